This design comes from an exercise in tuning for small area and a short achievable clock period on the open sky130 flow, not from production work.
Only simulation tests tie the RTL to the original design; equivalence was not proved.
Order is by start time. A run may have started before the one above it ended, and the first run may already hold edits.
Some runs may be left out. An edit can pass the tests and still lose a function that they never use.

$ cat flow/design.v
module ingress_queue #(
	parameter int DEPTH  = 8,
	parameter int CTRL_W = 8,
	parameter int DATA_W = 16
) (
	input  logic              clk,
	input  logic              rst,
	input  logic              wr_en,
	input  logic [CTRL_W-1:0] din_ctrl,
	input  logic [DATA_W-1:0] din_data,
	input  logic              rd_en,
	output logic [CTRL_W-1:0] dout_ctrl,
	output logic [DATA_W-1:0] dout_data,
	output logic              empty,
	output logic              full
);
	localparam int AW = $clog2(DEPTH);
	localparam int CW = $clog2(DEPTH + 1);
	logic [CTRL_W-1:0] ctrl_mem [DEPTH];
	logic [DATA_W-1:0] data_mem [DEPTH];
	logic [AW-1:0] wr_ptr;
	logic [AW-1:0] rd_ptr;
	logic [CW-1:0] count;
	logic          push;
	logic          pop;
	assign empty = (count == '0);
	assign full  = (count == CW'(DEPTH));
	assign push = wr_en && !full;
	assign pop  = rd_en && !empty;
	assign dout_ctrl = ctrl_mem[rd_ptr];
	assign dout_data = data_mem[rd_ptr];
	always_ff @(posedge clk) begin
		if (push) begin
			ctrl_mem[wr_ptr] <= din_ctrl;
			data_mem[wr_ptr] <= din_data;
		end
	end
	always_ff @(posedge clk or negedge rst) begin
		if (!rst) begin
			wr_ptr <= '0;
			rd_ptr <= '0;
			count  <= '0;
		end else begin
			if (push) begin
				wr_ptr <= wr_ptr + 1'b1;
			end
			if (pop) begin
				rd_ptr <= rd_ptr + 1'b1;
			end
			case ({push, pop})
				2'b10: count <= count + 1'b1;
				2'b01: count <= count - 1'b1;
				default: count <= count;
			endcase
		end
	end
endmodule
module port_scheduler #(
	parameter int PORTS  = 4,
	parameter int CTRL_W = 8,
	parameter int DEST_W = 2
) (
	input  logic [PORTS*CTRL_W-1:0] head_ctrl,
	input  logic [PORTS-1:0]        empty,
	output logic [PORTS-1:0]        grant_valid,
	output logic [PORTS*DEST_W-1:0] grant_src,
	output logic [PORTS-1:0]        rd_en
);
	logic [PORTS-1:0]  taken;
	logic [DEST_W-1:0] dest [PORTS];
	always_comb begin
		for (int i = 0; i < PORTS; i++) begin
			dest[i] = head_ctrl[i*CTRL_W +: DEST_W];
		end
	end
	always_comb begin
		taken       = '0;
		rd_en       = '0;
		grant_valid = '0;
		grant_src   = '0;
		for (int i = 0; i < PORTS; i++) begin
			if (!empty[i] && !taken[dest[i]]) begin
				taken[dest[i]]                   = 1'b1;
				rd_en[i]                         = 1'b1;
				grant_valid[dest[i]]             = 1'b1;
				grant_src[dest[i]*DEST_W +: DEST_W] = DEST_W'(i);
			end
		end
	end
endmodule
module crossbar_switch #(
	parameter int PORTS  = 4,
	parameter int CTRL_W = 8,
	parameter int DATA_W = 16,
	parameter int DEST_W = 2
) (
	input  logic                    clk,
	input  logic                    rst,
	input  logic [PORTS*CTRL_W-1:0] head_ctrl,
	input  logic [PORTS*DATA_W-1:0] head_data,
	input  logic [PORTS-1:0]        grant_valid,
	input  logic [PORTS*DEST_W-1:0] grant_src,
	output logic [PORTS-1:0]        out_wr,
	output logic [PORTS*CTRL_W-1:0] out_ctrl,
	output logic [PORTS*DATA_W-1:0] out_data
);
	always_ff @(posedge clk or negedge rst) begin
		if (!rst) begin
			out_wr   <= '0;
			out_ctrl <= '0;
			out_data <= '0;
		end else begin
			for (int o = 0; o < PORTS; o++) begin
				out_wr[o] <= grant_valid[o];
				if (grant_valid[o]) begin
					out_ctrl[o*CTRL_W +: CTRL_W] <= head_ctrl[grant_src[o*DEST_W +: DEST_W]*CTRL_W +: CTRL_W];
					out_data[o*DATA_W +: DATA_W] <= head_data[grant_src[o*DEST_W +: DEST_W]*DATA_W +: DATA_W];
				end
			end
		end
	end
endmodule
module xbar_top (
	input  logic                    clk,
	input  logic                    rst,
	input  logic                    in_valid0,
	input  logic [8-1:0] in_ctrl0,
	input  logic [16-1:0] in_data0,
	input  logic                    in_valid1,
	input  logic [8-1:0] in_ctrl1,
	input  logic [16-1:0] in_data1,
	input  logic                    in_valid2,
	input  logic [8-1:0] in_ctrl2,
	input  logic [16-1:0] in_data2,
	input  logic                    in_valid3,
	input  logic [8-1:0] in_ctrl3,
	input  logic [16-1:0] in_data3,
	output logic                    in_full0,
	output logic                    in_full1,
	output logic                    in_full2,
	output logic                    in_full3,
	output logic                    out_wr0,
	output logic [8-1:0] out_ctrl0,
	output logic [16-1:0] out_data0,
	output logic                    out_wr1,
	output logic [8-1:0] out_ctrl1,
	output logic [16-1:0] out_data1,
	output logic                    out_wr2,
	output logic [8-1:0] out_ctrl2,
	output logic [16-1:0] out_data2,
	output logic                    out_wr3,
	output logic [8-1:0] out_ctrl3,
	output logic [16-1:0] out_data3
);
	localparam int P  = 4;
	localparam int CW = 8;
	localparam int DW = 16;
	localparam int SW = 2;
	logic [P-1:0]    in_valid;
	logic [P-1:0]    in_full;
	logic [P*CW-1:0] in_ctrl;
	logic [P*DW-1:0] in_data;
	logic [P*CW-1:0] head_ctrl;
	logic [P*DW-1:0] head_data;
	logic [P-1:0]    head_empty;
	logic [P-1:0]    rd_en;
	logic [P-1:0]    grant_valid;
	logic [P*SW-1:0] grant_src;
	logic [P-1:0]    out_wr;
	logic [P*CW-1:0] out_ctrl;
	logic [P*DW-1:0] out_data;
	assign in_valid = {in_valid3, in_valid2, in_valid1, in_valid0};
	assign in_ctrl  = {in_ctrl3, in_ctrl2, in_ctrl1, in_ctrl0};
	assign in_data  = {in_data3, in_data2, in_data1, in_data0};
	assign {in_full3, in_full2, in_full1, in_full0} = in_full;
	assign {out_wr3, out_wr2, out_wr1, out_wr0}     = out_wr;
	assign {out_ctrl3, out_ctrl2, out_ctrl1, out_ctrl0} = out_ctrl;
	assign {out_data3, out_data2, out_data1, out_data0} = out_data;
	for (genvar i = 0; i < P; i++) begin : g_queue
		ingress_queue u_queue (
			.clk       (clk),
			.rst       (rst),
			.wr_en     (in_valid[i]),
			.din_ctrl  (in_ctrl[i*CW +: CW]),
			.din_data  (in_data[i*DW +: DW]),
			.rd_en     (rd_en[i]),
			.dout_ctrl (head_ctrl[i*CW +: CW]),
			.dout_data (head_data[i*DW +: DW]),
			.empty     (head_empty[i]),
			.full      (in_full[i])
		);
	end
	port_scheduler u_sched (
		.head_ctrl   (head_ctrl),
		.empty       (head_empty),
		.grant_valid (grant_valid),
		.grant_src   (grant_src),
		.rd_en       (rd_en)
	);
	crossbar_switch u_switch (
		.clk         (clk),
		.rst         (rst),
		.head_ctrl   (head_ctrl),
		.head_data   (head_data),
		.grant_valid (grant_valid),
		.grant_src   (grant_src),
		.out_wr      (out_wr),
		.out_ctrl    (out_ctrl),
		.out_data    (out_data)
	);
endmodule
$ cat flow/run.sh
#!/bin/bash
# synth_recipe.tcl (not shown) runs the flow's synth.tcl, then flattens the netlist and writes it again
# the make line also repeats each setting of config.mk as NAME=value (left out here)
make -C /OpenROAD-flow-scripts/flow DESIGN_CONFIG=/design/flow/config.mk WORK_HOME=/design/flow/orfs CLKGATE_MAP_FILE= SYNTH_SCRIPT=/design/flow/synth_recipe.tcl finish
$ cat flow/config.mk
export PLATFORM = sky130hd
export DESIGN_NAME = xbar_top
export DESIGN_NICKNAME = xbar_top
export VERILOG_FILES = /design/flow/design.v
export SDC_FILE = /design/flow/constraint.sdc
export NUM_CORES = 4
export LEC_CHECK = 0
export CAP_MARGIN = 20
export CORE_MARGIN = 2
export CORE_UTILIZATION = 45
export PLACE_DENSITY = 0.6
export SLEW_MARGIN = 20
$ cat flow/constraint.sdc
create_clock -name core_clock -period 4.0 [get_ports {clk}]
set_input_delay 0.8000 -clock core_clock [delete_from_list [all_inputs] [get_ports {clk}]]
set_output_delay 0.8000 -clock core_clock [all_outputs]
set_load 0.01 [all_outputs]
==> impl_results.md, run 1 <==
* Status: complete, no violations
* Pin count of the biggest net entering global routing at 68
* P&R area growth vs syn at 19.3%
* Dpl ws at approximately 0.26 ns
* Vias per cell at ~6.0
* Routed Antenna Nets at 0
* Number of setup violations in the final report at 0
* Top-level port count at just over 200
* # rows at 105
* Pre-Repair DR Iteration Count at 5
* H-tree lvl count at 3
* DIE AREA at approximately 85,000 um2
* Initial antenna violation count at 7
* HPWL after DPL at just under 70,000 um
* Die width at 291 um
* Post-route setup TNS at 0 ns
* Core ar. at approximately 82,000 um2
* Slowest-stage cell, CP: mux4_2
* Cell chain of the critical path: mux2i_1 > mux4_2 > nor3_1 > buf_4 > nor3_1 > o21a_1 > nor3_1 > buf_4 > inv_1 > ha_1 > ha_1 > a21o_1 > a21oi_1 > xnor2_1 > nor2_1 > xor2_1
* Nets at 2,504
* Synth top area cells: edfxtp_1 62%, mux4_2 11%, dfrtp_1 9.4%, mux2_2 2.3%, mux2i_1 1.5%
* M2 GR Usage at a little under two fifths
* Tmin final at roughly 3.8 ns
* CP max stage delay at between 0.6 and 0.7 ns
* Avg Cell Area, Syn at 18.1 um2
* Worst setup EP type: register
* Predominant post-synthesis flop cell: edfxtp_1
* Worst Setup Start Kind: register
* Grt ovf at 0
* Starting density of the core at between 40% and 50%
* Met1 global-route usage at approximately a third
* Worst slew pin tran at approximately 1.1 ns
* MaxCap Viol Count at 0
* Synth area leader: edfxtp_1
* Die height at 291 um
* Pins Over Slew Limit at 0
* TritonCTS Buffers at 95
* Met3 Resource Use GR at 6.40%
* Routability cong. at around 0.94
* Number of global-route vias before repair at approximately 21k
* Skew-Pair Late Insertion Delay at 0.66 ns
* Num Clock Sinks at approximately 910
* Most frequent CP cell: nor3_1
* CP max FO at 9
* Post-synthesis instance area at 37,100 um2
* Count leader, synth: edfxtp_1
* WS Path Type: register to register
* Crit-path leading delay family: multiplexers
* Drt drc at 0
* CTS Buffer Depth at 3
* Fin Clk Skew at ~0.025 ns
* Yosys reg bits at 908
* Root buf cell: clkbuf_16
* Post-CTS sizing at 0
* Commonest cells in the netlist: 768 x edfxtp_1, 187 x mux4_2, 140 x dfrtp_1
* # fillers at between 6k and 7k
* Final period util at between 90% and 100%
* Vias at 21.2k
* Global Route Usage Sum at approximately a quarter
* Synth top area share at between 60% and 70%
* Fmax at approximately 260 MHz
* First-pass GRT wire length at roughly 150,000 um
* Yosys warns at 4
* Port-buffer cells at about 200
* Sequential area share after synthesis at a little under three quarters
* Worst path buffer plus inverter count at 3
* # hold bufs at CTS at 0
* Slew Limit Headroom at about 25%
* Drt wl/cell at approximately 29 um
* Top Usage Layer GRT: met2
* Final worst slack at approximately 0.19 ns
* Initial DRC count at 2,060
* Number of flops mapped to enable cells by yosys at approximately 770
* Final hold violation count at 0
* Layout cell share with drive strength beyond 1 at 23.9%
* Async SR Flop Fraction at about 15%
* Clk slew on worst S/H paths at 0.06 ns
* CTS tree: built
* Setup Fix Bufs, Post-CTS at 0
* Gate Count Post-Synth at about 2.1k
* Detailed Route WL at ~100,000 um
* Hold Crit Class: input pin to asynchronous set/reset pin
* Yosys cell types at 68
* Worst path arrival time at ~4.3 ns
* Worst Path Required at between 4 and 5 ns
* RSZ-0062 raised after global routing: no
## area by class of cell
type / count / area, um2 / area share, %
Antenna cell: 3 / 7.51 / 0.0169
Clock buffer: 128 / 2570 / 5.81
Clock inverter: 44 / 410 / 0.926
Inverter: 28 / 105 / 0.237
Multi-Input combinational cell: 1003 / 10100 / 22.9
Sequential cell: 908 / 26600 / 60.0
Tap cell: 1070 / 1340 / 3.02
Timing Repair Buffer: 342 / 3160 / 7.12
## logic make-up (layout without fill, tap and decap cells)
family | after synthesis | count (layout) | synth area share [%]
adder cells (fa/ha/maj) | 24 | 24 | 0.889
AO/OA/AOI/OAI | 271 | 271 | 5.32
flip-flops | 908 | 908 | 71.5
XOR/XNOR | 33 | 33 | 0.778
other | 0 | 3 | 0
AND/OR/NAND/NOR | 340 | 340 | 4.27
buffers and inverters | 144 | 542 | 1.56
multiplexers | 335 | 335 | 15.7
## path summary, 6_finish.rpt
path | startpoint | to | slack [ns] | depth (start not counted)
max | g_queue[1].u_queue.rd_ptr[0]$_DFFE_PN0P_ | g_queue[2].u_queue.count[3]$_DFFE_PN0P_ | 0.19 | 16
min | rst | u_switch.out_wr[1]$_DFF_PN0_ | 0.14 | 1
max reg2reg | g_queue[1].u_queue.rd_ptr[0]$_DFFE_PN0P_ | g_queue[2].u_queue.count[3]$_DFFE_PN0P_ | 0.19 | 16
min reg2reg | u_switch.out_ctrl[9]$_DFFE_PN0P_ | u_switch.out_ctrl[9]$_DFFE_PN0P_ | 0.50 | 1
max in group asynchronous | rst | g_queue[2].u_queue.rd_ptr[1]$_DFFE_PN0P_ | 2.99 | 2
min in group core_clock | u_switch.out_ctrl[9]$_DFFE_PN0P_ | u_switch.out_ctrl[9]$_DFFE_PN0P_ | 0.50 | 1
## cells in the final DEF (no fill, tap or decap), types with 9 or more instances in the layout
cell type	instances
clkbuf_1	28
a22oi_1	9
ha_1	20
clkdlybuf4s50_1	204
mux4_2	187
o21ai_0	37
edfxtp_1	768
xnor2_1	23
clkbuf_16	97
and3_1	12
nor2_1	75
dfrtp_1	132
xor2_1	10
o22ai_1	33
clkinv_2	11
o211ai_1	34
nor3_2	13
inv_1	26
a211oi_1	9
nor3_1	16
a221oi_1	9
mux2_2	77
buf_4	131
clkinv_1	17
nand2b_1	16
o221ai_1	10
nand2_1	104
a221o_1	33
mux2_1	14
nor2_2	23
a21oi_1	38
mux2i_1	56
nand3_1	38
## registers in the layout, summed over array words and instances (netlist names)
| signal | cells |
|---|---|
| g_queue.u_queue.data_mem | 512 |
| g_queue.u_queue.ctrl_mem | 256 |
| u_switch.out_data | 64 |
| u_switch.out_ctrl | 32 |
| g_queue.u_queue.count | 16 |
| g_queue.u_queue.rd_ptr | 12 |
| g_queue.u_queue.wr_ptr | 12 |
| u_switch.out_wr | 4 |
## per-layer routing
metal / up-vias / part of all wire [%]
met5: - / 0.088
met4: 14 / 2.9
met3: 171 / 8.9
met2: 931 / 47
met1: 11000 / 41
li1: 9004 / -
## stage by stage
| stage | utilization (%) | instances | cell area [um2] | hold slack [ns] |
|---|---|---|---|---|
| 6_report | 54.1 | 3526 | 44300 | 0.137 |
| 5_1_grt | 54.1 | 3525 | 44300 | 0.154 |
| 4_1_cts | 54.1 | 3523 | 44300 | 0.122 |
| 3_5_place_dp | 50.5 | 3351 | 41300 | 0.460 |
| 3_3_place_gp | 50.5 | 3351 | 41300 | 0.451 |
| 2_1_floorplan | - | 2055 | 37100 | 0.463 |
Power of run 1 is not shown: the default activity estimate is doubtful for this run.
==> inputs of run 2 (changes only) <==
==> flow/design.v (replaced) <==
module ingress_queue #(
	parameter int DEPTH  = 8,
	parameter int CTRL_W = 8,
	parameter int DATA_W = 16,
	parameter int PORTS  = 4,
	parameter int DEST_W = 2
) (
	input  logic                     clk,
	input  logic                     rst,
	input  logic                     wr_en,
	input  logic [CTRL_W-1:0]        din_ctrl,
	input  logic [DATA_W-1:0]        din_data,
	input  logic                     rd_en,
	output logic [CTRL_W+DATA_W-1:0] dout,
	output logic [PORTS-1:0]         req,
	output logic                     full
);
	localparam int W = CTRL_W + DATA_W;
	logic [W-1:0]     mem [DEPTH];
	logic [DEPTH-1:0] wptr;
	logic [DEPTH-1:0] rptr;
	logic [DEPTH-1:0] wptr_nx;
	logic [DEPTH-1:0] rptr_nx;
	logic             push;
	logic             pop;
	logic             ne;
	logic             last;
	logic             afull;
	logic [DEST_W-1:0] next_dest;
	logic [PORTS-1:0] req_in;
	logic [PORTS-1:0] req_next;
	assign wptr_nx = {wptr[DEPTH-2:0], wptr[DEPTH-1]};
	assign rptr_nx = {rptr[DEPTH-2:0], rptr[DEPTH-1]};
	assign push  = wr_en && !full;
	assign pop   = rd_en;
	assign ne    = |req;
	assign last  = |(rptr_nx & wptr);
	assign afull = |(wptr_nx & rptr);
	always_comb begin
		dout      = '0;
		next_dest = '0;
		for (int k = 0; k < DEPTH; k++) begin
			dout      = dout | ({W{rptr[k]}} & mem[k]);
			next_dest = next_dest | ({DEST_W{rptr_nx[k]}} & mem[k][DATA_W +: DEST_W]);
		end
	end
	always_comb begin
		req_in = '0;
		req_in[din_ctrl[DEST_W-1:0]] = push;
		if (pop) begin
			if (last) begin
				req_next = req_in;
			end else begin
				req_next = '0;
				req_next[next_dest] = 1'b1;
			end
		end else if (ne) begin
			req_next = req;
		end else begin
			req_next = req_in;
		end
	end
	always_ff @(posedge clk) begin
		for (int k = 0; k < DEPTH; k++) begin
			if (push && wptr[k]) begin
				mem[k] <= {din_ctrl, din_data};
			end
		end
	end
	always_ff @(posedge clk or negedge rst) begin
		if (!rst) begin
			wptr <= DEPTH'(1);
			rptr <= DEPTH'(1);
			full <= 1'b0;
			req  <= '0;
		end else begin
			if (push) begin
				wptr <= wptr_nx;
			end
			if (pop) begin
				rptr <= rptr_nx;
			end
			full <= (full && !pop) || (push && !pop && afull);
			req  <= req_next;
		end
	end
endmodule
module port_scheduler #(
	parameter int PORTS = 4
) (
	input  logic [PORTS*PORTS-1:0] req,    
	output logic [PORTS*PORTS-1:0] grant,  
	output logic [PORTS-1:0]       grant_valid,
	output logic [PORTS-1:0]       rd_en
);
	logic [PORTS*PORTS-1:0] seen;  
	always_comb begin
		for (int o = 0; o < PORTS; o++) begin
			seen[o*PORTS] = 1'b0;
			for (int i = 1; i < PORTS; i++) begin
				seen[o*PORTS + i] = seen[o*PORTS + i - 1] | req[(i-1)*PORTS + o];
			end
			for (int i = 0; i < PORTS; i++) begin
				grant[o*PORTS + i] = req[i*PORTS + o] & ~seen[o*PORTS + i];
			end
			grant_valid[o] = seen[o*PORTS + PORTS - 1] | req[(PORTS-1)*PORTS + o];
		end
		for (int i = 0; i < PORTS; i++) begin
			rd_en[i] = 1'b0;
			for (int o = 0; o < PORTS; o++) begin
				rd_en[i] = rd_en[i] | grant[o*PORTS + i];
			end
		end
	end
endmodule
module crossbar_switch #(
	parameter int PORTS  = 4,
	parameter int CTRL_W = 8,
	parameter int DATA_W = 16
) (
	input  logic                             clk,
	input  logic                             rst,
	input  logic [PORTS*(CTRL_W+DATA_W)-1:0] head,
	input  logic [PORTS*PORTS-1:0]           grant,
	input  logic [PORTS-1:0]                 grant_valid,
	output logic [PORTS-1:0]                 out_wr,
	output logic [PORTS*(CTRL_W+DATA_W)-1:0] out_cell
);
	localparam int W = CTRL_W + DATA_W;
	logic [PORTS*W-1:0] sel;
	always_comb begin
		for (int o = 0; o < PORTS; o++) begin
			sel[o*W +: W] = {W{!grant_valid[o]}} & out_cell[o*W +: W];
			for (int i = 0; i < PORTS; i++) begin
				sel[o*W +: W] = sel[o*W +: W] | ({W{grant[o*PORTS + i]}} & head[i*W +: W]);
			end
		end
	end
	always_ff @(posedge clk or negedge rst) begin
		if (!rst) begin
			out_wr   <= '0;
			out_cell <= '0;
		end else begin
			out_wr   <= grant_valid;
			out_cell <= sel;
		end
	end
endmodule
module xbar_top (
	input  logic                    clk,
	input  logic                    rst,
	input  logic                    in_valid0,
	input  logic [8-1:0] in_ctrl0,
	input  logic [16-1:0] in_data0,
	input  logic                    in_valid1,
	input  logic [8-1:0] in_ctrl1,
	input  logic [16-1:0] in_data1,
	input  logic                    in_valid2,
	input  logic [8-1:0] in_ctrl2,
	input  logic [16-1:0] in_data2,
	input  logic                    in_valid3,
	input  logic [8-1:0] in_ctrl3,
	input  logic [16-1:0] in_data3,
	output logic                    in_full0,
	output logic                    in_full1,
	output logic                    in_full2,
	output logic                    in_full3,
	output logic                    out_wr0,
	output logic [8-1:0] out_ctrl0,
	output logic [16-1:0] out_data0,
	output logic                    out_wr1,
	output logic [8-1:0] out_ctrl1,
	output logic [16-1:0] out_data1,
	output logic                    out_wr2,
	output logic [8-1:0] out_ctrl2,
	output logic [16-1:0] out_data2,
	output logic                    out_wr3,
	output logic [8-1:0] out_ctrl3,
	output logic [16-1:0] out_data3
);
	localparam int P  = 4;
	localparam int CW = 8;
	localparam int DW = 16;
	localparam int W  = CW + DW;
	logic [P-1:0]   in_valid;
	logic [P-1:0]   in_full;
	logic [P*CW-1:0] in_ctrl;
	logic [P*DW-1:0] in_data;
	logic [P*W-1:0] head;
	logic [P*P-1:0] req;
	logic [P*P-1:0] grant;
	logic [P-1:0]   grant_valid;
	logic [P-1:0]   rd_en;
	logic [P-1:0]   out_wr;
	logic [P*W-1:0] out_cell;
	assign in_valid = {in_valid3, in_valid2, in_valid1, in_valid0};
	assign in_ctrl  = {in_ctrl3, in_ctrl2, in_ctrl1, in_ctrl0};
	assign in_data  = {in_data3, in_data2, in_data1, in_data0};
	assign {in_full3, in_full2, in_full1, in_full0} = in_full;
	assign {out_wr3, out_wr2, out_wr1, out_wr0}     = out_wr;
	assign {out_ctrl3, out_data3} = out_cell[3*W +: W];
	assign {out_ctrl2, out_data2} = out_cell[2*W +: W];
	assign {out_ctrl1, out_data1} = out_cell[1*W +: W];
	assign {out_ctrl0, out_data0} = out_cell[0*W +: W];
	for (genvar i = 0; i < P; i++) begin : g_queue
		ingress_queue u_queue (
			.clk      (clk),
			.rst      (rst),
			.wr_en    (in_valid[i]),
			.din_ctrl (in_ctrl[i*CW +: CW]),
			.din_data (in_data[i*DW +: DW]),
			.rd_en    (rd_en[i]),
			.dout     (head[i*W +: W]),
			.req      (req[i*P +: P]),
			.full     (in_full[i])
		);
	end
	port_scheduler u_sched (
		.req         (req),
		.grant       (grant),
		.grant_valid (grant_valid),
		.rd_en       (rd_en)
	);
	crossbar_switch u_switch (
		.clk         (clk),
		.rst         (rst),
		.head        (head),
		.grant       (grant),
		.grant_valid (grant_valid),
		.out_wr      (out_wr),
		.out_cell    (out_cell)
	);
endmodule
==> run 2 against run 1 <==
Design area is 1.9% lower. Clock skew grew 0.012 ns. Critical path type unchanged. Critical endpoint is now g_queue[2].u_queue.req[1]$_DFFE_PN0P_. Non-clock buffer count decreased by 47. Final cell count increased by 3.8%. Hold slack better by 0.0052 ns. Fmax grew 23%.
==> impl_results.md, run 2 <==
* Routed Antenna Nets at 0
* Layout cell share with drive strength beyond 1 at between 10% and 20%
* MaxCap Viol Count at 0
* Register area at 27,700 um2
* WS Path Type: register to register
* Detailed Route WL at approximately 110,000 um
* Dpl ws at between 0.9 and 1 ns
* Port-buffer cells at around 200
* First-pass GRT wire length at between 150,000 and 200,000 um
* Fmax at about 320 MHz
* Met3 Resource Use GR at between 6 and 7%
* CP max FO at 22
* XOR/XNOR Fraction of Synth Area at 0%
* Inserted Diodes at 0
* Most frequent cells in the layout: 768 x edfxtp_1, 574 x a22oi_1, 204 x clkdlybuf4s50_1
* Inst Count DP at about 3.5k
* Top-level port count at roughly 210
* Max reg flops at around 770
* Worst R2R End: g_queue[2].u_queue.req[1]$_DFFE_PN0P_
* Yosys warns at 4
* Worst path buffer plus inverter count at 0
* H-tree lvl count at 3
* # rows at around 100
* Tmin final at between 3 and 4 ns
* Skew-Pair Late Insertion Delay at 0.68 ns
* Drt drc at 0
* CP max stage delay at 1.02 ns
* # hold bufs at CTS at 0
* Largest family of logic cells by synthesized area: compound AO/OA/AOI/OAI gates
* Number of global-route vias before repair at between 20k and 25k
* R2R depth at 5
* Post-route setup TNS at 0 ns
* Grt ovf at 0
* Launching point of the worst reg2reg path: g_queue[1].u_queue.req[2]$_DFFE_PN0P_
* Hold Crit Class: input pin to asynchronous set/reset pin
* Adder and majority gate portion of the synthesized area at less than 1%
* Setup Fix Bufs, Post-CTS at 0
* Worst Setup Start Kind: register
* Slowest-stage cell, CP: dfrtp_1
* CTS tree: built
* Mux contribution to synthesized area at 1.22%
* DIE AREA at roughly 84,000 um2
* Routability cong. at approximately 0.86
* Final hold violation count at 0
* Crit-path leading delay family: compound AO/OA/AOI/OAI gates
* Non-Filler Instances at between 3k and 4k
* Biggest register: g_queue.u_queue.mem
* Async SR Flop Fraction at roughly a fifth
* Initial antenna violation count at 2
* Worst Path Required at 4.51 ns
* CTS Buffer Depth at 3
* Drt wl/cell at approximately 30 um
* Worst slew pin tran at approximately 1.1 ns
* # fillers at around 6.4k
* Count leader, synth: edfxtp_1
* Root buf cell: clkbuf_16
* Global Route Usage Sum at a little over a quarter
* Flop-to-flop setup slack at 0.91 ns
* Core ar. at 80,400 um2
* Crit path from: g_queue[1].u_queue.req[2]$_DFFE_PN0P_
* Clk slew on worst S/H paths at 0.06 ns
* Top Usage Layer GRT: met2
* Die width at between 200 and 300 um
* Pre-Repair DR Iteration Count at 8
* Sequential area share after synthesis at between 70% and 80%
* Yosys reg bits at roughly 950
* Gate Count Post-Synth at about 2.3k
* Starting density of the core at between 40 and 50%
* RSZ-0062 raised after global routing: no
* Worst setup EP type: register
* Initial DRC count at ~3.3k
* Vias at ~23k
* HPWL after DPL at around 73,000 um
* TritonCTS Buffers at between 90 and 100
* M2 GR Usage at around 40%
* Num Clock Sinks at around 950
* Post-synthesis compound-gate area fraction at between 15 and 20%
* Predominant post-synthesis flop cell: edfxtp_1
* Largest regs: g_queue.u_queue.mem x768, u_switch.out_cell x96
* Simple-gate share of the synthesized area at under 10%
* Vias per cell at between 6 and 7
* Commonest cells in the netlist: 768 x edfxtp_1, 574 x a22oi_1, 176 x dfrtp_1
* Pin count of the biggest net entering global routing at 83
* Final worst slack at just over 0.9 ns
* Nets at 2,625
* Post-synthesis instance area at around 37,000 um2
* Synth area leader: edfxtp_1
* Most common cell after layout, fill and taps aside: edfxtp_1
* Final period util at 77.3%
* Met1 global-route usage at 37.4%
* Pins Over Slew Limit at 0
* Fin Clk Skew at 0.0367 ns
* Post-CTS sizing at 0
* Cell chain of the critical path: nor3b_2 > a2111oi_4 > o41ai_1 > nor2_1 > a31oi_1
* Die height at between 200 and 300 um
* Avg Cell Area, Syn at between 15 and 20 um2
* Number of flops mapped to enable cells by yosys at 768
* Area occupied by multi-input gates at approximately 8300 um2
* Yosys cell types at 49
* Worst path arrival time at between 3 and 4 ns
* Status: complete, no violations
* Synth top area share at a little over three fifths
* Number of setup violations in the final report at 0
* Synth top area cells: edfxtp_1 63%, dfrtp_1 12%, a22oi_1 12%, nand4_1 1.9%, a221o_1 1.6%
* Slew Limit Headroom at 23.6%
* P&R area growth vs syn at 19.0%
==> run 2: area by class of cell <==
cell class	count	share of cell area [%]
Clock buffer	132	6.14
Sequential cell	952	63.6
Inverter	14	0.121
Multi-Input combinational cell	1159	19.1
Timing Repair Buffer	295	6.54
Clock inverter	47	1.44
Tap cell	1060	3.05
==> run 2: worst max path at each step <==
stage	cells past startpoint	end	slack, ns
2_1_floorplan	2	g_queue[2].u_queue.mem[0][0]$_DFFE_PP_	1.84
4_1_cts	5	g_queue[2].u_queue.req[1]$_DFFE_PN0P_	1.02
6_report	5	g_queue[2].u_queue.req[1]$_DFFE_PN0P_	0.91
3_5_place_dp	4	g_queue[2].u_queue.mem[2][10]$_DFFE_PP_	0.96
5_1_grt	5	g_queue[2].u_queue.req[1]$_DFFE_PN0P_	0.65
3_3_place_gp	4	g_queue[2].u_queue.mem[2][2]$_DFFE_PP_	0.96
==> run 2: per-stage QoR <==
stage	util, %	area [um2]	hold WS [ns]
floorplan	-	36500	0.486
global placement	50.0	40200	0.463
detailed placement	50.0	40200	0.492
CTS	54.1	43500	0.169
global route	54.1	43500	0.187
finish	54.1	43500	0.142
==> run 2: layer usage <==
layer,part of all wire [%],up-vias
met3,11,180
met4,3.1,4
met1,41,12000
met5,0.021,-
met2,45,1410
li1,-,9935
==> run 2: kinds of logic (layout without fill, tap and decap cells) <==
logic type | count (synthesis) | count (layout)
fa+ha+maj | 4 | 4
compound gates | 758 | 758
flops | 952 | 952
mux | 40 | 40
simple gates | 357 | 357
buf+inv | 172 | 488
Power of run 2 is not shown: the default activity estimate is doubtful for this run.
==> inputs of run 3 (changes only) <==
--- a/flow/config.mk
+++ b/flow/config.mk
@@ -5,8 +5,10 @@
 export SDC_FILE = /design/flow/constraint.sdc
 export NUM_CORES = 4
 export LEC_CHECK = 0
+export ABC_CLOCK_PERIOD_IN_PS = 2000
 export CAP_MARGIN = 20
 export CORE_MARGIN = 2
 export CORE_UTILIZATION = 45
 export PLACE_DENSITY = 0.6
+export SETUP_SLACK_MARGIN = 2.0
 export SLEW_MARGIN = 20
==> run 3 against run 2 <==
Sequential share of layout area fell by 3.7 points. First-iteration DRC count fell by 9.1%. Non-clock buffer count increased by 225. Synthesized cell count is the same. Core utilization grew 3.7 points. Wire length rose by 6.2%.
==> impl_results.md, run 3 <==
* Drt drc at 0
* Final period util at 52.0%
* Vias per cell at roughly 6.4
* Die width at about 290 um
* DIE AREA at approximately 84,000 um2
* Yosys cell types at 49
* Number of setup violations in the final report at 0
* Count leader, synth: edfxtp_1
* Num Clock Sinks at about 950
* Global Route Usage Sum at a little over a quarter
* # fillers at ~6k
* Detailed Route WL at around 120,000 um
* Worst Path Required at roughly 3.2 ns
* Routability cong. at slightly below 0.9
* Most common cell after layout, fill and taps aside: edfxtp_1
* Worst path buffer plus inverter count at 1
* Biggest register: g_queue.u_queue.mem
* Fmax at 480 MHz
* Die height at 289 um
* CP max stage delay at approximately 0.48 ns
* Fin Clk Skew at approximately 0.036 ns
* Synth area leader: edfxtp_1
* Tmin final at approximately 2.1 ns
* Skew-Pair Late Insertion Delay at between 0.6 and 0.7 ns
* Most frequent cells in the layout: 768 x edfxtp_1, 529 x a22oi_1, 246 x buf_4
* Yosys warns at 4
* Initial DRC count at ~3k
* First-pass GRT wire length at ~160,000 um
* Synth top area share at between 60% and 70%
* Vias at between 20k and 30k
* CTS Buffer Depth at 3
* CTS tree: built
* Final hold violation count at 0
* # rows at ~100
* Core ar. at around 80,000 um2
* Gate Count Post-Synth at 2,283
* Layout cell share with drive strength beyond 1 at 29.7%
* CP max FO at 2
* Grt ovf at 0
* WS Path Type: register to output pin
* Largest regs: g_queue.u_queue.mem x768, u_switch.out_cell x96
* Pre-Repair DR Iteration Count at 6
* Number of global-route vias before repair at about 23k
* TritonCTS Buffers at 97
* Hold Crit Class: input pin to asynchronous set/reset pin
* Async SR Flop Fraction at 19.3%
* Pins Over Slew Limit at 0
* Slowest-stage cell, CP: dfrtp_2
* HPWL after DPL at a little under 70,000 um
* Nets at about 2.9k
* RSZ-0062 raised after global routing: yes
* Crit path from: u_switch.out_cell[91]$_DFF_PN0_
* Post-route setup TNS at 0 ns
* Slew Limit Headroom at between 40 and 50%
* Worst Setup Start Kind: register
* Clk slew on worst S/H paths at ~0.07 ns
* Predominant post-synthesis flop cell: edfxtp_1
* H-tree lvl count at 3
* Worst setup EP type: output pin
* P&R area growth vs syn at 27.2%
* Worst slew pin tran at between 0.8 and 0.9 ns
* Number of flops mapped to enable cells by yosys at 768
* Synth top area cells: edfxtp_1 63%, dfrtp_1 12%, a22oi_1 12%, nand4_1 1.9%, a221o_1 1.6%
* Root buf cell: clkbuf_16
* Sequential area share after synthesis at 75.7%
* Status: complete, no violations
* # hold bufs at CTS at 0
* Yosys reg bits at between 900 and 1k
* Port-buffer cells at approximately 200
* Initial antenna violation count at 2
* Top-level port count at 206
* Pin count of the biggest net entering global routing at 84
* Avg Cell Area, Syn at about 16 um2
* MaxCap Viol Count at 0
* Routed Antenna Nets at 0
* Worst path arrival time at between 1 and 1.5 ns
* Crit-path leading delay family: flip-flops
* Launching point of the worst reg2reg path: g_queue[0].u_queue.req[0]$_DFFE_PN0P_
* Max reg flops at 768
* Commonest cells in the netlist: 768 x edfxtp_1, 574 x a22oi_1, 176 x dfrtp_1
* Starting density of the core at 45.4%
* Drt wl/cell at between 30 and 40 um
* Cell chain of the critical path: buf_6
* Post-synthesis instance area at 36,500 um2
-- run 3: cell counts after synthesis --
No cell type changed its count.
-- run 3: cells by family (layout without fill, tap and decap cells) --
group,after synthesis,count (layout),share of synthesized area (%)
mux,40,40,1.22
compound gates,758,758,15.6
flops,952,952,75.7
buf+inv,172,714,1.84
simple gates,357,366,5.43
other cells,0,2,0
fa+ha+maj,4,4,0.137
-- run 3: cell type report --
type                       count  area (um2)  share of cell area, %
antenna                        2        5.00                 0.0108
timing repair buffer         520        5010                   10.8
tap                         1060        1330                   2.85
clock inverter                59         726                   1.56
inverter                      14        52.6                  0.113
sequential                   952       27900                   59.9
multi-input combinational   1168        8860                   19.0
clock buffer                 121        2650                   5.71
-- run 3: routing by layer --
layer / wire length (um) / vias up / global-route usage (%)
met5: 0 / - / 0
met4: 4050 / 0 / 9.03
met3: 13600 / 214 / 6.40
met2: 52900 / 1635 / 40.1
met1: 46900 / 12800 / 38.4
li1: - / 10400 / -
-- run 3: what timing repair did --
item | 4_1_cts | 5_1_grt
gates cloned | 3 | 17
setup buffers | 169 | 75
pin swaps | 67 | 54
hold endpoints to repair | 0 | 0
endpoints found under the setup margin | 1022 | 994
gates resized for setup | 668 | 192
-- run 3: worst paths after layout --
path                                                     endpoint  slack [ns]  depth (start not counted)
max                                                  out_ctrl3[3]        1.92                          1
min                        g_queue[0].u_queue.rptr[3]$_DFFE_PN0N_        0.18                          1
max reg2reg                g_queue[2].u_queue.rptr[7]$_DFFE_PN0N_        1.92                          6
min reg2reg                g_queue[3].u_queue.rptr[6]$_DFFE_PN0P_        0.53                          1
max in group asynchronous  g_queue[1].u_queue.wptr[0]$_DFFE_PN1P_        2.83                          2
min in group core_clock    g_queue[3].u_queue.rptr[6]$_DFFE_PN0P_        0.53                          1
-- run 3: through the flow --
| stage | instance area, um2 | util (%) | setup WS, ns | hold slack [ns] | instances |
|---|---|---|---|---|---|
| after global routing | 46500 | 57.8 | 1.86 | 0.234 | 3896 |
| after detailed placement | 39900 | 49.6 | 1.10 | 0.502 | 3450 |
| after floorplan | 36600 | - | 2.06 | 0.486 | 2283 |
| after global placement | 39900 | 49.6 | 1.18 | 0.497 | 3450 |
| after CTS | 45000 | 56.0 | 1.79 | 0.211 | 3802 |
| final | 46500 | 57.8 | 1.92 | 0.176 | 3896 |
Power of run 3 is not shown: the default activity estimate is doubtful for this run.
==> inputs of run 4 (changes only) <==
==> flow/config.mk (replaced) <==
export PLATFORM = sky130hd
export DESIGN_NAME = xbar_top
export DESIGN_NICKNAME = xbar_top
export VERILOG_FILES = /design/flow/design.v
export SDC_FILE = /design/flow/constraint.sdc
export NUM_CORES = 4
export LEC_CHECK = 0
export ABC_CLOCK_PERIOD_IN_PS = 1600
export CAP_MARGIN = 20
export CORE_MARGIN = 2
export CORE_UTILIZATION = 45
export PLACE_DENSITY = 0.6
export SETUP_SLACK_MARGIN = 2.4
export SLEW_MARGIN = 20
==> run 4 against run 3 <==
Clock skew rose by 0.0041 ns. Critical path depth rose by 8. First-iteration DRC count rose by 35%. Non-clock buffer count rose by 203. Hold slack got worse by 0.074 ns. Clock-buffer cell count rose by 8. Die area did not move. Sequential share of layout area fell by 4.9 points. Register-to-register slack got worse by 0.05 ns. Synthesized cell count did not move. Global-route usage rose by 4.9 points.
==> impl_results.md, run 4 <==
* Status: complete, no violations
* MaxCap Viol Count at 0
* Nets at around 3.1k
* Simple-gate share of the synthesized area at roughly 5.4%
* CP max stage delay at approximately 0.46 ns
* Met3 Resource Use GR at under 10%
* Met1 global-route usage at 43.6%
* Yosys cell types at 49
* Crit-path leading delay family: buffers and inverters
* Synth top area share at between 60% and 70%
* Die height at approximately 290 um
* Most frequent CP cell: buf_4
* Fin area at between 50,000 and 60,000 um2
* RSZ-0062 raised after global routing: yes
* WS Path Type: register to register
* # rows at around 100
* DIE AREA at 83,500 um2
* Global Route Usage Sum at a little under a third
* Worst path buffer plus inverter count at 6
* Post-route setup TNS at 0 ns
* Initial DRC count at just over 4k
* Top Usage Layer GRT: met2
* Largest family of logic cells by synthesized area: compound AO/OA/AOI/OAI gates
* Area occupied by multi-input gates at roughly 11,000 um2
* Sequential area share after synthesis at between 70 and 80%
* Gate Count Post-Synth at around 2.3k
* CTS tree: built
* Cell chain of the critical path: buf_8 > nor4b_4 > buf_4 > buf_4 > nor4_4 > buf_6 > buf_4 > buf_6 > mux2_2
* Worst R2R End: g_queue[3].u_queue.rptr[5]$_DFFE_PN0P_
* Clk slew on worst S/H paths at approximately 0.060 ns
* Hold Crit Class: input pin to asynchronous set/reset pin
* Pins Over Slew Limit at 0
* Worst Setup Start Kind: register
* Routed Antenna Nets at 0
* Yosys warns at 4
* Biggest register: g_queue.u_queue.mem
* Final period util at a little over half
* HPWL after DPL at roughly 71,000 um
* Grt ovf at 0
* Initial antenna violation count at 4
* Routability cong. at ~0.86
* Synth top area cells: edfxtp_1 63%, dfrtp_1 12%, a22oi_1 12%, nand4_1 1.9%, a221o_1 1.6%
* Worst Path Required at between 4 and 5 ns
* Mux contribution to synthesized area at roughly 1.2%
* Post-synthesis instance area at ~37,000 um2
* Most common cell after layout, fill and taps aside: edfxtp_1
* Flop-to-flop setup slack at about 1.9 ns
* Fmax at ~470 MHz
* Commonest cells in the netlist: 768 x edfxtp_1, 574 x a22oi_1, 176 x dfrtp_1
* R2R depth at 9
* Port-buffer cells at roughly 210
* Pin count of the biggest net entering global routing at 90
* Vias per cell at ~6.6
* Launching point of the worst reg2reg path: g_queue[0].u_queue.req[1]$_DFFE_PN0P_
* Number of flops mapped to enable cells by yosys at approximately 770
* Vias at about 27k
* Largest regs: g_queue.u_queue.mem x768, u_switch.out_cell x96
* Avg Cell Area, Syn at around 16 um2
* Synth area leader: edfxtp_1
* Worst path arrival time at around 2.7 ns
* Num Clock Sinks at 952
* Worst setup EP type: register
* Drt wl/cell at ~33 um
* Fin Clk Skew at around 0.04 ns
* Top-level port count at 206
* Predominant post-synthesis flop cell: edfxtp_1
* CP max FO at 6
* Most frequent cells in the layout: 768 x edfxtp_1, 337 x a22oi_1, 260 x buf_4
* H-tree lvl count at 3
* Pre-Repair DR Iteration Count at 6
* Number of setup violations in the final report at 0
* Layout cell share with drive strength beyond 1 at between 40% and 50%
* P&R area growth vs syn at 38.6%
* Worst slew pin tran at 0.687 ns
* CTS Buffer Depth at 3
* Slowest-stage cell, CP: dfrtp_2
* Die width at between 200 and 300 um
* Yosys reg bits at approximately 950
* Slew Limit Headroom at approximately 54%
* Count leader, synth: edfxtp_1
* Final hold violation count at 0
* Post-synthesis compound-gate area fraction at between 10% and 20%
* TritonCTS Buffers at around 100
* Tmin final at 2.13 ns
* Adder and majority gate portion of the synthesized area at less than 1%
* Max reg flops at roughly 770
* # fillers at about 5.6k
* Root buf cell: clkbuf_16
* Number of global-route vias before repair at 26.0k
* XOR/XNOR Fraction of Synth Area at 0%
* Placed Instance Area at approximately 40,000 um2
* Starting density of the core at 45.4%
* M2 GR Usage at 46.8%
* Core ar. at around 80,000 um2
* Drt drc at 0
* Detailed Route WL at roughly 140,000 um
* Async SR Flop Fraction at 19.3%
* Register area at around 28,000 um2
* Skew-Pair Late Insertion Delay at roughly 0.67 ns
* First-pass GRT wire length at between 150,000 and 200,000 um
* # hold bufs at CTS at 0
-- run 4: worst max-delay path by stage --
stage,end,depth (start not counted),start
final,g_queue[3].u_queue.rptr[5]$_DFFE_PN0P_,9,g_queue[0].u_queue.req[1]$_DFFE_PN0P_
after global routing,g_queue[3].u_queue.req[1]$_DFFE_PN0P_,8,g_queue[0].u_queue.req[2]$_DFFE_PN0P_
after CTS,out_ctrl1[5],1,u_switch.out_cell[45]$_DFF_PN0_
after detailed placement,g_queue[0].u_queue.req[0]$_DFFE_PN0P_,5,in_ctrl0[0]
after global placement,g_queue[0].u_queue.req[3]$_DFFE_PN0P_,5,in_ctrl0[0]
after floorplan,g_queue[0].u_queue.req[1]$_DFFE_PN0P_,6,g_queue[0].u_queue.req[0]$_DFFE_PN0P_
-- run 4: logic make-up (layout without fill, tap and decap cells) --
logic type | count (synthesis) | count (layout)
flops | 952 | 952
compound gates | 758 | 758
simple gates | 357 | 402
buf+inv | 172 | 920
mux | 40 | 40
fa+ha+maj | 4 | 4
other cells | 0 | 1
-- run 4: final cells by class --
cell class	count	area share [%]
antenna	1	0.00494
clock buffer	129	5.30
clock inverter	54	0.738
inverter	14	0.109
multi-input combinational	1204	20.7
sequential	952	55.0
tap	1060	2.62
timing repair buffer	723	15.5
-- run 4: layer usage --
layer / vias up / wire length [um] / part of all wire (%)
met3: 493 / 19000 / 14
met2: 2273 / 59900 / 44
met1: 13700 / 50200 / 37
li1: 10900 / - / -
met5: - / 34 / 0.025
met4: 6 / 7680 / 5.6
-- run 4: what timing repair did --
| action | 4_1_cts | 5_1_grt |
|---|---|---|
| gates cloned | 60 | 10 |
| endpoints found under the setup margin | 1053 | 496 |
| pin swaps | 266 | 135 |
| resized for setup | 1217 | 150 |
| setup buffers | 356 | 82 |
-- run 4: through the flow --
step                hold WS, ns  instances  setup slack (ns)  utilization [%]
global route              0.135       4137              1.84             63.0
floorplan                 0.486       2283              2.08                -
global placement          0.478       3445              1.32             49.8
detailed placement        0.499       3445              1.25             49.8
CTS                       0.102       4044              1.89             61.3
finish                    0.103       4137              1.87             63.0
Power of run 4 is not shown: the default activity estimate is doubtful for this run.
==> inputs of run 5 (changes only) <==
==> flow/config.mk (replaced) <==
export PLATFORM = sky130hd
export DESIGN_NAME = xbar_top
export DESIGN_NICKNAME = xbar_top
export VERILOG_FILES = /design/flow/design.v
export SDC_FILE = /design/flow/constraint.sdc
export NUM_CORES = 4
export LEC_CHECK = 0
export ABC_CLOCK_PERIOD_IN_PS = 2000
export CAP_MARGIN = 20
export CORE_MARGIN = 2
export CORE_UTILIZATION = 60
export CTS_CLUSTER_DIAMETER = 80
export CTS_CLUSTER_SIZE = 25
export PLACE_DENSITY = 0.7
export SETUP_SLACK_MARGIN = 1.95
export SLEW_MARGIN = 20
==> run 5 against run 4 <==
Sequential share of layout area grew 10 points. Via count fell by 10%. Sequential cell count did not move.
==> impl_results.md, run 5 <==
* Count leader, synth: edfxtp_1
* Yosys cell types at between 40 and 50
* Crit-path leading delay family: compound AO/OA/AOI/OAI gates
* Worst path buffer plus inverter count at 1
* Skew-Pair Late Insertion Delay at between 0.6 and 0.7 ns
* Die width at 251 um
* Routability cong. at around 0.94
* Predominant post-synthesis flop cell: edfxtp_1
* Worst path arrival time at between 2 and 3 ns
* Initial antenna violation count at 3
* Final period util at between 50% and 60%
* Dpl ws at 1.11 ns
* Drt wl/cell at 31.7 um
* WS Path Type: register to register
* Gate Count Post-Synth at ~2.3k
* Crit path from: g_queue[3].u_queue.rptr[4]$_DFFE_PN0P_
* Number of global-route vias before repair at about 23k
* Drt drc at 0
* CTS Buffer Depth at 3
* Area occupied by multi-input gates at between 8000 and 9000 um2
* Post-synthesis instance area at ~37,000 um2
* Detailed Route WL at about 110,000 um
* Pre-Repair DR Iteration Count at 9
* Layout cell share with drive strength beyond 1 at 23.2%
* Async SR Flop Fraction at 19.3%
* Met3 wire len at around 13,000 um
* Slowest-stage cell, CP: nand4_1
* Fmax at roughly 470 MHz
* Worst Path Required at ~4.5 ns
* Post-route setup TNS at 0 ns
* Yosys warns at 4
* Most frequent cells in the layout: 768 x edfxtp_1, 563 x a22oi_1, 234 x buf_4
* RSZ-0062 raised after global routing: yes
* Root buf cell: clkbuf_16
* Top-level port count at between 200 and 250
* Cell chain of the critical path: buf_4 > a22oi_1 > nand4_1 > a22oi_1 > nand3_1
* Tmin final at 2.12 ns
* Most frequent CP cell: a22oi_1
* Slew Limit Headroom at between 30% and 40%
* Nets at between 2k and 3k
* Core ar. at between 60,000 and 70,000 um2
* H-tree lvl count at 2
* First-pass GRT wire length at ~150,000 um
* Largest regs: g_queue.u_queue.mem x768, u_switch.out_cell x96
* Grt ovf at 0
* Non-Filler Instances at 3,471
* Synth top area share at a little over three fifths
* Worst slew pin tran at between 0.9 and 1 ns
* Routed Antenna Nets at 0
* Die height at 251 um
* Starting density of the core at between 60% and 70%
* Yosys reg bits at between 900 and 1k
* DIE AREA at 62,900 um2
* Flop-to-flop setup slack at 1.88 ns
* Max reg flops at roughly 770
* Uppermost routed layer: met5
* Avg Cell Area, Syn at 16.0 um2
* Fin Clk Skew at around 0.034 ns
* Clk slew on worst S/H paths at ~0.10 ns
* Metal1 wirelength at about 40,000 um
* Inst Count DP at 3,170
* Pin count of the biggest net entering global routing at 74
* Sequential area share after synthesis at between 70% and 80%
* Most common cell after layout, fill and taps aside: edfxtp_1
* Biggest register: g_queue.u_queue.mem
* P&R area growth vs syn at 17.0%
* TritonCTS Buffers at 44
* Launching point of the worst reg2reg path: g_queue[3].u_queue.rptr[4]$_DFFE_PN0P_
* Num Clock Sinks at around 950
* Vias per cell at about 7.1
* Worst Setup Start Kind: register
* Global Route Usage Sum at 33.7%
* Number of setup violations in the final report at 0
* Number of flops mapped to enable cells by yosys at roughly 770
* Final hold violation count at 0
* Worst setup EP type: register
* CP max stage delay at 0.48 ns
* CP max FO at 30
* MaxCap Viol Count at 0
* Initial DRC count at about 3.7k
* HPWL after DPL at approximately 67,000 um
* # hold bufs at CTS at 0
* Pins Over Slew Limit at 0
* Status: complete, no violations
* Final worst slack at about 1.9 ns
* Commonest cells in the netlist: 768 x edfxtp_1, 574 x a22oi_1, 176 x dfrtp_1
* Port-buffer cells at just over 200
* DR WL met2 at approximately 52,000 um
* Synth top area cells: edfxtp_1 63%, dfrtp_1 12%, a22oi_1 12%, nand4_1 1.9%, a221o_1 1.6%
* CTS tree: built
* Synth area leader: edfxtp_1
* # rows at 90
* Hold Crit Class: input pin to asynchronous set/reset pin
* # fillers at slightly below 4k
* Register area at between 20,000 and 30,000 um2
* Vias at around 25k
## run 5: cell counts after synthesis
No cell type changed its count.
## run 5: cell type report
type                    count  area share (%)
flip-flops and latches    952            65.1
multi-input cells        1163            20.0
repair buffers            477            9.49
clock buffers              75            2.90
well taps                 782            2.29
clock inverters             7           0.176
inverters                  14           0.123
diodes                      1         0.00585
## run 5: path summary, 6_finish.rpt
path | to | depth (start not counted)
max | u_switch.out_cell[9]$_DFF_PN0_ | 5
min reg2reg | g_queue[1].u_queue.wptr[0]$_DFFE_PN1P_ | 1
max reg2reg | u_switch.out_cell[9]$_DFF_PN0_ | 5
max in group asynchronous | g_queue[0].u_queue.rptr[7]$_DFFE_PN0N_ | 2
min in group core_clock | g_queue[1].u_queue.wptr[0]$_DFFE_PN1P_ | 1
min | g_queue[2].u_queue.rptr[7]$_DFFE_PN0N_ | 1
## run 5: cells by family after synthesis
group,count (synthesis),share of synthesized area [%]
adder cells (fa/ha/maj),4,0.137
flip-flops,952,75.7
AND/OR/NAND/NOR,357,5.43
AO/OA/AOI/OAI,758,15.6
buffers and inverters,172,1.84
multiplexers,40,1.22
## run 5: per-stage QoR
stage / instance area (um2) / util [%] / hold slack (ns)
after floorplan: 36600 / - / 0.486
after global placement: 39500 / 65.6 / 0.509
after detailed placement: 39500 / 65.6 / 0.512
after CTS: 41800 / 69.4 / 0.160
after global routing: 42800 / 71.0 / 0.186
final: 42800 / 71.0 / 0.166
## run 5: repair_timing
| item | in CTS | in global routing |
|---|---|---|
| pin swaps | 55 | 29 |
| gates resized for setup | 544 | 92 |
| setup endpoints to repair | 1010 | 851 |
| setup buffers | 145 | 69 |
| gates cloned | 0 | 4 |
## run 5: metal layers
metal / vias to the layer above / track usage (%)
met5: - / 0
met4: 4 / 13.0
met3: 304 / 6.82
met2: 1785 / 52.7
met1: 12300 / 47.5
li1: 10100 / -
Power of run 5 is not shown: the default activity estimate is doubtful for this run.
==> inputs of run 6 (changes only) <==
--- a/flow/config.mk
+++ b/flow/config.mk
@@ -9,8 +9,6 @@
 export CAP_MARGIN = 20
 export CORE_MARGIN = 2
 export CORE_UTILIZATION = 60
-export CTS_CLUSTER_DIAMETER = 80
-export CTS_CLUSTER_SIZE = 25
 export PLACE_DENSITY = 0.7
 export SETUP_SLACK_MARGIN = 1.95
 export SLEW_MARGIN = 20
==> run 6 against run 5 <==
Still clean on timing, DRC and antenna. Via count grew 1.6%. Hold slack lost 0.033 ns. Sequential share of layout area shrank 2.8 points. Global-route usage grew 0.71 points. Synthesized area is the same. Sequential cell count is the same. Wire length grew 0.91%. Design area grew 4.5%. First-iteration DRC count shrank 3.9%. Clock-buffer cell count grew 49. Clock skew shrank 0.010 ns. Critical path depth shrank 2.
==> impl_results.md, run 6 <==
* TritonCTS Buffers at 92
* Gate Count Post-Synth at roughly 2.3k
* Drt wl/cell at between 30 and 40 um
* R2R depth at 3
* Worst setup EP type: register
* Flop-to-flop setup slack at around 1.9 ns
* DIE AREA at about 63,000 um2
* Pre-Repair DR Iteration Count at 10
* Fmax at between 400 and 500 MHz
* RSZ-0062 raised after global routing: yes
* Pins Over Slew Limit at 0
* CTS Buffer Depth at 3
* Worst path arrival time at approximately 2.5 ns
* Worst Setup Start Kind: input pin
* Layout cell share with drive strength beyond 1 at 26.1%
* Port-buffer cells at 205
* Core ar. at 60,200 um2
* Async SR Flop Fraction at 19.3%
* Synth top area cells: edfxtp_1 63%, dfrtp_1 12%, a22oi_1 12%, nand4_1 1.9%, a221o_1 1.6%
* Vias per cell at ~7.0
* Worst path buffer plus inverter count at 1
* Sequential area share after synthesis at 75.7%
* WS Path Type: input pin to register
* Count leader, synth: edfxtp_1
* Cell chain of the critical path: clkdlybuf4s50_1 > nor2b_1 > and2_2
* MaxCap Viol Count at 0
* Worst slew pin tran at 1.03 ns
* Root buf cell: clkbuf_16
* Skew-Pair Late Insertion Delay at about 0.66 ns
* Initial DRC count at approximately 3.6k
* Status: complete, no violations
* Num Clock Sinks at around 950
* Routed Antenna Nets at 0
* Top-level port count at between 200 and 250
* Routability cong. at 0.937
* Commonest cells in the netlist: 768 x edfxtp_1, 574 x a22oi_1, 176 x dfrtp_1
* Max reg flops at 768
* Yosys cell types at 49
* Launching point of the worst reg2reg path: g_queue[2].u_queue.full$_DFF_PN0_
* Area occupied by multi-input gates at between 8000 and 9000 um2
* Final period util at a little under three fifths
* Slowest-stage cell, CP: and2_2
* CTS tree: built
* H-tree lvl count at 3
* Pin count of the biggest net entering global routing at 74
* Fin Clk Skew at roughly 0.023 ns
* Grt ovf at 0
* Synth top area share at 63.1%
* Yosys warns at 4
* Largest regs: g_queue.u_queue.mem x768, u_switch.out_cell x96
* Predominant post-synthesis flop cell: edfxtp_1
* Vias at around 25k
* Die width at 251 um
* Starting density of the core at between 60% and 70%
* Biggest register: g_queue.u_queue.mem
* # fillers at ~3.6k
* Drt drc at 0
* CP max stage delay at between 0.7 and 0.8 ns
* Detailed Route WL at 111,000 um
* Register area at about 28,000 um2
* Die height at 251 um
* HPWL after DPL at ~67,000 um
* Hold Crit Class: input pin to asynchronous set/reset pin
* Avg Cell Area, Syn at between 15 and 20 um2
* Most common cell after layout, fill and taps aside: edfxtp_1
* Nets at about 2.8k
* Number of setup violations in the final report at 0
* Final hold violation count at 0
* First-pass GRT wire length at between 150,000 and 200,000 um
* # rows at 90
* Post-synthesis instance area at between 30,000 and 40,000 um2
* Number of global-route vias before repair at ~24k
* Yosys reg bits at about 950
* Crit-path leading delay family: simple AND/OR/NAND/NOR gates
* Tmin final at between 2 and 2.5 ns
* Most frequent cells in the layout: 768 x edfxtp_1, 547 x a22oi_1, 225 x buf_4
* Clk slew on worst S/H paths at approximately 0.060 ns
* Slew Limit Headroom at a little under a third
* P&R area growth vs syn at 22.3%
* CP max FO at 25
* Initial antenna violation count at 4
* Post-route setup TNS at 0 ns
* Worst R2R End: g_queue[2].u_queue.mem[0][13]$_DFFE_PP_
* Synth area leader: edfxtp_1
* Number of flops mapped to enable cells by yosys at between 700 and 800
* Worst Path Required at between 4 and 5 ns
* Global Route Usage Sum at approximately a third
## run 6: cell counts after synthesis
No cell type changed its count.
## run 6: metal layers
metal	vias to the layer above	part of all wire, %	GRT usage (%)
li1	10300	-	-
met1	12500	37	47.4
met2	1825	46	53.4
met3	367	12	8.37
met4	4	5.0	14.4
met5	-	0.024	0
## run 6: worst register-to-register path: cells and delay by family, from the launching register on
family                 cells  cell delay [ns]
buffers and inverters      1             0.16
flip-flops                 1             0.42
AND/OR/NAND/NOR            2             1.16
## run 6: final cells by class
class                      instances  area share (%)
antenna                            2          0.0112
clock buffer                     124            5.76
clock inverter                    47            1.21
inverter                          14           0.118
multi-input combinational       1161            19.3
sequential                       952            62.3
tap                              782            2.19
timing repair buffer             473            9.17
## run 6: per-stage QoR
step           hold WS [ns]  cells  setup WS (ns)  util, %  instance area [um2]
3_5_place_dp          0.512   3170           1.11     65.6                39500
6_report              0.134   3555           1.74     74.2                44700
2_1_floorplan         0.486   2283           2.06        -                36600
4_1_cts               0.138   3487           1.80     72.5                43700
5_1_grt               0.155   3555           1.71     74.2                44700
3_3_place_gp          0.509   3170           1.19     65.6                39500
## run 6: worst max path at each step
stage	startpoint	end	slack, ns	cells after the start
global route	in_valid2	g_queue[2].u_queue.mem[0][20]$_DFFE_PP_	1.71	3
global placement	in_valid2	g_queue[2].u_queue.mem[2][0]$_DFFE_PP_	1.19	3
CTS	in_valid2	g_queue[2].u_queue.mem[2][5]$_DFFE_PP_	1.80	3
finish	in_valid2	g_queue[2].u_queue.mem[0][13]$_DFFE_PP_	1.74	3
detailed placement	in_ctrl2[0]	g_queue[2].u_queue.req[3]$_DFFE_PN0P_	1.11	6
floorplan	g_queue[2].u_queue.req[2]$_DFFE_PN0P_	g_queue[2].u_queue.rptr[1]$_DFFE_PN0N_	2.06	4
## run 6: logic make-up (layout without fill, tap and decap cells)
logic type	count (synthesis)	count (layout)	share of synthesized area, %
flip-flops	952	952	75.7
AO/OA/AOI/OAI	758	758	15.6
AND/OR/NAND/NOR	357	359	5.43
adder cells (fa/ha/maj)	4	4	0.137
other	0	2	0
buffers and inverters	172	658	1.84
multiplexers	40	40	1.22
## run 6: timing repair
| action | in CTS | in global routing |
|---|---|---|
| hold buffers | 0 | 0 |
| setup endpoints to repair | 994 | 809 |
| gates resized for setup | 553 | 109 |
| setup buffers | 146 | 62 |
| cloned | 0 | 4 |
| pin swaps | 61 | 31 |
Power of run 6 is not shown: the default activity estimate is doubtful for this run.
==> inputs of run 7 (changes only) <==
--- a/flow/design.v
+++ b/flow/design.v
@@ -17,9 +17,10 @@
 );
 	localparam int W = CTRL_W + DATA_W;
 	logic [W-1:0]     mem [DEPTH];
-	logic [DEPTH-1:0] wptr;
+	localparam int AW = $clog2(DEPTH);
+	logic [AW-1:0]    wptr;
 	logic [DEPTH-1:0] rptr;
-	logic [DEPTH-1:0] wptr_nx;
+	logic [AW-1:0]    wptr_nx;
 	logic [DEPTH-1:0] rptr_nx;
 	logic             push;
 	logic             pop;
@@ -29,13 +30,13 @@
 	logic [DEST_W-1:0] next_dest;
 	logic [PORTS-1:0] req_in;
 	logic [PORTS-1:0] req_next;
-	assign wptr_nx = {wptr[DEPTH-2:0], wptr[DEPTH-1]};
+	assign wptr_nx = wptr + 1'b1;
 	assign rptr_nx = {rptr[DEPTH-2:0], rptr[DEPTH-1]};
 	assign push  = wr_en && !full;
 	assign pop   = rd_en;
 	assign ne    = |req;
-	assign last  = |(rptr_nx & wptr);
-	assign afull = |(wptr_nx & rptr);
+	assign last  = rptr_nx[wptr];
+	assign afull = rptr[wptr_nx];
 	always_comb begin
 		dout      = '0;
 		next_dest = '0;
@@ -62,14 +63,14 @@
 	end
 	always_ff @(posedge clk) begin
 		for (int k = 0; k < DEPTH; k++) begin
-			if (push && wptr[k]) begin
+			if (push && wptr == AW'(k)) begin
 				mem[k] <= {din_ctrl, din_data};
 			end
 		end
 	end
 	always_ff @(posedge clk or negedge rst) begin
 		if (!rst) begin
-			wptr <= DEPTH'(1);
+			wptr <= '0;
 			rptr <= DEPTH'(1);
 			full <= 1'b0;
 			req  <= '0;
==> flow/flow/run.sh (new file) <==
#!/bin/bash
# Own layout flow: the standard flow (standard synthesis unchanged), with the
# port buffers made from plain buf_2 cells instead of the delay buffer that
# buffer_ports picks on its own. Every tool's output goes to the ORFS logs under
# orfs/logs/, and make's own output to flow_make.log in the work folder.
set -euo pipefail
export BUFFER_PORTS_ARGS="-buffer_cell sky130_fd_sc_hd__buf_2"
bash standard.sh finish > flow_make.log 2>&1
==> flow/standard.sh (new file) <==
#!/bin/bash
# synth_recipe.tcl (not shown) runs the flow's synth.tcl, then flattens the netlist and writes it again
# the make line also repeats each setting of config.mk as NAME=value (left out here)
make -C /OpenROAD-flow-scripts/flow DESIGN_CONFIG=/design/flow/config.mk WORK_HOME=/design/flow/orfs CLKGATE_MAP_FILE= SYNTH_SCRIPT=/design/flow/synth_recipe.tcl "${@:-finish}"
--- a/flow/config.mk
+++ b/flow/config.mk
@@ -8,7 +8,7 @@
 export ABC_CLOCK_PERIOD_IN_PS = 2000
 export CAP_MARGIN = 20
 export CORE_MARGIN = 2
-export CORE_UTILIZATION = 60
-export PLACE_DENSITY = 0.7
+export CORE_UTILIZATION = 45
+export PLACE_DENSITY = 0.6
 export SETUP_SLACK_MARGIN = 1.95
 export SLEW_MARGIN = 20
removed: flow/run.sh
==> run 7 against run 6 <==
Hold slack worse by 0.071 ns. Final cell count is 8.6% higher. Via count decreased by 2.2%. Register-to-register slack better by 0.02 ns. First-iteration DRC count shrank 20%. Clock-buffer cell count shrank 4. Synthesized area down 0.47%. Highest routed layer unchanged.
==> impl_results.md, run 7 <==
* Status: complete, no violations
* Nets at about 2.8k
* Pin count of the biggest net entering global routing at 84
* Largest regs: g_queue.u_queue.mem x768, u_switch.out_cell x96, g_queue.u_queue.rptr x32
* Yosys cell types at 50
* Crit-path leading delay family: flip-flops
* Clk slew on worst S/H paths at 0.06 ns
* Yosys reg bits at 932
* Grt ovf at 0
* Worst slew pin tran at between 0.7 and 0.8 ns
* Drt wl/cell at approximately 29 um
* Routability cong. at between 0.8 and 0.9
* Worst path arrival time at between 1 and 1.5 ns
* Uppermost routed layer: met5
* Launching point of the worst reg2reg path: g_queue[1].u_queue.req[3]$_DFFE_PN0P_
* CP max FO at 2
* Crit path from: u_switch.out_cell[40]$_DFF_PN0_
* Starting density of the core at between 40 and 50%
* Min Hold Slack at about 0.063 ns
* Count leader, synth: edfxtp_1
* Synth area leader: edfxtp_1
* Initial DRC count at roughly 2.9k
* Number of setup violations in the final report at 0
* Inst Count DP at roughly 3.4k
* H-tree lvl count at 3
* Die width at 288 um
* HPWL after DPL at between 60,000 and 70,000 um
* Post-synthesis instance area at 36,400 um2
* Flop-to-flop setup slack at about 1.9 ns
* Tmin final at 2.12 ns
* Detailed Route WL at around 110,000 um
* DR WL met2 at around 52,000 um
* Routed Antenna Nets at 0
* Worst setup EP type: output pin
* Biggest register: g_queue.u_queue.mem
* Gate Count Post-Synth at about 2.3k
* First-pass GRT wire length at about 160,000 um
* Top-level port count at 206
* Metal1 wirelength at 43,600 um
* Drt drc at 0
* DIE AREA at 83,100 um2
* Async SR Flop Fraction at approximately 18%
* Final period util at ~53%
* Root buf cell: clkbuf_16
* Non-Filler Instances at between 3k and 4k
* Fmax at 473 MHz
* P&R area growth vs syn at 23.6%
* Core ar. at around 80,000 um2
* Worst Setup Start Kind: register
* Slew Limit Headroom at a little under half
* Yosys warns at 4
* Number of global-route vias before repair at 23.2k
* Commonest cells in the netlist: 768 x edfxtp_1, 516 x a22oi_1, 160 x dfrtp_1
* Synth top area share at around 63%
* CTS tree: built
* Die height at between 200 and 300 um
* Vias per cell at approximately 6.3
* Max reg flops at around 770
* Pins Over Slew Limit at 0
* Avg Cell Area, Syn at around 16 um2
* Num Clock Sinks at slightly above 900
* Post-route setup TNS at 0 ns
* CTS Buffer Depth at 3
* Predominant post-synthesis flop cell: edfxtp_1
* Most common cell after layout, fill and taps aside: edfxtp_1
* Worst Path Required at 3.20 ns
* Layout cell share with drive strength beyond 1 at 30.6%
* # rows at between 100 and 150
* Synth top area cells: edfxtp_1 63%, dfrtp_1 11%, a22oi_1 11%, a221o_1 1.9%, nand4_1 1.8%
* CP max stage delay at 0.49 ns
* Worst path buffer plus inverter count at 1
* Port-buffer cells at 205
* WS Path Type: register to output pin
* Vias at ~24k
* Slowest-stage cell, CP: dfrtp_2
* Most frequent cells in the layout: 768 x edfxtp_1, 492 x a22oi_1, 282 x buf_4
* Skew-Pair Late Insertion Delay at around 0.68 ns
* Global Route Usage Sum at 26.4%
* MaxCap Viol Count at 0
* Final hold violation count at 0
* Number of flops mapped to enable cells by yosys at about 770
* Pre-Repair DR Iteration Count at 9
* Met3 wire len at 12,400 um
* RSZ-0062 raised after global routing: yes
* TritonCTS Buffers at between 90 and 100
* Fin Clk Skew at 0.0376 ns
* Initial antenna violation count at 5
* Cell chain of the critical path: buf_6
* Sequential area share after synthesis at roughly 75%
* Hold Crit Class: input pin to asynchronous set/reset pin
==> run 7: cell types whose count changed after synthesis, moves of 25 or more <==
cell	before	now
a21o_1	33	0
and2_1	33	8
nand2_1	110	146
nand3_1	37	7
a22oi_1	574	516
==> run 7: metal layers <==
layer  vias up  GRT usage (%)
li1      10300              -
met1     12500           35.5
met2      1309           40.9
met3       221           7.54
met4         2           10.2
met5         -              0
==> run 7: kinds of logic (layout without fill, tap and decap cells) <==
kind of cell | count (synthesis) | after routing | share of synthesized area (%)
simple gates | 354 | 354 | 5.36
compound gates | 714 | 714 | 14.8
mux | 51 | 51 | 1.98
buf+inv | 192 | 713 | 2.06
flops | 932 | 932 | 74.7
other cells | 0 | 4 | 0
xor+xnor | 4 | 4 | 0.0963
fa+ha+maj | 28 | 28 | 0.963
==> run 7: final cells by class <==
type | instances | area, um2
sequential | 932 | 27300
multi-input combinational | 1151 | 9010
inverter | 28 | 105
antenna | 4 | 10.0
timing repair buffer | 508 | 4100
fill | 6189 | 35300
clock buffer | 120 | 2620
clock inverter | 57 | 543
tap | 1060 | 1330
==> run 7: what timing repair did <==
item	CTS	global route
hold buffers	0	0
setup buffers	151	88
setup endpoints to repair	755	771
resized for setup	217	115
gates cloned	5	0
pin swaps	59	43
==> run 7: final timing paths <==
| path | cells past startpoint | end |
|---|---|---|
| max | 1 | out_ctrl1[0] |
| min | 1 | g_queue[0].u_queue.full$_DFF_PN0_ |
| max reg2reg | 5 | g_queue[1].u_queue.req[1]$_DFFE_PN0P_ |
| min reg2reg | 1 | u_switch.out_cell[65]$_DFF_PN0_ |
| max in group asynchronous | 2 | g_queue[1].u_queue.rptr[3]$_DFFE_PN0N_ |
| min in group core_clock | 1 | g_queue[2].u_queue.mem[2][12]$_DFFE_PP_ |
==> run 7: stage by stage <==
step / setup slack [ns] / utilization (%) / area [um2]
4_1_cts: 1.85 / 54.7 / 43900
6_report: 1.88 / 56.0 / 45000
2_1_floorplan: 1.97 / - / 36400
3_5_place_dp: 1.00 / 48.2 / 38700
3_3_place_gp: 1.12 / 48.2 / 38700
5_1_grt: 1.86 / 56.0 / 45000
Power of run 7 is not shown: the default activity estimate is doubtful for this run.
==> inputs of run 8 (changes only) <==
--- a/flow/design.v
+++ b/flow/design.v
@@ -16,73 +16,79 @@
 	output logic                     full
 );
 	localparam int W = CTRL_W + DATA_W;
-	logic [W-1:0]     mem [DEPTH];
-	localparam int AW = $clog2(DEPTH);
-	logic [AW-1:0]    wptr;
-	logic [DEPTH-1:0] rptr;
-	logic [AW-1:0]    wptr_nx;
-	logic [DEPTH-1:0] rptr_nx;
+	localparam int R = DEPTH - 1;  
+	logic [W-1:0]     head;
+	logic [W-1:0]     mem [R];
+	logic [R-1:0]     wptr;
+	logic [R-1:0]     rptr;
+	logic [R-1:0]     wptr_nx;
+	logic [R-1:0]     rptr_nx;
+	logic             mem_ne;    
 	logic             push;
 	logic             pop;
 	logic             ne;
-	logic             last;
-	logic             afull;
-	logic [DEST_W-1:0] next_dest;
+	logic             mem_wr;
+	logic             mem_rd;
+	logic             head_ld;
+	logic             mem_last;
+	logic             mem_afull;
+	logic [W-1:0]     din;
+	logic [W-1:0]     mem_head;
 	logic [PORTS-1:0] req_in;
-	logic [PORTS-1:0] req_next;
-	assign wptr_nx = wptr + 1'b1;
-	assign rptr_nx = {rptr[DEPTH-2:0], rptr[DEPTH-1]};
-	assign push  = wr_en && !full;
-	assign pop   = rd_en;
-	assign ne    = |req;
-	assign last  = rptr_nx[wptr];
-	assign afull = rptr[wptr_nx];
-	always_comb begin
-		dout      = '0;
-		next_dest = '0;
-		for (int k = 0; k < DEPTH; k++) begin
-			dout      = dout | ({W{rptr[k]}} & mem[k]);
-			next_dest = next_dest | ({DEST_W{rptr_nx[k]}} & mem[k][DATA_W +: DEST_W]);
-		end
-	end
-	always_comb begin
-		req_in = '0;
-		req_in[din_ctrl[DEST_W-1:0]] = push;
-		if (pop) begin
-			if (last) begin
-				req_next = req_in;
-			end else begin
-				req_next = '0;
-				req_next[next_dest] = 1'b1;
-			end
-		end else if (ne) begin
-			req_next = req;
-		end else begin
-			req_next = req_in;
-		end
-	end
+	logic [PORTS-1:0] req_mem;
+	assign din     = {din_ctrl, din_data};
+	assign wptr_nx = {wptr[R-2:0], wptr[R-1]};
+	assign rptr_nx = {rptr[R-2:0], rptr[R-1]};
+	assign push   = wr_en && !full;
+	assign pop    = rd_en;
+	assign ne     = |req;
+	assign head_ld = pop || !ne;
+	assign mem_wr = push && ne && (mem_ne || !pop);
+	assign mem_rd = pop && mem_ne;
+	assign mem_last  = |(rptr_nx & wptr);
+	assign mem_afull = |(wptr_nx & rptr);
+	always_comb begin
+		mem_head = '0;
+		for (int k = 0; k < R; k++) begin
+			mem_head = mem_head | ({W{rptr[k]}} & mem[k]);
+		end
+	end
+	always_comb begin
+		req_in  = '0;
+		req_mem = '0;
+		req_in[din_ctrl[DEST_W-1:0]]             = push;
+		req_mem[mem_head[DATA_W +: DEST_W]]      = 1'b1;
+	end
+	assign dout = head;
 	always_ff @(posedge clk) begin
-		for (int k = 0; k < DEPTH; k++) begin
-			if (push && wptr == AW'(k)) begin
-				mem[k] <= {din_ctrl, din_data};
+		if (head_ld) begin
+			head <= mem_ne ? mem_head : din;
+		end
+		for (int k = 0; k < R; k++) begin
+			if (mem_wr && wptr[k]) begin
+				mem[k] <= din;
 			end
 		end
 	end
 	always_ff @(posedge clk or negedge rst) begin
 		if (!rst) begin
-			wptr <= '0;
-			rptr <= DEPTH'(1);
-			full <= 1'b0;
-			req  <= '0;
+			wptr   <= R'(1);
+			rptr   <= R'(1);
+			mem_ne <= 1'b0;
+			full   <= 1'b0;
+			req    <= '0;
 		end else begin
-			if (push) begin
+			if (mem_wr) begin
 				wptr <= wptr_nx;
 			end
-			if (pop) begin
+			if (mem_rd) begin
 				rptr <= rptr_nx;
 			end
-			full <= (full && !pop) || (push && !pop && afull);
-			req  <= req_next;
+			mem_ne <= mem_wr || (mem_ne && !(mem_rd && mem_last));
+			full   <= (full && !mem_rd) || (mem_wr && !mem_rd && mem_afull);
+			if (head_ld) begin
+				req <= mem_ne ? req_mem : req_in;
+			end
 		end
 	end
 endmodule
==> flow/run.sh (new file) <==
#!/bin/bash
# synth_recipe.tcl (not shown) runs the flow's synth.tcl, then flattens the netlist and writes it again
# the make line also repeats each setting of config.mk as NAME=value (left out here)
make -C /OpenROAD-flow-scripts/flow DESIGN_CONFIG=/design/flow/config.mk WORK_HOME=/design/flow/orfs CLKGATE_MAP_FILE= SYNTH_SCRIPT=/design/flow/synth_recipe.tcl finish
--- a/flow/config.mk
+++ b/flow/config.mk
@@ -8,7 +8,9 @@
 export ABC_CLOCK_PERIOD_IN_PS = 2000
 export CAP_MARGIN = 20
 export CORE_MARGIN = 2
-export CORE_UTILIZATION = 45
-export PLACE_DENSITY = 0.6
+export CORE_UTILIZATION = 60
+export CTS_CLUSTER_DIAMETER = 80
+export CTS_CLUSTER_SIZE = 25
+export PLACE_DENSITY = 0.7
 export SETUP_SLACK_MARGIN = 1.95
 export SLEW_MARGIN = 20
removed: flow/flow/run.sh
removed: flow/standard.sh
==> run 8 against run 7 <==
Global-route usage up 8.1 points. Via count rose by 3.4%. Non-clock buffer count shrank 130. Die area is 24% lower.
==> impl_results.md, run 8 <==
* P&R area growth vs syn at 16.6%
* Core ar. at about 61,000 um2
* Crit-path leading delay family: buffers and inverters
* Avg Cell Area, Syn at approximately 16 um2
* Initial antenna violation count at 2
* Fmax at approximately 460 MHz
* Min Hold Slack at 0.246 ns
* Root buf cell: clkbuf_16
* WS Path Type: register to register
* Routability cong. at ~0.93
* Dpl ws at between 1 and 1.5 ns
* Initial DRC count at about 4.2k
* First-pass GRT wire length at 159,000 um
* Async SR Flop Fraction at between 10% and 20%
* Yosys warns at 4
* Worst path buffer plus inverter count at 4
* Synth top area cells: edfxtp_1 63%, dfrtp_1 12%, a22oi_1 6.2%, a222oi_1 2.8%, a41oi_1 2.1%
* Number of global-route vias before repair at about 24k
* DIE AREA at 63,400 um2
* Max reg flops at ~670
* Status: complete, no violations
* Cell chain of the critical path: buf_4 > nor4b_4 > buf_12 > nor4_4 > buf_4 > buf_2 > nand2b_4 > mux2_2
* Num Clock Sinks at 948
* Worst Path Required at roughly 4.5 ns
* Skew-Pair Late Insertion Delay at ~0.63 ns
* Adder and majority gate portion of the synthesized area at less than 1%
* TritonCTS Buffers at between 40 and 50
* CP max FO at 8
* Clk slew on worst S/H paths at around 0.1 ns
* Yosys cell types at 64
* Nets at around 2.8k
* Worst path arrival time at roughly 2.7 ns
* Predominant post-synthesis flop cell: edfxtp_1
* Routed Antenna Nets at 0
* Worst slew pin tran at 1.02 ns
* Post-synthesis instance area at 36,800 um2
* Sequential area share after synthesis at about three quarters
* Final hold violation count at 0
* Pins Over Slew Limit at 0
* Top-level port count at 206
* CP max stage delay at between 0.5 and 0.6 ns
* RSZ-0062 raised after global routing: yes
* Simple-gate share of the synthesized area at roughly 5.4%
* Worst Setup Start Kind: register
* Pre-Repair DR Iteration Count at 6
* Drt wl/cell at approximately 32 um
* XOR/XNOR Fraction of Synth Area at 0%
* Final period util at 54.6%
* Synth area leader: edfxtp_1
* Pin count of the biggest net entering global routing at between 100 and 150
* Most frequent cells in the layout: 768 x edfxtp_1, 302 x a22oi_1, 150 x nand2_1
* Slowest-stage cell, CP: dfrtp_4
* Largest regs: g_queue.u_queue.mem x672, g_queue.u_queue.head x96, u_switch.out_cell x96
* Detailed Route WL at between 100,000 and 150,000 um
* Post-route setup TNS at 0 ns
* Die height at approximately 250 um
* Worst setup EP type: register
* Fin Clk Skew at approximately 0.023 ns
* Drt drc at 0
* Vias at ~25k
* Mux contribution to synthesized area at 1.94%
* Synth top area share at between 60 and 70%
* H-tree lvl count at 2
* Largest family of logic cells by synthesized area: compound AO/OA/AOI/OAI gates
* Tmin final at between 2 and 2.5 ns
* Starting density of the core at approximately 61%
* Hold Crit Class: input pin to asynchronous set/reset pin
* # fillers at a little under 4k
* Most common cell after layout, fill and taps aside: edfxtp_1
* Number of setup violations in the final report at 0
* CTS Buffer Depth at 3
* HPWL after DPL at between 60,000 and 70,000 um
* Number of flops mapped to enable cells by yosys at around 770
* Commonest cells in the netlist: 768 x edfxtp_1, 302 x a22oi_1, 172 x dfrtp_1
* Biggest register: g_queue.u_queue.mem
* CTS tree: built
* Vias per cell at roughly 7.1
* Post-synthesis compound-gate area fraction at between 10% and 20%
* Most frequent CP cell: buf_4
* # rows at 90
* Gate Count Post-Synth at about 2.4k
* Yosys reg bits at 948
* Slew Limit Headroom at a little under a third
* Port-buffer cells at around 210
* Die width at ~250 um
* # hold bufs at CTS at 0
* MaxCap Viol Count at 0
* Count leader, synth: edfxtp_1
* Global Route Usage Sum at about 34%
* Grt ovf at 0
* Layout cell share with drive strength beyond 1 at 22.0%
* Final worst slack at roughly 1.8 ns
==> run 8: final cells by class <==
cell class	count	area, um2	area share, %
Sequential cell	948	27700	64.4
Timing Repair Buffer	378	3190	7.43
Tap cell	782	978	2.28
Clock inverter	8	70.1	0.163
Multi-Input combinational cell	1315	9680	22.5
Clock buffer	76	1280	2.99
Timing Repair inverter	1	7.51	0.0175
Inverter	21	87.6	0.204
Antenna cell	1	2.50	0.00582
==> run 8: worst paths after layout <==
check	cells after the start	end	slack (ns)	start
max	8	g_queue[3].u_queue.rptr[1]$_DFFE_PN0P_	1.82	g_queue[1].u_queue.req[3]$_DFFE_PN0P_
min	1	u_switch.out_wr[0]$_DFF_PN0_	0.25	rst
max reg2reg	8	g_queue[3].u_queue.rptr[1]$_DFFE_PN0P_	1.82	g_queue[1].u_queue.req[3]$_DFFE_PN0P_
min reg2reg	2	u_switch.out_cell[37]$_DFF_PN0_	0.56	u_switch.out_cell[37]$_DFF_PN0_
max in group asynchronous	2	g_queue[1].u_queue.rptr[0]$_DFFE_PN1P_	2.69	rst
min in group core_clock	1	g_queue[3].u_queue.mem[1][16]$_DFFE_PP_	0.53	in_ctrl3[0]
==> run 8: per-stage QoR <==
stage	util (%)	instance area [um2]	cells
2_1_floorplan	-	37000	2387
3_3_place_gp	65.6	39700	3236
3_5_place_dp	65.6	39700	3238
4_1_cts	70.1	42500	3493
5_1_grt	70.9	43000	3529
6_report	70.9	43000	3530
==> run 8: what timing repair did <==
item,in CTS,in global routing
endpoints found under the setup margin,1001,705
gates cloned,71,13
pin swaps,45,19
resized for setup,585,61
setup buffers,100,23
==> run 8: kinds of logic (layout without fill, tap and decap cells) <==
logic type	after synthesis	count (layout)
fa+ha+maj	4	4
other cells	1	25
simple gates	410	479
flops	948	948
buf+inv	205	484
compound gates	733	745
mux	63	63
==> run 8: layer usage <==
layer	vias up	wire length [um]	share of wire [%]	global-route usage, %
met5	-	17	0.015	0
met1	12600	42100	38	49.7
met2	1989	51300	46	53.0
li1	10400	-	-	-
met3	285	13500	12	6.60
met4	2	4990	4.5	13.1
Power of run 8 is not shown: the default activity estimate is doubtful for this run.
==> inputs of run 9 (changes only) <==
==> flow/design.v: back to that of run 7 <==
==> flow/flow/run.sh (new file) <==
#!/bin/bash
# Own layout flow: the standard flow (standard synthesis unchanged), with the
# port buffers made from plain buf_2 cells instead of the delay buffer that
# buffer_ports picks on its own. Every tool's output goes to the ORFS logs under
# orfs/logs/, and make's own output to flow_make.log in the work folder.
set -euo pipefail
export BUFFER_PORTS_ARGS="-buffer_cell sky130_fd_sc_hd__buf_2"
bash standard.sh finish > flow_make.log 2>&1
==> flow/standard.sh (new file) <==
#!/bin/bash
# synth_recipe.tcl (not shown) runs the flow's synth.tcl, then flattens the netlist and writes it again
# the make line also repeats each setting of config.mk as NAME=value (left out here)
make -C /OpenROAD-flow-scripts/flow DESIGN_CONFIG=/design/flow/config.mk WORK_HOME=/design/flow/orfs CLKGATE_MAP_FILE= SYNTH_SCRIPT=/design/flow/synth_recipe.tcl "${@:-finish}"
removed: flow/run.sh
==> run 9 against run 8 <==
Still clean on timing, DRC and antenna. Sequential share of layout area is essentially flat. Fmax rose by 2.6%. Wire length fell by 4.8%. Largest cell class unchanged. Highest routed layer unchanged.
==> impl_results.md, run 9 <==
* Pre-Repair DR Iteration Count at 9
* Tmin final at ~2.1 ns
* Final period util at between 50% and 60%
* WS Path Type: register to register
* Num Clock Sinks at roughly 930
* Worst path arrival time at about 2.7 ns
* Nets at 2,759
* DIE AREA at around 63,000 um2
* Hold Crit Class: input pin to asynchronous set/reset pin
* MaxCap Viol Count at 0
* Top-level port count at between 200 and 250
* Routability cong. at 0.951
* Predominant post-synthesis flop cell: edfxtp_1
* Max reg flops at 768
* Async SR Flop Fraction at between 10% and 20%
* Worst Path Required at roughly 4.5 ns
* Grt ovf at 0
* # fillers at roughly 3.8k
* P&R area growth vs syn at 16.6%
* Port-buffer cells at just over 200
* Met3 wire len at about 13,000 um
* Layout cell share with drive strength beyond 1 at between 20 and 30%
* Worst setup EP type: register
* Yosys reg bits at a little over 900
* Worst slew pin tran at 0.863 ns
* Yosys warns at 4
* Gate Count Post-Synth at between 2k and 2.5k
* Most common cell after layout, fill and taps aside: edfxtp_1
* RSZ-0062 raised after global routing: yes
* Largest regs: g_queue.u_queue.mem x768, u_switch.out_cell x96, g_queue.u_queue.rptr x32
* Detailed Route WL at 107,000 um
* H-tree lvl count at 2
* Core ar. at approximately 60,000 um2
* Global Route Usage Sum at 33.2%
* Die height at 250 um
* Register area at 27,300 um2
* Avg Cell Area, Syn at 16.0 um2
* Commonest cells in the netlist: 768 x edfxtp_1, 516 x a22oi_1, 160 x dfrtp_1
* Non-Filler Instances at roughly 3.5k
* Drt drc at 0
* Metal1 wirelength at between 30,000 and 40,000 um
* Launching point of the worst reg2reg path: g_queue[1].u_queue.rptr[0]$_DFFE_PN1N_
* Routed Antenna Nets at 0
* Pins Over Slew Limit at 0
* TritonCTS Buffers at 45
* Inst Count DP at ~3.2k
* Pin count of the biggest net entering global routing at between 70 and 80
* Flop-to-flop setup slack at roughly 1.9 ns
* Initial DRC count at 3,651
* CTS tree: built
* Uppermost routed layer: met5
* Die width at approximately 250 um
* HPWL after DPL at between 60,000 and 70,000 um
* Most frequent cells in the layout: 768 x edfxtp_1, 474 x a22oi_1, 221 x buf_4
* Synth top area share at a little under two thirds
* Crit path from: g_queue[1].u_queue.rptr[0]$_DFFE_PN1N_
* Root buf cell: clkbuf_16
* Starting density of the core at between 60% and 70%
* Biggest register: g_queue.u_queue.mem
* Area occupied by multi-input gates at around 9100 um2
* Post-route setup TNS at 0 ns
* Dpl ws at around 1.0 ns
* Initial antenna violation count at 8
* Yosys cell types at 50
* Number of setup violations in the final report at 0
* DR WL met2 at 48,700 um
* Synth area leader: edfxtp_1
* Final hold violation count at 0
* Number of global-route vias before repair at between 20k and 25k
* Status: complete, no violations
* First-pass GRT wire length at ~150,000 um
* Slew Limit Headroom at between 40% and 50%
* # rows at 90
* Synth top area cells: edfxtp_1 63%, dfrtp_1 11%, a22oi_1 11%, a221o_1 1.9%, nand4_1 1.8%
* Vias per cell at ~7
* Number of flops mapped to enable cells by yosys at 768
* Drt wl/cell at a little over 30 um
* Skew-Pair Late Insertion Delay at a little over 0.6 ns
* Worst R2R End: g_queue[1].u_queue.req[3]$_DFFE_PN0P_
* CP max FO at 3
* Post-synthesis instance area at between 30,000 and 40,000 um2
* CTS Buffer Depth at 3
* Sequential area share after synthesis at 74.7%
* Count leader, synth: edfxtp_1
* Vias at 24.2k
* Fmax at approximately 470 MHz
* Worst Setup Start Kind: register
* Final worst slack at 1.87 ns
* R2R depth at 5
* Clk slew on worst S/H paths at 0.10 ns
* Fin Clk Skew at approximately 0.023 ns
## run 9: final cells by class
type                    instances  share of cell area (%)
diodes                          3                  0.0177
clock buffers                  75                    3.03
clock inverters                 9                   0.268
inverters                      28                   0.248
multi-input cells            1151                    21.5
flip-flops and latches        932                    64.4
well taps                     782                    2.31
repair buffers                471                    8.27
## run 9: worst max path at each step
| stage | slack (ns) | cells past startpoint | end |
|---|---|---|---|
| 2_1_floorplan | 1.97 | 3 | g_queue[3].u_queue.mem[4][0]$_DFFE_PP_ |
| 3_3_place_gp | 1.17 | 6 | g_queue[2].u_queue.req[2]$_DFFE_PN0P_ |
| 3_5_place_dp | 1.05 | 6 | g_queue[2].u_queue.req[2]$_DFFE_PN0P_ |
| 4_1_cts | 1.82 | 2 | g_queue[3].u_queue.mem[2][11]$_DFFE_PP_ |
| 5_1_grt | 1.85 | 5 | g_queue[1].u_queue.req[1]$_DFFE_PN0P_ |
| 6_report | 1.87 | 5 | g_queue[1].u_queue.req[3]$_DFFE_PN0P_ |
## run 9: critical path, stage by stage, from the launching register on
cell and delay [ns]:
dfstp_4 0.65, mux2i_1 0.07, mux4_2 0.48, nor2b_4 0.15
or4b_4 0.52, o221ai_2 0.18
## run 9: per-stage QoR
| stage | hold WS (ns) | cell area (um2) | utilization (%) |
|---|---|---|---|
| global placement | 0.497 | 38300 | 63.7 |
| global route | 0.245 | 42400 | 70.5 |
| detailed placement | 0.497 | 38300 | 63.7 |
| finish | 0.194 | 42400 | 70.5 |
| floorplan | 0.491 | 36400 | - |
| CTS | 0.211 | 41300 | 68.6 |
## run 9: repair_timing
item / 4_1_cts / 5_1_grt
setup buffers: 136 / 70
gates cloned: 1 / 1
setup endpoints to repair: 788 / 711
hold buffers: 0 / 0
gates resized for setup: 156 / 149
pin swaps: 64 / 37
## run 9: metal layers
metal  vias to the layer above  track usage, %
met3                       295            9.11
li1                      10100               -
met5                         -               0
met1                     12100            46.9
met2                      1680            50.1
met4                        10            12.5
## run 9: kinds of logic after synthesis
| kind of cell | share of synthesized area, % |
|---|---|
| flip-flops | 74.7 |
| AO/OA/AOI/OAI | 14.8 |
| AND/OR/NAND/NOR | 5.36 |
| buffers and inverters | 2.06 |
| multiplexers | 1.98 |
| adder cells (fa/ha/maj) | 0.963 |
| XOR/XNOR | 0.0963 |
Power of run 9 is not shown: the default activity estimate is doubtful for this run.
==> inputs of run 10 (changes only) <==
==> flow/design.v: back to that of run 8 <==
==> flow/config.mk (replaced) <==
export PLATFORM = sky130hd
export DESIGN_NAME = xbar_top
export DESIGN_NICKNAME = xbar_top
export VERILOG_FILES = /design/flow/design.v
export SDC_FILE = /design/flow/constraint.sdc
export NUM_CORES = 4
export LEC_CHECK = 0
export ABC_CLOCK_PERIOD_IN_PS = 1500
export CAP_MARGIN = 20
export CORE_MARGIN = 2
export CORE_UTILIZATION = 60
export CTS_CLUSTER_DIAMETER = 80
export CTS_CLUSTER_SIZE = 25
export PLACE_DENSITY = 0.7
export SETUP_SLACK_MARGIN = 1.9
export SLEW_MARGIN = 20
==> run 10 against run 9 <==
Synthesized cell count rose by 3.9%. Clock skew shrank 0.0017 ns. Non-clock buffer count decreased by 174. Critical path type unchanged. Highest routed layer unchanged.
==> impl_results.md, run 10 <==
* Status: complete, no violations
* Num Clock Sinks at 948
* Yosys reg bits at around 950
* Core ar. at just over 60,000 um2
* DIE AREA at approximately 63,000 um2
* Max reg flops at about 670
* Biggest register: g_queue.u_queue.mem
* Vias per cell at 7.03
* Number of flops mapped to enable cells by yosys at between 700 and 800
* Detailed Route WL at about 110,000 um
* Pins Over Slew Limit at 0
* Synth top area cells: edfxtp_1 63%, dfrtp_1 12%, a22oi_1 6.2%, a222oi_1 2.8%, a41oi_1 2.1%
* H-tree lvl count at 2
* Global Route Usage Sum at 32.1%
* Worst path arrival time at 2.49 ns
* MaxCap Viol Count at 0
* Adder and majority gate portion of the synthesized area at 0.136%
* CP max stage delay at roughly 0.55 ns
* XOR/XNOR Fraction of Synth Area at 0%
* Slew Limit Headroom at between 40% and 50%
* Final hold violation count at 0
* CP max FO at 12
* First-pass GRT wire length at approximately 150,000 um
* Root buf cell: clkbuf_16
* Die width at 252 um
* Sequential area share after synthesis at 74.8%
* Most common cell after layout, fill and taps aside: edfxtp_1
* Initial antenna violation count at 5
* Fmax at between 400 and 500 MHz
* Vias at 24.2k
* Worst Path Required at 4.37 ns
* Worst setup EP type: register
* RSZ-0062 raised after global routing: yes
* Mux contribution to synthesized area at 1.94%
* Slowest-stage cell, CP: dfrtp_4
* Nets at approximately 2.7k
* Most frequent cells in the layout: 768 x edfxtp_1, 302 x a22oi_1, 205 x buf_2
* TritonCTS Buffers at 44
* Tmin final at approximately 2.1 ns
* CTS tree: built
* Synth area leader: edfxtp_1
* HPWL after DPL at roughly 62,000 um
* Simple-gate share of the synthesized area at under 10%
* Gate Count Post-Synth at 2,364
* Yosys warns at 4
* Largest regs: g_queue.u_queue.mem x672, g_queue.u_queue.head x96, u_switch.out_cell x96
* Fin Clk Skew at about 0.022 ns
* Pre-Repair DR Iteration Count at 7
* Predominant post-synthesis flop cell: edfxtp_1
* Largest family of logic cells by synthesized area: compound AO/OA/AOI/OAI gates
* Die height at between 200 and 300 um
* Hold Crit Class: input pin to asynchronous set/reset pin
* Number of setup violations in the final report at 0
* Post-synthesis instance area at 36,800 um2
* Post-synthesis compound-gate area fraction at 15.5%
* Yosys cell types at 64
* Skew-Pair Late Insertion Delay at around 0.62 ns
* P&R area growth vs syn at 12.1%
* Starting density of the core at 60.8%
* Layout cell share with drive strength beyond 1 at approximately 22%
* Clk slew on worst S/H paths at 0.10 ns
* Routed Antenna Nets at 0
* Drt drc at 0
* Avg Cell Area, Syn at about 16 um2
* Drt wl/cell at 30.7 um
* Post-route setup TNS at 0 ns
* Worst Setup Start Kind: register
* Grt ovf at 0
* Routability cong. at about 0.9
* # fillers at 4,122
* Final period util at 52.9%
* Initial DRC count at roughly 3.7k
* Synth top area share at a little over three fifths
* Top-level port count at 206
* Pin count of the biggest net entering global routing at ~90
* Port-buffer cells at 205
* # hold bufs at CTS at 0
* Number of global-route vias before repair at around 22k
* Worst slew pin tran at ~0.77 ns
* Count leader, synth: edfxtp_1
* CTS Buffer Depth at 3
* Cell chain of the critical path: buf_4 > nor4b_4 > nor4_4 > buf_6 > o21a_4 > and2_4
* Commonest cells in the netlist: 768 x edfxtp_1, 302 x a22oi_1, 172 x dfrtp_1
* WS Path Type: register to register
* Async SR Flop Fraction at between 10% and 20%
* # rows at 90
[run 10: area by class of cell]
cell class / count / area (um2) / share of cell area (%)
Antenna cell: 4 / 10.0 / 0.0242
Tap cell: 782 / 978 / 2.37
Sequential cell: 948 / 27600 / 66.9
Inverter: 21 / 85.1 / 0.206
Timing Repair inverter: 1 / 7.51 / 0.0182
Clock buffer: 77 / 1250 / 3.02
Multi-Input combinational cell: 1303 / 9490 / 23.0
Clock inverter: 5 / 51.3 / 0.124
Timing Repair Buffer: 297 / 1820 / 4.41
[run 10: worst max-delay path, delay by kind of cell, from the launching register on]
family                 cells  cell delay, ns
AO/OA/AOI/OAI              1            0.27
buffers and inverters      2            0.36
flip-flops                 1            0.55
AND/OR/NAND/NOR            3            0.67
[run 10: layer usage]
layer	wire, um	global-route usage (%)
met4	4130	10.8
met1	40300	46.4
met5	16	0
met3	11700	5.00
met2	49400	50.8
[run 10: cell families after synthesis]
kind of cell             count (synthesis)
AO/OA/AOI/OAI                          733
adder cells (fa/ha/maj)                  4
buffers and inverters                  205
flip-flops                             948
multiplexers                            63
other                                    1
AND/OR/NAND/NOR                        410
[run 10: per-stage QoR]
step,utilization [%],hold WS (ns),std cells,area [um2],worst slack [ns]
finish,68.2,0.0428,3438,41300,1.88
global route,68.2,0.0486,3435,41300,1.85
CTS,67.2,0.0293,3379,40700,1.83
detailed placement,63.9,0.515,3237,38700,0.934
global placement,63.9,0.517,3237,38700,1.09
floorplan,-,0.504,2387,37000,1.87
[run 10: final timing paths]
kind	from	endpoint	slack, ns	depth (start not counted)
setup / recovery	g_queue[0].u_queue.req[0]$_DFFE_PN0P_	g_queue[3].u_queue.mem[2][22]$_DFFE_PP_	1.88	6
hold / removal	rst	u_switch.out_wr[1]$_DFF_PN0_	0.04	1
setup reg to reg	g_queue[0].u_queue.req[0]$_DFFE_PN0P_	g_queue[3].u_queue.mem[2][22]$_DFFE_PP_	1.88	6
hold reg to reg	u_switch.out_cell[14]$_DFF_PN0_	u_switch.out_cell[14]$_DFF_PN0_	0.54	1
max in group asynchronous	rst	g_queue[1].u_queue.rptr[5]$_DFFE_PN0P_	3.13	2
min in group core_clock	in_data0[7]	g_queue[0].u_queue.mem[5][7]$_DFFE_PP_	0.44	1
[run 10: repair_timing]
action,4_1_cts,5_1_grt
pin swaps,33,19
cloned,38,33
gates resized for setup,93,56
setup buffers,22,22
setup endpoints to repair,859,679
Power of run 10 is not shown: the default activity estimate is doubtful for this run.
==> inputs of run 11 (changes only) <==
--- a/flow/design.v
+++ b/flow/design.v
@@ -13,6 +13,7 @@
 	input  logic                     rd_en,
 	output logic [CTRL_W+DATA_W-1:0] dout,
 	output logic [PORTS-1:0]         req,
+	output logic [PORTS-1:0]         req_nx,
 	output logic                     full
 );
 	localparam int W = CTRL_W + DATA_W;
@@ -60,12 +61,13 @@
 		req_mem[mem_head[DATA_W +: DEST_W]]      = 1'b1;
 	end
 	assign dout = head;
+	assign req_nx = head_ld ? (mem_ne ? req_mem : req_in) : req;
 	always_ff @(posedge clk) begin
 		if (head_ld) begin
 			head <= mem_ne ? mem_head : din;
 		end
 		for (int k = 0; k < R; k++) begin
-			if (mem_wr && wptr[k]) begin
+			if (push && wptr[k]) begin
 				mem[k] <= din;
 			end
 		end
@@ -86,32 +88,45 @@
 			end
 			mem_ne <= mem_wr || (mem_ne && !(mem_rd && mem_last));
 			full   <= (full && !mem_rd) || (mem_wr && !mem_rd && mem_afull);
-			if (head_ld) begin
-				req <= mem_ne ? req_mem : req_in;
-			end
+			req <= req_nx;
 		end
 	end
 endmodule
 module port_scheduler #(
 	parameter int PORTS = 4
 ) (
-	input  logic [PORTS*PORTS-1:0] req,    
-	output logic [PORTS*PORTS-1:0] grant,  
+	input  logic                   clk,
+	input  logic                   rst,
+	input  logic [PORTS*PORTS-1:0] req_nx,  
+	output logic [PORTS*PORTS-1:0] grant,   
 	output logic [PORTS-1:0]       grant_valid,
 	output logic [PORTS-1:0]       rd_en
 );
-	logic [PORTS*PORTS-1:0] seen;  
+	logic [PORTS*PORTS-1:0] seen;      
+	logic [PORTS*PORTS-1:0] grant_nx;
+	logic [PORTS-1:0]       valid_nx;
 	always_comb begin
 		for (int o = 0; o < PORTS; o++) begin
 			seen[o*PORTS] = 1'b0;
 			for (int i = 1; i < PORTS; i++) begin
-				seen[o*PORTS + i] = seen[o*PORTS + i - 1] | req[(i-1)*PORTS + o];
+				seen[o*PORTS + i] = seen[o*PORTS + i - 1] | req_nx[(i-1)*PORTS + o];
 			end
 			for (int i = 0; i < PORTS; i++) begin
-				grant[o*PORTS + i] = req[i*PORTS + o] & ~seen[o*PORTS + i];
-			end
-			grant_valid[o] = seen[o*PORTS + PORTS - 1] | req[(PORTS-1)*PORTS + o];
-		end
+				grant_nx[o*PORTS + i] = req_nx[i*PORTS + o] & ~seen[o*PORTS + i];
+			end
+			valid_nx[o] = seen[o*PORTS + PORTS - 1] | req_nx[(PORTS-1)*PORTS + o];
+		end
+	end
+	always_ff @(posedge clk or negedge rst) begin
+		if (!rst) begin
+			grant       <= '0;
+			grant_valid <= '0;
+		end else begin
+			grant       <= grant_nx;
+			grant_valid <= valid_nx;
+		end
+	end
+	always_comb begin
 		for (int i = 0; i < PORTS; i++) begin
 			rd_en[i] = 1'b0;
 			for (int o = 0; o < PORTS; o++) begin
@@ -195,6 +210,7 @@
 	logic [P*DW-1:0] in_data;
 	logic [P*W-1:0] head;
 	logic [P*P-1:0] req;
+	logic [P*P-1:0] req_nx;
 	logic [P*P-1:0] grant;
 	logic [P-1:0]   grant_valid;
 	logic [P-1:0]   rd_en;
@@ -219,11 +235,14 @@
 			.rd_en    (rd_en[i]),
 			.dout     (head[i*W +: W]),
 			.req      (req[i*P +: P]),
+			.req_nx   (req_nx[i*P +: P]),
 			.full     (in_full[i])
 		);
 	end
 	port_scheduler u_sched (
-		.req         (req),
+		.clk         (clk),
+		.rst         (rst),
+		.req_nx      (req_nx),
 		.grant       (grant),
 		.grant_valid (grant_valid),
 		.rd_en       (rd_en)
==> flow/config.mk (replaced) <==
export PLATFORM = sky130hd
export DESIGN_NAME = xbar_top
export DESIGN_NICKNAME = xbar_top
export VERILOG_FILES = /design/flow/design.v
export SDC_FILE = /design/flow/constraint.sdc
export NUM_CORES = 4
export LEC_CHECK = 0
export ABC_CLOCK_PERIOD_IN_PS = 2000
export CAP_MARGIN = 20
export CORE_MARGIN = 2
export CORE_UTILIZATION = 60
export CTS_CLUSTER_DIAMETER = 80
export CTS_CLUSTER_SIZE = 25
export PLACE_DENSITY = 0.7
export SETUP_SLACK_MARGIN = 1.95
export SLEW_MARGIN = 20
==> run 11 against run 10 <==
Via count down 6.3%. Core utilization down 0.91 points. Critical path type unchanged. Critical path depth down 1. Sequential share of layout area up 2.5 points. First-iteration DRC count up 12%. Design area down 2.1%. Final cell count down 7.1%. Register-to-register slack better by 0.03 ns. Clock-buffer cell count down 2. Largest cell class unchanged. Sequential cell count up 16. Wire length down 5.1%.
==> impl_results.md, run 11 <==
* Status: complete, no violations
* Worst setup EP type: register
* Most common cell after layout, fill and taps aside: edfxtp_1
* Predominant post-synthesis flop cell: edfxtp_1
* Detailed Route WL at between 100,000 and 150,000 um
* Synth area leader: edfxtp_1
* Sequential area share after synthesis at slightly below 80%
* DIE AREA at approximately 62,000 um2
* # fillers at around 4k
* Avg Cell Area, Syn at between 15 and 20 um2
* Slew Limit Headroom at about a quarter
* Grt ovf at 0
* Starting density of the core at a little over 60%
* Final hold violation count at 0
* Initial antenna violation count at 7
* Core ar. at approximately 60,000 um2
* Flop-to-flop setup slack at around 1.9 ns
* Yosys cell types at 61
* Global Route Usage Sum at 31.3%
* Count leader, synth: edfxtp_1
* Most frequent cells in the layout: 768 x edfxtp_1, 303 x a22oi_1, 199 x a222oi_1
* Worst Setup Start Kind: register
* MaxCap Viol Count at 0
* Fmax at between 400 and 500 MHz
* # rows at 90
* Routability cong. at about 0.97
* Post-synthesis instance area at between 30,000 and 40,000 um2
* Pre-Repair DR Iteration Count at 12
* Drt drc at 0
* WS Path Type: register to register
* Layout cell share with drive strength beyond 1 at 22.5%
* Skew-Pair Late Insertion Delay at around 0.63 ns
* Die width at about 250 um
* Worst path buffer plus inverter count at 0
* Synth top area cells: edfxtp_1 64%, dfrtp_1 13%, a22oi_1 6.3%, a222oi_1 5.5%, a41oi_1 2.1%
* Routed Antenna Nets at 0
* Biggest register: g_queue.u_queue.mem
* Final period util at between 50% and 60%
* Pin count of the biggest net entering global routing at 113
* Commonest cells in the netlist: 768 x edfxtp_1, 305 x a22oi_1, 199 x a222oi_1
* Vias at 22.7k
* CP max stage delay at around 0.62 ns
* Worst path arrival time at ~2.6 ns
* Root buf cell: clkbuf_16
* CTS tree: built
* Number of global-route vias before repair at ~22k
* R2R depth at 5
* Drt wl/cell at about 31 um
* First-pass GRT wire length at roughly 140,000 um
* Yosys reg bits at around 960
* Nets at between 2k and 2.5k
* TritonCTS Buffers at between 40 and 50
* H-tree lvl count at 2
* Crit-path leading delay family: simple AND/OR/NAND/NOR gates
* Async SR Flop Fraction at between 20% and 30%
* Max reg flops at around 670
* Clk slew on worst S/H paths at approximately 0.10 ns
* Num Clock Sinks at about 960
* # hold bufs at CTS at 0
* Initial DRC count at 4,177
* P&R area growth vs syn at 11.5%
* Number of setup violations in the final report at 0
* Cell chain of the critical path: or4_4 > nand2_8 > mux2i_1 > o211ai_1 > or3_1
* Synth top area share at 63.5%
* Slowest-stage cell, CP: or4_4
* Worst Path Required at approximately 4.5 ns
* Pins Over Slew Limit at 0
* Fin Clk Skew at ~0.023 ns
* CTS Buffer Depth at 3
* Launching point of the worst reg2reg path: g_queue[1].u_queue.req[2]$_DFF_PN0_
* Tmin final at between 2 and 2.5 ns
* Number of flops mapped to enable cells by yosys at between 700 and 800
* HPWL after DPL at 62,000 um
* Hold Crit Class: input pin to asynchronous set/reset pin
* Top-level port count at ~210
* Die height at ~250 um
* Worst slew pin tran at 1.14 ns
* CP max FO at 7
* Post-route setup TNS at 0 ns
* Largest regs: g_queue.u_queue.mem x672, g_queue.u_queue.head x96, u_switch.out_cell x96
* Port-buffer cells at 205
* Worst R2R End: u_sched.grant_valid[3]$_DFF_PN0_
* Vias per cell at 7.09
* RSZ-0062 raised after global routing: yes
* Yosys warns at 4
* Gate Count Post-Synth at around 2.2k
## run 11: changes by cell type after synthesis, moves of 5 or more
| cell | before | now |
|---|---|---|
| a222oi_1 | 103 | 199 |
| a21oi_1 | 76 | 5 |
| o211ai_1 | 72 | 2 |
| nand2_1 | 152 | 103 |
| nor2_1 | 144 | 110 |
| o21ai_0 | 34 | 3 |
| a221o_1 | 24 | 0 |
| and3_1 | 27 | 5 |
| clkbuf_1 | 143 | 126 |
| dfrtp_1 | 172 | 188 |
| a31oi_1 | 5 | 11 |
| nor3b_1 | 2 | 7 |
## run 11: kinds of logic after synthesis
logic type               after synthesis  share of synthesized area (%)
AND/OR/NAND/NOR                      308                           4.09
flip-flops                           964                           77.1
buffers and inverters                188                           2.01
AO/OA/AOI/OAI                        637                           14.9
other                                  1                         0.0103
adder cells (fa/ha/maj)                4                          0.138
multiplexers                          58                           1.79
## run 11: layout make-up
class	count	area (um2)	area share, %
Tap cell	782	978	2.42
Sequential cell	964	28100	69.4
Timing Repair Buffer	311	1990	4.91
Multi-Input combinational cell	1033	8050	19.9
Inverter	20	75.1	0.186
Antenna cell	2	5.00	0.0124
Clock inverter	6	45.0	0.111
Clock buffer	75	1250	3.09
## run 11: what timing repair did
action,4_1_cts,5_1_grt
resized for setup,63,63
pin swaps,15,15
endpoints found under the setup margin,522,574
gates cloned,2,0
setup buffers,31,41
## run 11: how the worst max path moves through the flow
stage,cells past startpoint,slack (ns),endpoint,from
floorplan,6,1.83,u_sched.grant[11]$_DFF_PN0_,in_ctrl3[0]
global placement,7,1.36,u_sched.grant[11]$_DFF_PN0_,in_ctrl3[0]
detailed placement,6,1.22,u_sched.grant[14]$_DFF_PN0_,in_valid2
CTS,2,1.81,g_queue[1].u_queue.mem[5][12]$_DFFE_PP_,g_queue[1].u_queue.full$_DFF_PN0_
global route,2,1.85,g_queue[3].u_queue.mem[6][9]$_DFFE_PP_,g_queue[3].u_queue.full$_DFF_PN0_
finish,5,1.92,u_sched.grant_valid[3]$_DFF_PN0_,g_queue[1].u_queue.req[2]$_DFF_PN0_
## run 11: metal layers
layer / GRT usage (%) / wire, um / vias up
met5: 0 / 47 / -
met2: 49.2 / 47200 / 1565
met1: 43.9 / 37000 / 11300
met3: 6.47 / 11300 / 281
met4: 11.7 / 4520 / 8
li1: - / - / 9452
## run 11: through the flow
step	area [um2]	setup WS (ns)	util [%]	cells	hold WS (ns)
4_1_cts	39900	1.81	66.3	3150	0.0860
6_report	40500	1.92	67.3	3193	0.0940
3_5_place_dp	38100	1.22	63.3	3036	0.422
3_3_place_gp	38100	1.36	63.3	3036	0.421
5_1_grt	40500	1.85	67.3	3191	0.0947
2_1_floorplan	36500	1.83	-	2183	0.354
## run 11: worst reg2reg max path: stages (launching register included)
cell	delay, ns
dfrtp_1	0.44
or4_4	0.62
nand2_8	0.12
mux2i_1	0.22
o211ai_1	0.20
or3_1	0.36
Power of run 11 is not shown: the default activity estimate is doubtful for this run.
==> inputs of run 12 (changes only) <==
==> flow/config.mk (replaced) <==
export PLATFORM = sky130hd
export DESIGN_NAME = xbar_top
export DESIGN_NICKNAME = xbar_top
export VERILOG_FILES = /design/flow/design.v
export SDC_FILE = /design/flow/constraint.sdc
export NUM_CORES = 4
export LEC_CHECK = 0
export ABC_CLOCK_PERIOD_IN_PS = 1500
export CAP_MARGIN = 20
export CORE_MARGIN = 2
export CORE_UTILIZATION = 68
export CTS_CLUSTER_DIAMETER = 80
export CTS_CLUSTER_SIZE = 25
export PLACE_DENSITY = 0.78
export SETUP_SLACK_MARGIN = 1.95
export SLEW_MARGIN = 20
==> run 12 against run 11 <==
Sequential share of layout area is 0.094 points lower. First-iteration DRC count is 22% higher. Via count is 2.9% higher. Synthesized area stayed put. Wire length is 1.5% lower. Global-route usage is 3.0 points higher. Sequential cell count stayed put. Final cell count is 2.2% lower. Clock-buffer cell count is 4 higher. Critical path depth is 3 lower. Core utilization is 9.8 points higher.
==> impl_results.md, run 12 <==
* Status: complete, no violations
* Pin count of the biggest net entering global routing at between 100 and 150
* Gate Count Post-Synth at between 2k and 2.5k
* Predominant post-synthesis flop cell: edfxtp_1
* Num Clock Sinks at approximately 960
* WS Path Type: register to register
* Final period util at between 50% and 60%
* Most frequent cells in the layout: 768 x edfxtp_1, 303 x a22oi_1, 199 x a222oi_1
* Starting density of the core at about 69%
* Met3 Resource Use GR at approximately 9.1%
* Synth area leader: edfxtp_1
* MaxCap Viol Count at 0
* CTS Buffer Depth at 3
* Routability cong. at approximately 0.9
* Fmax at between 400 and 500 MHz
* Slew Limit Headroom at 32.0%
* Clk slew on worst S/H paths at roughly 0.090 ns
* Fin area at approximately 41,000 um2
* Top-level port count at ~210
* Synth top area cells: edfxtp_1 64%, dfrtp_1 13%, a22oi_1 6.3%, a222oi_1 5.5%, a41oi_1 2.1%
* CP max FO at 24
* Commonest cells in the netlist: 768 x edfxtp_1, 305 x a22oi_1, 199 x a222oi_1
* Layout cell share with drive strength beyond 1 at 23.6%
* Nets at 2,504
* Yosys reg bits at 964
* Vias per cell at approximately 7.5
* Synth top area share at around 64%
* HPWL after DPL at approximately 60,000 um
* Worst Setup Start Kind: register
* Root buf cell: clkbuf_16
* # rows at 84
* Number of flops mapped to enable cells by yosys at around 770
* Placed Instance Area at 38,000 um2
* Die width at around 240 um
* Global Route Usage Sum at 34.3%
* Top Usage Layer GRT: met2
* M2 GR Usage at a little over half
* Worst slew pin tran at approximately 1.0 ns
* Number of setup violations in the final report at 0
* Yosys cell types at 61
* Post-synthesis instance area at 36,300 um2
* First-pass GRT wire length at 141,000 um
* Grt ovf at 0
* Worst setup EP type: register
* Routed Antenna Nets at 0
* Largest regs: g_queue.u_queue.mem x672, g_queue.u_queue.head x96, u_switch.out_cell x96
* Tmin final at between 2 and 2.5 ns
* Non-Filler Instances at 3,123
* Most common cell after layout, fill and taps aside: edfxtp_1
* Die height at 235 um
* H-tree lvl count at 2
* Initial DRC count at 5,080
* P&R area growth vs syn at 11.7%
* Post-route setup TNS at 0 ns
* Avg Cell Area, Syn at between 15 and 20 um2
* Sequential area share after synthesis at 77.1%
* Number of global-route vias before repair at roughly 22k
* Pins Over Slew Limit at 0
* Final hold violation count at 0
* Hold Crit Class: input pin to asynchronous set/reset pin
* Met1 global-route usage at just under 50%
* Port-buffer cells at around 210
* Skew-Pair Late Insertion Delay at ~0.64 ns
* Pre-Repair DR Iteration Count at 14
* RSZ-0062 raised after global routing: yes
* # fillers at ~3k
* Vias at about 23k
* Worst path arrival time at ~2.4 ns
* Core ar. at 52,700 um2
* CTS tree: built
* Area occupied by multi-input gates at 7970 um2
* Initial antenna violation count at 2
* Drt wl/cell at 31.6 um
* Yosys warns at 4
* Detailed Route WL at slightly below 100,000 um
* Biggest register: g_queue.u_queue.mem
* Inst Count DP at 2,941
* Count leader, synth: edfxtp_1
* Worst Path Required at around 4.3 ns
* DIE AREA at 55,300 um2
* Async SR Flop Fraction at between 20% and 30%
* Drt drc at 0
* Max reg flops at between 600 and 700
* Fin Clk Skew at roughly 0.037 ns
* Register area at between 20,000 and 30,000 um2
* # hold bufs at CTS at 0
* TritonCTS Buffers at between 40 and 50
[run 12: cell counts after synthesis]
No cell type changed its count.
[run 12: layout make-up]
type	instances	area share, %
timing repair buffer	335	5.59
sequential	964	69.3
tap	688	2.12
inverter	20	0.185
clock inverter	3	0.0709
clock buffer	79	3.10
multi-input combinational	1033	19.6
antenna	1	0.00617
[run 12: cells by family (layout without fill, tap and decap cells)]
family	Yosys count	after routing	share of synthesized area (%)
compound gates	637	637	14.9
flops	964	964	77.1
simple gates	308	310	4.09
mux	58	58	1.79
fa+ha+maj	4	4	0.138
other cells	1	25	0.0103
buf+inv	188	437	2.01
[run 12: metal layers]
layer / part of all wire (%) / routed length (um)
met5: 0.067 / 66
met3: 13 / 12800
met1: 35 / 34900
met4: 5.0 / 4960
met2: 47 / 45900
[run 12: critical path, stage by stage (launching register included)]
cell,delay [ns]
dfrtp_1,0.42
nor2b_1,0.62
and2_2,0.74
[run 12: timing repair]
action                     CTS  global route
setup buffers               44            53
hold endpoints to repair     0             0
setup endpoints to repair  488           473
pin swaps                   18            20
cloned                       1             1
gates resized for setup     89            72
[run 12: metrics by stage]
step / utilization [%] / setup slack, ns / hold WS, ns
global route: 77.0 / 1.72 / 0.323
finish: 77.0 / 1.85 / 0.270
floorplan: - / 1.83 / 0.354
CTS: 75.7 / 1.85 / 0.318
global placement: 72.1 / 1.40 / 0.411
detailed placement: 72.1 / 1.33 / 0.411
[run 12: worst paths after layout]
kind | to | slack [ns] | start | depth (start not counted)
max | g_queue[1].u_queue.mem[2][15]$_DFFE_PP_ | 1.85 | g_queue[1].u_queue.full$_DFF_PN0_ | 2
min | g_queue[1].u_queue.wptr[3]$_DFFE_PN0P_ | 0.27 | rst | 1
max reg2reg | g_queue[1].u_queue.mem[2][15]$_DFFE_PP_ | 1.85 | g_queue[1].u_queue.full$_DFF_PN0_ | 2
min reg2reg | u_switch.out_wr[0]$_DFF_PN0_ | 0.44 | u_sched.grant_valid[0]$_DFF_PN0_ | 0
max in group asynchronous | g_queue[0].u_queue.wptr[0]$_DFFE_PN1P_ | 2.74 | rst | 2
min in group core_clock | g_queue[1].u_queue.mem[3][6]$_DFFE_PP_ | 0.44 | in_data1[6] | 1
Power of run 12 is not shown: the default activity estimate is doubtful for this run.
==> inputs of run 13 (changes only) <==
==> flow/flow/run.sh (replaced) <==
#!/bin/bash
# Own layout flow: the standard flow (standard synthesis unchanged), with
#  - the port buffers made from plain buf_2 cells instead of the delay buffer
#    that buffer_ports picks on its own;
#  - clock tree synthesis without dummy loads.
# Every tool's output goes to the ORFS logs under orfs/logs/, and make's own
# output to flow_make.log in the work folder.
set -euo pipefail
export BUFFER_PORTS_ARGS="-buffer_cell sky130_fd_sc_hd__buf_2"
export CTS_ARGS="-sink_clustering_enable -repair_clock_nets -sink_clustering_size 25 -sink_clustering_max_diameter 80 -dont_use_dummy_load"
bash standard.sh finish > flow_make.log 2>&1
--- a/flow/config.mk
+++ b/flow/config.mk
@@ -8,9 +8,9 @@
 export ABC_CLOCK_PERIOD_IN_PS = 1500
 export CAP_MARGIN = 20
 export CORE_MARGIN = 2
-export CORE_UTILIZATION = 68
+export CORE_UTILIZATION = 60
 export CTS_CLUSTER_DIAMETER = 80
 export CTS_CLUSTER_SIZE = 25
-export PLACE_DENSITY = 0.78
-export SETUP_SLACK_MARGIN = 1.95
+export PLACE_DENSITY = 0.7
+export SETUP_SLACK_MARGIN = 1.9
 export SLEW_MARGIN = 20
==> run 13 against run 12 <==
Clock-buffer cell count decreased by 34. Final cell count barely moved. Hold slack worse by 0.11 ns. First-iteration DRC count down 25%. Critical path depth grew 3. Global-route usage fell by 4.0 points. Critical endpoint is now u_sched.grant_valid[3]$_DFF_PN0_.
==> impl_results.md, run 13 <==
* Drt drc at 0
* Root buf cell: clkbuf_16
* Initial antenna violation count at 6
* Synth top area cells: edfxtp_1 64%, dfrtp_1 13%, a22oi_1 6.3%, a222oi_1 5.5%, a41oi_1 2.1%
* Pin count of the biggest net entering global routing at 89
* RSZ-0062 raised after global routing: yes
* CP max FO at 15
* Grt ovf at 0
* Global Route Usage Sum at between 30% and 40%
* P&R area growth vs syn at 9.65%
* Number of global-route vias before repair at 21.1k
* Slew Limit Headroom at between 20% and 30%
* Number of flops mapped to enable cells by yosys at ~770
* Post-synthesis instance area at approximately 36,000 um2
* Worst slew pin tran at 1.12 ns
* Skew-Pair Late Insertion Delay at 0.62 ns
* Gate Count Post-Synth at 2,160
* Worst Path Required at about 4.5 ns
* Biggest register: g_queue.u_queue.mem
* Clk slew on worst S/H paths at ~0.10 ns
* Vias per cell at between 7 and 8
* Fmax at 462 MHz
* Routed Antenna Nets at 0
* Status: complete, no violations
* Number of setup violations in the final report at 0
* # fillers at 4,100
* Pre-Repair DR Iteration Count at 12
* WS Path Type: register to register
* Commonest cells in the netlist: 768 x edfxtp_1, 305 x a22oi_1, 199 x a222oi_1
* Die width at 250 um
* First-pass GRT wire length at around 140,000 um
* Yosys warns at 4
* Pins Over Slew Limit at 0
* Synth area leader: edfxtp_1
* Yosys cell types at 61
* Area occupied by multi-input gates at 7930 um2
* Port-buffer cells at approximately 210
* Worst R2R End: u_sched.grant_valid[3]$_DFF_PN0_
* Num Clock Sinks at about 960
* Top-level port count at 206
* Core ar. at 60,100 um2
* Nets at 2,445
* Launching point of the worst reg2reg path: g_queue[1].u_queue.req[1]$_DFF_PN0_
* Layout cell share with drive strength beyond 1 at 20.3%
* Worst path arrival time at 2.66 ns
* Most frequent cells in the layout: 768 x edfxtp_1, 305 x a22oi_1, 204 x buf_2
* Sequential area share after synthesis at roughly 77%
* Drt wl/cell at roughly 31 um
* CTS tree: built
* Predominant post-synthesis flop cell: edfxtp_1
* Worst Setup Start Kind: register
* Yosys reg bits at roughly 960
* Routability cong. at between 0.9 and 1
* Final worst slack at about 1.8 ns
* Largest regs: g_queue.u_queue.mem x672, g_queue.u_queue.head x96, u_switch.out_cell x96
* Most common cell after layout, fill and taps aside: edfxtp_1
* Avg Cell Area, Syn at between 15 and 20 um2
* TritonCTS Buffers at 45
* Initial DRC count at 3,786
* Fin Clk Skew at 0.0257 ns
* Detailed Route WL at between 90,000 and 100,000 um
* Final period util at between 50% and 60%
* Synth top area share at between 60% and 70%
* Tmin final at about 2.2 ns
* # rows at 90
* Starting density of the core at between 60% and 70%
* H-tree lvl count at 2
* Final hold violation count at 0
* Die height at 250 um
* R2R depth at 5
* DIE AREA at around 62,000 um2
* # hold bufs at CTS at 0
* Flop-to-flop setup slack at between 1.5 and 2 ns
* Hold Crit Class: input pin to asynchronous set/reset pin
* Count leader, synth: edfxtp_1
* Vias at 22.3k
* Dpl ws at around 1.2 ns
* CTS Buffer Depth at 3
* Register area at around 28,000 um2
* HPWL after DPL at ~60,000 um
* Max reg flops at around 670
* MaxCap Viol Count at 0
* Post-route setup TNS at 0 ns
* Async SR Flop Fraction at between 20% and 30%
* Worst setup EP type: register
run 13: cell counts after synthesis:
No cell type changed its count.
run 13: worst max-delay path by stage:
stage                                                         end  cells after the start                              startpoint  slack (ns)
final                            u_sched.grant_valid[3]$_DFF_PN0_                      5     g_queue[1].u_queue.req[1]$_DFF_PN0_        1.84
after global routing             u_sched.grant_valid[3]$_DFF_PN0_                      5  g_queue[0].u_queue.rptr[4]$_DFFE_PN0P_        1.79
after CTS                 g_queue[1].u_queue.mem[2][20]$_DFFE_PP_                      2       g_queue[1].u_queue.full$_DFF_PN0_        1.75
after detailed placement         u_sched.grant_valid[3]$_DFF_PN0_                      5              u_sched.grant[7]$_DFF_PN0_        1.19
after global placement           u_sched.grant_valid[3]$_DFF_PN0_                      5              u_sched.grant[7]$_DFF_PN0_        1.29
after floorplan                       u_sched.grant[11]$_DFF_PN0_                      6                             in_ctrl3[1]        1.87
run 13: area by class of cell:
type	count	share of cell area (%)
Sequential cell	964	70.4
Timing Repair Buffer	275	4.07
Tap cell	782	2.46
Antenna cell	5	0.0314
Multi-Input combinational cell	1033	19.9
Clock buffer	45	2.83
Inverter	20	0.251
run 13: metal layers:
layer	share of wire [%]	vias up	track usage (%)
met5	0.042	-	0
met4	3.3	6	9.36
met3	12	182	7.66
met2	47	1465	46.7
met1	38	11300	43.3
li1	-	9351	-
run 13: stage by stage:
stage,cell area (um2),hold slack (ns),instances,util (%)
final,39800,0.156,3124,66.2
after global routing,39800,0.209,3121,66.2
after CTS,39500,0.178,3103,65.8
after detailed placement,38100,0.414,3040,63.4
after global placement,38100,0.417,3040,63.4
after floorplan,36500,0.354,2183,-
run 13: repair_timing:
action / in CTS / in global routing
cloned: 2 / 0
resized for setup: 43 / 38
endpoints found under the hold margin: 0 / 0
pin swaps: 13 / 14
endpoints found under the setup margin: 371 / 392
setup buffers: 16 / 16
run 13: critical path: stages (launching register included):
cell and delay [ns]:
dfrtp_1 0.41, or4_4 0.63, nand2_8 0.17, mux2i_1 0.29
o211ai_1 0.20, or3_1 0.34
run 13: cells by family after synthesis:
logic type / Yosys count / share of synthesized area, %
AOI/OAI and AO/OA: 637 / 14.9
adders and majority gates: 4 / 0.138
buffers and inverters: 188 / 2.01
DFF: 964 / 77.1
muxes: 58 / 1.79
other: 1 / 0.0103
and+or+nand+nor: 308 / 4.09
Power of run 13 is not shown: the default activity estimate is doubtful for this run.
==> inputs of run 14 (changes only) <==
==> flow/config.mk (replaced) <==
export PLATFORM = sky130hd
export DESIGN_NAME = xbar_top
export DESIGN_NICKNAME = xbar_top
export VERILOG_FILES = /design/flow/design.v
export SDC_FILE = /design/flow/constraint.sdc
export NUM_CORES = 4
export LEC_CHECK = 0
export ABC_CLOCK_PERIOD_IN_PS = 2000
export CAP_MARGIN = 20
export CORE_MARGIN = 2
export CORE_UTILIZATION = 60
export CTS_CLUSTER_DIAMETER = 80
export CTS_CLUSTER_SIZE = 25
export PLACE_DENSITY = 0.7
export SETUP_SLACK_MARGIN = 1.95
export SLEW_MARGIN = 20
export TNS_END_PERCENT = 30
==> run 14 against run 13 <==
Still clean. Die area unchanged. Via count increased by 0.62%. Synthesized cell count unchanged. Largest cell class unchanged.
==> impl_results.md, run 14 <==
* Status: complete, no violations
* Detailed Route WL at ~99,000 um
* Num Clock Sinks at ~960
* Synth area leader: edfxtp_1
* Core ar. at between 60,000 and 70,000 um2
* Final period util at roughly 56%
* Fmax at ~450 MHz
* P&R area growth vs syn at 10.1%
* Nets at roughly 2.5k
* Pins Over Slew Limit at 0
* RSZ-0062 raised after global routing: yes
* CP max FO at 3
* # rows at 90
* DIE AREA at between 60,000 and 70,000 um2
* Biggest register: g_queue.u_queue.mem
* H-tree lvl count at 2
* Avg Cell Area, Syn at about 17 um2
* TritonCTS Buffers at between 40 and 50
* Count leader, synth: edfxtp_1
* First-pass GRT wire length at around 140,000 um
* Tmin final at approximately 2.2 ns
* Layout cell share with drive strength beyond 1 at slightly above 20%
* Worst Path Required at 4.47 ns
* Starting density of the core at between 60% and 70%
* HPWL after DPL at approximately 61,000 um
* Die width at between 200 and 250 um
* Worst Setup Start Kind: register
* Most frequent cells in the layout: 768 x edfxtp_1, 305 x a22oi_1, 204 x buf_2
* Slew Limit Headroom at between 20% and 30%
* Fin Clk Skew at approximately 0.064 ns
* Routed Antenna Nets at 0
* Initial DRC count at ~4.3k
* Top-level port count at a little over 200
* Skew-Pair Late Insertion Delay at about 0.61 ns
* Global Route Usage Sum at between 30% and 40%
* Pre-Repair DR Iteration Count at 12
* Most common cell after layout, fill and taps aside: edfxtp_1
* Pin count of the biggest net entering global routing at 88
* Number of setup violations in the final report at 0
* Root buf cell: clkbuf_16
* Gate Count Post-Synth at roughly 2.2k
* Final hold violation count at 0
* Grt ovf at 0
* Post-route setup TNS at 0 ns
* Worst R2R End: u_sched.grant_valid[3]$_DFF_PN0_
* Post-synthesis instance area at between 30,000 and 40,000 um2
* Yosys warns at 4
* CTS tree: built
* Drt wl/cell at about 32 um
* Number of global-route vias before repair at ~22k
* Largest regs: g_queue.u_queue.mem x672, g_queue.u_queue.head x96, u_switch.out_cell x96
* Worst setup EP type: register
* Routability cong. at just over 0.9
* Launching point of the worst reg2reg path: g_queue[0].u_queue.rptr[2]$_DFFE_PN0P_
* R2R depth at 5
* Number of flops mapped to enable cells by yosys at about 770
* Max reg flops at around 670
* Sequential area share after synthesis at between 70 and 80%
* Commonest cells in the netlist: 768 x edfxtp_1, 305 x a22oi_1, 199 x a222oi_1
* Worst path arrival time at between 2 and 3 ns
* Vias at between 20k and 25k
* Clk slew on worst S/H paths at roughly 0.090 ns
* CTS Buffer Depth at 3
* Hold Crit Class: input pin to asynchronous set/reset pin
* Predominant post-synthesis flop cell: edfxtp_1
* Flop-to-flop setup slack at 1.77 ns
* WS Path Type: register to register
* Synth top area cells: edfxtp_1 64%, dfrtp_1 13%, a22oi_1 6.3%, a222oi_1 5.5%, a41oi_1 2.1%
* Port-buffer cells at about 200
* # hold bufs at CTS at 0
* Async SR Flop Fraction at between 20 and 25%
* # fillers at 4,154
* Initial antenna violation count at 2
* Yosys reg bits at about 960
* Drt drc at 0
* Die height at 250 um
* Worst slew pin tran at 1.12 ns
* MaxCap Viol Count at 0
* Vias per cell at around 7
* Synth top area share at roughly 64%
* Yosys cell types at between 60 and 70
run 14: cell count changes in the layout (fill, tap and decap cells not counted), sizes merged:
cell,change
buf,+26
diode,-4
clkbuf,+2
nand2,+1
run 14: how the worst max path moves through the flow:
stage,start,end,cells past startpoint
floorplan,in_ctrl3[0],u_sched.grant[11]$_DFF_PN0_,6
global route,g_queue[0].u_queue.rptr[3]$_DFFE_PN0P_,u_sched.grant_valid[3]$_DFF_PN0_,5
detailed placement,u_sched.grant[15]$_DFF_PN0_,u_sched.grant_valid[3]$_DFF_PN0_,5
global placement,u_sched.grant[15]$_DFF_PN0_,u_sched.grant_valid[0]$_DFF_PN0_,5
finish,g_queue[0].u_queue.rptr[2]$_DFFE_PN0P_,u_sched.grant_valid[3]$_DFF_PN0_,5
CTS,g_queue[1].u_queue.full$_DFF_PN0_,g_queue[1].u_queue.mem[5][22]$_DFFE_PP_,2
run 14: logic make-up (layout without fill, tap and decap cells):
kind of cell,after synthesis,count (layout),share of synthesized area (%)
muxes,58,58,1.79
other,1,25,0.0103
adders and majority gates,4,4,0.138
buffers and inverters,188,368,2.01
AOI/OAI and AO/OA,637,637,14.9
and+or+nand+nor,308,311,4.09
DFF,964,964,77.1
run 14: final cells by class:
cell class              count  area, um2  share of cell area [%]
well taps                 782        978                    2.45
multi-input cells        1034       7850                    19.6
inverters                  20       75.1                   0.188
clock buffers              46       1150                    2.88
repair buffers            302       1870                    4.68
flip-flops and latches    964      28000                    70.2
diodes                      1       2.50                 0.00626
run 14: stage by stage:
stage | utilization [%] | hold WS (ns) | std cells | cell area [um2] | worst slack [ns]
after floorplan | - | 0.354 | 2183 | 36400 | 1.83
after CTS | 66.3 | 0.206 | 3142 | 39900 | 1.80
after detailed placement | 63.5 | 0.378 | 3056 | 38200 | 1.16
after global routing | 66.5 | 0.237 | 3148 | 40000 | 1.70
final | 66.5 | 0.190 | 3149 | 40000 | 1.77
after global placement | 63.5 | 0.377 | 3056 | 38200 | 1.22
run 14: critical path: stages, from the launching register on:
cell      delay [ns]
dfrtp_2         0.42
a222oi_1        0.48
nand3_2         0.20
a32oi_4         0.38
o211ai_1        0.24
or3_1           0.36
run 14: metal layers:
layer | track usage, % | up-vias | wire [um] | share of wire [%]
met4 | 10.8 | 2 | 3890 | 3.9
met1 | 44.6 | 11300 | 37000 | 37
met5 | 0 | - | 13 | 0.013
met3 | 6.40 | 210 | 11400 | 11
met2 | 49.5 | 1515 | 47100 | 47
li1 | - | 9408 | - | -
run 14: what timing repair did:
| item | 4_1_cts | 5_1_grt |
|---|---|---|
| pin swaps | 19 | 7 |
| gates resized for setup | 57 | 19 |
| endpoints found under the setup margin | 409 | 274 |
| setup buffers | 37 | 5 |
| gates cloned | 3 | 1 |
Power of run 14 is not shown: the default activity estimate is doubtful for this run.
==> inputs of run 15 (changes only) <==
--- a/flow/config.mk
+++ b/flow/config.mk
@@ -12,6 +12,5 @@
 export CTS_CLUSTER_DIAMETER = 80
 export CTS_CLUSTER_SIZE = 25
 export PLACE_DENSITY = 0.7
-export SETUP_SLACK_MARGIN = 1.95
+export SETUP_SLACK_MARGIN = 2.0
 export SLEW_MARGIN = 20
-export TNS_END_PERCENT = 30
==> run 15 against run 14 <==
Core utilization rose by 1.9 points. Design area rose by 2.8%. Sequential share of layout area fell by 1.8 points. Via count rose by 2.7%. Critical path type is now input pin to register. Highest routed layer unchanged.
==> impl_results.md, run 15 <==
* Status: complete, no violations
* Yosys warns at 4
* Cell chain of the critical path: buf_2 > inv_4 > ha_4 > or3b_1 > or4_1 > a31oi_2 > nor3b_2
* Drt drc at 0
* Synth top area share at 63.5%
* Number of setup violations in the final report at 0
* Drt wl/cell at ~31 um
* Yosys cell types at 61
* CTS tree: built
* Root buf cell: clkbuf_16
* Predominant post-synthesis flop cell: edfxtp_1
* Worst path buffer plus inverter count at 2
* Avg Cell Area, Syn at 16.8 um2
* Number of flops mapped to enable cells by yosys at roughly 770
* Tmin final at 2.13 ns
* Max reg flops at about 670
* Die width at ~250 um
* Synth area leader: edfxtp_1
* Post-route setup TNS at 0 ns
* CP max FO at 10
* Critical path depth at 7
* Area occupied by multi-input gates at slightly above 8000 um2
* P&R area growth vs syn at 13.2%
* Largest family of logic cells by synthesized area: compound AO/OA/AOI/OAI gates
* RSZ-0062 raised after global routing: yes
* H-tree lvl count at 2
* Most frequent cells in the layout: 768 x edfxtp_1, 305 x a22oi_1, 199 x a222oi_1
* Top-level port count at a little over 200
* Biggest register: g_queue.u_queue.mem
* # rows at 90
* Final hold violation count at 0
* Nets at ~2.6k
* Yosys reg bits at just under 1k
* MaxCap Viol Count at 0
* TritonCTS Buffers at 45
* HPWL after DPL at between 60,000 and 70,000 um
* Most common cell after layout, fill and taps aside: edfxtp_1
* Detailed Route WL at 101,000 um
* Routability cong. at between 0.9 and 1
* CP max stage delay at approximately 0.46 ns
* Pins Over Slew Limit at 0
* Adder and majority gate portion of the synthesized area at less than 1%
* Port-buffer cells at slightly above 200
* Simple-gate share of the synthesized area at under 10%
* Async SR Flop Fraction at 20.3%
* Pre-Repair DR Iteration Count at 13
* Dpl ws at ~1.3 ns
* Global Route Usage Sum at between 30% and 40%
* Crit-path leading delay family: simple AND/OR/NAND/NOR gates
* Skew-Pair Late Insertion Delay at 0.64 ns
* Routed Antenna Nets at 0
* Initial antenna violation count at 8
* Largest regs: g_queue.u_queue.mem x672, g_queue.u_queue.head x96, u_switch.out_cell x96
* Inst Count DP at roughly 3k
* Die height at approximately 250 um
* # fillers at 4,009
* Layout cell share with drive strength beyond 1 at 24.9%
* Vias per cell at approximately 7
* Post-synthesis compound-gate area fraction at between 10% and 20%
* Worst Path Required at roughly 4.5 ns
* Worst setup EP type: register
* # hold bufs at CTS at 0
* Worst path arrival time at between 2 and 3 ns
* Grt ovf at 0
* DIE AREA at 62,500 um2
* Worst Setup Start Kind: input pin
* Mux contribution to synthesized area at 1.79%
* Non-Filler Instances at about 3.2k
* Core ar. at about 60,000 um2
* Count leader, synth: edfxtp_1
* First-pass GRT wire length at 146,000 um
* Slew Limit Headroom at 28.8%
* CTS Buffer Depth at 3
* Sequential area share after synthesis at ~77%
* Vias at approximately 23k
* Pin count of the biggest net entering global routing at 97
* Final period util at 53.3%
* Initial DRC count at 4,041
* Commonest cells in the netlist: 768 x edfxtp_1, 305 x a22oi_1, 199 x a222oi_1
* Slowest-stage cell, CP: or4_1
* Fin Clk Skew at between 0.04 and 0.05 ns
* Post-synthesis instance area at 36,300 um2
* WS Path Type: input pin to register
* Final worst slack at ~1.9 ns
* XOR/XNOR Fraction of Synth Area at 0%
* Synth top area cells: edfxtp_1 64%, dfrtp_1 13%, a22oi_1 6.3%, a222oi_1 5.5%, a41oi_1 2.1%
* Gate Count Post-Synth at ~2.2k
* Hold Crit Class: input pin to asynchronous set/reset pin
* Starting density of the core at between 60% and 70%
* Register area at roughly 28,000 um2
* Number of global-route vias before repair at approximately 22k
* Flop-to-flop setup slack at between 1.5 and 2 ns
* R2R depth at 6
* Worst slew pin tran at roughly 1.1 ns
* Num Clock Sinks at between 900 and 1k
* Fmax at about 470 MHz
* Clk slew on worst S/H paths at 0.10 ns
run 15: cell counts after synthesis:
No cell type changed its count.
run 15: cell type report:
cell class,count,share of cell area [%]
inverter,20,0.225
multi-input combinational,1034,19.6
timing repair buffer,379,6.70
tap,782,2.38
sequential,964,68.3
clock buffer,45,2.74
antenna,3,0.0183
run 15: worst paths after layout:
check / start / endpoint
max in group asynchronous: rst / g_queue[0].u_queue.wptr[0]$_DFFE_PN1P_
min in group core_clock: u_sched.grant_valid[1]$_DFF_PN0_ / u_switch.out_wr[1]$_DFF_PN0_
max reg2reg: g_queue[3].u_queue.rptr[2]$_DFFE_PN0P_ / u_sched.grant_valid[2]$_DFF_PN0_
min reg2reg: u_sched.grant_valid[1]$_DFF_PN0_ / u_switch.out_wr[1]$_DFF_PN0_
min: rst / u_switch.out_cell[79]$_DFF_PN0_
max: in_ctrl3[0] / u_sched.grant[11]$_DFF_PN0_
run 15: cell families after synthesis:
| logic type | count (synthesis) |
|---|---|
| muxes | 58 |
| AOI/OAI and AO/OA | 637 |
| DFF | 964 |
| other | 1 |
| adders and majority gates | 4 |
| and+or+nand+nor | 308 |
| buffers and inverters | 188 |
run 15: layer usage:
metal	part of all wire, %	up-vias	routed length (um)	track usage (%)
li1	-	9574	-	-
met2	48	1537	48100	50.1
met5	0.055	-	56	0
met4	3.6	10	3640	10.2
met1	37	11700	37700	44.7
met3	11	213	11600	6.89
run 15: worst register-to-register path, stage by stage (launching register included):
cell and delay (ns):
dfrtp_2 0.53, a222oi_1 0.47, buf_4 0.19, nand3_1 0.16
nand2_1 0.15, a31oi_2 0.17, or3_1 0.33
run 15: repair_timing:
item / in CTS / in global routing
pin swaps: 12 / 12
gates cloned: 3 / 0
setup endpoints to repair: 783 / 514
setup buffers: 83 / 55
resized for setup: 142 / 68
run 15: metrics by stage:
stage / hold slack, ns / util (%) / instance area, um2
final: 0.253 / 68.3 / 41100
after global routing: 0.317 / 68.3 / 41100
after CTS: 0.282 / 67.2 / 40400
after detailed placement: 0.358 / 63.4 / 38200
after global placement: 0.359 / 63.4 / 38200
after floorplan: 0.354 / - / 36500
Power of run 15 is not shown: the default activity estimate is doubtful for this run.
==> inputs of run 16 (changes only) <==
==> flow/flow/run.sh (replaced) <==
#!/bin/bash
# Own layout flow: the standard flow (standard synthesis unchanged), with the
# port buffers made from plain buf_2 cells instead of the delay buffer that
# buffer_ports picks on its own. Every tool's output goes to the ORFS logs under
# orfs/logs/, and make's own output to flow_make.log in the work folder.
set -euo pipefail
export BUFFER_PORTS_ARGS="-buffer_cell sky130_fd_sc_hd__buf_2"
bash standard.sh finish > flow_make.log 2>&1
--- a/flow/config.mk
+++ b/flow/config.mk
@@ -11,6 +11,6 @@
 export CORE_UTILIZATION = 60
 export CTS_CLUSTER_DIAMETER = 80
 export CTS_CLUSTER_SIZE = 25
-export PLACE_DENSITY = 0.7
-export SETUP_SLACK_MARGIN = 2.0
+export PLACE_DENSITY = 0.65
+export SETUP_SLACK_MARGIN = 1.95
 export SLEW_MARGIN = 20
==> run 16 against run 15 <==
Still clean on timing, DRC and antenna. Core utilization down 0.76 points. Hold slack worse by 0.053 ns. Fmax down 3.4%. Highest routed layer unchanged. First-iteration DRC count down 11%. Sequential share of layout area up 0.79 points. Wire length down 1.3%. Critical endpoint is now u_sched.grant_valid[3]$_DFF_PN0_. Via count down 2.9%.
==> impl_results.md, run 16 <==
* Tmin final at approximately 2.2 ns
* Pins Over Slew Limit at 0
* Post-route setup TNS at 0 ns
* Routed Antenna Nets at 0
* Layout cell share with drive strength beyond 1 at about 23%
* P&R area growth vs syn at 11.9%
* Skew-Pair Late Insertion Delay at 0.62 ns
* Yosys reg bits at a little under 1k
* RSZ-0062 raised after global routing: yes
* Gate Count Post-Synth at 2,160
* Pre-Repair DR Iteration Count at 10
* Worst Path Required at 4.50 ns
* Post-synthesis compound-gate area fraction at about 15%
* Vias at around 22k
* MaxCap Viol Count at 0
* Drt wl/cell at 31.3 um
* Vias per cell at approximately 7
* Final hold violation count at 0
* Grt ovf at 0
* # fillers at just over 4k
* Synth top area share at ~64%
* Port-buffer cells at just over 200
* WS Path Type: register to register
* Non-Filler Instances at ~3.2k
* Num Clock Sinks at about 960
* Worst slew pin tran at 1.02 ns
* Clk slew on worst S/H paths at about 0.10 ns
* Commonest cells in the netlist: 768 x edfxtp_1, 305 x a22oi_1, 199 x a222oi_1
* Die width at roughly 250 um
* Detailed Route WL at around 100,000 um
* Inst Count DP at 3,035
* Fmax at about 450 MHz
* Slew Limit Headroom at approximately 32%
* Initial DRC count at between 3k and 4k
* Yosys warns at 4
* Hold Crit Class: input pin to asynchronous set/reset pin
* Count leader, synth: edfxtp_1
* Die height at ~250 um
* Slowest-stage cell, CP: a22oi_1
* Largest regs: g_queue.u_queue.mem x672, g_queue.u_queue.head x96, u_switch.out_cell x96
* Post-synthesis instance area at about 36,000 um2
* Largest family of logic cells by synthesized area: compound AO/OA/AOI/OAI gates
* Sequential area share after synthesis at 77.1%
* Nets at 2,481
* TritonCTS Buffers at 44
* Adder and majority gate portion of the synthesized area at less than 1%
* Fin Clk Skew at approximately 0.023 ns
* Routability cong. at approximately 0.9
* H-tree lvl count at 2
* Number of setup violations in the final report at 0
* Synth area leader: edfxtp_1
* Max reg flops at 672
* Mux contribution to synthesized area at under 10%
* Biggest register: g_queue.u_queue.mem
* DIE AREA at 62,500 um2
* Synth top area cells: edfxtp_1 64%, dfrtp_1 13%, a22oi_1 6.3%, a222oi_1 5.5%, a41oi_1 2.1%
* Most common cell after layout, fill and taps aside: edfxtp_1
* Status: complete, no violations
* Global Route Usage Sum at about a third
* Top-level port count at slightly above 200
* Register area at 28,100 um2
* Number of flops mapped to enable cells by yosys at ~770
* Async SR Flop Fraction at about a fifth
* Starting density of the core at 60.4%
* Cell chain of the critical path: buf_4 > a22oi_1 > nand3_4 > a32oi_4 > o211ai_1 > or3_1
* Number of global-route vias before repair at ~21k
* Final period util at a little under three fifths
* Most frequent cells in the layout: 768 x edfxtp_1, 303 x a22oi_1, 199 x a222oi_1
* Simple-gate share of the synthesized area at 4.09%
* Pin count of the biggest net entering global routing at 85
* # rows at 90
* CP max stage delay at approximately 0.40 ns
* First-pass GRT wire length at between 100,000 and 150,000 um
* Avg Cell Area, Syn at 16.8 um2
* Initial antenna violation count at 8
* Min Hold Slack at around 0.2 ns
* Yosys cell types at 61
* CTS Buffer Depth at 3
* HPWL after DPL at slightly above 60,000 um
* Root buf cell: clkbuf_16
* Worst Setup Start Kind: register
* Core ar. at ~60,000 um2
* CP max FO at 27
* Area occupied by multi-input gates at 8030 um2
* Predominant post-synthesis flop cell: edfxtp_1
* Worst setup EP type: register
* XOR/XNOR Fraction of Synth Area at 0%
* CTS tree: built
* Utilization after layout at between 60% and 70%
* Drt drc at 0
* Worst path arrival time at 2.70 ns
==> run 16: kinds of logic (layout without fill, tap and decap cells) <==
group,after synthesis,in the layout
AO/OA/AOI/OAI,637,637
adder cells (fa/ha/maj),4,4
buffers and inverters,188,411
flip-flops,964,964
multiplexers,58,58
other,1,26
AND/OR/NAND/NOR,308,311
==> run 16: through the flow <==
stage	setup WS [ns]	area [um2]
2_1_floorplan	1.83	36500
3_3_place_gp	1.34	38100
3_5_place_dp	1.27	38100
4_1_cts	1.81	40200
5_1_grt	1.68	40600
6_report	1.79	40600
==> run 16: worst max-delay path, delay by kind of cell (launching register included) <==
kind / cells / cell delay, ns
AOI/OAI and AO/OA: 3 / 0.95
DFF: 1 / 0.37
and+or+nand+nor: 2 / 0.50
buffers and inverters: 1 / 0.25
==> run 16: layout make-up <==
cell class,count,area share [%]
Sequential cell,964,69.1
Multi-Input combinational cell,1034,19.8
Timing Repair Buffer,311,5.33
Clock buffer,79,3.16
Tap cell,782,2.41
Inverter,20,0.185
Clock inverter,1,0.0123
Antenna cell,2,0.0123
==> run 16: layer usage <==
metal,global-route usage (%),routed length (um),vias to the layer above,share of wire [%]
li1,-,-,9467,-
met4,9.44,3590,6,3.6
met2,49.9,47900,1309,48
met3,5.61,9480,194,9.5
met5,0,31,-,0.031
met1,45.0,38900,11400,39
==> run 16: worst paths after layout <==
kind                                                        startpoint                                endpoint  slack (ns)  cells past startpoint
worst max-delay path            g_queue[0].u_queue.rptr[1]$_DFFE_PN0P_        u_sched.grant_valid[3]$_DFF_PN0_        1.79                      6
worst min-delay path                                               rst  g_queue[3].u_queue.rptr[4]$_DFFE_PN0P_        0.20                      1
worst max register to register  g_queue[0].u_queue.rptr[1]$_DFFE_PN0P_        u_sched.grant_valid[3]$_DFF_PN0_        1.79                      6
worst min register to register        u_sched.grant_valid[1]$_DFF_PN0_            u_switch.out_wr[1]$_DFF_PN0_        0.44                      0
max in group asynchronous                                          rst              u_sched.grant[2]$_DFF_PN0_        2.77                      2
min in group core_clock               u_sched.grant_valid[1]$_DFF_PN0_            u_switch.out_wr[1]$_DFF_PN0_        0.44                      0
==> run 16: repair_timing <==
item	in CTS	in global routing
cloned	5	0
hold buffers	0	0
resized for setup	107	56
setup endpoints to repair	689	415
pin swaps	24	12
setup buffers	52	19
Power of run 16 is not shown: the default activity estimate is doubtful for this run.

-- re-timing with driven ports --
The results above use ideal ports. As a check the final layouts listed here were re-extracted and re-timed, cells and wires unchanged. Step 1 (the two cells are an assumption about what drives the block):
set clk [get_ports {clk}]
set_driving_cell -lib_cell sky130_fd_sc_hd__clkbuf_16 $clk
set_driving_cell -lib_cell sky130_fd_sc_hd__buf_2 [delete_from_list [all_inputs] $clk]
Step 2 times the ports against the registers' clock, not the clock port: input delays grow and output delays shrink by t, the midpoint of the rising clock arrivals with the driver on. Slacks: ideal ports / drivers / drivers and shift; pairs: ideal ports / drivers.
run | shift t [ns] | setup WS [ns] | hold WS [ns]
run 1 | 0.710 | 0.188 / 0.188 / 0.188 | 0.137 / 0.115 / 0.500
run 2 | 0.728 | 0.909 / 0.909 / 0.909 | 0.142 / 0.121 / 0.513
run 3 | 0.705 | 1.918 / 1.851 / 1.348 | 0.176 / 0.145 / 0.526
run 4 | 0.722 | 1.867 / 1.814 / 1.390 | 0.103 / 0.108 / 0.534
run 5 | 0.684 | 1.880 / 1.855 / 1.310 | 0.166 / 0.142 / 0.538
run 6 | 0.718 | 1.743 / 1.786 / 1.067 | 0.134 / 0.108 / 0.536
run 7 | 0.726 | 1.885 / 1.817 / 1.510 | 0.063 / 0.041 / 0.509
run 8 | 0.685 | 1.815 / 1.815 / 1.321 | 0.246 / 0.217 / 0.562
run 9 | 0.674 | 1.871 / 1.859 / 1.566 | 0.194 / 0.189 / 0.524
run 10 | 0.674 | 1.884 / 1.840 / 1.495 | 0.043 / 0.017 / 0.543
run 11 | 0.677 | 1.919 / 1.862 / 1.292 | 0.094 / 0.072 / 0.460
run 12 | 0.680 | 1.847 / 1.847 / 1.271 | 0.270 / 0.252 / 0.444
run 13 | 0.663 | 1.836 / 1.836 / 1.340 | 0.156 / 0.145 / 0.454
run 14 | 0.649 | 1.770 / 1.770 / 1.158 | 0.190 / 0.167 / 0.377
run 15 | 0.677 | 1.869 / 1.822 / 1.214 | 0.253 / 0.229 / 0.384
run 16 | 0.673 | 1.793 / 1.793 / 1.274 | 0.200 / 0.194 / 0.438
After both steps every run listed still meets setup and hold. For run 6, which loses most, drivers alone change the setup slack by +0.043 ns; drivers and shift together by -0.676 ns.
